From an optimization exercise on the open Yosys and OpenROAD flow, aimed at small area; shortcuts taken in it are not production practice.
Where RTL was checked, it was by simulation tests only, not by an equivalence proof against the original.
The runs stand in the order in which they began. Some may have run side by side, so a run need not build on the results above it, and the first need not be the original design.
The series may have gaps, and a smaller design here may also do less where the tests do not look.
The RTL of runs 1, 4 and 7 was laid out without a check of its function.
No activity file was given, so power comes from the tool's default toggle rates. No driver is modelled on the clock port, so clocking that relies on it looks cheaper here than on a real chip.

`flow/design.v`:
```
`default_nettype none
package hdep_pkg;
   localparam logic [1:0] ST_OK        = 2'd0;
   localparam logic [1:0] ST_DAY_LONG  = 2'd1;
   localparam logic [1:0] ST_YEAR_LONG = 2'd2;
endpackage
`default_nettype wire
`default_nettype none
module http_date_to_epoch_parser (
   input  wire logic               clock,
   input  wire logic               reset,
   input  wire logic [7:0]         req_text_byte,
   input  wire logic               req_first,
   input  wire logic               req_push,
   output logic                    req_full,
   output logic [1:0]              rsp_status,
   output logic signed [39:0]      rsp_epoch_seconds,
   output logic                    rsp_empty,
   input  wire logic               rsp_pop,
   input  wire logic               csr_valid,
   output logic                    csr_ready,
   input  wire logic signed [17:0] csr_zone_offset
);
   localparam logic [2:0] P_IDLE = 3'd0;
   localparam logic [2:0] P_SKIP = 3'd1;
   localparam logic [2:0] P_DAY  = 3'd2;
   localparam logic [2:0] P_MON  = 3'd3;
   localparam logic [2:0] P_YEAR = 3'd4;
   localparam logic [2:0] P_TIME = 3'd5;
   logic [2:0]  ph;
   logic [2:0]  cnt;
   logic        done;
   logic [6:0]  day_v, hour_v, min_v, sec_v;
   logic [3:0]  mc;
   logic [15:0] yb;
   logic        accept, first, is_sp, is_dig, take;
   logic [7:0]  ch;
   logic [3:0]  dg;
   logic [3:0]  vsel;
   logic [6:0]  acc10;
   logic [3:0]  mnext;
   logic        fin0, fin1, fin2, fin_any;
   assign ch     = req_text_byte;
   assign dg     = ch[3:0];
   assign accept = req_push && !req_full;
   assign first  = accept && req_first;
   assign is_sp  = (ch == 8'h20);
   assign is_dig = (ch[7:4] == 4'h3) && (ch[3:0] <= 4'd9);
   assign take   = is_dig && !done;
   always_comb begin
      if (ph == P_DAY)
         vsel = day_v[3:0];
      else if (cnt[2:1] == 2'b00)
         vsel = hour_v[3:0];
      else if (cnt[2] == 1'b0 || cnt == 3'd4)
         vsel = min_v[3:0];
      else if (cnt == 3'd6)
         vsel = 4'd0;
      else
         vsel = sec_v[3:0];
      acc10 = {vsel, 3'b000} + {2'b00, vsel, 1'b0} + {3'b000, dg};
   end
   always_comb begin
      mnext = 4'd15;
      case (cnt[1:0])
         2'd0: begin
            case (ch)
               8'h4A: mnext = 4'd0;    
               8'h46: mnext = 4'd1;    
               8'h4D: mnext = 4'd2;    
               8'h41: mnext = 4'd3;    
               8'h53: mnext = 4'd8;    
               8'h4F: mnext = 4'd9;    
               8'h4E: mnext = 4'd10;   
               8'h44: mnext = 4'd11;   
               default: mnext = 4'd15;
            endcase
         end
         2'd1: begin
            case ({mc, ch})
               {4'd0,  8'h61}: mnext = 4'd0;    
               {4'd0,  8'h75}: mnext = 4'd5;    
               {4'd1,  8'h65}: mnext = 4'd1;    
               {4'd2,  8'h61}: mnext = 4'd2;    
               {4'd3,  8'h70}: mnext = 4'd3;    
               {4'd3,  8'h75}: mnext = 4'd7;    
               {4'd8,  8'h65}: mnext = 4'd8;    
               {4'd9,  8'h63}: mnext = 4'd9;    
               {4'd10, 8'h6F}: mnext = 4'd10;   
               {4'd11, 8'h65}: mnext = 4'd11;   
               default:        mnext = 4'd15;
            endcase
         end
         default: begin
            case ({mc, ch})
               {4'd0,  8'h6E}: mnext = 4'd0;    
               {4'd5,  8'h6E}: mnext = 4'd5;    
               {4'd5,  8'h6C}: mnext = 4'd6;    
               {4'd1,  8'h62}: mnext = 4'd1;    
               {4'd2,  8'h72}: mnext = 4'd2;    
               {4'd2,  8'h79}: mnext = 4'd4;    
               {4'd3,  8'h72}: mnext = 4'd3;    
               {4'd7,  8'h67}: mnext = 4'd7;    
               {4'd8,  8'h70}: mnext = 4'd8;    
               {4'd9,  8'h74}: mnext = 4'd9;    
               {4'd10, 8'h76}: mnext = 4'd10;   
               {4'd11, 8'h63}: mnext = 4'd11;   
               default:        mnext = 4'd15;
            endcase
         end
      endcase
   end
   assign fin0    = accept && !req_first && (ph == P_TIME) && (cnt == 3'd7);
   assign fin1    = accept && !req_first && (ph == P_DAY) && !is_sp && (cnt == 3'd2);
   assign fin2    = accept && !req_first && (ph == P_YEAR) && !is_sp && (cnt == 3'd4);
   assign fin_any = fin0 || fin1 || fin2;
   always_ff @(posedge clock) begin
      if (reset) begin
         ph <= P_IDLE;
      end else if (accept) begin
         if (req_first) begin
            ph <= P_SKIP;
         end else begin
            case (ph)
               P_SKIP: if (cnt == 3'd3) ph <= P_DAY;
               P_DAY:  if (is_sp) ph <= P_MON; else if (cnt == 3'd2) ph <= P_IDLE;
               P_MON:  if (is_sp) ph <= P_YEAR;
               P_YEAR: if (is_sp) ph <= P_TIME; else if (cnt == 3'd4) ph <= P_IDLE;
               P_TIME: if (cnt == 3'd7) ph <= P_IDLE;
               default: ph <= ph;
            endcase
         end
      end
   end
   always_ff @(posedge clock) begin
      if (accept) begin
         if (req_first) begin
            cnt    <= 3'd0;
            done   <= 1'b0;
            day_v  <= 7'd0;
            hour_v <= 7'd0;
            min_v  <= 7'd0;
            yb     <= 16'd0;
         end else begin
            case (ph)
               P_SKIP: cnt <= (cnt == 3'd3) ? 3'd0 : cnt + 3'd1;
               P_DAY: begin
                  if (is_sp) begin
                     cnt  <= 3'd0;
                     done <= 1'b0;
                  end else if (cnt != 3'd2) begin
                     cnt  <= cnt + 3'd1;
                     done <= done || !is_dig;
                     if (take) day_v <= acc10;
                  end
               end
               P_MON: begin
                  if (is_sp) begin
                     cnt <= 3'd0;
                     mc  <= (cnt == 3'd3 && mc != 4'd15) ? mc : 4'd0;
                  end else begin
                     if (cnt < 3'd3) mc <= mnext;
                     if (cnt != 3'd4) cnt <= cnt + 3'd1;
                  end
               end
               P_YEAR: begin
                  if (is_sp) begin
                     cnt  <= 3'd0;
                     done <= 1'b0;
                  end else if (cnt != 3'd4) begin
                     cnt  <= cnt + 3'd1;
                     done <= done || !is_dig;
                     if (take) yb <= {yb[11:0], dg};
                  end
               end
               P_TIME: begin
                  cnt <= cnt + 3'd1;
                  case (cnt)
                     3'd0, 3'd1: begin
                        done <= done || !is_dig;
                        if (take) hour_v <= acc10;
                     end
                     3'd3, 3'd4: begin
                        done <= done || !is_dig;
                        if (take) min_v <= acc10;
                     end
                     3'd6: begin
                        done  <= !is_dig;
                        sec_v <= is_dig ? acc10 : 7'd0;
                     end
                     3'd7: begin
                        if (take) sec_v <= acc10;
                     end
                     default: done <= 1'b0;
                  endcase
               end
               default: ;
            endcase
         end
      end
   end
   logic [17:0] zw;
   assign csr_ready = 1'b1;
   always_ff @(posedge clock) begin
      if (reset)
         zw <= 18'h1FFFF;
      else if (csr_valid)
         zw <= {csr_zone_offset[17], ~csr_zone_offset[16:0]};
   end
   localparam logic [3:0] E_IDLE = 4'd0;
   localparam logic [3:0] E_H2   = 4'd1;
   localparam logic [3:0] E_H1   = 4'd2;
   localparam logic [3:0] E_H0   = 4'd3;
   localparam logic [3:0] E_HS   = 4'd4;
   localparam logic [3:0] E_NS   = 4'd5;
   localparam logic [3:0] E_WF   = 4'd6;
   localparam logic [3:0] E_RDY  = 4'd7;
   logic [3:0]  est;
   logic [38:0] x;
   logic [38:0] p1, p2, p3, p4, sum;
   logic [38:0] cs1, cc1, cs2, cc2;
   logic        st_h3, st_horner, h_ready, n_ready, x_en;
   logic [1:0]  bj;
   logic [3:0]  gbits;
   logic [38:0] g;
   logic [1:0]  q3, r3;
   logic        y_mod4, y_mod100, y_mod400, leap, lc;
   logic [10:0] tdoy;
   logic        wr_x;
   assign st_h3     = (est == E_IDLE) && (ph == P_TIME) && !first;
   assign st_horner = st_h3 || (est == E_H2) || (est == E_H1) || (est == E_H0);
   assign h_ready   = (ph == P_TIME) && (cnt >= 3'd2);
   assign n_ready   = (ph == P_TIME) && (cnt >= 3'd5);
   always_comb begin
      case (est)
         E_H2:    bj = 2'd2;
         E_H1:    bj = 2'd1;
         E_H0:    bj = 2'd0;
         default: bj = 2'd3;
      endcase
      gbits = {yb[12 + bj], yb[8 + bj], yb[4 + bj], yb[bj]};
   end
   always_comb begin
      case ({st_h3, gbits})
         5'd0:  g = 39'h0000000000;
         5'd1:  g = 39'h00000005B5;
         5'd2:  g = 39'h0000003912;
         5'd3:  g = 39'h0000003EC7;
         5'd4:  g = 39'h0000023AB1;
         5'd5:  g = 39'h0000024066;
         5'd6:  g = 39'h00000273C3;
         5'd7:  g = 39'h0000027978;
         5'd8:  g = 39'h0000164AEA;
         5'd9:  g = 39'h000016509F;
         5'd10: g = 39'h00001683FC;
         5'd11: g = 39'h00001689B1;
         5'd12: g = 39'h000018859B;
         5'd13: g = 39'h0000188B50;
         5'd14: g = 39'h000018BEAD;
         5'd15: g = 39'h000018C462;
         5'd16: g = 39'h7FFFFA82A9;
         5'd17: g = 39'h7FFFFA885E;
         5'd18: g = 39'h7FFFFABBBB;
         5'd19: g = 39'h7FFFFAC170;
         5'd20: g = 39'h7FFFFCBD5A;
         5'd21: g = 39'h7FFFFCC30F;
         5'd22: g = 39'h7FFFFCF66C;
         5'd23: g = 39'h7FFFFCFC21;
         5'd24: g = 39'h000010CD93;
         5'd25: g = 39'h000010D348;
         5'd26: g = 39'h00001106A5;
         5'd27: g = 39'h0000110C5A;
         5'd28: g = 39'h0000130844;
         5'd29: g = 39'h0000130DF9;
         5'd30: g = 39'h0000134156;
         default: g = 39'h000013470B;
      endcase
   end
   assign q3       = {yb[12] ^ yb[9], yb[8]};
   assign r3       = {yb[4] ^ yb[1], yb[0]};
   assign y_mod4   = !yb[0] && !(yb[4] ^ yb[1]);
   assign y_mod100 = (yb[7:0] == 8'd0);
   assign y_mod400 = y_mod100 && !yb[8] && !(yb[12] ^ yb[9]);
   assign leap     = y_mod100 ? y_mod400 : y_mod4;
   assign lc       = leap && (mc[3:1] == 3'd0);
   always_comb begin
      case (mc)
         4'd0:    tdoy = lc ? 11'd4 : 11'd8;
         4'd1:    tdoy = lc ? 11'd128 : 11'd132;
         4'd2:    tdoy = 11'd244;
         4'd3:    tdoy = 11'd368;
         4'd4:    tdoy = 11'd488;
         4'd5:    tdoy = 11'd612;
         4'd6:    tdoy = 11'd732;
         4'd7:    tdoy = 11'd856;
         4'd8:    tdoy = 11'd980;
         4'd9:    tdoy = 11'd1100;
         4'd10:   tdoy = 11'd1224;
         default: tdoy = 11'd1344;
      endcase
   end
   always_comb begin
      if (est == E_NS || est == E_RDY)
         p1 = {x[32:0], 6'd0};
      else if (st_h3)
         p1 = 39'd0;
      else
         p1 = {x[37:0], 1'b0};
      if (st_horner)
         p2 = g;
      else if (est == E_HS)
         p2 = {x[36:0], 2'b00};
      else if (est == E_NS)
         p2 = {~x[36:0], 2'b11};
      else
         p2 = {~x[36:0], 2'b01};
      case (est)
         E_H0:    p3 = {30'd0, day_v, ~q3};
         E_HS:    p3 = {32'd0, hour_v};
         E_NS:    p3 = {28'd0, 11'd1408 | {4'd0, min_v}};
         E_RDY:   p3 = {28'd0, 11'd512 | {4'd0, sec_v}};
         default: p3 = 39'd0;
      endcase
      case (est)
         E_H0:    p4 = {28'd0, tdoy | {9'd0, ~r3}};
         E_RDY:   p4 = {21'd0, zw};
         default: p4 = 39'd0;
      endcase
      cs1 = p1 ^ p2 ^ p3;
      cc1 = {(p1[37:0] & p2[37:0]) | (p1[37:0] & p3[37:0]) | (p2[37:0] & p3[37:0]), 1'b0};
      cs2 = cs1 ^ cc1 ^ p4;
      cc2 = {(cs1[37:0] & cc1[37:0]) | (cs1[37:0] & p4[37:0]) | (cc1[37:0] & p4[37:0]), 1'b0};
      sum = cs2 + cc2;
   end
   logic [38:0] ring [9];
   logic [3:0]  wd, rdd, rc;
   logic [1:0]  pe0, pe1;
   logic [3:0]  oc;
   logic        hv;
   logic [1:0]  hs;
   logic [38:0] he;
   logic        pop, space, wr_e, wr_any, rd_now, err_tap;
   logic [38:0] tap, wword;
   assign tap     = ring[8];
   assign pop     = rsp_pop && hv;
   assign rd_now  = (rdd == 4'd0) && (rc != 4'd0) && (!hv || pop);
   assign space   = (rc != 4'd9) || rd_now;
   assign wr_x    = (est == E_RDY) && (wd == 4'd0) && space;
   assign wr_e    = (est != E_RDY) && (pe0 != 2'd0) && (wd == 4'd0) && space;
   assign wr_any  = wr_x || wr_e;
   assign wword   = wr_x ? sum : {3'b100, 35'd0, pe0[1]};
   assign err_tap = tap[38] && !tap[37] && !tap[36];
   assign req_full          = (oc > 4'd10);
   assign rsp_empty         = !hv;
   assign rsp_status        = hs;
   assign rsp_epoch_seconds = {he[38], he};
   assign x_en = st_horner || (est == E_HS && h_ready) || (est == E_NS && n_ready);
   always_ff @(posedge clock) begin
      if (x_en) x <= sum;
   end
   always_ff @(posedge clock) begin
      if (reset) begin
         est <= E_IDLE;
      end else begin
         case (est)
            E_IDLE:  if (st_h3) est <= E_H2;
            E_H2:    est <= first ? E_IDLE : E_H1;
            E_H1:    est <= first ? E_IDLE : E_H0;
            E_H0:    est <= first ? E_IDLE : E_HS;
            E_HS:    est <= first ? E_IDLE : (h_ready ? E_NS : E_HS);
            E_NS:    est <= first ? E_IDLE : (n_ready ? E_WF : E_NS);
            E_WF:    est <= first ? E_IDLE : (fin0 ? E_RDY : E_WF);
            E_RDY:   if (wr_x) est <= E_IDLE;
            default: est <= E_IDLE;
         endcase
      end
   end
   always_ff @(posedge clock) begin
      ring[0] <= wr_any ? wword : tap;
      for (int i = 1; i < 9; i++) ring[i] <= ring[i-1];
   end
   always_ff @(posedge clock) begin
      if (rd_now) begin
         hs <= err_tap ? (tap[0] ? 2'd2 : 2'd1) : 2'd0;
         he <= err_tap ? 39'd0 : tap;
      end
   end
   always_ff @(posedge clock) begin
      logic [1:0] n0, n1;
      if (reset) begin
         wd  <= 4'd0;
         rdd <= 4'd0;
         rc  <= 4'd0;
         hv  <= 1'b0;
         oc  <= 4'd0;
         pe0 <= 2'd0;
         pe1 <= 2'd0;
      end else begin
         wd  <= wr_any ? 4'd0 : ((wd == 4'd0) ? 4'd8 : wd - 4'd1);
         rdd <= rd_now ? 4'd0 : ((rdd == 4'd0) ? 4'd8 : rdd - 4'd1);
         rc  <= rc + {3'd0, wr_any} - {3'd0, rd_now};
         hv  <= rd_now || (hv && !pop);
         oc  <= oc + {3'd0, fin_any} - {3'd0, pop};
         n0 = wr_e ? pe1 : pe0;
         n1 = wr_e ? 2'd0 : pe1;
         if (fin1 || fin2) begin
            if (n0 == 2'd0) n0 = fin2 ? 2'd2 : 2'd1;
            else            n1 = fin2 ? 2'd2 : 2'd1;
         end
         pe0 <= n0;
         pe1 <= n1;
      end
   end
endmodule
`default_nettype wire
```
`flow/run.sh`:
```
#!/bin/bash
# synth_recipe.tcl (not shown) runs the flow's synth.tcl, then flattens the netlist and writes it again
# the make line also repeats each setting of config.mk as NAME=value (left out here)
make -C /OpenROAD-flow-scripts/flow DESIGN_CONFIG=/design/flow/config.mk WORK_HOME=/design/flow/orfs CLKGATE_MAP_FILE= SYNTH_SCRIPT=/design/flow/synth_recipe.tcl finish
```
`flow/config.mk`:
```
export PLATFORM = sky130hd
export DESIGN_NAME = http_date_to_epoch_parser
export DESIGN_NICKNAME = http_date_to_epoch_parser
export VERILOG_FILES = /design/flow/design.v
export SDC_FILE = /design/flow/constraint.sdc
export NUM_CORES = 4
export LEC_CHECK = 0
export CAP_MARGIN = 20
export CORE_MARGIN = 2
export CORE_UTILIZATION = 40
export SLEW_MARGIN = 20
```
`flow/constraint.sdc`:
```
create_clock -name core_clock -period 8.0 [get_ports {clock}]
set_input_delay 1.6000 -clock core_clock [delete_from_list [all_inputs] [get_ports {clock}]]
set_output_delay 1.6000 -clock core_clock [all_outputs]
set_load 0.01 [all_outputs]
```
==> results of run 1 <==
[sequential cells by signal, indices dropped and copies added, names as in the netlist, 4 cells and up]
signal / flops
oc: 4
x: 38
yb: 16
min_v: 7
wd: 4
rdd: 4
ring: 351
sec_v: 7
mc: 4
rc: 4
day_v: 7
he: 39
zw: 18
hour_v: 7
[power groups by stage]
stage	registers (mW)	clock network [mW]	logic, mW
floorplan	3.11	0	0.381
global placement	3.07	0	0.718
detailed placement	3.08	0	0.740
CTS	3.03	2.47	0.738
global route	3.04	2.57	0.809
finish	3.02	2.40	0.726
[cells by family after synthesis]
family / synth area share
AO/OA/AOI/OAI: 0.139
XOR/XNOR: 0.0366
adder cells (fa/ha/maj): 0.105
buffers and inverters: 0.0359
flip-flops: 0.551
multiplexers: 0.00755
other: 0.000174
AND/OR/NAND/NOR: 0.126
[per-layer routing]
layer	vias up	track usage	routed length, µm
met5	-	0	0
met4	0	0.0502	1060
met3	73	0.0317	2880
met2	460	0.273	21600
met1	7026	0.247	23400
li1	7163	-	-
[Yosys cell counts, drive strengths merged, types with 22 or more instances]
master,instances
xnor2,45
a211oi,24
buf,23
o21ai,112
nor2b,66
nor3,36
nand3,22
nand2,187
fa,32
a21oi,131
dfxtp,396
xor2,45
a22o,40
edfxtp,131
clkbuf,82
a21o,24
ha,129
nand2b,34
inv,92
nor2,130
[cell type report]
cell class | instances | area (µm²)
Tap cell | 696 | 871
Sequential cell | 527 | 11900
Clock buffer | 71 | 1470
Fill cell | 4946 | 28800
Timing Repair Buffer | 103 | 973
Inverter | 92 | 345
Multi-Input combinational cell | 1293 | 8970
Clock inverter | 22 | 245
[through the flow]
stage,power (mW),std cells
final,6.15,2804
after global routing,6.42,2804
after CTS,6.23,2803
after detailed placement,3.82,2710
after global placement,3.79,2710
after floorplan,3.50,2017
[worst max path at each step]
stage | startpoint | to | slack (ps) | depth (start not counted)
2_1_floorplan | req_first | ring[0][32] | 1600 | 20
3_3_place_gp | req_first | ring[0][29] | 730 | 23
3_5_place_dp | req_first | ring[0][29] | 700 | 23
4_1_cts | est[1] | ring[0][29] | 1180 | 25
5_1_grt | est[1] | ring[0][31] | 610 | 25
6_report | est[1] | ring[0][29] | 1150 | 25
[worst max-delay path: stages, from the launching register on]
cell	delay, ps
dfxtp_1	940
nand2b_1	270
nor2_1	60
a21oi_1	120
o22a_1	340
inv_1	270
ha_1	290
nand2_1	80
nand3_1	110
a311oi_1	370
a21oi_1	110
a21oi_1	240
fa_1	470
fa_1	540
inv_1	70
fa_1	450
a211oi_1	230
nor2_1	110
o31ai_1	320
o31ai_1	120
buf_4	160
a21o_1	170
a31oi_1	380
o21bai_1	150
xor2_1	180
a22o_1	180
==> flow_results.xml, run 1 <==
<?xml version="1.0" encoding="UTF-8"?>
<metrics>
  <group name="status">
    <metric name="status" unit="">timing/DRC/antenna clean</metric>
  </group>
  <group name="clocking">
    <metric name="cts_tree" unit="">done</metric>
    <metric name="tritoncts_num_sinks" unit="">527</metric>
    <metric name="post_cts_hold_buffer_count" unit="">0</metric>
    <metric name="clk_transition_reported_paths" unit="ps">60</metric>
    <metric name="cts_made_buffers" unit="">50</metric>
    <metric name="max-clock-path-buffers" unit="">3</metric>
    <metric name="count_of_buffers_added_by_post_cts_timing_repair_for_setup" unit="">0</metric>
    <metric name="cts-root-buf" unit="">clkbuf_16</metric>
    <metric name="clk_latency" unit="ps">600</metric>
    <metric name="htree_num_levels" unit="">2</metric>
    <metric name="cts_resized" unit="">0</metric>
  </group>
  <group name="synthesis">
    <metric name="synth_area_leaders" unit="">dfxtp_1 37%, edfxtp_1 18%, ha_1 7.5%, nand2_1 3.3%, a21oi_1 3.0%</metric>
    <metric name="synth-seq-area-share" unit="">0.551</metric>
    <metric name="synth.net_count" unit="">2210</metric>
    <metric name="synth_area_per_cell" unit="µm²">10.7</metric>
    <metric name="synthesis.yosys.warnings" unit="">2</metric>
    <metric name="synth.top_cell.area_share" unit="">0.368</metric>
    <metric name="synthDistinctLibCells" unit="">80</metric>
    <metric name="synth-seq-cells" unit="">527</metric>
    <metric name="post_synth_edffs" unit="">131</metric>
    <metric name="syn-cell-area" unit="µm²">21500</metric>
    <metric name="synth_flop_cell" unit="">dfxtp_1</metric>
    <metric name="syn-instance-count" unit="">2017</metric>
    <metric name="asyncSetResetFlopFracSynth" unit="">0</metric>
    <metric name="synthDominantAreaCellType" unit="">dfxtp_1</metric>
  </group>
  <group name="cells_and_area">
    <metric name="most-common-layout-cells" unit="">396 x dfxtp_1, 187 x nand2_1, 131 x edfxtp_1</metric>
    <metric name="antenna-diode-count" unit="">0</metric>
    <metric name="post-route-cell-area" unit="µm²">24700</metric>
    <metric name="layout.nets" unit="">2260</metric>
    <metric name="layout-drive-gt1-share" unit="">0.0655</metric>
    <metric name="fin_util" unit="">0.462</metric>
    <metric name="syn_to_final_growth" unit="%">14.8</metric>
    <metric name="layout_commonest_cell" unit="">dfxtp_1</metric>
  </group>
  <group name="timing">
    <metric name="setup_viol_count_final" unit="">0</metric>
    <metric name="finalHoldViolations" unit="">0</metric>
    <metric name="unrepaired_setup_endpoints_after_global_routing" unit="">false</metric>
    <metric name="setup_total_negative_slack" unit="ps">0</metric>
    <metric name="final.hold.worst_slack" unit="ps">313</metric>
    <metric name="clock.fmax" unit="MHz">146</metric>
    <metric name="final_clock_skew" unit="ps">27.8</metric>
    <metric name="finalCritPeriodShare" unit="">0.857</metric>
    <metric name="max_slew.worst_pin.slew" unit="ps">946</metric>
    <metric name="slew_viol_final" unit="">0</metric>
    <metric name="final_period_minus_worst_setup_slack" unit="ps">6850</metric>
    <metric name="relSlewSlack" unit="">0.367</metric>
    <metric name="layout_setup_ws" unit="ps">1150</metric>
  </group>
  <group name="floorplanning">
    <metric name="start_util" unit="">0.403</metric>
    <metric name="row_count" unit="">85</metric>
    <metric name="die_height" unit="µm">236</metric>
    <metric name="top_level_ports" unit="">77</metric>
    <metric name="die_width" unit="µm">236</metric>
    <metric name="die_area" unit="µm²">55700</metric>
    <metric name="core_box_area" unit="µm²">53500</metric>
  </group>
  <group name="grt">
    <metric name="antenna_found_initial" unit="">0</metric>
    <metric name="grt_pass1_wl" unit="µm">78100</metric>
    <metric name="grt_start_max_net_pins" unit="">47</metric>
    <metric name="grt_remaining_overflow" unit="">0</metric>
    <metric name="grt_pass1_vias" unit="">14300</metric>
    <metric name="grtUsageTotal" unit="">0.175</metric>
  </group>
  <group name="power_and_ir_drop">
    <metric name="switching_power_of_the_nets" unit="mW">1.47</metric>
    <metric name="p_int" unit="mW">4.68</metric>
    <metric name="p_comb_frac" unit="">0.118</metric>
    <metric name="power_frac_clock" unit="">0.390</metric>
    <metric name="power.density" unit="nW/µm²">249</metric>
    <metric name="switching_share" unit="">0.239</metric>
    <metric name="cellLeakagePower" unit="nW">9.99</metric>
    <metric name="power.sequential.fraction" unit="">0.491</metric>
    <metric name="vdd.ir_drop.worst" unit="mV">0.156</metric>
  </group>
  <group name="detailed_routing">
    <metric name="post-route-drc-count" unit="">0</metric>
    <metric name="total_via_count_in_the_routed_design" unit="">14700</metric>
    <metric name="antenna_left" unit="">0</metric>
    <metric name="drtIter0Drc" unit="">1021</metric>
    <metric name="wire_per_inst" unit="µm">17.5</metric>
    <metric name="totalWireLength" unit="µm">48900</metric>
    <metric name="routed_via_density" unit="">5.25</metric>
    <metric name="detailedRoute.firstPassIterationCount" unit="">7</metric>
  </group>
  <group name="setup_path">
    <metric name="worst-endpoint-required" unit="ps">8490</metric>
    <metric name="worst_r2r_path_cells" unit="">25</metric>
    <metric name="critical_path_class" unit="">register to register</metric>
    <metric name="worst-path-max-fanout" unit="">19</metric>
    <metric name="worst_setup_path_start_kind" unit="">register</metric>
    <metric name="crit-reg2reg-launch" unit="">est[1]</metric>
    <metric name="r2r-end" unit="">ring[0][29]</metric>
    <metric name="worst_setup_path_end_kind" unit="">register</metric>
    <metric name="worst-r2r-setup-slack" unit="ps">1150</metric>
    <metric name="crit_arrival" unit="ps">7340</metric>
  </group>
  <group name="min_path">
    <metric name="holdPathEnd" unit="">ring[4][36]</metric>
    <metric name="hold_path_startpoint" unit="">ring[3][36]</metric>
    <metric name="timing.hold.worst.class" unit="">register to register</metric>
    <metric name="hold_depth" unit="">0</metric>
  </group>
  <group name="placement">
    <metric name="io_buffer_count" unit="">75</metric>
    <metric name="placement.cell_area" unit="µm²">23000</metric>
    <metric name="globalplace.congestion" unit="">0.905</metric>
    <metric name="dp_hpwl" unit="µm">34500</metric>
    <metric name="pre_cts_ws" unit="ps">700</metric>
  </group>
  <group name="flow_run">
    <metric name="maxCapViolations" unit="">0</metric>
  </group>
</metrics>
==> inputs of run 2 (changes only) <==
--- a/flow/design.v
+++ b/flow/design.v
@@ -207,77 +207,42 @@
       else if (csr_valid)
          zw <= {csr_zone_offset[17], ~csr_zone_offset[16:0]};
    end
-   localparam logic [3:0] E_IDLE = 4'd0;
-   localparam logic [3:0] E_H2   = 4'd1;
-   localparam logic [3:0] E_H1   = 4'd2;
-   localparam logic [3:0] E_H0   = 4'd3;
-   localparam logic [3:0] E_HS   = 4'd4;
-   localparam logic [3:0] E_NS   = 4'd5;
-   localparam logic [3:0] E_WF   = 4'd6;
-   localparam logic [3:0] E_RDY  = 4'd7;
-   logic [3:0]  est;
+   logic        hor, sh1, shs, s60, sss, swf, srdy;
+   logic [1:0]  hj;
    logic [38:0] x;
-   logic [38:0] p1, p2, p3, p4, sum;
-   logic [38:0] cs1, cc1, cs2, cc2;
-   logic        st_h3, st_horner, h_ready, n_ready, x_en;
-   logic [1:0]  bj;
+   logic [38:0] p1, p2, sum;
+   logic [10:0] p3;
+   logic        h_ready, n_ready, x_en, go;
    logic [3:0]  gbits;
-   logic [38:0] g;
-   logic [1:0]  q3, r3;
+   logic [20:0] g;
    logic        y_mod4, y_mod100, y_mod400, leap, lc;
-   logic [10:0] tdoy;
+   logic [8:0]  tdoy;
    logic        wr_x;
-   assign st_h3     = (est == E_IDLE) && (ph == P_TIME) && !first;
-   assign st_horner = st_h3 || (est == E_H2) || (est == E_H1) || (est == E_H0);
-   assign h_ready   = (ph == P_TIME) && (cnt >= 3'd2);
-   assign n_ready   = (ph == P_TIME) && (cnt >= 3'd5);
+   localparam logic [38:0] K3 = 39'h7FFFFA82A9;    
+   assign h_ready = (ph == P_TIME) && (cnt >= 3'd2);
+   assign n_ready = (ph == P_TIME) && (cnt >= 3'd5);
+   assign go      = (ph == P_TIME) && !first;
+   assign gbits = {yb[12 + hj], yb[8 + hj], yb[4 + hj], yb[hj]};
    always_comb begin
-      case (est)
-         E_H2:    bj = 2'd2;
-         E_H1:    bj = 2'd1;
-         E_H0:    bj = 2'd0;
-         default: bj = 2'd3;
+      case (gbits)
+         4'd0:    g = 21'h000000;
+         4'd1:    g = 21'h0005B5;
+         4'd2:    g = 21'h003912;
+         4'd3:    g = 21'h003EC7;
+         4'd4:    g = 21'h023AB1;
+         4'd5:    g = 21'h024066;
+         4'd6:    g = 21'h0273C3;
+         4'd7:    g = 21'h027978;
+         4'd8:    g = 21'h164AEA;
+         4'd9:    g = 21'h16509F;
+         4'd10:   g = 21'h1683FC;
+         4'd11:   g = 21'h1689B1;
+         4'd12:   g = 21'h18859B;
+         4'd13:   g = 21'h188B50;
+         4'd14:   g = 21'h18BEAD;
+         default: g = 21'h18C462;
       endcase
-      gbits = {yb[12 + bj], yb[8 + bj], yb[4 + bj], yb[bj]};
    end
-   always_comb begin
-      case ({st_h3, gbits})
-         5'd0:  g = 39'h0000000000;
-         5'd1:  g = 39'h00000005B5;
-         5'd2:  g = 39'h0000003912;
-         5'd3:  g = 39'h0000003EC7;
-         5'd4:  g = 39'h0000023AB1;
-         5'd5:  g = 39'h0000024066;
-         5'd6:  g = 39'h00000273C3;
-         5'd7:  g = 39'h0000027978;
-         5'd8:  g = 39'h0000164AEA;
-         5'd9:  g = 39'h000016509F;
-         5'd10: g = 39'h00001683FC;
-         5'd11: g = 39'h00001689B1;
-         5'd12: g = 39'h000018859B;
-         5'd13: g = 39'h0000188B50;
-         5'd14: g = 39'h000018BEAD;
-         5'd15: g = 39'h000018C462;
-         5'd16: g = 39'h7FFFFA82A9;
-         5'd17: g = 39'h7FFFFA885E;
-         5'd18: g = 39'h7FFFFABBBB;
-         5'd19: g = 39'h7FFFFAC170;
-         5'd20: g = 39'h7FFFFCBD5A;
-         5'd21: g = 39'h7FFFFCC30F;
-         5'd22: g = 39'h7FFFFCF66C;
-         5'd23: g = 39'h7FFFFCFC21;
-         5'd24: g = 39'h000010CD93;
-         5'd25: g = 39'h000010D348;
-         5'd26: g = 39'h00001106A5;
-         5'd27: g = 39'h0000110C5A;
-         5'd28: g = 39'h0000130844;
-         5'd29: g = 39'h0000130DF9;
-         5'd30: g = 39'h0000134156;
-         default: g = 39'h000013470B;
-      endcase
-   end
-   assign q3       = {yb[12] ^ yb[9], yb[8]};
-   assign r3       = {yb[4] ^ yb[1], yb[0]};
    assign y_mod4   = !yb[0] && !(yb[4] ^ yb[1]);
    assign y_mod100 = (yb[7:0] == 8'd0);
    assign y_mod400 = y_mod100 && !yb[8] && !(yb[12] ^ yb[9]);
@@ -285,52 +250,76 @@
    assign lc       = leap && (mc[3:1] == 3'd0);
    always_comb begin
       case (mc)
-         4'd0:    tdoy = lc ? 11'd4 : 11'd8;
-         4'd1:    tdoy = lc ? 11'd128 : 11'd132;
-         4'd2:    tdoy = 11'd244;
-         4'd3:    tdoy = 11'd368;
-         4'd4:    tdoy = 11'd488;
-         4'd5:    tdoy = 11'd612;
-         4'd6:    tdoy = 11'd732;
-         4'd7:    tdoy = 11'd856;
-         4'd8:    tdoy = 11'd980;
-         4'd9:    tdoy = 11'd1100;
-         4'd10:   tdoy = 11'd1224;
-         default: tdoy = 11'd1344;
+         4'd0:    tdoy = lc ? 9'd1 : 9'd2;
+         4'd1:    tdoy = lc ? 9'd32 : 9'd33;
+         4'd2:    tdoy = 9'd61;
+         4'd3:    tdoy = 9'd92;
+         4'd4:    tdoy = 9'd122;
+         4'd5:    tdoy = 9'd153;
+         4'd6:    tdoy = 9'd183;
+         4'd7:    tdoy = 9'd214;
+         4'd8:    tdoy = 9'd245;
+         4'd9:    tdoy = 9'd275;
+         4'd10:   tdoy = 9'd306;
+         default: tdoy = 9'd336;
       endcase
    end
+   logic h3;
+   assign h3 = hor && !sh1;
    always_comb begin
-      if (est == E_NS || est == E_RDY)
-         p1 = {x[32:0], 6'd0};
-      else if (st_h3)
-         p1 = 39'd0;
-      else
-         p1 = {x[37:0], 1'b0};
-      if (st_horner)
-         p2 = g;
-      else if (est == E_HS)
-         p2 = {x[36:0], 2'b00};
-      else if (est == E_NS)
-         p2 = {~x[36:0], 2'b11};
-      else
-         p2 = {~x[36:0], 2'b01};
-      case (est)
-         E_H0:    p3 = {30'd0, day_v, ~q3};
-         E_HS:    p3 = {32'd0, hour_v};
-         E_NS:    p3 = {28'd0, 11'd1408 | {4'd0, min_v}};
-         E_RDY:   p3 = {28'd0, 11'd512 | {4'd0, sec_v}};
-         default: p3 = 39'd0;
-      endcase
-      case (est)
-         E_H0:    p4 = {28'd0, tdoy | {9'd0, ~r3}};
-         E_RDY:   p4 = {21'd0, zw};
-         default: p4 = 39'd0;
-      endcase
-      cs1 = p1 ^ p2 ^ p3;
-      cc1 = {(p1[37:0] & p2[37:0]) | (p1[37:0] & p3[37:0]) | (p2[37:0] & p3[37:0]), 1'b0};
-      cs2 = cs1 ^ cc1 ^ p4;
-      cc2 = {(cs1[37:0] & cc1[37:0]) | (cs1[37:0] & p4[37:0]) | (cc1[37:0] & p4[37:0]), 1'b0};
-      sum = cs2 + cc2;
+      for (int i = 0; i < 39; i++) begin
+         p1[i] = (s60 && i >= 6 && x[(i >= 6) ? i - 6 : 0])
+               | (srdy && x[i])
+               | (sh1 && i >= 1 && x[(i >= 1) ? i - 1 : 0])
+               | (h3 && K3[i]);
+      end
+      if (hor && hj == 2'd1) p1[0] = ~(yb[4] ^ yb[1]);
+      if (hor && hj == 2'd0) p1[0] = ~yb[0];
+      for (int i = 0; i < 39; i++) begin
+         p2[i] = (hor && i < 21 && g[(i < 21) ? i : 0])
+               | (shs && i >= 2 && x[(i >= 2) ? i - 2 : 0])
+               | (s60 && (i < 2 ? (i == 0 || !sss) : !x[(i >= 2) ? i - 2 : 0]))
+               | (srdy && i < 18 && zw[(i < 18) ? i : 0]);
+      end
+      if (hor && sh1 && hj == 2'd2)      p3 = {2'd0, tdoy};
+      else if (hor && hj == 2'd1)        p3 = {3'd0, day_v, ~(yb[12] ^ yb[9])};
+      else if (hor && hj == 2'd0)        p3 = {10'd0, ~yb[8]};
+      else if (shs)                      p3 = {4'd0, hour_v};
+      else if (s60 && !sss)              p3 = 11'd1408 | {4'd0, min_v};
+      else if (s60)                      p3 = 11'd512 | {4'd0, sec_v};
+      else                               p3 = 11'd0;
+   end
+   logic [38:0] csa_s, csa_c, pp, gg, cy;
+   logic [9:0]  grp_g, grp_p;
+   logic [10:0] grp_c;
+   always_comb begin
+      csa_s = p1 ^ p2 ^ {28'd0, p3};
+      csa_c = {(p1[37:0] & p2[37:0]) | (p1[37:0] & {27'd0, p3}) | (p2[37:0] & {27'd0, p3}), 1'b0};
+      pp = csa_s ^ csa_c;
+      gg = csa_s & csa_c;
+      grp_c[0] = 1'b0;
+      for (int k = 0; k < 10; k++) begin
+         grp_g[k] = 1'b0;
+         grp_p[k] = 1'b1;
+         for (int i = 0; i < 4; i++) begin
+            if (4*k + i < 39) begin
+               grp_g[k] = gg[4*k+i] | (pp[4*k+i] & grp_g[k]);
+               grp_p[k] = grp_p[k] & pp[4*k+i];
+            end
+         end
+         grp_c[k+1] = grp_g[k] | (grp_p[k] & grp_c[k]);
+      end
+      for (int k = 0; k < 10; k++) begin
+         for (int i = 0; i < 4; i++) begin
+            if (4*k + i < 39) begin
+               if (i == 0)
+                  cy[4*k] = grp_c[k];
+               else
+                  cy[4*k+i] = gg[4*k+i-1] | (pp[4*k+i-1] & cy[4*k+i-1]);
+            end
+         end
+      end
+      sum = pp ^ cy;
    end
    logic [38:0] ring [9];
    logic [3:0]  wd, rdd, rc;
@@ -345,8 +334,8 @@
    assign pop     = rsp_pop && hv;
    assign rd_now  = (rdd == 4'd0) && (rc != 4'd0) && (!hv || pop);
    assign space   = (rc != 4'd9) || rd_now;
-   assign wr_x    = (est == E_RDY) && (wd == 4'd0) && space;
-   assign wr_e    = (est != E_RDY) && (pe0 != 2'd0) && (wd == 4'd0) && space;
+   assign wr_x    = srdy && (wd == 4'd0) && space;
+   assign wr_e    = !srdy && (pe0 != 2'd0) && (wd == 4'd0) && space;
    assign wr_any  = wr_x || wr_e;
    assign wword   = wr_x ? sum : {3'b100, 35'd0, pe0[1]};
    assign err_tap = tap[38] && !tap[37] && !tap[36];
@@ -354,25 +343,67 @@
    assign rsp_empty         = !hv;
    assign rsp_status        = hs;
    assign rsp_epoch_seconds = {he[38], he};
-   assign x_en = st_horner || (est == E_HS && h_ready) || (est == E_NS && n_ready);
+   assign x_en = hor || (shs && h_ready) || (s60 && (sss || n_ready));
    always_ff @(posedge clock) begin
       if (x_en) x <= sum;
    end
    always_ff @(posedge clock) begin
       if (reset) begin
-         est <= E_IDLE;
+         hor  <= 1'b0;
+         sh1  <= 1'b0;
+         shs  <= 1'b0;
+         s60  <= 1'b0;
+         sss  <= 1'b0;
+         swf  <= 1'b0;
+         srdy <= 1'b0;
+         hj   <= 2'd3;
+      end else if (srdy) begin
+         if (wr_x) begin
+            srdy <= 1'b0;
+            hor  <= go;
+            hj   <= 2'd3;
+         end
+      end else if (s60 && sss) begin
+         s60  <= 1'b0;
+         sss  <= 1'b0;
+         srdy <= 1'b1;
+      end else if (first) begin
+         hor <= 1'b0;
+         sh1 <= 1'b0;
+         shs <= 1'b0;
+         s60 <= 1'b0;
+         swf <= 1'b0;
+         hj  <= 2'd3;
+      end else if (hor) begin
+         hj  <= hj - 2'd1;
+         sh1 <= 1'b1;
+         if (hj == 2'd0) begin
+            hor <= 1'b0;
+            shs <= 1'b1;
+         end
+      end else if (shs) begin
+         if (h_ready) begin
+            shs <= 1'b0;
+            sh1 <= 1'b0;
+            s60 <= 1'b1;
+         end
+      end else if (s60) begin
+         if (n_ready) begin
+            if (fin0) sss <= 1'b1;
+            else begin
+               s60 <= 1'b0;
+               swf <= 1'b1;
+            end
+         end
+      end else if (swf) begin
+         if (fin0) begin
+            swf <= 1'b0;
+            s60 <= 1'b1;
+            sss <= 1'b1;
+         end
       end else begin
-         case (est)
-            E_IDLE:  if (st_h3) est <= E_H2;
-            E_H2:    est <= first ? E_IDLE : E_H1;
-            E_H1:    est <= first ? E_IDLE : E_H0;
-            E_H0:    est <= first ? E_IDLE : E_HS;
-            E_HS:    est <= first ? E_IDLE : (h_ready ? E_NS : E_HS);
-            E_NS:    est <= first ? E_IDLE : (n_ready ? E_WF : E_NS);
-            E_WF:    est <= first ? E_IDLE : (fin0 ? E_RDY : E_WF);
-            E_RDY:   if (wr_x) est <= E_IDLE;
-            default: est <= E_IDLE;
-         endcase
+         hor <= go;
+         hj  <= 2'd3;
       end
    end
    always_ff @(posedge clock) begin
--- a/flow/config.mk
+++ b/flow/config.mk
@@ -5,7 +5,11 @@
 export SDC_FILE = /design/flow/constraint.sdc
 export NUM_CORES = 4
 export LEC_CHECK = 0
+export ABC_AREA = 1
 export CAP_MARGIN = 20
 export CORE_MARGIN = 2
-export CORE_UTILIZATION = 40
+export CORE_UTILIZATION = 60
+export CTS_BUF_LIST = sky130_fd_sc_hd__clkbuf_16
+export CTS_CLUSTER_DIAMETER = 100
+export CTS_CLUSTER_SIZE = 22
 export SLEW_MARGIN = 20
==> flow_results.xml, run 2 <==
<?xml version="1.0" encoding="UTF-8"?>
<metrics>
  <group name="synthesis">
    <metric name="synthDominantAreaCellType" unit="">dfxtp_1</metric>
    <metric name="synth.top_cell.area_share" unit="">0.399</metric>
    <metric name="synth_flop_cell" unit="">dfxtp_1</metric>
    <metric name="syn-cell-area" unit="µm²">20200</metric>
    <metric name="yosys.cell_count.top_type" unit="">dfxtp_1</metric>
    <metric name="synthesis.yosys.warnings" unit="">2</metric>
    <metric name="asyncSetResetFlopFracSynth" unit="">0</metric>
    <metric name="synth_area_leaders" unit="">dfxtp_1 40%, edfxtp_1 20%, ha_1 6.4%, nand2_1 5.1%, inv_1 4.5%</metric>
    <metric name="syn-instance-count" unit="">1949</metric>
    <metric name="synth_area_per_cell" unit="µm²">10.3</metric>
    <metric name="synthDistinctLibCells" unit="">62</metric>
    <metric name="synth.net_count" unit="">2127</metric>
    <metric name="synth_top_cells_by_count" unit="">402 x dfxtp_1, 276 x nand2_1, 240 x inv_1</metric>
    <metric name="post_synth_edffs" unit="">132</metric>
    <metric name="synth-seq-area-share" unit="">0.596</metric>
    <metric name="synth-seq-cells" unit="">534</metric>
  </group>
  <group name="timing">
    <metric name="unrepaired_setup_endpoints_after_global_routing" unit="">false</metric>
    <metric name="final_clock_skew" unit="ps">33.2</metric>
    <metric name="max_slew.worst_pin.slew" unit="ps">968</metric>
    <metric name="slew_viol_final" unit="">0</metric>
    <metric name="final_period_minus_worst_setup_slack" unit="ps">7130</metric>
    <metric name="finalHoldViolations" unit="">0</metric>
    <metric name="relSlewSlack" unit="">0.346</metric>
    <metric name="setup_total_negative_slack" unit="ps">0</metric>
    <metric name="finalCritPeriodShare" unit="">0.892</metric>
    <metric name="clock.fmax" unit="MHz">140</metric>
    <metric name="setup_viol_count_final" unit="">0</metric>
    <metric name="final.hold.worst_slack" unit="ps">306</metric>
  </group>
  <group name="cells_and_area">
    <metric name="syn_to_final_growth" unit="%">10.3</metric>
    <metric name="layout.nets" unit="">2190</metric>
    <metric name="layout-drive-gt1-share" unit="">0.0482</metric>
    <metric name="largest_register" unit="">ring</metric>
    <metric name="registers_with_the_most_flip_flops" unit="">ring: 351 flops, he: 39 flops, x: 39 flops</metric>
    <metric name="most-common-layout-cells" unit="">402 x dfxtp_1, 276 x nand2_1, 259 x inv_1</metric>
    <metric name="largest_reg_flops" unit="">351</metric>
    <metric name="antenna-diode-count" unit="">0</metric>
    <metric name="fin_util" unit="">0.668</metric>
    <metric name="post-route-cell-area" unit="µm²">22200</metric>
    <metric name="layout_commonest_cell" unit="">dfxtp_1</metric>
    <metric name="final_cell_count_no_fill" unit="">2481</metric>
  </group>
  <group name="placement">
    <metric name="globalplace.congestion" unit="">0.906</metric>
    <metric name="place.detailed.instances" unit="">2429</metric>
    <metric name="dp_hpwl" unit="µm">31400</metric>
    <metric name="io_buffer_count" unit="">75</metric>
    <metric name="placement.cell_area" unit="µm²">21400</metric>
  </group>
  <group name="setup_path">
    <metric name="worst_setup_path_start_kind" unit="">register</metric>
    <metric name="worst-path-max-fanout" unit="">14</metric>
    <metric name="crit_arrival" unit="ps">7600</metric>
    <metric name="r2r-end" unit="">ring[0][38]</metric>
    <metric name="crit-reg2reg-launch" unit="">hj[0]</metric>
    <metric name="worst_setup_path_end_kind" unit="">register</metric>
    <metric name="worst_path_most_repeated_cell" unit="">nand2_1</metric>
    <metric name="slowest_delay" unit="ps">570</metric>
    <metric name="worst-r2r-setup-slack" unit="ps">870</metric>
    <metric name="worst-endpoint-required" unit="ps">8470</metric>
    <metric name="worst_r2r_path_cells" unit="">39</metric>
    <metric name="cpMaxStageDelayCell" unit="">a32oi_1</metric>
    <metric name="critical_path_class" unit="">register to register</metric>
  </group>
  <group name="min_path">
    <metric name="hold_depth" unit="">0</metric>
    <metric name="holdPathEnd" unit="">ring[8][37]</metric>
    <metric name="timing.hold.worst.class" unit="">register to register</metric>
    <metric name="hold_path_startpoint" unit="">ring[7][37]</metric>
  </group>
  <group name="clocking">
    <metric name="cts_made_buffers" unit="">28</metric>
    <metric name="tritoncts_num_sinks" unit="">534</metric>
    <metric name="cts-root-buf" unit="">clkbuf_16</metric>
    <metric name="max-clock-path-buffers" unit="">3</metric>
    <metric name="clk_latency" unit="ps">600</metric>
    <metric name="clk_transition_reported_paths" unit="ps">90</metric>
    <metric name="post_cts_hold_buffer_count" unit="">0</metric>
    <metric name="htree_num_levels" unit="">1</metric>
    <metric name="count_of_buffers_added_by_post_cts_timing_repair_for_setup" unit="">0</metric>
    <metric name="cts_tree" unit="">done</metric>
    <metric name="cts_resized" unit="">0</metric>
  </group>
  <group name="power_and_ir_drop">
    <metric name="power.density" unit="nW/µm²">305</metric>
    <metric name="vdd.ir_drop.worst" unit="mV">0.229</metric>
    <metric name="cellLeakagePower" unit="nW">9.67</metric>
  </group>
  <group name="detailed_routing">
    <metric name="totalWireLength" unit="µm">43100</metric>
    <metric name="antenna_left" unit="">0</metric>
    <metric name="route.met3.wl" unit="µm">2040</metric>
    <metric name="wl_met1" unit="µm">19300</metric>
    <metric name="route.top_layer_used" unit="">met4</metric>
    <metric name="routed_via_density" unit="">5.46</metric>
    <metric name="drtIter0Drc" unit="">987</metric>
    <metric name="wire_per_inst" unit="µm">17.4</metric>
    <metric name="post-route-drc-count" unit="">0</metric>
    <metric name="detailroute.wirelength.met2" unit="µm">20100</metric>
    <metric name="total_via_count_in_the_routed_design" unit="">13500</metric>
    <metric name="detailedRoute.firstPassIterationCount" unit="">6</metric>
  </group>
  <group name="grt">
    <metric name="grt_start_max_net_pins" unit="">54</metric>
    <metric name="grtUsageTotal" unit="">0.249</metric>
    <metric name="grt_pass1_wl" unit="µm">69700</metric>
    <metric name="grt_remaining_overflow" unit="">0</metric>
    <metric name="grt_pass1_vias" unit="">13300</metric>
    <metric name="antenna_found_initial" unit="">0</metric>
  </group>
  <group name="floorplanning">
    <metric name="die_height" unit="µm">187</metric>
    <metric name="start_util" unit="">0.606</metric>
    <metric name="die_width" unit="µm">187</metric>
    <metric name="core_box_area" unit="µm²">33300</metric>
    <metric name="top_level_ports" unit="">77</metric>
    <metric name="row_count" unit="">67</metric>
    <metric name="die_area" unit="µm²">35100</metric>
  </group>
  <group name="status">
    <metric name="status" unit="">timing/DRC/antenna clean</metric>
  </group>
  <group name="flow_run">
    <metric name="maxCapViolations" unit="">0</metric>
  </group>
</metrics>
-- run 2: changes by cell type in the layout (fill, tap and decap cells not counted), sizes merged, moves of 39 or more --
cell    previous run  this run
a22o              40         1
nor2b             66         0
nand2            187       284
clkbuf            71        29
inv               97       269
nand3             22        67
nor2             130       191
-- run 2: worst max-delay path by stage --
| stage | start | to | slack, ps | depth (start not counted) |
|---|---|---|---|---|
| floorplan | hj[0] | ring[0][38] | 1880 | 39 |
| global placement | hj[0] | ring[0][38] | 1070 | 39 |
| detailed placement | hj[0] | ring[0][38] | 920 | 39 |
| CTS | hj[0] | ring[0][38] | 880 | 39 |
| global route | hj[0] | ring[0][38] | 200 | 41 |
| finish | hj[0] | ring[0][38] | 870 | 39 |
-- run 2: kinds of logic (layout without fill, tap and decap cells) --
| group | count (synthesis) | after routing | synth area share |
|---|---|---|---|
| AO/OA/AOI/OAI | 357 | 357 | 0.109 |
| XOR/XNOR | 18 | 18 | 0.00782 |
| adder cells (fa/ha/maj) | 146 | 146 | 0.107 |
| buffers and inverters | 314 | 398 | 0.0601 |
| flip-flops | 534 | 534 | 0.596 |
| other | 1 | 1 | 0.000186 |
| AND/OR/NAND/NOR | 579 | 579 | 0.121 |
-- run 2: worst max-delay path: cells and delay by family, from the launching register on --
family	cells	cell delay, ps
buffers and inverters	7	830
AND/OR/NAND/NOR	18	1570
adder cells (fa/ha/maj)	6	2390
flip-flops	1	460
AO/OA/AOI/OAI	5	1220
XOR/XNOR	3	530
-- run 2: layout make-up --
type	count	area [µm²]
Sequential cell	534	12000
Fill cell	2637	11000
Multi-Input combinational cell	1101	6970
Inverter	254	955
Timing Repair Buffer	93	893
Clock buffer	29	726
Tap cell	448	561
Clock inverter	22	121
-- run 2: routing by layer --
metal | vias up | GRT usage
li1 | 6607 | -
met1 | 6438 | 0.338
met2 | 406 | 0.415
met3 | 93 | 0.0238
met4 | 0 | 0.0955
met5 | - | 0
-- run 2: report_power, final --
group	internal [mW]	switching, mW	total [mW]
logic	0.503	0.768	1.27
clock network	0.665	0.825	1.49
registers	3.78	0.236	4.02
-- run 2: metrics by stage --
stage          power [mW]  worst slack [ps]
6_report             6.78               868
3_5_place_dp         5.36               924
3_3_place_gp         5.27              1070
5_1_grt              7.16               200
2_1_floorplan        4.79              1880
4_1_cts              6.85               878
==> inputs of run 3 (changes only) <==
--- a/flow/config.mk
+++ b/flow/config.mk
@@ -8,7 +8,7 @@
 export ABC_AREA = 1
 export CAP_MARGIN = 20
 export CORE_MARGIN = 2
-export CORE_UTILIZATION = 60
+export CORE_UTILIZATION = 40
 export CTS_BUF_LIST = sky130_fd_sc_hd__clkbuf_16
 export CTS_CLUSTER_DIAMETER = 100
 export CTS_CLUSTER_SIZE = 22
==> flow_results.xml, run 3 <==
<?xml version="1.0" encoding="UTF-8"?>
<metrics>
  <group name="status">
    <metric name="status" unit="">timing/DRC/antenna clean</metric>
  </group>
  <group name="setup_path">
    <metric name="slowest_delay" unit="ps">530</metric>
    <metric name="worst_setup_path_start_kind" unit="">register</metric>
    <metric name="worst_r2r_path_cells" unit="">41</metric>
    <metric name="r2r-end" unit="">ring[0][38]</metric>
    <metric name="worst-path-max-fanout" unit="">14</metric>
    <metric name="worst_setup_path_end_kind" unit="">register</metric>
    <metric name="crit-reg2reg-launch" unit="">hj[0]</metric>
    <metric name="critical_path_class" unit="">register to register</metric>
    <metric name="critical_path.startpoint" unit="">hj[0]</metric>
    <metric name="worst-r2r-setup-slack" unit="ps">880</metric>
    <metric name="critPathCapture" unit="">ring[0][38]</metric>
    <metric name="crit_arrival" unit="ps">7600</metric>
    <metric name="cpMaxStageDelayCell" unit="">a32oi_1</metric>
    <metric name="worst_path_most_repeated_cell" unit="">nand2_1</metric>
    <metric name="worst-endpoint-required" unit="ps">8480</metric>
  </group>
  <group name="cells_and_area">
    <metric name="final_cell_count_no_fill" unit="">2711</metric>
    <metric name="antenna-diode-count" unit="">0</metric>
    <metric name="layout.area.seq" unit="µm²">12000</metric>
    <metric name="layout-drive-gt1-share" unit="">0.0510</metric>
    <metric name="most-common-layout-cells" unit="">402 x dfxtp_1, 276 x nand2_1, 259 x inv_1</metric>
    <metric name="post-route-cell-area" unit="µm²">22600</metric>
    <metric name="syn_to_final_growth" unit="%">12.0</metric>
    <metric name="registers_with_the_most_flip_flops" unit="">ring: 351 flops, he: 39 flops, x: 39 flops</metric>
    <metric name="largest_register" unit="">ring</metric>
    <metric name="layout_commonest_cell" unit="">dfxtp_1</metric>
    <metric name="multiInputGateArea" unit="µm²">6970</metric>
    <metric name="largest_reg_flops" unit="">351</metric>
    <metric name="layout.nets" unit="">2193</metric>
    <metric name="fill_cells" unit="">4667</metric>
  </group>
  <group name="grt">
    <metric name="grt_remaining_overflow" unit="">0</metric>
    <metric name="grt_pass1_vias" unit="">13300</metric>
    <metric name="grtUsageTotal" unit="">0.167</metric>
    <metric name="grt_pass1_wl" unit="µm">70500</metric>
    <metric name="grt_start_max_net_pins" unit="">54</metric>
    <metric name="antenna_found_initial" unit="">0</metric>
  </group>
  <group name="detailed_routing">
    <metric name="antenna_left" unit="">0</metric>
    <metric name="drtIter0Drc" unit="">1092</metric>
    <metric name="totalWireLength" unit="µm">43600</metric>
    <metric name="wire_per_inst" unit="µm">16.1</metric>
    <metric name="routed_via_density" unit="">4.93</metric>
    <metric name="total_via_count_in_the_routed_design" unit="">13400</metric>
    <metric name="post-route-drc-count" unit="">0</metric>
    <metric name="detailedRoute.firstPassIterationCount" unit="">5</metric>
  </group>
  <group name="timing">
    <metric name="finalCritPeriodShare" unit="">0.890</metric>
    <metric name="final.hold.worst_slack" unit="ps">314</metric>
    <metric name="setup_viol_count_final" unit="">0</metric>
    <metric name="slew_viol_final" unit="">0</metric>
    <metric name="max_slew.worst_pin.slew" unit="ps">982</metric>
    <metric name="relSlewSlack" unit="">0.337</metric>
    <metric name="unrepaired_setup_endpoints_after_global_routing" unit="">false</metric>
    <metric name="finalHoldViolations" unit="">0</metric>
    <metric name="setup_total_negative_slack" unit="ps">0</metric>
    <metric name="final_clock_skew" unit="ps">29.7</metric>
    <metric name="final_period_minus_worst_setup_slack" unit="ps">7120</metric>
    <metric name="clock.fmax" unit="MHz">140</metric>
  </group>
  <group name="synthesis">
    <metric name="synthDistinctLibCells" unit="">62</metric>
    <metric name="synth-xor-area-share" unit="">0.00782</metric>
    <metric name="synth_simple_gate_area_share" unit="">0.121</metric>
    <metric name="yosys.cell_count.top_type" unit="">dfxtp_1</metric>
    <metric name="asyncSetResetFlopFracSynth" unit="">0</metric>
    <metric name="synth-seq-cells" unit="">534</metric>
    <metric name="synthDominantAreaCellType" unit="">dfxtp_1</metric>
    <metric name="syn-instance-count" unit="">1949</metric>
    <metric name="synth_flop_cell" unit="">dfxtp_1</metric>
    <metric name="syn-cell-area" unit="µm²">20200</metric>
    <metric name="yosys-mux-area-fraction" unit="">0</metric>
    <metric name="synth.net_count" unit="">2127</metric>
    <metric name="synth.top_cell.area_share" unit="">0.399</metric>
    <metric name="synth_compound_gate_area_share" unit="">0.109</metric>
    <metric name="post_synth_edffs" unit="">132</metric>
    <metric name="synth_area_leaders" unit="">dfxtp_1 40%, edfxtp_1 20%, ha_1 6.4%, nand2_1 5.1%, inv_1 4.5%</metric>
    <metric name="synth_area_per_cell" unit="µm²">10.3</metric>
    <metric name="synth-seq-area-share" unit="">0.596</metric>
    <metric name="synthesis.yosys.warnings" unit="">2</metric>
    <metric name="synth_top_cells_by_count" unit="">402 x dfxtp_1, 276 x nand2_1, 240 x inv_1</metric>
    <metric name="synth_comb_area_leader" unit="">simple AND/OR/NAND/NOR gates</metric>
    <metric name="post_synth_fa_ha_maj_area_fraction" unit="">0.107</metric>
  </group>
  <group name="power_and_ir_drop">
    <metric name="power.density" unit="nW/µm²">303</metric>
    <metric name="cellLeakagePower" unit="nW">9.71</metric>
    <metric name="vdd.ir_drop.worst" unit="mV">0.143</metric>
  </group>
  <group name="clocking">
    <metric name="cts_tree" unit="">done</metric>
    <metric name="cts-root-buf" unit="">clkbuf_16</metric>
    <metric name="clk_latency" unit="ps">590</metric>
    <metric name="count_of_buffers_added_by_post_cts_timing_repair_for_setup" unit="">0</metric>
    <metric name="tritoncts_num_sinks" unit="">534</metric>
    <metric name="clk_transition_reported_paths" unit="ps">90</metric>
    <metric name="post_cts_hold_buffer_count" unit="">0</metric>
    <metric name="max-clock-path-buffers" unit="">3</metric>
    <metric name="cts_made_buffers" unit="">30</metric>
    <metric name="htree_num_levels" unit="">1</metric>
    <metric name="cts_resized" unit="">0</metric>
  </group>
  <group name="floorplanning">
    <metric name="die_width" unit="µm">229</metric>
    <metric name="start_util" unit="">0.403</metric>
    <metric name="core_box_area" unit="µm²">50000</metric>
    <metric name="top_level_ports" unit="">77</metric>
    <metric name="row_count" unit="">82</metric>
    <metric name="die_area" unit="µm²">52200</metric>
    <metric name="die_height" unit="µm">229</metric>
  </group>
  <group name="placement">
    <metric name="dp_hpwl" unit="µm">32200</metric>
    <metric name="place.detailed.instances" unit="">2655</metric>
    <metric name="io_buffer_count" unit="">75</metric>
    <metric name="globalplace.congestion" unit="">0.904</metric>
    <metric name="placement.cell_area" unit="µm²">21700</metric>
  </group>
  <group name="flow_run">
    <metric name="maxCapViolations" unit="">0</metric>
  </group>
  <group name="min_path">
    <metric name="timing.hold.worst.class" unit="">register to register</metric>
  </group>
</metrics>
-- run 3: layer usage --
layer | global-route usage | routed length [µm] | part of all wire | vias up
li1 | - | - | - | 6627
met3 | 0.0217 | 1950 | 0.045 | 68
met4 | 0.0500 | 1160 | 0.026 | 0
met5 | 0 | 0 | 0 | -
met1 | 0.230 | 20500 | 0.47 | 6351
met2 | 0.275 | 20000 | 0.46 | 322
-- run 3: area by class of cell --
class / instances / area share
clock buffer: 31 / 0.0343
multi-input combinational: 1101 / 0.308
timing repair buffer: 94 / 0.0395
sequential: 534 / 0.532
clock inverter: 25 / 0.00654
tap: 672 / 0.0372
inverter: 254 / 0.0423
-- run 3: stage by stage --
step	setup WS, ps	power [mW]	util
3_5_place_dp	912	5.35	0.434
3_3_place_gp	1060	5.29	0.434
2_1_floorplan	1880	4.79	-
5_1_grt	140	7.26	0.452
4_1_cts	877	6.94	0.452
6_report	881	6.85	0.452
-- run 3: worst min path at each step --
stage                           start     endpoint  depth (start not counted)  slack (ps)
after floorplan            ring[0][0]   ring[1][0]                          0         310
after global placement    ring[4][22]  ring[5][22]                          0         310
after detailed placement   ring[0][3]   ring[1][3]                          0         310
after CTS                 ring[0][19]  ring[1][19]                          0         320
after global routing      ring[0][19]  ring[1][19]                          0         320
final                     ring[0][19]  ring[1][19]                          0         310
-- run 3: cells by family after synthesis --
family / Yosys count
AND/OR/NAND/NOR: 579
XOR/XNOR: 18
adder cells (fa/ha/maj): 146
buffers and inverters: 314
other: 1
AO/OA/AOI/OAI: 357
flip-flops: 534
-- run 3: report_power, final --
part | switching, mW | total, mW | internal [mW]
combinational | 0.756 | 1.26 | 0.502
sequential | 0.228 | 4.01 | 3.78
clock | 0.862 | 1.58 | 0.722
-- run 3: critical path: cells and delay by family, from the launching register on --
family,cells,cell delay (ps)
simple gates,21,1860
fa+ha+maj,7,2490
buf+inv,7,880
xor+xnor,3,530
compound gates,3,760
flops,1,460
==> inputs of run 4 (changes only) <==
--- a/flow/design.v
+++ b/flow/design.v
@@ -199,13 +199,14 @@
          end
       end
    end
-   logic [17:0] zw;
+   logic [17:0] zr, zw;
    assign csr_ready = 1'b1;
+   assign zw = {zr[17], ~zr[16:0]};
    always_ff @(posedge clock) begin
       if (reset)
-         zw <= 18'h1FFFF;
+         zr <= 18'd0;
       else if (csr_valid)
-         zw <= {csr_zone_offset[17], ~csr_zone_offset[16:0]};
+         zr <= csr_zone_offset;
    end
    logic        hor, sh1, shs, s60, sss, swf, srdy;
    logic [1:0]  hj;
@@ -264,29 +265,33 @@
          default: tdoy = 9'd336;
       endcase
    end
-   logic h3;
-   assign h3 = hor && !sh1;
+   logic h3, hs_go, s60_go, sh1_go, x_hold;
+   assign h3     = hor && !sh1;
+   assign hs_go  = shs && h_ready;
+   assign s60_go = s60 && (sss || n_ready);
+   assign sh1_go = sh1 && (!shs || h_ready);
+   assign x_hold = !hor && !hs_go && !s60_go;
    always_comb begin
       for (int i = 0; i < 39; i++) begin
-         p1[i] = (s60 && i >= 6 && x[(i >= 6) ? i - 6 : 0])
-               | (srdy && x[i])
-               | (sh1 && i >= 1 && x[(i >= 1) ? i - 1 : 0])
+         p1[i] = (s60_go && i >= 6 && x[(i >= 6) ? i - 6 : 0])
+               | (x_hold && x[i])
+               | (sh1_go && i >= 1 && x[(i >= 1) ? i - 1 : 0])
                | (h3 && K3[i]);
       end
       if (hor && hj == 2'd1) p1[0] = ~(yb[4] ^ yb[1]);
       if (hor && hj == 2'd0) p1[0] = ~yb[0];
       for (int i = 0; i < 39; i++) begin
          p2[i] = (hor && i < 21 && g[(i < 21) ? i : 0])
-               | (shs && i >= 2 && x[(i >= 2) ? i - 2 : 0])
-               | (s60 && (i < 2 ? (i == 0 || !sss) : !x[(i >= 2) ? i - 2 : 0]))
-               | (srdy && i < 18 && zw[(i < 18) ? i : 0]);
+               | (hs_go && i >= 2 && x[(i >= 2) ? i - 2 : 0])
+               | (s60_go && (i < 2 ? (i == 0 || !sss) : !x[(i >= 2) ? i - 2 : 0]))
+               | (wr_x && i < 18 && zw[(i < 18) ? i : 0]);
       end
       if (hor && sh1 && hj == 2'd2)      p3 = {2'd0, tdoy};
       else if (hor && hj == 2'd1)        p3 = {3'd0, day_v, ~(yb[12] ^ yb[9])};
       else if (hor && hj == 2'd0)        p3 = {10'd0, ~yb[8]};
-      else if (shs)                      p3 = {4'd0, hour_v};
-      else if (s60 && !sss)              p3 = 11'd1408 | {4'd0, min_v};
-      else if (s60)                      p3 = 11'd512 | {4'd0, sec_v};
+      else if (hs_go)                    p3 = {4'd0, hour_v};
+      else if (s60_go && !sss)           p3 = 11'd1408 | {4'd0, min_v};
+      else if (s60_go)                   p3 = 11'd512 | {4'd0, sec_v};
       else                               p3 = 11'd0;
    end
    logic [38:0] csa_s, csa_c, pp, gg, cy;
@@ -345,7 +350,7 @@
    assign rsp_epoch_seconds = {he[38], he};
    assign x_en = hor || (shs && h_ready) || (s60 && (sss || n_ready));
    always_ff @(posedge clock) begin
-      if (x_en) x <= sum;
+      x <= sum;
    end
    always_ff @(posedge clock) begin
       if (reset) begin
--- a/flow/config.mk
+++ b/flow/config.mk
@@ -8,7 +8,7 @@
 export ABC_AREA = 1
 export CAP_MARGIN = 20
 export CORE_MARGIN = 2
-export CORE_UTILIZATION = 40
+export CORE_UTILIZATION = 60
 export CTS_BUF_LIST = sky130_fd_sc_hd__clkbuf_16
 export CTS_CLUSTER_DIAMETER = 100
 export CTS_CLUSTER_SIZE = 22
==> flow_results.xml, run 4 <==
<?xml version="1.0" encoding="UTF-8"?>
<metrics>
  <group name="status">
    <metric name="status" unit="">timing/DRC/antenna clean</metric>
  </group>
  <group name="timing">
    <metric name="clock.fmax" unit="MHz">139</metric>
    <metric name="setup_total_negative_slack" unit="ps">0</metric>
    <metric name="setup_viol_count_final" unit="">0</metric>
    <metric name="final_period_minus_worst_setup_slack" unit="ps">7170</metric>
    <metric name="unrepaired_setup_endpoints_after_global_routing" unit="">false</metric>
    <metric name="slew_viol_final" unit="">0</metric>
    <metric name="relSlewSlack" unit="">0.378</metric>
    <metric name="layout_setup_ws" unit="ps">831</metric>
    <metric name="finalHoldViolations" unit="">0</metric>
    <metric name="finalCritPeriodShare" unit="">0.896</metric>
    <metric name="max_slew.worst_pin.slew" unit="ps">933</metric>
    <metric name="final.hold.worst_slack" unit="ps">317</metric>
    <metric name="final_clock_skew" unit="ps">22.5</metric>
  </group>
  <group name="cells_and_area">
    <metric name="largest_register" unit="">ring</metric>
    <metric name="multiInputGateArea" unit="µm²">6970</metric>
    <metric name="fin_util" unit="">0.671</metric>
    <metric name="registers_with_the_most_flip_flops" unit="">ring: 351 flops, he: 39 flops, x: 39 flops</metric>
    <metric name="fill_cells" unit="">2568</metric>
    <metric name="largest_reg_flops" unit="">351</metric>
    <metric name="syn_to_final_growth" unit="%">10.1</metric>
    <metric name="layout_commonest_cell" unit="">dfxtp_1</metric>
    <metric name="post-route-cell-area" unit="µm²">21900</metric>
    <metric name="final_cell_count_no_fill" unit="">2510</metric>
    <metric name="antenna-diode-count" unit="">0</metric>
    <metric name="layout.nets" unit="">2228</metric>
    <metric name="layout-drive-gt1-share" unit="">0.0416</metric>
    <metric name="most-common-layout-cells" unit="">441 x dfxtp_1, 278 x inv_1, 275 x nand2_1</metric>
    <metric name="layout.area.seq" unit="µm²">11600</metric>
  </group>
  <group name="clocking">
    <metric name="cts-root-buf" unit="">clkbuf_16</metric>
    <metric name="cts_resized" unit="">0</metric>
    <metric name="count_of_buffers_added_by_post_cts_timing_repair_for_setup" unit="">0</metric>
    <metric name="post_cts_hold_buffer_count" unit="">0</metric>
    <metric name="cts_tree" unit="">done</metric>
    <metric name="cts_made_buffers" unit="">28</metric>
    <metric name="htree_num_levels" unit="">1</metric>
    <metric name="clk_latency" unit="ps">570</metric>
    <metric name="clk_transition_reported_paths" unit="ps">90</metric>
    <metric name="tritoncts_num_sinks" unit="">534</metric>
    <metric name="max-clock-path-buffers" unit="">3</metric>
  </group>
  <group name="grt">
    <metric name="use_met1" unit="">0.342</metric>
    <metric name="grt_start_max_net_pins" unit="">43</metric>
    <metric name="grtUsageMet3" unit="">0.0260</metric>
    <metric name="busiest_layer" unit="">met2</metric>
    <metric name="grtUsageTotal" unit="">0.250</metric>
    <metric name="grt_pass1_wl" unit="µm">67400</metric>
    <metric name="grt_remaining_overflow" unit="">0</metric>
    <metric name="groute.layer.met2.usage" unit="">0.413</metric>
    <metric name="antenna_found_initial" unit="">0</metric>
    <metric name="grt_pass1_vias" unit="">13000</metric>
  </group>
  <group name="setup_path">
    <metric name="worst-path-max-fanout" unit="">14</metric>
    <metric name="worst_path_most_repeated_cell" unit="">nand2_1</metric>
    <metric name="cpMaxStageDelayCell" unit="">a32oi_1</metric>
    <metric name="worst_setup_path_start_kind" unit="">register</metric>
    <metric name="worst_setup_path_end_kind" unit="">register</metric>
    <metric name="critical_path_class" unit="">register to register</metric>
    <metric name="crit_arrival" unit="ps">7640</metric>
    <metric name="slowest_delay" unit="ps">600</metric>
    <metric name="worst-endpoint-required" unit="ps">8470</metric>
  </group>
  <group name="detailed_routing">
    <metric name="totalWireLength" unit="µm">42700</metric>
    <metric name="post-route-drc-count" unit="">0</metric>
    <metric name="routed_via_density" unit="">5.35</metric>
    <metric name="total_via_count_in_the_routed_design" unit="">13400</metric>
    <metric name="wire_per_inst" unit="µm">17.0</metric>
    <metric name="drtIter0Drc" unit="">1094</metric>
    <metric name="detailedRoute.firstPassIterationCount" unit="">6</metric>
    <metric name="antenna_left" unit="">0</metric>
  </group>
  <group name="synthesis">
    <metric name="post_synth_edffs" unit="">93</metric>
    <metric name="synthDistinctLibCells" unit="">61</metric>
    <metric name="synth.top_cell.area_share" unit="">0.444</metric>
    <metric name="synth-seq-cells" unit="">534</metric>
    <metric name="synth_top_cells_by_count" unit="">441 x dfxtp_1, 275 x nand2_1, 261 x inv_1</metric>
    <metric name="asyncSetResetFlopFracSynth" unit="">0</metric>
    <metric name="syn-cell-area" unit="µm²">19900</metric>
    <metric name="syn-instance-count" unit="">1983</metric>
    <metric name="synth_area_leaders" unit="">dfxtp_1 44%, edfxtp_1 14%, ha_1 6.5%, nand2_1 5.2%, inv_1 4.9%</metric>
    <metric name="synthesis.yosys.warnings" unit="">2</metric>
    <metric name="synthDominantAreaCellType" unit="">dfxtp_1</metric>
    <metric name="yosys.cell_count.top_type" unit="">dfxtp_1</metric>
    <metric name="synth-seq-area-share" unit="">0.585</metric>
    <metric name="synth_area_per_cell" unit="µm²">10.0</metric>
    <metric name="synth.net_count" unit="">2161</metric>
    <metric name="synth_flop_cell" unit="">dfxtp_1</metric>
  </group>
  <group name="flow_run">
    <metric name="maxCapViolations" unit="">0</metric>
  </group>
  <group name="min_path">
    <metric name="timing.hold.worst.class" unit="">register to register</metric>
  </group>
  <group name="placement">
    <metric name="pre_cts_ws" unit="ps">392</metric>
    <metric name="dp_hpwl" unit="µm">31100</metric>
    <metric name="io_buffer_count" unit="">75</metric>
    <metric name="placement.cell_area" unit="µm²">21100</metric>
    <metric name="place.detailed.instances" unit="">2461</metric>
    <metric name="globalplace.congestion" unit="">0.943</metric>
  </group>
  <group name="power_and_ir_drop">
    <metric name="design_power_total" unit="mW">7.40</metric>
    <metric name="power.density" unit="nW/µm²">338</metric>
    <metric name="cellLeakagePower" unit="nW">9.59</metric>
    <metric name="vdd.ir_drop.worst" unit="mV">0.255</metric>
  </group>
  <group name="floorplanning">
    <metric name="top_level_ports" unit="">77</metric>
    <metric name="start_util" unit="">0.609</metric>
    <metric name="die_width" unit="µm">186</metric>
    <metric name="die_height" unit="µm">186</metric>
    <metric name="row_count" unit="">66</metric>
    <metric name="core_box_area" unit="µm²">32600</metric>
    <metric name="die_area" unit="µm²">34600</metric>
  </group>
</metrics>
[run 4: cell types whose count changed after synthesis, moves of 7 or more]
cell / previous run / this run
dfxtp_1: 402 / 441
nand3_1: 65 / 50
clkbuf_1: 37 / 30
o21ai_0: 126 / 140
a21oi_1: 96 / 74
nor2_1: 181 / 213
buf_2: 9 / 18
edfxtp_1: 132 / 93
nor3_1: 12 / 21
o221ai_1: 25 / 14
inv_1: 240 / 261
[run 4: final cells by class]
cell class	instances	area share
sequential	534	0.531
multi-input combinational	1117	0.319
inverter	276	0.0473
timing repair buffer	93	0.0408
clock buffer	29	0.0332
tap	442	0.0253
clock inverter	19	0.00383
[run 4: worst paths after layout]
kind	from	endpoint	slack [ps]	cells after the start
hold / removal	ring[3][27]	ring[4][27]	320	0
setup reg to reg	hj[0]	ring[0][38]	830	44
setup / recovery	hj[0]	ring[0][38]	830	44
hold reg to reg	ring[3][27]	ring[4][27]	320	0
[run 4: kinds of logic after synthesis]
logic type                 synth area share
DFF                                   0.585
other                              0.000189
buffers and inverters                0.0648
adders and majority gates             0.108
xor gates and xnor gates            0.00749
AOI/OAI and AO/OA                     0.110
and+or+nand+nor                       0.124
[run 4: where the power goes]
part / total [mW] / internal (mW) / switching [mW] / leakage [nW]
Clock: 1.47 / 0.659 / 0.816 / 0.461
Combinational: 1.81 / 0.708 / 1.10 / 4.65
Sequential: 4.12 / 3.77 / 0.345 / 4.48
Total: 7.40 / 5.14 / 2.27 / 9.59
[run 4: critical path: cells and delay by family (launching register included)]
kind / cells / cell delay, ps
AO/OA/AOI/OAI: 3 / 840
XOR/XNOR: 2 / 380
adder cells (fa/ha/maj): 7 / 2510
buffers and inverters: 8 / 910
flip-flops: 1 / 450
AND/OR/NAND/NOR: 24 / 1950
[run 4: layer usage]
| layer | share of wire | vias up | routed length [µm] |
|---|---|---|---|
| met2 | 0.47 | 388 | 19900 |
| met5 | 0 | - | 0 |
| met3 | 0.048 | 92 | 2070 |
| li1 | - | 6652 | - |
| met4 | 0.037 | 0 | 1600 |
| met1 | 0.45 | 6290 | 19100 |
==> inputs of run 5 (changes only) <==
--- a/flow/design.v
+++ b/flow/design.v
@@ -327,9 +327,8 @@
       sum = pp ^ cy;
    end
    logic [38:0] ring [9];
-   logic [3:0]  wd, rdd, rc;
+   logic [3:0]  wd, rc;
    logic [1:0]  pe0, pe1;
-   logic [3:0]  oc;
    logic        hv;
    logic [1:0]  hs;
    logic [38:0] he;
@@ -337,14 +336,27 @@
    logic [38:0] tap, wword;
    assign tap     = ring[8];
    assign pop     = rsp_pop && hv;
-   assign rd_now  = (rdd == 4'd0) && (rc != 4'd0) && (!hv || pop);
+   logic rd_al;
+   assign rd_al   = (wd == rc) || (rc == 4'd9 && wd == 4'd0);
+   assign rd_now  = rd_al && (rc != 4'd0) && (!hv || pop);
    assign space   = (rc != 4'd9) || rd_now;
    assign wr_x    = srdy && (wd == 4'd0) && space;
    assign wr_e    = !srdy && (pe0 != 2'd0) && (wd == 4'd0) && space;
    assign wr_any  = wr_x || wr_e;
    assign wword   = wr_x ? sum : {3'b100, 35'd0, pe0[1]};
    assign err_tap = tap[38] && !tap[37] && !tap[36];
-   assign req_full          = (oc > 4'd10);
+   logic       xh, np0, np1;
+   assign xh  = sss || srdy;
+   assign np0 = (pe0 != 2'd0);
+   assign np1 = (pe1 != 2'd0);
+   always_comb begin
+      case (rc)
+         4'd9:    req_full = (hv && (xh || np0)) || (xh && np0) || np1;
+         4'd8:    req_full = (hv && xh && np0) || (hv && np1) || (xh && np1);
+         4'd7:    req_full = hv && xh && np1;
+         default: req_full = 1'b0;
+      endcase
+   end
    assign rsp_empty         = !hv;
    assign rsp_status        = hs;
    assign rsp_epoch_seconds = {he[38], he};
@@ -425,18 +437,14 @@
       logic [1:0] n0, n1;
       if (reset) begin
          wd  <= 4'd0;
-         rdd <= 4'd0;
          rc  <= 4'd0;
          hv  <= 1'b0;
-         oc  <= 4'd0;
          pe0 <= 2'd0;
          pe1 <= 2'd0;
       end else begin
          wd  <= wr_any ? 4'd0 : ((wd == 4'd0) ? 4'd8 : wd - 4'd1);
-         rdd <= rd_now ? 4'd0 : ((rdd == 4'd0) ? 4'd8 : rdd - 4'd1);
          rc  <= rc + {3'd0, wr_any} - {3'd0, rd_now};
          hv  <= rd_now || (hv && !pop);
-         oc  <= oc + {3'd0, fin_any} - {3'd0, pop};
          n0 = wr_e ? pe1 : pe0;
          n1 = wr_e ? 2'd0 : pe1;
          if (fin1 || fin2) begin
==> flow/flow/run.sh (new file) <==
#!/bin/bash
# Standard layout with two placement/CTS options changed:
#  - port buffers use the smallest buffer cell (every port still gets one);
#  - the clock tree is built without dummy load cells.
# Everything else, synthesis included, is the standard flow (standard.sh).
set -e
export BUFFER_PORTS_ARGS="-buffer_cell sky130_fd_sc_hd__buf_1"
export CTS_ARGS="-sink_clustering_enable -repair_clock_nets -dont_use_dummy_load -sink_clustering_size 22 -sink_clustering_max_diameter 100 -buf_list sky130_fd_sc_hd__clkbuf_16"
bash standard.sh > standard.log 2>&1
==> flow/standard.sh (new file) <==
#!/bin/bash
# synth_recipe.tcl (not shown) runs the flow's synth.tcl, then flattens the netlist and writes it again
# the make line also repeats each setting of config.mk as NAME=value (left out here)
make -C /OpenROAD-flow-scripts/flow DESIGN_CONFIG=/design/flow/config.mk WORK_HOME=/design/flow/orfs CLKGATE_MAP_FILE= SYNTH_SCRIPT=/design/flow/synth_recipe.tcl "${@:-finish}"
removed: flow/run.sh
==> flow_results.xml, run 5 <==
<?xml version="1.0" encoding="UTF-8"?>
<metrics>
  <group name="clocking">
    <metric name="cts_tree" unit="">done</metric>
    <metric name="cts_made_buffers" unit="">28</metric>
    <metric name="cts_resized" unit="">0</metric>
    <metric name="cts-root-buf" unit="">clkbuf_16</metric>
    <metric name="clk_latency" unit="ps">580</metric>
    <metric name="post_cts_hold_buffer_count" unit="">0</metric>
    <metric name="htree_num_levels" unit="">1</metric>
    <metric name="tritoncts_num_sinks" unit="">526</metric>
    <metric name="count_of_buffers_added_by_post_cts_timing_repair_for_setup" unit="">0</metric>
    <metric name="max-clock-path-buffers" unit="">3</metric>
    <metric name="clk_transition_reported_paths" unit="ps">80</metric>
  </group>
  <group name="cells_and_area">
    <metric name="registers_with_the_most_flip_flops" unit="">ring: 351 flops, he: 39 flops, x: 39 flops</metric>
    <metric name="layout.nets" unit="">2193</metric>
    <metric name="layout_commonest_cell" unit="">dfxtp_1</metric>
    <metric name="largest_register" unit="">ring</metric>
    <metric name="largest_reg_flops" unit="">351</metric>
    <metric name="layout-drive-gt1-share" unit="">0.0535</metric>
    <metric name="fin_util" unit="">0.650</metric>
    <metric name="syn_to_final_growth" unit="%">7.02</metric>
    <metric name="antenna-diode-count" unit="">0</metric>
    <metric name="most-common-layout-cells" unit="">433 x dfxtp_1, 291 x nand2_1, 223 x nor2_1</metric>
  </group>
  <group name="power_and_ir_drop">
    <metric name="vdd.ir_drop.worst" unit="mV">0.238</metric>
    <metric name="cellLeakagePower" unit="nW">9.21</metric>
    <metric name="power.density" unit="nW/µm²">266</metric>
    <metric name="design_power_total" unit="mW">5.59</metric>
  </group>
  <group name="timing">
    <metric name="final_period_minus_worst_setup_slack" unit="ps">7050</metric>
    <metric name="final.hold.worst_slack" unit="ps">289</metric>
    <metric name="setup_viol_count_final" unit="">0</metric>
    <metric name="finalCritPeriodShare" unit="">0.881</metric>
    <metric name="setup_total_negative_slack" unit="ps">0</metric>
    <metric name="clock.fmax" unit="MHz">142</metric>
    <metric name="unrepaired_setup_endpoints_after_global_routing" unit="">false</metric>
    <metric name="slew_viol_final" unit="">0</metric>
    <metric name="final_clock_skew" unit="ps">42.0</metric>
    <metric name="max_slew.worst_pin.slew" unit="ps">915</metric>
    <metric name="relSlewSlack" unit="">0.381</metric>
    <metric name="finalHoldViolations" unit="">0</metric>
  </group>
  <group name="setup_path">
    <metric name="crit-reg2reg-launch" unit="">hj[0]</metric>
    <metric name="crit_arrival" unit="ps">7530</metric>
    <metric name="critical_path.startpoint" unit="">hj[0]</metric>
    <metric name="worst-endpoint-required" unit="ps">8480</metric>
    <metric name="worst_setup_path_end_kind" unit="">register</metric>
    <metric name="worst_path_most_repeated_cell" unit="">nand2_1</metric>
    <metric name="slowest_delay" unit="ps">660</metric>
    <metric name="worst-r2r-setup-slack" unit="ps">950</metric>
    <metric name="r2r-end" unit="">ring[0][38]</metric>
    <metric name="cpMaxStageDelayCell" unit="">a32oi_1</metric>
    <metric name="critical_path_class" unit="">register to register</metric>
    <metric name="worst-path-max-fanout" unit="">13</metric>
    <metric name="worst_r2r_path_cells" unit="">42</metric>
    <metric name="worst_setup_path_start_kind" unit="">register</metric>
  </group>
  <group name="min_path">
    <metric name="timing.hold.worst.class" unit="">register to register</metric>
    <metric name="hold_depth" unit="">0</metric>
    <metric name="hold_path_startpoint" unit="">ring[5][20]</metric>
    <metric name="holdPathEnd" unit="">ring[6][20]</metric>
  </group>
  <group name="synthesis">
    <metric name="synth_area_leaders" unit="">dfxtp_1 44%, edfxtp_1 14%, ha_1 6.2%, nand2_1 5.6%, fa_1 4.3%</metric>
    <metric name="synthDistinctLibCells" unit="">63</metric>
    <metric name="synthDominantAreaCellType" unit="">dfxtp_1</metric>
    <metric name="asyncSetResetFlopFracSynth" unit="">0</metric>
    <metric name="synth-seq-cells" unit="">526</metric>
    <metric name="synth_flop_cell" unit="">dfxtp_1</metric>
    <metric name="synth-seq-area-share" unit="">0.583</metric>
    <metric name="synthesis.yosys.warnings" unit="">2</metric>
    <metric name="yosys.cell_count.top_type" unit="">dfxtp_1</metric>
    <metric name="syn-instance-count" unit="">1958</metric>
    <metric name="synth_area_per_cell" unit="µm²">10.0</metric>
    <metric name="synth.net_count" unit="">2130</metric>
    <metric name="synth_top_cells_by_count" unit="">433 x dfxtp_1, 291 x nand2_1, 223 x nor2_1</metric>
    <metric name="post_synth_edffs" unit="">93</metric>
    <metric name="syn-cell-area" unit="µm²">19700</metric>
    <metric name="synth.top_cell.area_share" unit="">0.441</metric>
  </group>
  <group name="detailed_routing">
    <metric name="drtIter0Drc" unit="">1135</metric>
    <metric name="wire_per_inst" unit="µm">17.1</metric>
    <metric name="total_via_count_in_the_routed_design" unit="">13200</metric>
    <metric name="post-route-drc-count" unit="">0</metric>
    <metric name="antenna_left" unit="">0</metric>
    <metric name="routed_via_density" unit="">5.38</metric>
    <metric name="detailedRoute.firstPassIterationCount" unit="">5</metric>
    <metric name="totalWireLength" unit="µm">42100</metric>
  </group>
  <group name="grt">
    <metric name="grt_pass1_vias" unit="">12600</metric>
    <metric name="antenna_found_initial" unit="">0</metric>
    <metric name="grt_remaining_overflow" unit="">0</metric>
    <metric name="grtUsageTotal" unit="">0.249</metric>
    <metric name="grt_start_max_net_pins" unit="">46</metric>
    <metric name="grt_pass1_wl" unit="µm">66700</metric>
  </group>
  <group name="floorplanning">
    <metric name="die_height" unit="µm">185</metric>
    <metric name="die_area" unit="µm²">34200</metric>
    <metric name="core_box_area" unit="µm²">32400</metric>
    <metric name="die_width" unit="µm">185</metric>
    <metric name="top_level_ports" unit="">77</metric>
    <metric name="start_util" unit="">0.607</metric>
    <metric name="row_count" unit="">66</metric>
  </group>
  <group name="flow_run">
    <metric name="maxCapViolations" unit="">0</metric>
  </group>
  <group name="placement">
    <metric name="globalplace.congestion" unit="">0.954</metric>
    <metric name="dp_hpwl" unit="µm">30100</metric>
    <metric name="io_buffer_count" unit="">75</metric>
  </group>
  <group name="status">
    <metric name="status" unit="">timing/DRC/antenna clean</metric>
  </group>
</metrics>
run 5: cell type report:
| cell class | instances | area, µm² |
|---|---|---|
| clock buffer | 28 | 701 |
| fill | 2597 | 11300 |
| inverter | 243 | 920 |
| multi-input combinational | 1132 | 7000 |
| sequential | 526 | 11500 |
| tap | 442 | 553 |
| timing repair buffer | 90 | 394 |
run 5: how the worst max path moves through the flow:
stage | endpoint | slack, ps | cells after the start
after floorplan | ring[0][38] | 1360 | 41
after global placement | ring[0][38] | 1100 | 40
after detailed placement | ring[0][38] | 1010 | 40
after CTS | ring[0][38] | 1030 | 42
after global routing | ring[0][38] | 290 | 42
final | ring[0][38] | 950 | 42
run 5: cells by family (layout without fill, tap and decap cells):
kind of cell    Yosys count  in the layout  synth area share
compound gates          330            330             0.103
fa+ha+maj               140            140             0.105
buf+inv                 300            361            0.0607
simple gates            639            639             0.138
xor+xnor                 22             22           0.00981
other cells               1              1          0.000191
flops                   526            526             0.583
run 5: where the power goes:
group          total [mW]  internal [mW]  switching, mW
Combinational       0.639          0.208          0.431
Clock                1.39          0.621          0.769
Sequential           3.56           3.37          0.190
Total                5.59           4.20           1.39
run 5: routing by layer:
metal	share of wire	global-route usage
met5	0	0
met4	0.026	0.0632
met3	0.050	0.0315
met2	0.44	0.397
met1	0.48	0.360
run 5: per-stage QoR:
stage	setup WS, ps	instances	area [µm²]
after floorplan	1360	1958	19700
after global placement	1100	2433	20300
after detailed placement	1010	2433	20300
after CTS	1030	2461	21000
after global routing	291	2461	21000
final	949	2461	21000
run 5: critical path: cells and delay by family, from the launching register on:
family,cells,cell delay (ps)
xor gates and xnor gates,2,350
DFF,1,570
adders and majority gates,7,2520
buffers and inverters,6,530
and+or+nand+nor,24,2010
AOI/OAI and AO/OA,3,990
==> inputs of run 6 (changes only) <==
==> flow/flow/run.sh (replaced) <==
#!/bin/bash
# Standard layout with two placement/CTS options changed:
#  - port buffers use the smallest buffer cell (every port still gets one);
#  - the clock tree is built without dummy load cells.
# Everything else, synthesis included, is the standard flow (standard.sh).
set -e
export BUFFER_PORTS_ARGS="-buffer_cell sky130_fd_sc_hd__buf_1"
export CTS_ARGS="-sink_clustering_enable -repair_clock_nets -dont_use_dummy_load -sink_clustering_size 26 -sink_clustering_max_diameter 100 -buf_list sky130_fd_sc_hd__clkbuf_16"
bash standard.sh > standard.log 2>&1
--- a/flow/config.mk
+++ b/flow/config.mk
@@ -8,8 +8,5 @@
 export ABC_AREA = 1
 export CAP_MARGIN = 20
 export CORE_MARGIN = 2
-export CORE_UTILIZATION = 60
-export CTS_BUF_LIST = sky130_fd_sc_hd__clkbuf_16
-export CTS_CLUSTER_DIAMETER = 100
-export CTS_CLUSTER_SIZE = 22
+export CORE_UTILIZATION = 70
 export SLEW_MARGIN = 20
==> flow_results.xml, run 6 <==
<?xml version="1.0" encoding="UTF-8"?>
<metrics>
  <group name="clocking">
    <metric name="count_of_buffers_added_by_post_cts_timing_repair_for_setup" unit="">0</metric>
    <metric name="clk_transition_reported_paths" unit="ps">100</metric>
    <metric name="max-clock-path-buffers" unit="">3</metric>
    <metric name="tritoncts_num_sinks" unit="">526</metric>
    <metric name="cts_tree" unit="">done</metric>
    <metric name="cts_resized" unit="">0</metric>
    <metric name="post_cts_hold_buffer_count" unit="">0</metric>
    <metric name="htree_num_levels" unit="">1</metric>
    <metric name="cts-root-buf" unit="">clkbuf_16</metric>
    <metric name="cts_made_buffers" unit="">24</metric>
    <metric name="clk_latency" unit="ps">580</metric>
  </group>
  <group name="grt">
    <metric name="grt_remaining_overflow" unit="">0</metric>
    <metric name="grt_pass1_vias" unit="">13200</metric>
    <metric name="grt_start_max_net_pins" unit="">46</metric>
    <metric name="grtUsageTotal" unit="">0.300</metric>
    <metric name="antenna_found_initial" unit="">1</metric>
    <metric name="grt_pass1_wl" unit="µm">68600</metric>
  </group>
  <group name="setup_path">
    <metric name="worst-path-max-fanout" unit="">13</metric>
    <metric name="worst_r2r_path_cells" unit="">42</metric>
    <metric name="worst_path_most_repeated_cell" unit="">nand2_1</metric>
    <metric name="crit_arrival" unit="ps">7580</metric>
    <metric name="cpMaxStageDelayCell" unit="">a32oi_1</metric>
    <metric name="worst_setup_path_end_kind" unit="">register</metric>
    <metric name="slowest_delay" unit="ps">690</metric>
    <metric name="critical_path_class" unit="">register to register</metric>
    <metric name="critPathCapture" unit="">ring[0][38]</metric>
    <metric name="r2r-end" unit="">ring[0][38]</metric>
    <metric name="worst_setup_path_start_kind" unit="">register</metric>
    <metric name="crit-reg2reg-launch" unit="">hj[0]</metric>
    <metric name="critical_path.startpoint" unit="">hj[0]</metric>
    <metric name="worst-r2r-setup-slack" unit="ps">900</metric>
    <metric name="worst-endpoint-required" unit="ps">8470</metric>
  </group>
  <group name="timing">
    <metric name="final_period_minus_worst_setup_slack" unit="ps">7100</metric>
    <metric name="unrepaired_setup_endpoints_after_global_routing" unit="">false</metric>
    <metric name="finalHoldViolations" unit="">0</metric>
    <metric name="clock.fmax" unit="MHz">141</metric>
    <metric name="finalCritPeriodShare" unit="">0.888</metric>
    <metric name="slew_viol_final" unit="">0</metric>
    <metric name="setup_viol_count_final" unit="">0</metric>
    <metric name="max_slew.worst_pin.slew" unit="ps">1040</metric>
    <metric name="final_clock_skew" unit="ps">90.2</metric>
    <metric name="relSlewSlack" unit="">0.303</metric>
    <metric name="setup_total_negative_slack" unit="ps">0</metric>
  </group>
  <group name="detailed_routing">
    <metric name="routed_via_density" unit="">5.70</metric>
    <metric name="wire_per_inst" unit="µm">18.3</metric>
    <metric name="antenna_left" unit="">0</metric>
    <metric name="drtIter0Drc" unit="">1245</metric>
    <metric name="detailedRoute.firstPassIterationCount" unit="">6</metric>
    <metric name="post-route-drc-count" unit="">0</metric>
    <metric name="totalWireLength" unit="µm">43800</metric>
    <metric name="total_via_count_in_the_routed_design" unit="">13600</metric>
  </group>
  <group name="power_and_ir_drop">
    <metric name="p_int" unit="mW">4.12</metric>
    <metric name="power.density" unit="nW/µm²">266</metric>
    <metric name="vdd.ir_drop.worst" unit="mV">0.248</metric>
    <metric name="power_frac_clock" unit="">0.233</metric>
    <metric name="cellLeakagePower" unit="nW">9.15</metric>
    <metric name="switching_share" unit="">0.257</metric>
    <metric name="design_power_total" unit="mW">5.54</metric>
    <metric name="power.sequential.fraction" unit="">0.647</metric>
    <metric name="switching_power_of_the_nets" unit="mW">1.42</metric>
    <metric name="p_comb_frac" unit="">0.120</metric>
  </group>
  <group name="synthesis">
    <metric name="synth.net_count" unit="">2130</metric>
    <metric name="synth.top_cell.area_share" unit="">0.441</metric>
    <metric name="yosys.cell_count.top_type" unit="">dfxtp_1</metric>
    <metric name="post_synth_edffs" unit="">93</metric>
    <metric name="synth-xor-area-share" unit="">0.00981</metric>
    <metric name="synth_compound_gate_area_share" unit="">0.103</metric>
    <metric name="synth_top_cells_by_count" unit="">433 x dfxtp_1, 291 x nand2_1, 223 x nor2_1</metric>
    <metric name="yosys-mux-area-fraction" unit="">0</metric>
    <metric name="post_synth_fa_ha_maj_area_fraction" unit="">0.105</metric>
    <metric name="synth_comb_area_leader" unit="">simple AND/OR/NAND/NOR gates</metric>
    <metric name="synth_area_per_cell" unit="µm²">10.0</metric>
    <metric name="synth-seq-area-share" unit="">0.583</metric>
    <metric name="synth_simple_gate_area_share" unit="">0.138</metric>
    <metric name="asyncSetResetFlopFracSynth" unit="">0</metric>
    <metric name="syn-instance-count" unit="">1958</metric>
    <metric name="synth_flop_cell" unit="">dfxtp_1</metric>
    <metric name="synthDistinctLibCells" unit="">63</metric>
    <metric name="syn-cell-area" unit="µm²">19700</metric>
    <metric name="synth_area_leaders" unit="">dfxtp_1 44%, edfxtp_1 14%, ha_1 6.2%, nand2_1 5.6%, fa_1 4.3%</metric>
    <metric name="synth-seq-cells" unit="">526</metric>
    <metric name="synthesis.yosys.warnings" unit="">2</metric>
    <metric name="synthDominantAreaCellType" unit="">dfxtp_1</metric>
  </group>
  <group name="cells_and_area">
    <metric name="largest_reg_flops" unit="">351</metric>
    <metric name="layout-drive-gt1-share" unit="">0.0511</metric>
    <metric name="layout.nets" unit="">2188</metric>
    <metric name="most-common-layout-cells" unit="">433 x dfxtp_1, 291 x nand2_1, 223 x nor2_1</metric>
    <metric name="syn_to_final_growth" unit="%">6.06</metric>
    <metric name="largest_register" unit="">ring</metric>
    <metric name="registers_with_the_most_flip_flops" unit="">ring: 351 flops, he: 39 flops, x: 39 flops</metric>
    <metric name="layout_commonest_cell" unit="">dfxtp_1</metric>
    <metric name="antenna-diode-count" unit="">0</metric>
  </group>
  <group name="flow_run">
    <metric name="maxCapViolations" unit="">0</metric>
  </group>
  <group name="floorplanning">
    <metric name="die_area" unit="µm²">29400</metric>
    <metric name="core_box_area" unit="µm²">27700</metric>
    <metric name="start_util" unit="">0.709</metric>
    <metric name="die_height" unit="µm">172</metric>
    <metric name="row_count" unit="">61</metric>
    <metric name="die_width" unit="µm">172</metric>
    <metric name="top_level_ports" unit="">77</metric>
  </group>
  <group name="placement">
    <metric name="dp_hpwl" unit="µm">31200</metric>
    <metric name="globalplace.congestion" unit="">0.967</metric>
    <metric name="io_buffer_count" unit="">75</metric>
  </group>
  <group name="min_path">
    <metric name="timing.hold.worst.class" unit="">register to register</metric>
  </group>
  <group name="status">
    <metric name="status" unit="">timing/DRC/antenna clean</metric>
  </group>
</metrics>
==> run 6: cell counts after synthesis <==
Identical to the previous run, type by type.
==> run 6: area by class of cell <==
| class | count | area, µm² |
|---|---|---|
| multi-input combinational | 1132 | 7000 |
| inverter | 243 | 920 |
| fill | 1878 | 6860 |
| sequential | 526 | 11500 |
| clock buffer | 24 | 601 |
| tap | 378 | 473 |
| timing repair buffer | 89 | 387 |
==> run 6: routing by layer <==
| layer | routed length [µm] | GRT usage | vias to the layer above |
|---|---|---|---|
| met4 | 1370 | 0.0980 | 2 |
| met3 | 3140 | 0.0486 | 106 |
| met2 | 20600 | 0.505 | 565 |
| met5 | 13 | 0 | - |
| met1 | 18600 | 0.400 | 6436 |
| li1 | - | - | 6525 |
==> run 6: critical path, delay by kind of cell, from the launching register on <==
family,cells,cell delay [ps]
adder cells (fa/ha/maj),7,2490
flip-flops,1,580
buffers and inverters,6,530
AND/OR/NAND/NOR,24,2010
XOR/XNOR,2,370
AO/OA/AOI/OAI,3,980
==> run 6: power by group through the flow <==
stage | sequential, mW | combinational (mW) | clock, mW
final | 3.59 | 0.666 | 1.29
after CTS | 3.59 | 0.663 | 1.31
after detailed placement | 3.63 | 0.648 | 0
after global routing | 3.64 | 0.745 | 1.39
after global placement | 3.58 | 0.615 | 0
after floorplan | 3.59 | 0.393 | 0
==> run 6: worst min-delay path by stage <==
stage	end	cells past startpoint	slack, ps	startpoint
4_1_cts	ring[3][37]	0	260	ring[2][37]
3_5_place_dp	ring[3][30]	0	310	ring[2][30]
3_3_place_gp	ring[7][29]	0	310	ring[6][29]
2_1_floorplan	ring[1][0]	0	310	ring[0][0]
5_1_grt	ring[7][10]	0	280	ring[6][10]
6_report	ring[3][37]	0	280	ring[2][37]
==> run 6: cells by family (layout without fill, tap and decap cells) <==
logic type | after synthesis | after routing
XOR/XNOR | 22 | 22
other | 1 | 1
flip-flops | 526 | 526
AO/OA/AOI/OAI | 330 | 330
buffers and inverters | 300 | 356
adder cells (fa/ha/maj) | 140 | 140
AND/OR/NAND/NOR | 639 | 639
==> run 6: through the flow <==
| stage | hold WS [ps] | area, µm² | setup slack (ps) | cells | utilization |
|---|---|---|---|---|---|
| CTS | 264 | 20800 | 1010 | 2392 | 0.752 |
| floorplan | 310 | 19700 | 1360 | 1958 | - |
| global placement | 309 | 20200 | 935 | 2368 | 0.731 |
| detailed placement | 312 | 20200 | 845 | 2368 | 0.731 |
| finish | 278 | 20800 | 898 | 2392 | 0.752 |
| global route | 282 | 20800 | 383 | 2392 | 0.752 |
==> inputs of run 7 (changes only) <==
--- a/flow/design.v
+++ b/flow/design.v
@@ -215,33 +215,33 @@
    logic [10:0] p3;
    logic        h_ready, n_ready, x_en, go;
    logic [3:0]  gbits;
-   logic [20:0] g;
+   logic [22:0] g;
    logic        y_mod4, y_mod100, y_mod400, leap, lc;
-   logic [8:0]  tdoy;
+   logic [9:0]  tdoy;
    logic        wr_x;
-   localparam logic [38:0] K3 = 39'h7FFFFA82A9;    
+   localparam logic [38:0] K3 = 39'h7FFFEF87FB;    
    assign h_ready = (ph == P_TIME) && (cnt >= 3'd2);
    assign n_ready = (ph == P_TIME) && (cnt >= 3'd5);
    assign go      = (ph == P_TIME) && !first;
    assign gbits = {yb[12 + hj], yb[8 + hj], yb[4 + hj], yb[hj]};
    always_comb begin
       case (gbits)
-         4'd0:    g = 21'h000000;
-         4'd1:    g = 21'h0005B5;
-         4'd2:    g = 21'h003912;
-         4'd3:    g = 21'h003EC7;
-         4'd4:    g = 21'h023AB1;
-         4'd5:    g = 21'h024066;
-         4'd6:    g = 21'h0273C3;
-         4'd7:    g = 21'h027978;
-         4'd8:    g = 21'h164AEA;
-         4'd9:    g = 21'h16509F;
-         4'd10:   g = 21'h1683FC;
-         4'd11:   g = 21'h1689B1;
-         4'd12:   g = 21'h18859B;
-         4'd13:   g = 21'h188B50;
-         4'd14:   g = 21'h18BEAD;
-         default: g = 21'h18C462;
+         4'd0:    g = 23'h000000;
+         4'd1:    g = 23'h00111F;
+         4'd2:    g = 23'h00AB36;
+         4'd3:    g = 23'h00BC55;
+         4'd4:    g = 23'h06B013;
+         4'd5:    g = 23'h06C132;
+         4'd6:    g = 23'h075B49;
+         4'd7:    g = 23'h076C68;
+         4'd8:    g = 23'h42E0BE;
+         4'd9:    g = 23'h42F1DD;
+         4'd10:   g = 23'h438BF4;
+         4'd11:   g = 23'h439D13;
+         4'd12:   g = 23'h4990D1;
+         4'd13:   g = 23'h49A1F0;
+         4'd14:   g = 23'h4A3C07;
+         default: g = 23'h4A4D26;
       endcase
    end
    assign y_mod4   = !yb[0] && !(yb[4] ^ yb[1]);
@@ -251,18 +251,18 @@
    assign lc       = leap && (mc[3:1] == 3'd0);
    always_comb begin
       case (mc)
-         4'd0:    tdoy = lc ? 9'd1 : 9'd2;
-         4'd1:    tdoy = lc ? 9'd32 : 9'd33;
-         4'd2:    tdoy = 9'd61;
-         4'd3:    tdoy = 9'd92;
-         4'd4:    tdoy = 9'd122;
-         4'd5:    tdoy = 9'd153;
-         4'd6:    tdoy = 9'd183;
-         4'd7:    tdoy = 9'd214;
-         4'd8:    tdoy = 9'd245;
-         4'd9:    tdoy = 9'd275;
-         4'd10:   tdoy = 9'd306;
-         default: tdoy = 9'd336;
+         4'd0:    tdoy = lc ? 10'd3 : 10'd6;
+         4'd1:    tdoy = lc ? 10'd96 : 10'd99;
+         4'd2:    tdoy = 10'd183;
+         4'd3:    tdoy = 10'd276;
+         4'd4:    tdoy = 10'd366;
+         4'd5:    tdoy = 10'd459;
+         4'd6:    tdoy = 10'd549;
+         4'd7:    tdoy = 10'd642;
+         4'd8:    tdoy = 10'd735;
+         4'd9:    tdoy = 10'd825;
+         4'd10:   tdoy = 10'd918;
+         default: tdoy = 10'd1008;
       endcase
    end
    logic h3, hs_go, s60_go, sh1_go, x_hold;
@@ -278,17 +278,17 @@
                | (sh1_go && i >= 1 && x[(i >= 1) ? i - 1 : 0])
                | (h3 && K3[i]);
       end
-      if (hor && hj == 2'd1) p1[0] = ~(yb[4] ^ yb[1]);
+      if (hor && hj[1] != hj[0]) p1[0] = ~(yb[4] ^ yb[1]);
       if (hor && hj == 2'd0) p1[0] = ~yb[0];
       for (int i = 0; i < 39; i++) begin
-         p2[i] = (hor && i < 21 && g[(i < 21) ? i : 0])
-               | (hs_go && i >= 2 && x[(i >= 2) ? i - 2 : 0])
+         p2[i] = (hor && i < 23 && g[(i < 23) ? i : 0])
+               | (hs_go && i == 2 && !yb[0])
                | (s60_go && (i < 2 ? (i == 0 || !sss) : !x[(i >= 2) ? i - 2 : 0]))
                | (wr_x && i < 18 && zw[(i < 18) ? i : 0]);
       end
-      if (hor && sh1 && hj == 2'd2)      p3 = {2'd0, tdoy};
-      else if (hor && hj == 2'd1)        p3 = {3'd0, day_v, ~(yb[12] ^ yb[9])};
-      else if (hor && hj == 2'd0)        p3 = {10'd0, ~yb[8]};
+      if (hor && sh1 && hj == 2'd2)      p3 = {1'd0, tdoy};
+      else if (hor && hj == 2'd1)        p3 = {2'd0, day_v, {2{~(yb[12] ^ yb[9])}}};
+      else if (hor && hj == 2'd0)        p3 = {2'd0, day_v, {2{~yb[8]}}};
       else if (hs_go)                    p3 = {4'd0, hour_v};
       else if (s60_go && !sss)           p3 = 11'd1408 | {4'd0, min_v};
       else if (s60_go)                   p3 = 11'd512 | {4'd0, sec_v};
==> flow/flow/run.sh (replaced) <==
#!/bin/bash
# Standard layout with two placement/CTS options changed:
#  - port buffers use the smallest buffer cell (every port still gets one);
#  - the clock tree is built without dummy load cells.
# Everything else, synthesis included, is the standard flow (standard.sh).
set -e
export BUFFER_PORTS_ARGS="-buffer_cell sky130_fd_sc_hd__buf_1"
export CTS_ARGS="-sink_clustering_enable -repair_clock_nets -dont_use_dummy_load -sink_clustering_size 24 -sink_clustering_max_diameter 100 -buf_list sky130_fd_sc_hd__clkbuf_16"
bash standard.sh > standard.log 2>&1
==> flow_results.xml, run 7 <==
<?xml version="1.0" encoding="UTF-8"?>
<metrics>
  <group name="status">
    <metric name="status" unit="">timing/DRC/antenna clean</metric>
  </group>
  <group name="detailed_routing">
    <metric name="routed_via_density" unit="">5.62</metric>
    <metric name="totalWireLength" unit="µm">40900</metric>
    <metric name="post-route-drc-count" unit="">0</metric>
    <metric name="wire_per_inst" unit="µm">17.4</metric>
    <metric name="total_via_count_in_the_routed_design" unit="">13200</metric>
    <metric name="detailedRoute.firstPassIterationCount" unit="">8</metric>
    <metric name="antenna_left" unit="">0</metric>
    <metric name="drtIter0Drc" unit="">1111</metric>
  </group>
  <group name="setup_path">
    <metric name="worst_path_most_repeated_cell" unit="">nand2_1</metric>
    <metric name="critical_path_class" unit="">register to register</metric>
    <metric name="crit_arrival" unit="ps">7670</metric>
    <metric name="worst-path-max-fanout" unit="">14</metric>
    <metric name="r2r-end" unit="">ring[0][38]</metric>
    <metric name="worst_setup_path_end_kind" unit="">register</metric>
    <metric name="worst_setup_path_start_kind" unit="">register</metric>
    <metric name="cpMaxStageDelayCell" unit="">fa_1</metric>
    <metric name="worst-r2r-setup-slack" unit="ps">770</metric>
    <metric name="worst-endpoint-required" unit="ps">8430</metric>
    <metric name="worst_r2r_path_cells" unit="">40</metric>
    <metric name="slowest_delay" unit="ps">520</metric>
    <metric name="cp_num_buf_inv" unit="">6</metric>
    <metric name="path_delay_family" unit="">adder cells</metric>
    <metric name="crit-reg2reg-launch" unit="">hj[0]</metric>
  </group>
  <group name="placement">
    <metric name="globalplace.congestion" unit="">0.993</metric>
    <metric name="pre_cts_ws" unit="ps">811</metric>
    <metric name="dp_hpwl" unit="µm">29100</metric>
    <metric name="io_buffer_count" unit="">75</metric>
    <metric name="place.detailed.instances" unit="">2323</metric>
  </group>
  <group name="synthesis">
    <metric name="synth_area_per_cell" unit="µm²">10.1</metric>
    <metric name="synth_flop_cell" unit="">dfxtp_1</metric>
    <metric name="syn-instance-count" unit="">1916</metric>
    <metric name="synth.top_cell.area_share" unit="">0.446</metric>
    <metric name="synth_area_leaders" unit="">dfxtp_1 45%, edfxtp_1 14%, ha_1 6.1%, nand2_1 5.5%, nor2_1 4.4%</metric>
    <metric name="post_synth_edffs" unit="">93</metric>
    <metric name="synthesis.yosys.warnings" unit="">2</metric>
    <metric name="synthDistinctLibCells" unit="">65</metric>
    <metric name="synth.net_count" unit="">2085</metric>
    <metric name="asyncSetResetFlopFracSynth" unit="">0</metric>
    <metric name="synth-seq-area-share" unit="">0.590</metric>
    <metric name="synth-seq-cells" unit="">526</metric>
    <metric name="synthDominantAreaCellType" unit="">dfxtp_1</metric>
    <metric name="syn-cell-area" unit="µm²">19400</metric>
    <metric name="yosys.cell_count.top_type" unit="">dfxtp_1</metric>
    <metric name="synth_top_cells_by_count" unit="">433 x dfxtp_1, 285 x nand2_1, 229 x nor2_1</metric>
  </group>
  <group name="power_and_ir_drop">
    <metric name="power.sequential.fraction" unit="">0.644</metric>
    <metric name="p_comb_frac" unit="">0.119</metric>
    <metric name="power.density" unit="nW/µm²">268</metric>
    <metric name="cellLeakagePower" unit="nW">9.07</metric>
    <metric name="vdd.ir_drop.worst" unit="mV">0.239</metric>
    <metric name="switching_share" unit="">0.252</metric>
    <metric name="p_int" unit="mW">4.14</metric>
    <metric name="power_frac_clock" unit="">0.237</metric>
    <metric name="switching_power_of_the_nets" unit="mW">1.39</metric>
  </group>
  <group name="cells_and_area">
    <metric name="fin_util" unit="">0.763</metric>
    <metric name="layout-drive-gt1-share" unit="">0.0491</metric>
    <metric name="syn_to_final_growth" unit="%">6.46</metric>
    <metric name="most-common-layout-cells" unit="">433 x dfxtp_1, 285 x nand2_1, 229 x nor2_1</metric>
    <metric name="final_cell_count_no_fill" unit="">2348</metric>
    <metric name="antenna-diode-count" unit="">0</metric>
    <metric name="largest_reg_flops" unit="">351</metric>
    <metric name="layout.nets" unit="">2147</metric>
    <metric name="registers_with_the_most_flip_flops" unit="">ring: 351 flops, he: 39 flops, x: 39 flops</metric>
    <metric name="layout_commonest_cell" unit="">dfxtp_1</metric>
    <metric name="largest_register" unit="">ring</metric>
  </group>
  <group name="min_path">
    <metric name="timing.hold.worst.class" unit="">register to register</metric>
    <metric name="holdPathEnd" unit="">ring[4][9]</metric>
    <metric name="hold_path_startpoint" unit="">ring[3][9]</metric>
    <metric name="hold_depth" unit="">0</metric>
  </group>
  <group name="timing">
    <metric name="max_slew.worst_pin.slew" unit="ps">837</metric>
    <metric name="finalHoldViolations" unit="">0</metric>
    <metric name="final_period_minus_worst_setup_slack" unit="ps">7230</metric>
    <metric name="clock.fmax" unit="MHz">138</metric>
    <metric name="unrepaired_setup_endpoints_after_global_routing" unit="">false</metric>
    <metric name="slew_viol_final" unit="">0</metric>
    <metric name="setup_total_negative_slack" unit="ps">0</metric>
    <metric name="layout_setup_ws" unit="ps">765</metric>
    <metric name="relSlewSlack" unit="">0.441</metric>
    <metric name="final_clock_skew" unit="ps">38.7</metric>
    <metric name="finalCritPeriodShare" unit="">0.904</metric>
    <metric name="setup_viol_count_final" unit="">0</metric>
  </group>
  <group name="grt">
    <metric name="grt_remaining_overflow" unit="">0</metric>
    <metric name="grt_pass1_wl" unit="µm">65300</metric>
    <metric name="antenna_found_initial" unit="">0</metric>
    <metric name="grt_pass1_vias" unit="">13000</metric>
    <metric name="grt_start_max_net_pins" unit="">42</metric>
    <metric name="grtUsageTotal" unit="">0.285</metric>
  </group>
  <group name="clocking">
    <metric name="clk_transition_reported_paths" unit="ps">100</metric>
    <metric name="cts_made_buffers" unit="">25</metric>
    <metric name="tritoncts_num_sinks" unit="">526</metric>
    <metric name="count_of_buffers_added_by_post_cts_timing_repair_for_setup" unit="">0</metric>
    <metric name="max-clock-path-buffers" unit="">3</metric>
    <metric name="cts-root-buf" unit="">clkbuf_16</metric>
    <metric name="htree_num_levels" unit="">1</metric>
    <metric name="cts_resized" unit="">0</metric>
    <metric name="post_cts_hold_buffer_count" unit="">0</metric>
    <metric name="clk_latency" unit="ps">560</metric>
    <metric name="cts_tree" unit="">done</metric>
  </group>
  <group name="floorplanning">
    <metric name="start_util" unit="">0.716</metric>
    <metric name="die_height" unit="µm">171</metric>
    <metric name="top_level_ports" unit="">77</metric>
    <metric name="core_box_area" unit="µm²">27100</metric>
    <metric name="die_area" unit="µm²">29100</metric>
    <metric name="row_count" unit="">60</metric>
    <metric name="die_width" unit="µm">171</metric>
  </group>
  <group name="flow_run">
    <metric name="maxCapViolations" unit="">0</metric>
  </group>
</metrics>
## run 7: cell types whose count changed in the layout (fill, tap and decap cells not counted), sizes merged, moves of 5 or more
cell | previous run | this run
or2 | 2 | 7
a221oi | 10 | 1
nand2 | 303 | 293
inv | 241 | 221
nand4 | 13 | 28
a21oi | 62 | 73
nor4 | 2 | 7
o21ai | 139 | 116
## run 7: metrics by stage
| step | hold slack [ps] | instance area, µm² | total power [mW] |
|---|---|---|---|
| final | 295 | 20700 | 5.54 |
| after global routing | 302 | 20700 | 5.79 |
| after CTS | 293 | 20700 | 5.57 |
| after detailed placement | 312 | 20000 | 4.27 |
| after global placement | 310 | 20000 | 4.20 |
| after floorplan | 310 | 19400 | 3.98 |
## run 7: kinds of logic (layout without fill, tap and decap cells)
kind of cell | count (synthesis) | after routing | synth area share
AO/OA/AOI/OAI | 296 | 296 | 0.0935
XOR/XNOR | 24 | 24 | 0.0112
adder cells (fa/ha/maj) | 137 | 137 | 0.105
buffers and inverters | 278 | 338 | 0.0560
flip-flops | 526 | 526 | 0.590
other | 1 | 1 | 0.000193
AND/OR/NAND/NOR | 654 | 654 | 0.144
## run 7: area by class of cell
class                           count  area, µm²
Timing Repair Buffer               89        387
Inverter                          224        841
Tap cell                          372        465
Sequential cell                   526      11500
Multi-Input combinational cell   1112       6890
Fill cell                        1816       6430
Clock buffer                       25        626
## run 7: worst reg2reg max path: cells and delay by family (launching register included)
kind	cells	cell delay, ps
adders and majority gates	7	2430
and+or+nand+nor	19	1700
AOI/OAI and AO/OA	5	1190
buffers and inverters	6	750
xor gates and xnor gates	3	580
DFF	1	460
## run 7: power by group through the flow
| stage | Clock (mW) | Sequential, mW | Combinational, mW |
|---|---|---|---|
| after floorplan | 0 | 3.59 | 0.391 |
| after global placement | 0 | 3.58 | 0.623 |
| after detailed placement | 0 | 3.62 | 0.653 |
| after CTS | 1.33 | 3.58 | 0.664 |
| after global routing | 1.42 | 3.63 | 0.747 |
| final | 1.31 | 3.57 | 0.659 |
## run 7: metal layers
metal | part of all wire | wire length (µm) | vias to the layer above | GRT usage
met3 | 0.057 | 2320 | 98 | 0.0326
met5 | 0 | 0 | - | 0
met2 | 0.48 | 19700 | 474 | 0.485
met4 | 0.039 | 1610 | 0 | 0.110
li1 | - | - | 6388 | -
met1 | 0.42 | 17200 | 6243 | 0.377
## run 7: how the worst max path moves through the flow
stage / slack, ps / endpoint / from / cells past startpoint
after detailed placement: 810 / ring[0][38] / rsp_pop / 39
after global routing: 160 / ring[0][38] / hj[0] / 40
after CTS: 860 / ring[0][38] / hj[0] / 40
after floorplan: 1350 / ring[0][38] / rsp_pop / 37
after global placement: 970 / ring[0][38] / rsp_pop / 39
final: 770 / ring[0][38] / hj[0] / 40
==> inputs of run 8 (changes only) <==
--- a/flow/design.v
+++ b/flow/design.v
@@ -157,7 +157,7 @@
                P_MON: begin
                   if (is_sp) begin
                      cnt <= 3'd0;
-                     mc  <= (cnt == 3'd3 && mc != 4'd15) ? mc : 4'd0;
+                     if (cnt != 3'd3) mc <= 4'd15;
                   end else begin
                      if (cnt < 3'd3) mc <= mnext;
                      if (cnt != 3'd4) cnt <= cnt + 3'd1;
@@ -248,10 +248,10 @@
    assign y_mod100 = (yb[7:0] == 8'd0);
    assign y_mod400 = y_mod100 && !yb[8] && !(yb[12] ^ yb[9]);
    assign leap     = y_mod100 ? y_mod400 : y_mod4;
-   assign lc       = leap && (mc[3:1] == 3'd0);
+   assign lc       = leap && (mc[3:1] == 3'd0 || mc == 4'd15);
    always_comb begin
       case (mc)
-         4'd0:    tdoy = lc ? 10'd3 : 10'd6;
+         4'd0, 4'd15: tdoy = lc ? 10'd3 : 10'd6;
          4'd1:    tdoy = lc ? 10'd96 : 10'd99;
          4'd2:    tdoy = 10'd183;
          4'd3:    tdoy = 10'd276;
==> flow_results.xml, run 8 <==
<?xml version="1.0" encoding="UTF-8"?>
<metrics>
  <group name="status">
    <metric name="status" unit="">timing/DRC/antenna clean</metric>
  </group>
  <group name="timing">
    <metric name="setup_total_negative_slack" unit="ps">0</metric>
    <metric name="final_clock_skew" unit="ps">38.4</metric>
    <metric name="slew_viol_final" unit="">0</metric>
    <metric name="setup_viol_count_final" unit="">0</metric>
    <metric name="unrepaired_setup_endpoints_after_global_routing" unit="">false</metric>
    <metric name="clock.fmax" unit="MHz">143</metric>
    <metric name="finalHoldViolations" unit="">0</metric>
    <metric name="final_period_minus_worst_setup_slack" unit="ps">7010</metric>
    <metric name="max_slew.worst_pin.slew" unit="ps">896</metric>
    <metric name="finalCritPeriodShare" unit="">0.876</metric>
    <metric name="relSlewSlack" unit="">0.402</metric>
  </group>
  <group name="power_and_ir_drop">
    <metric name="power_frac_clock" unit="">0.242</metric>
    <metric name="p_comb_frac" unit="">0.107</metric>
    <metric name="power.density" unit="nW/µm²">266</metric>
    <metric name="cellLeakagePower" unit="nW">9.11</metric>
    <metric name="vdd.ir_drop.worst" unit="mV">0.246</metric>
    <metric name="p_int" unit="mW">4.09</metric>
    <metric name="power.sequential.fraction" unit="">0.651</metric>
    <metric name="switching_power_of_the_nets" unit="mW">1.36</metric>
    <metric name="switching_share" unit="">0.250</metric>
  </group>
  <group name="floorplanning">
    <metric name="die_width" unit="µm">170</metric>
    <metric name="core_box_area" unit="µm²">27000</metric>
    <metric name="die_area" unit="µm²">29000</metric>
    <metric name="top_level_ports" unit="">77</metric>
    <metric name="start_util" unit="">0.715</metric>
    <metric name="die_height" unit="µm">170</metric>
    <metric name="row_count" unit="">60</metric>
  </group>
  <group name="clocking">
    <metric name="cts-root-buf" unit="">clkbuf_16</metric>
    <metric name="post_cts_hold_buffer_count" unit="">0</metric>
    <metric name="cts_tree" unit="">done</metric>
    <metric name="max-clock-path-buffers" unit="">3</metric>
    <metric name="htree_num_levels" unit="">1</metric>
    <metric name="tritoncts_num_sinks" unit="">526</metric>
    <metric name="clk_latency" unit="ps">570</metric>
    <metric name="cts_made_buffers" unit="">25</metric>
    <metric name="cts_resized" unit="">0</metric>
    <metric name="clk_transition_reported_paths" unit="ps">100</metric>
    <metric name="count_of_buffers_added_by_post_cts_timing_repair_for_setup" unit="">0</metric>
  </group>
  <group name="setup_path">
    <metric name="worst-endpoint-required" unit="ps">8440</metric>
    <metric name="slowest_delay" unit="ps">620</metric>
    <metric name="worst_r2r_path_cells" unit="">42</metric>
    <metric name="critPathCapture" unit="">ring[0][38]</metric>
    <metric name="crit-reg2reg-launch" unit="">hj[0]</metric>
    <metric name="worst_setup_path_start_kind" unit="">register</metric>
    <metric name="critical_path.startpoint" unit="">hj[0]</metric>
    <metric name="cpMaxStageDelayCell" unit="">dfxtp_1</metric>
    <metric name="worst_path_most_repeated_cell" unit="">nand2_1</metric>
    <metric name="worst-r2r-setup-slack" unit="ps">990</metric>
    <metric name="r2r-end" unit="">ring[0][38]</metric>
    <metric name="crit_arrival" unit="ps">7450</metric>
    <metric name="worst-path-max-fanout" unit="">14</metric>
    <metric name="worst_setup_path_end_kind" unit="">register</metric>
    <metric name="critical_path_class" unit="">register to register</metric>
  </group>
  <group name="detailed_routing">
    <metric name="antenna_left" unit="">0</metric>
    <metric name="wire_per_inst" unit="µm">18.3</metric>
    <metric name="routed_via_density" unit="">5.75</metric>
    <metric name="detailedRoute.firstPassIterationCount" unit="">7</metric>
    <metric name="post-route-drc-count" unit="">0</metric>
    <metric name="drtIter0Drc" unit="">1313</metric>
    <metric name="totalWireLength" unit="µm">42300</metric>
    <metric name="total_via_count_in_the_routed_design" unit="">13300</metric>
  </group>
  <group name="synthesis">
    <metric name="synth_area_leaders" unit="">dfxtp_1 45%, edfxtp_1 14%, ha_1 6.2%, nand2_1 5.7%, nor2_1 4.5%</metric>
    <metric name="yosys.cell_count.top_type" unit="">dfxtp_1</metric>
    <metric name="synth.net_count" unit="">2081</metric>
    <metric name="syn-cell-area" unit="µm²">19300</metric>
    <metric name="synthesis.yosys.warnings" unit="">2</metric>
    <metric name="syn-instance-count" unit="">1912</metric>
    <metric name="synth_top_cells_by_count" unit="">433 x dfxtp_1, 295 x nand2_1, 230 x nor2_1</metric>
    <metric name="asyncSetResetFlopFracSynth" unit="">0</metric>
    <metric name="synth-seq-cells" unit="">526</metric>
    <metric name="synthDominantAreaCellType" unit="">dfxtp_1</metric>
    <metric name="synth_flop_cell" unit="">dfxtp_1</metric>
    <metric name="synth.top_cell.area_share" unit="">0.449</metric>
    <metric name="post_synth_edffs" unit="">93</metric>
    <metric name="synth-seq-area-share" unit="">0.593</metric>
    <metric name="synthDistinctLibCells" unit="">57</metric>
    <metric name="synth_area_per_cell" unit="µm²">10.1</metric>
  </group>
  <group name="cells_and_area">
    <metric name="layout_commonest_cell" unit="">dfxtp_1</metric>
    <metric name="most-common-layout-cells" unit="">433 x dfxtp_1, 295 x nand2_1, 230 x nor2_1</metric>
    <metric name="fill_cells" unit="">1870</metric>
    <metric name="largest_reg_flops" unit="">351</metric>
    <metric name="registers_with_the_most_flip_flops" unit="">ring: 351 flops, he: 39 flops, x: 39 flops</metric>
    <metric name="layout-drive-gt1-share" unit="">0.0396</metric>
    <metric name="fin_util" unit="">0.759</metric>
    <metric name="antenna-diode-count" unit="">0</metric>
    <metric name="largest_register" unit="">ring</metric>
    <metric name="syn_to_final_growth" unit="%">6.16</metric>
    <metric name="layout.nets" unit="">2143</metric>
  </group>
  <group name="grt">
    <metric name="grt_start_max_net_pins" unit="">42</metric>
    <metric name="grtUsageTotal" unit="">0.299</metric>
    <metric name="grt_remaining_overflow" unit="">0</metric>
    <metric name="grt_pass1_vias" unit="">13300</metric>
    <metric name="grt_pass1_wl" unit="µm">67800</metric>
    <metric name="antenna_found_initial" unit="">0</metric>
  </group>
  <group name="flow_run">
    <metric name="maxCapViolations" unit="">0</metric>
  </group>
  <group name="placement">
    <metric name="dp_hpwl" unit="µm">30000</metric>
    <metric name="io_buffer_count" unit="">75</metric>
    <metric name="globalplace.congestion" unit="">0.948</metric>
  </group>
  <group name="min_path">
    <metric name="hold_depth" unit="">0</metric>
    <metric name="timing.hold.worst.class" unit="">register to register</metric>
    <metric name="hold_path_startpoint" unit="">ring[6][34]</metric>
  </group>
</metrics>
## run 8: how the worst min path moves through the flow
stage	to	slack, ps
2_1_floorplan	ring[1][0]	310
5_1_grt	ring[2][29]	330
6_report	ring[7][34]	320
3_5_place_dp	ring[2][0]	310
4_1_cts	ring[7][34]	310
3_3_place_gp	ring[3][32]	310
## run 8: area by class of cell
type / instances / area, µm² / share of cell area
sequential: 526 / 11500 / 0.559
multi-input combinational: 1102 / 6750 / 0.329
inverter: 231 / 872 / 0.0425
clock buffer: 25 / 626 / 0.0305
tap: 341 / 427 / 0.0208
timing repair buffer: 88 / 379 / 0.0185
## run 8: power groups by stage
stage / sequential, mW / clock, mW / combinational, mW
after floorplan: 3.56 / 0 / 0.343
after global placement: 3.56 / 0 / 0.553
after detailed placement: 3.60 / 0 / 0.580
after CTS: 3.56 / 1.34 / 0.588
after global routing: 3.61 / 1.42 / 0.660
final: 3.55 / 1.32 / 0.586
## run 8: critical path: cells and delay by family, from the launching register on
kind / cells / cell delay [ps]
adders and majority gates: 7 / 2460
buffers and inverters: 6 / 460
AOI/OAI and AO/OA: 5 / 1180
xor gates and xnor gates: 2 / 390
DFF: 1 / 620
and+or+nand+nor: 22 / 1800
## run 8: cells by family (layout without fill, tap and decap cells)
kind of cell,count (synthesis),in the layout,synth area share
xor+xnor,21,21,0.00952
buf+inv,284,344,0.0581
other cells,1,1,0.000194
fa+ha+maj,137,137,0.105
flops,526,526,0.593
compound gates,287,287,0.0926
simple gates,656,656,0.142
## run 8: metrics by stage
stage          hold slack (ps)  area [µm²]  setup WS, ps  power (mW)  instances
6_report                   318       20500           989        5.46       2313
3_5_place_dp               312       19900           759        4.18       2288
2_1_floorplan              310       19300          1350        3.91       1912
5_1_grt                    328       20500           310        5.69       2313
4_1_cts                    314       20500          1020        5.49       2313
3_3_place_gp               310       19900           892        4.11       2288
## run 8: routing by layer
layer	global-route usage	up-vias	part of all wire
met5	0	-	0
met3	0.0402	103	0.058
met2	0.524	487	0.49
li1	-	6363	-
met1	0.384	6347	0.42
met4	0.0988	0	0.032
==> inputs of run 9 (changes only) <==
==> flow/flow/run.sh (replaced) <==
#!/bin/bash
# Standard layout with two placement/CTS options changed:
#  - port buffers use the smallest buffer cell (every port still gets one);
#  - the clock tree is built without dummy load cells.
# Everything else, synthesis included, is the standard flow (standard.sh).
set -e
export BUFFER_PORTS_ARGS="-buffer_cell sky130_fd_sc_hd__buf_1"
export CTS_ARGS="-sink_clustering_enable -repair_clock_nets -dont_use_dummy_load -sink_clustering_size 28 -sink_clustering_max_diameter 100 -buf_list sky130_fd_sc_hd__clkbuf_16"
bash standard.sh > standard.log 2>&1
--- a/flow/config.mk
+++ b/flow/config.mk
@@ -8,5 +8,5 @@
 export ABC_AREA = 1
 export CAP_MARGIN = 20
 export CORE_MARGIN = 2
-export CORE_UTILIZATION = 70
+export CORE_UTILIZATION = 75
 export SLEW_MARGIN = 20
==> flow_results.xml, run 9 <==
<?xml version="1.0" encoding="UTF-8"?>
<metrics>
  <group name="clocking">
    <metric name="post_cts_hold_buffer_count" unit="">0</metric>
    <metric name="cts_resized" unit="">0</metric>
    <metric name="tritoncts_num_sinks" unit="">526</metric>
    <metric name="clk_transition_reported_paths" unit="ps">110</metric>
    <metric name="clk_latency" unit="ps">560</metric>
    <metric name="cts_made_buffers" unit="">22</metric>
    <metric name="max-clock-path-buffers" unit="">3</metric>
    <metric name="htree_num_levels" unit="">1</metric>
    <metric name="count_of_buffers_added_by_post_cts_timing_repair_for_setup" unit="">0</metric>
    <metric name="cts_tree" unit="">done</metric>
    <metric name="cts-root-buf" unit="">clkbuf_16</metric>
  </group>
  <group name="grt">
    <metric name="antenna_found_initial" unit="">0</metric>
    <metric name="grt_pass1_wl" unit="µm">70400</metric>
    <metric name="grt_start_max_net_pins" unit="">42</metric>
    <metric name="grt_remaining_overflow" unit="">0</metric>
    <metric name="grtUsageTotal" unit="">0.336</metric>
    <metric name="grt_pass1_vias" unit="">13600</metric>
  </group>
  <group name="floorplanning">
    <metric name="row_count" unit="">58</metric>
    <metric name="core_box_area" unit="µm²">25300</metric>
    <metric name="die_height" unit="µm">165</metric>
    <metric name="start_util" unit="">0.765</metric>
    <metric name="top_level_ports" unit="">77</metric>
    <metric name="die_area" unit="µm²">27100</metric>
    <metric name="die_width" unit="µm">165</metric>
  </group>
  <group name="synthesis">
    <metric name="synth_area_per_cell" unit="µm²">10.1</metric>
    <metric name="asyncSetResetFlopFracSynth" unit="">0</metric>
    <metric name="yosys.cell_count.top_type" unit="">dfxtp_1</metric>
    <metric name="syn-instance-count" unit="">1912</metric>
    <metric name="synthDominantAreaCellType" unit="">dfxtp_1</metric>
    <metric name="syn-cell-area" unit="µm²">19300</metric>
    <metric name="synth_flop_cell" unit="">dfxtp_1</metric>
    <metric name="synth-seq-area-share" unit="">0.593</metric>
    <metric name="synth_top_cells_by_count" unit="">433 x dfxtp_1, 295 x nand2_1, 230 x nor2_1</metric>
    <metric name="synth_area_leaders" unit="">dfxtp_1 45%, edfxtp_1 14%, ha_1 6.2%, nand2_1 5.7%, nor2_1 4.5%</metric>
    <metric name="synth.net_count" unit="">2081</metric>
    <metric name="synth.top_cell.area_share" unit="">0.449</metric>
    <metric name="post_synth_edffs" unit="">93</metric>
    <metric name="synthDistinctLibCells" unit="">57</metric>
    <metric name="synthesis.yosys.warnings" unit="">2</metric>
    <metric name="synth-seq-cells" unit="">526</metric>
  </group>
  <group name="timing">
    <metric name="unrepaired_setup_endpoints_after_global_routing" unit="">false</metric>
    <metric name="finalHoldViolations" unit="">0</metric>
    <metric name="relSlewSlack" unit="">0.261</metric>
    <metric name="final_period_minus_worst_setup_slack" unit="ps">7060</metric>
    <metric name="layout_setup_ws" unit="ps">936</metric>
    <metric name="clock.fmax" unit="MHz">142</metric>
    <metric name="slew_viol_final" unit="">0</metric>
    <metric name="setup_total_negative_slack" unit="ps">0</metric>
    <metric name="max_slew.worst_pin.slew" unit="ps">1100</metric>
    <metric name="setup_viol_count_final" unit="">0</metric>
    <metric name="finalCritPeriodShare" unit="">0.883</metric>
    <metric name="final_clock_skew" unit="ps">37.5</metric>
  </group>
  <group name="cells_and_area">
    <metric name="fill_cells" unit="">1555</metric>
    <metric name="layout-drive-gt1-share" unit="">0.0376</metric>
    <metric name="layout_commonest_cell" unit="">dfxtp_1</metric>
    <metric name="registers_with_the_most_flip_flops" unit="">ring: 351 flops, he: 39 flops, x: 39 flops</metric>
    <metric name="syn_to_final_growth" unit="%">5.66</metric>
    <metric name="largest_register" unit="">ring</metric>
    <metric name="largest_reg_flops" unit="">351</metric>
    <metric name="layout.nets" unit="">2139</metric>
    <metric name="antenna-diode-count" unit="">0</metric>
    <metric name="most-common-layout-cells" unit="">433 x dfxtp_1, 295 x nand2_1, 230 x nor2_1</metric>
  </group>
  <group name="power_and_ir_drop">
    <metric name="power.density" unit="nW/µm²">265</metric>
    <metric name="design_power_total" unit="mW">5.41</metric>
    <metric name="cellLeakagePower" unit="nW">9.07</metric>
    <metric name="vdd.ir_drop.worst" unit="mV">0.335</metric>
  </group>
  <group name="detailed_routing">
    <metric name="total_via_count_in_the_routed_design" unit="">13600</metric>
    <metric name="drtIter0Drc" unit="">1578</metric>
    <metric name="wire_per_inst" unit="µm">19.6</metric>
    <metric name="detailedRoute.firstPassIterationCount" unit="">6</metric>
    <metric name="totalWireLength" unit="µm">45000</metric>
    <metric name="routed_via_density" unit="">5.92</metric>
    <metric name="post-route-drc-count" unit="">0</metric>
    <metric name="antenna_left" unit="">0</metric>
  </group>
  <group name="min_path">
    <metric name="hold_depth" unit="">0</metric>
    <metric name="timing.hold.worst.class" unit="">register to register</metric>
    <metric name="holdPathEnd" unit="">ring[6][35]</metric>
    <metric name="hold_path_startpoint" unit="">ring[5][35]</metric>
  </group>
  <group name="setup_path">
    <metric name="critical_path_class" unit="">register to register</metric>
    <metric name="r2r-end" unit="">ring[0][38]</metric>
    <metric name="worst_path_most_repeated_cell" unit="">nand2_1</metric>
    <metric name="worst-endpoint-required" unit="ps">8440</metric>
    <metric name="worst_r2r_path_cells" unit="">42</metric>
    <metric name="worst_setup_path_end_kind" unit="">register</metric>
    <metric name="path_delay_family" unit="">adder cells</metric>
    <metric name="crit-reg2reg-launch" unit="">hj[0]</metric>
    <metric name="worst_setup_path_start_kind" unit="">register</metric>
    <metric name="slowest_delay" unit="ps">630</metric>
    <metric name="cp_num_buf_inv" unit="">6</metric>
    <metric name="cpMaxStageDelayCell" unit="">dfxtp_1</metric>
    <metric name="worst-path-max-fanout" unit="">14</metric>
    <metric name="worst-r2r-setup-slack" unit="ps">940</metric>
    <metric name="crit_arrival" unit="ps">7510</metric>
  </group>
  <group name="status">
    <metric name="status" unit="">timing/DRC/antenna clean</metric>
  </group>
  <group name="placement">
    <metric name="dp_hpwl" unit="µm">30800</metric>
    <metric name="pre_cts_ws" unit="ps">772</metric>
    <metric name="globalplace.congestion" unit="">0.951</metric>
    <metric name="io_buffer_count" unit="">75</metric>
  </group>
  <group name="flow_run">
    <metric name="maxCapViolations" unit="">0</metric>
  </group>
</metrics>
[run 9: cell counts after synthesis]
Identical to the previous run, type by type.
[run 9: power by group]
group	switching, mW	total [mW]	internal, mW
combinational	0.412	0.598	0.186
sequential	0.214	3.57	3.35
clock	0.753	1.25	0.497
[run 9: worst max-delay path by stage]
stage                       start          end  slack (ps)  cells after the start
after global placement    rsp_pop  ring[0][38]         940                     39
after global routing        hj[0]  ring[0][38]         250                     42
after detailed placement  rsp_pop  ring[0][38]         770                     39
after floorplan           rsp_pop  ring[0][38]        1350                     40
final                       hj[0]  ring[0][38]         940                     42
after CTS                   hj[0]  ring[0][38]        1050                     42
[run 9: through the flow]
step,utilization,instance area [µm²],instances,hold slack (ps)
final,0.809,20400,2298,317
after floorplan,-,19300,1912,310
after detailed placement,0.787,19900,2276,312
after CTS,0.809,20400,2298,323
after global placement,0.787,19900,2276,310
after global routing,0.809,20400,2298,325
[run 9: cell families (layout without fill, tap and decap cells)]
group | Yosys count | count (layout) | synth area share
buffers and inverters | 284 | 340 | 0.0581
other | 1 | 1 | 0.000194
and+or+nand+nor | 656 | 656 | 0.142
adders and majority gates | 137 | 137 | 0.105
AOI/OAI and AO/OA | 287 | 287 | 0.0926
xor gates and xnor gates | 21 | 21 | 0.00952
DFF | 526 | 526 | 0.593
[run 9: layer usage]
layer,part of all wire,track usage
met1,0.39,0.424
met2,0.49,0.580
met3,0.073,0.0442
met4,0.050,0.157
met5,0,0
[run 9: area by class of cell]
type,count,area [µm²],share of cell area
Multi-Input combinational cell,1102,6750,0.331
Clock buffer,22,551,0.0270
Tap cell,330,413,0.0202
Inverter,231,872,0.0427
Sequential cell,526,11500,0.561
Timing Repair Buffer,87,372,0.0182
==> inputs of run 10 (changes only) <==
--- a/flow/config.mk
+++ b/flow/config.mk
@@ -6,7 +6,7 @@
 export NUM_CORES = 4
 export LEC_CHECK = 0
 export ABC_AREA = 1
-export CAP_MARGIN = 20
+export CAP_MARGIN = 10
 export CORE_MARGIN = 2
 export CORE_UTILIZATION = 75
-export SLEW_MARGIN = 20
+export SLEW_MARGIN = 10
==> flow_results.xml, run 10 <==
<?xml version="1.0" encoding="UTF-8"?>
<metrics>
  <group name="grt">
    <metric name="grt_pass1_vias" unit="">13700</metric>
    <metric name="grtUsageTotal" unit="">0.341</metric>
    <metric name="antenna_found_initial" unit="">0</metric>
    <metric name="grt_start_max_net_pins" unit="">42</metric>
    <metric name="grt_pass1_wl" unit="µm">71500</metric>
    <metric name="grt_remaining_overflow" unit="">0</metric>
  </group>
  <group name="min_path">
    <metric name="holdPathEnd" unit="">ring[8][28]</metric>
    <metric name="hold_depth" unit="">0</metric>
    <metric name="timing.hold.worst.class" unit="">register to register</metric>
    <metric name="hold_path_startpoint" unit="">ring[7][28]</metric>
  </group>
  <group name="clocking">
    <metric name="count_of_buffers_added_by_post_cts_timing_repair_for_setup" unit="">0</metric>
    <metric name="clk_transition_reported_paths" unit="ps">110</metric>
    <metric name="post_cts_hold_buffer_count" unit="">0</metric>
    <metric name="cts_made_buffers" unit="">22</metric>
    <metric name="cts_resized" unit="">0</metric>
    <metric name="cts_tree" unit="">done</metric>
    <metric name="max-clock-path-buffers" unit="">3</metric>
    <metric name="htree_num_levels" unit="">1</metric>
    <metric name="cts-root-buf" unit="">clkbuf_16</metric>
    <metric name="tritoncts_num_sinks" unit="">526</metric>
    <metric name="clk_latency" unit="ps">560</metric>
  </group>
  <group name="setup_path">
    <metric name="slowest_delay" unit="ps">620</metric>
    <metric name="crit-reg2reg-launch" unit="">hj[0]</metric>
    <metric name="worst_path_most_repeated_cell" unit="">nand2_1</metric>
    <metric name="cpMaxStageDelayCell" unit="">dfxtp_1</metric>
    <metric name="critical_path_class" unit="">register to register</metric>
    <metric name="worst_r2r_path_cells" unit="">42</metric>
    <metric name="worst_setup_path_start_kind" unit="">register</metric>
    <metric name="worst-path-max-fanout" unit="">14</metric>
    <metric name="worst-endpoint-required" unit="ps">8440</metric>
    <metric name="r2r-end" unit="">ring[0][38]</metric>
    <metric name="worst_setup_path_end_kind" unit="">register</metric>
    <metric name="worst-r2r-setup-slack" unit="ps">870</metric>
    <metric name="crit_arrival" unit="ps">7570</metric>
  </group>
  <group name="synthesis">
    <metric name="synth_top_cells_by_count" unit="">433 x dfxtp_1, 295 x nand2_1, 230 x nor2_1</metric>
    <metric name="synth.net_count" unit="">2081</metric>
    <metric name="syn-instance-count" unit="">1912</metric>
    <metric name="synth_area_per_cell" unit="µm²">10.1</metric>
    <metric name="yosys.cell_count.top_type" unit="">dfxtp_1</metric>
    <metric name="synth_area_leaders" unit="">dfxtp_1 45%, edfxtp_1 14%, ha_1 6.2%, nand2_1 5.7%, nor2_1 4.5%</metric>
    <metric name="synth_comb_area_leader" unit="">simple AND/OR/NAND/NOR gates</metric>
    <metric name="synth-seq-cells" unit="">526</metric>
    <metric name="asyncSetResetFlopFracSynth" unit="">0</metric>
    <metric name="synth-xor-area-share" unit="">0.00952</metric>
    <metric name="synthesis.yosys.warnings" unit="">2</metric>
    <metric name="post_synth_edffs" unit="">93</metric>
    <metric name="synth_simple_gate_area_share" unit="">0.142</metric>
    <metric name="post_synth_fa_ha_maj_area_fraction" unit="">0.105</metric>
    <metric name="synth.top_cell.area_share" unit="">0.449</metric>
    <metric name="synth_flop_cell" unit="">dfxtp_1</metric>
    <metric name="synthDominantAreaCellType" unit="">dfxtp_1</metric>
    <metric name="syn-cell-area" unit="µm²">19300</metric>
    <metric name="synth-seq-area-share" unit="">0.593</metric>
    <metric name="yosys-mux-area-fraction" unit="">0</metric>
    <metric name="synth_compound_gate_area_share" unit="">0.0926</metric>
    <metric name="synthDistinctLibCells" unit="">57</metric>
  </group>
  <group name="power_and_ir_drop">
    <metric name="vdd.ir_drop.worst" unit="mV">0.371</metric>
    <metric name="power.density" unit="nW/µm²">265</metric>
    <metric name="switching_share" unit="">0.255</metric>
    <metric name="power.sequential.fraction" unit="">0.659</metric>
    <metric name="cellLeakagePower" unit="nW">9.07</metric>
    <metric name="p_comb_frac" unit="">0.111</metric>
    <metric name="switching_power_of_the_nets" unit="mW">1.38</metric>
    <metric name="power_frac_clock" unit="">0.230</metric>
    <metric name="p_int" unit="mW">4.03</metric>
  </group>
  <group name="timing">
    <metric name="clock.fmax" unit="MHz">140</metric>
    <metric name="max_slew.worst_pin.slew" unit="ps">1090</metric>
    <metric name="relSlewSlack" unit="">0.269</metric>
    <metric name="unrepaired_setup_endpoints_after_global_routing" unit="">false</metric>
    <metric name="final_clock_skew" unit="ps">41.4</metric>
    <metric name="setup_viol_count_final" unit="">0</metric>
    <metric name="final_period_minus_worst_setup_slack" unit="ps">7130</metric>
    <metric name="slew_viol_final" unit="">0</metric>
    <metric name="setup_total_negative_slack" unit="ps">0</metric>
    <metric name="finalCritPeriodShare" unit="">0.891</metric>
    <metric name="finalHoldViolations" unit="">0</metric>
    <metric name="final.hold.worst_slack" unit="ps">313</metric>
  </group>
  <group name="cells_and_area">
    <metric name="syn_to_final_growth" unit="%">5.64</metric>
    <metric name="antenna-diode-count" unit="">0</metric>
    <metric name="most-common-layout-cells" unit="">433 x dfxtp_1, 295 x nand2_1, 230 x nor2_1</metric>
    <metric name="largest_reg_flops" unit="">351</metric>
    <metric name="layout.nets" unit="">2139</metric>
    <metric name="fin_util" unit="">0.808</metric>
    <metric name="fill_cells" unit="">1548</metric>
    <metric name="registers_with_the_most_flip_flops" unit="">ring: 351 flops, he: 39 flops, x: 39 flops</metric>
    <metric name="multiInputGateArea" unit="µm²">6750</metric>
    <metric name="layout.area.seq" unit="µm²">11500</metric>
    <metric name="layout-drive-gt1-share" unit="">0.0371</metric>
    <metric name="largest_register" unit="">ring</metric>
    <metric name="layout_commonest_cell" unit="">dfxtp_1</metric>
  </group>
  <group name="detailed_routing">
    <metric name="wire_per_inst" unit="µm">19.7</metric>
    <metric name="post-route-drc-count" unit="">0</metric>
    <metric name="total_via_count_in_the_routed_design" unit="">13700</metric>
    <metric name="totalWireLength" unit="µm">45300</metric>
    <metric name="antenna_left" unit="">0</metric>
    <metric name="routed_via_density" unit="">5.97</metric>
    <metric name="drtIter0Drc" unit="">1780</metric>
    <metric name="detailedRoute.firstPassIterationCount" unit="">10</metric>
  </group>
  <group name="floorplanning">
    <metric name="start_util" unit="">0.765</metric>
    <metric name="die_width" unit="µm">165</metric>
    <metric name="core_box_area" unit="µm²">25300</metric>
    <metric name="die_height" unit="µm">165</metric>
    <metric name="die_area" unit="µm²">27100</metric>
    <metric name="top_level_ports" unit="">77</metric>
    <metric name="row_count" unit="">58</metric>
  </group>
  <group name="flow_run">
    <metric name="maxCapViolations" unit="">0</metric>
  </group>
  <group name="placement">
    <metric name="dp_hpwl" unit="µm">30900</metric>
    <metric name="io_buffer_count" unit="">75</metric>
    <metric name="globalplace.congestion" unit="">0.951</metric>
  </group>
  <group name="status">
    <metric name="status" unit="">timing/DRC/antenna clean</metric>
  </group>
</metrics>
[run 10: cell counts after synthesis]
Identical to the previous run, type by type.
[run 10: cells by family (layout without fill, tap and decap cells)]
| group | count (synthesis) | after routing |
|---|---|---|
| buffers and inverters | 284 | 340 |
| adders and majority gates | 137 | 137 |
| other | 1 | 1 |
| AOI/OAI and AO/OA | 287 | 287 |
| DFF | 526 | 526 |
| and+or+nand+nor | 656 | 656 |
| xor gates and xnor gates | 21 | 21 |
[run 10: power groups by stage]
stage	Combinational [mW]	Sequential [mW]	Clock [mW]
6_report	0.601	3.57	1.25
5_1_grt	0.673	3.62	1.34
4_1_cts	0.602	3.57	1.26
3_5_place_dp	0.585	3.61	0
2_1_floorplan	0.343	3.56	0
3_3_place_gp	0.550	3.55	0
[run 10: how the worst max path moves through the flow]
stage / depth (start not counted) / slack (ps) / start / endpoint
final: 42 / 870 / hj[0] / ring[0][38]
after global routing: 42 / 190 / hj[0] / ring[0][38]
after CTS: 42 / 1000 / hj[0] / ring[0][38]
after detailed placement: 39 / 800 / rsp_pop / ring[0][38]
after global placement: 39 / 940 / rsp_pop / ring[0][38]
after floorplan: 40 / 1350 / rsp_pop / ring[0][38]
[run 10: per-stage QoR]
step | cells | power [mW] | worst slack [ps] | area, µm²
after floorplan | 1912 | 3.91 | 1350 | 19300
after global placement | 2276 | 4.10 | 940 | 19900
after detailed placement | 2276 | 4.19 | 801 | 19900
after CTS | 2298 | 5.43 | 1000 | 20400
after global routing | 2298 | 5.63 | 189 | 20400
final | 2298 | 5.41 | 872 | 20400
[run 10: area by class of cell]
class                      count  share of cell area
tap                          330              0.0202
sequential                   526               0.561
timing repair buffer          87              0.0182
multi-input combinational   1102               0.331
inverter                     231              0.0427
clock buffer                  22              0.0270
[run 10: critical path: cells and delay by family (launching register included)]
kind,cells,cell delay [ps]
adders and majority gates,7,2500
and+or+nand+nor,22,1900
AOI/OAI and AO/OA,5,1160
DFF,1,620
buffers and inverters,6,430
xor gates and xnor gates,2,380
[run 10: per-layer routing]
metal  track usage  wire length (µm)  vias up
li1              -                 -     6346
met4         0.167              2440        0
met2         0.585             22100      737
met5             0                 0        -
met1         0.432             17500     6462
met3        0.0414              3290      185
==> inputs of run 11 (changes only) <==
--- a/flow/config.mk
+++ b/flow/config.mk
@@ -6,7 +6,8 @@
 export NUM_CORES = 4
 export LEC_CHECK = 0
 export ABC_AREA = 1
-export CAP_MARGIN = 10
+export CAP_MARGIN = 20
 export CORE_MARGIN = 2
 export CORE_UTILIZATION = 75
-export SLEW_MARGIN = 10
+export GPL_TIMING_DRIVEN = 0
+export SLEW_MARGIN = 20
==> flow_results.xml, run 11 <==
<?xml version="1.0" encoding="UTF-8"?>
<metrics>
  <group name="cells_and_area">
    <metric name="largest_reg_flops" unit="">351</metric>
    <metric name="syn_to_final_growth" unit="%">6.65</metric>
    <metric name="layout.area.seq" unit="µm²">11500</metric>
    <metric name="final_cell_count_no_fill" unit="">2339</metric>
    <metric name="fin_util" unit="">0.816</metric>
    <metric name="layout_commonest_cell" unit="">dfxtp_1</metric>
    <metric name="registers_with_the_most_flip_flops" unit="">ring: 351 flops, he: 39 flops, x: 39 flops</metric>
    <metric name="most-common-layout-cells" unit="">433 x dfxtp_1, 295 x nand2_1, 230 x nor2_1</metric>
    <metric name="antenna-diode-count" unit="">0</metric>
    <metric name="layout.nets" unit="">2180</metric>
    <metric name="multiInputGateArea" unit="µm²">6760</metric>
    <metric name="layout-drive-gt1-share" unit="">0.0428</metric>
    <metric name="post-route-cell-area" unit="µm²">20600</metric>
    <metric name="fill_cells" unit="">1487</metric>
    <metric name="largest_register" unit="">ring</metric>
  </group>
  <group name="synthesis">
    <metric name="synth.top_cell.area_share" unit="">0.449</metric>
    <metric name="yosys.cell_count.top_type" unit="">dfxtp_1</metric>
    <metric name="synthesis.yosys.warnings" unit="">2</metric>
    <metric name="synth_area_per_cell" unit="µm²">10.1</metric>
    <metric name="synth-seq-area-share" unit="">0.593</metric>
    <metric name="post_synth_edffs" unit="">93</metric>
    <metric name="synthDominantAreaCellType" unit="">dfxtp_1</metric>
    <metric name="synth-seq-cells" unit="">526</metric>
    <metric name="asyncSetResetFlopFracSynth" unit="">0</metric>
    <metric name="syn-instance-count" unit="">1912</metric>
    <metric name="synth_area_leaders" unit="">dfxtp_1 45%, edfxtp_1 14%, ha_1 6.2%, nand2_1 5.7%, nor2_1 4.5%</metric>
    <metric name="synth.net_count" unit="">2081</metric>
    <metric name="syn-cell-area" unit="µm²">19300</metric>
    <metric name="synth_top_cells_by_count" unit="">433 x dfxtp_1, 295 x nand2_1, 230 x nor2_1</metric>
    <metric name="synthDistinctLibCells" unit="">57</metric>
    <metric name="synth_flop_cell" unit="">dfxtp_1</metric>
  </group>
  <group name="detailed_routing">
    <metric name="route.met3.wl" unit="µm">3240</metric>
    <metric name="post-route-drc-count" unit="">0</metric>
    <metric name="drtIter0Drc" unit="">1564</metric>
    <metric name="total_via_count_in_the_routed_design" unit="">13800</metric>
    <metric name="antenna_left" unit="">0</metric>
    <metric name="totalWireLength" unit="µm">45100</metric>
    <metric name="routed_via_density" unit="">5.90</metric>
    <metric name="wire_per_inst" unit="µm">19.3</metric>
    <metric name="wl_met1" unit="µm">18200</metric>
    <metric name="detailedRoute.firstPassIterationCount" unit="">6</metric>
    <metric name="detailroute.wirelength.met2" unit="µm">21600</metric>
    <metric name="route.top_layer_used" unit="">met4</metric>
  </group>
  <group name="floorplanning">
    <metric name="core_box_area" unit="µm²">25300</metric>
    <metric name="die_area" unit="µm²">27100</metric>
    <metric name="start_util" unit="">0.765</metric>
    <metric name="die_height" unit="µm">165</metric>
    <metric name="top_level_ports" unit="">77</metric>
    <metric name="die_width" unit="µm">165</metric>
    <metric name="row_count" unit="">58</metric>
  </group>
  <group name="placement">
    <metric name="place.detailed.instances" unit="">2317</metric>
    <metric name="placement.cell_area" unit="µm²">20100</metric>
    <metric name="globalplace.congestion" unit="">0.964</metric>
    <metric name="io_buffer_count" unit="">73</metric>
    <metric name="dp_hpwl" unit="µm">32000</metric>
  </group>
  <group name="setup_path">
    <metric name="worst_r2r_path_cells" unit="">43</metric>
    <metric name="critical_path_class" unit="">register to register</metric>
    <metric name="cp_num_buf_inv" unit="">7</metric>
    <metric name="cpMaxStageDelayCell" unit="">a32oi_1</metric>
    <metric name="worst_setup_path_start_kind" unit="">register</metric>
    <metric name="path_delay_family" unit="">adder cells</metric>
    <metric name="r2r-end" unit="">ring[0][38]</metric>
    <metric name="crit-reg2reg-launch" unit="">hj[0]</metric>
    <metric name="crit_arrival" unit="ps">7870</metric>
    <metric name="slowest_delay" unit="ps">560</metric>
    <metric name="worst_setup_path_end_kind" unit="">register</metric>
    <metric name="worst_path_most_repeated_cell" unit="">nand2_1</metric>
    <metric name="worst-r2r-setup-slack" unit="ps">590</metric>
    <metric name="worst-endpoint-required" unit="ps">8460</metric>
    <metric name="worst-path-max-fanout" unit="">10</metric>
  </group>
  <group name="min_path">
    <metric name="holdPathEnd" unit="">ring[8][28]</metric>
    <metric name="hold_path_startpoint" unit="">ring[7][28]</metric>
    <metric name="timing.hold.worst.class" unit="">register to register</metric>
    <metric name="hold_depth" unit="">0</metric>
  </group>
  <group name="status">
    <metric name="status" unit="">timing/DRC/antenna clean</metric>
  </group>
  <group name="power_and_ir_drop">
    <metric name="cellLeakagePower" unit="nW">9.16</metric>
    <metric name="vdd.ir_drop.worst" unit="mV">0.369</metric>
    <metric name="power.density" unit="nW/µm²">263</metric>
  </group>
  <group name="grt">
    <metric name="grtUsageTotal" unit="">0.334</metric>
    <metric name="grt_pass1_wl" unit="µm">70200</metric>
    <metric name="grt_start_max_net_pins" unit="">34</metric>
    <metric name="antenna_found_initial" unit="">0</metric>
    <metric name="grt_pass1_vias" unit="">13700</metric>
    <metric name="grt_remaining_overflow" unit="">0</metric>
  </group>
  <group name="timing">
    <metric name="final_clock_skew" unit="ps">40.1</metric>
    <metric name="final.hold.worst_slack" unit="ps">323</metric>
    <metric name="slew_viol_final" unit="">0</metric>
    <metric name="relSlewSlack" unit="">0.411</metric>
    <metric name="setup_viol_count_final" unit="">0</metric>
    <metric name="finalHoldViolations" unit="">0</metric>
    <metric name="clock.fmax" unit="MHz">135</metric>
    <metric name="final_period_minus_worst_setup_slack" unit="ps">7410</metric>
    <metric name="setup_total_negative_slack" unit="ps">0</metric>
    <metric name="finalCritPeriodShare" unit="">0.926</metric>
    <metric name="max_slew.worst_pin.slew" unit="ps">884</metric>
    <metric name="unrepaired_setup_endpoints_after_global_routing" unit="">false</metric>
  </group>
  <group name="clocking">
    <metric name="tritoncts_num_sinks" unit="">526</metric>
    <metric name="post_cts_hold_buffer_count" unit="">0</metric>
    <metric name="cts_made_buffers" unit="">22</metric>
    <metric name="cts-root-buf" unit="">clkbuf_16</metric>
    <metric name="clk_latency" unit="ps">560</metric>
    <metric name="cts_tree" unit="">done</metric>
    <metric name="htree_num_levels" unit="">1</metric>
    <metric name="clk_transition_reported_paths" unit="ps">110</metric>
    <metric name="max-clock-path-buffers" unit="">3</metric>
  </group>
  <group name="flow_run">
    <metric name="maxCapViolations" unit="">0</metric>
  </group>
</metrics>
-- run 11: repair_timing --
action                     CTS  global route
setup endpoints to repair    0             1
setup buffers                0             0
gates resized for setup      0             1
-- run 11: worst reg2reg max path: cells and delay by family, from the launching register on --
family | cells | cell delay, ps
fa+ha+maj | 7 | 2490
simple gates | 22 | 2040
xor+xnor | 2 | 350
compound gates | 5 | 1200
flops | 1 | 470
buf+inv | 7 | 740
-- run 11: how the worst max path moves through the flow --
stage | depth (start not counted) | startpoint | slack [ps] | endpoint
floorplan | 40 | rsp_pop | 1350 | ring[0][38]
global placement | 41 | rsp_pop | 540 | ring[0][38]
detailed placement | 41 | rsp_pop | 310 | ring[0][38]
CTS | 43 | hj[1] | 570 | ring[0][38]
global route | 43 | hj[0] | 30 | ring[0][38]
finish | 43 | hj[0] | 590 | ring[0][38]
-- run 11: metal layers --
layer  vias up  GRT usage
li1       6454          -
met1      6518      0.426
met2       644      0.575
met3       179     0.0455
met4         0      0.141
met5         -          0
-- run 11: per-stage QoR --
step                      setup WS (ps)  power (mW)
final                               589        5.42
after global routing               33.5        5.62
after global placement              538        4.09
after CTS                           568        5.42
after floorplan                    1350        3.91
after detailed placement            310        4.19
-- run 11: where the power goes --
| group | switching [mW] | internal, mW | total (mW) |
|---|---|---|---|
| registers | 0.208 | 3.35 | 3.56 |
| logic | 0.412 | 0.197 | 0.609 |
| clock network | 0.753 | 0.496 | 1.25 |
-- run 11: cell families (layout without fill, tap and decap cells) --
kind of cell    after synthesis  in the layout  share of synthesized area
other cells                   1              1                   0.000194
xor+xnor                     21             21                    0.00952
flops                       526            526                      0.593
fa+ha+maj                   137            137                      0.105
compound gates              287            287                     0.0926
simple gates                656            656                      0.142
buf+inv                     284            381                     0.0581
-- run 11: final cells by class --
type,instances,area share
multi-input cells,1102,0.328
flip-flops and latches,526,0.556
plain buffers,53,0.0121
well taps,330,0.0200
inverters,231,0.0423
clock buffers,22,0.0267
repair buffers,75,0.0148
==> inputs of run 12 (changes only) <==
--- a/flow/config.mk
+++ b/flow/config.mk
@@ -8,6 +8,5 @@
 export ABC_AREA = 1
 export CAP_MARGIN = 20
 export CORE_MARGIN = 2
-export CORE_UTILIZATION = 75
-export GPL_TIMING_DRIVEN = 0
+export CORE_UTILIZATION = 80
 export SLEW_MARGIN = 20
==> flow_results.xml, run 12 <==
<?xml version="1.0" encoding="UTF-8"?>
<metrics>
  <group name="setup_path">
    <metric name="worst-endpoint-required" unit="ps">8450</metric>
    <metric name="worst_path_most_repeated_cell" unit="">nand2_1</metric>
    <metric name="cpMaxStageDelayCell" unit="">dfxtp_1</metric>
    <metric name="crit_arrival" unit="ps">7850</metric>
    <metric name="worst_setup_path_end_kind" unit="">register</metric>
    <metric name="worst_setup_path_start_kind" unit="">register</metric>
    <metric name="slowest_delay" unit="ps">610</metric>
    <metric name="worst-path-max-fanout" unit="">14</metric>
    <metric name="critical_path_class" unit="">register to register</metric>
  </group>
  <group name="detailed_routing">
    <metric name="drtIter0Drc" unit="">1949</metric>
    <metric name="totalWireLength" unit="µm">48400</metric>
    <metric name="post-route-drc-count" unit="">0</metric>
    <metric name="wire_per_inst" unit="µm">21.2</metric>
    <metric name="antenna_left" unit="">0</metric>
    <metric name="routed_via_density" unit="">6.22</metric>
    <metric name="total_via_count_in_the_routed_design" unit="">14200</metric>
    <metric name="detailedRoute.firstPassIterationCount" unit="">9</metric>
  </group>
  <group name="grt">
    <metric name="grt_pass1_vias" unit="">14400</metric>
    <metric name="antenna_found_initial" unit="">0</metric>
    <metric name="grt_pass1_wl" unit="µm">76800</metric>
    <metric name="grt_start_max_net_pins" unit="">43</metric>
    <metric name="grt_remaining_overflow" unit="">0</metric>
    <metric name="grtUsageTotal" unit="">0.386</metric>
  </group>
  <group name="timing">
    <metric name="slew_viol_final" unit="">0</metric>
    <metric name="final_period_minus_worst_setup_slack" unit="ps">7400</metric>
    <metric name="setup_total_negative_slack" unit="ps">0</metric>
    <metric name="max_slew.worst_pin.slew" unit="ps">1110</metric>
    <metric name="setup_viol_count_final" unit="">0</metric>
    <metric name="relSlewSlack" unit="">0.257</metric>
    <metric name="finalCritPeriodShare" unit="">0.925</metric>
    <metric name="layout_setup_ws" unit="ps">603</metric>
    <metric name="finalHoldViolations" unit="">0</metric>
    <metric name="final_clock_skew" unit="ps">43.3</metric>
    <metric name="final.hold.worst_slack" unit="ps">311</metric>
    <metric name="clock.fmax" unit="MHz">135</metric>
    <metric name="unrepaired_setup_endpoints_after_global_routing" unit="">false</metric>
  </group>
  <group name="floorplanning">
    <metric name="top_level_ports" unit="">77</metric>
    <metric name="core_box_area" unit="µm²">23600</metric>
    <metric name="die_width" unit="µm">159</metric>
    <metric name="row_count" unit="">56</metric>
    <metric name="die_height" unit="µm">159</metric>
    <metric name="start_util" unit="">0.818</metric>
    <metric name="die_area" unit="µm²">25400</metric>
  </group>
  <group name="cells_and_area">
    <metric name="final_cell_count_no_fill" unit="">2288</metric>
    <metric name="multiInputGateArea" unit="µm²">6750</metric>
    <metric name="most-common-layout-cells" unit="">433 x dfxtp_1, 295 x nand2_1, 230 x nor2_1</metric>
    <metric name="registers_with_the_most_flip_flops" unit="">ring: 351 flops, he: 39 flops, x: 39 flops</metric>
    <metric name="fill_cells" unit="">1073</metric>
    <metric name="fin_util" unit="">0.865</metric>
    <metric name="largest_reg_flops" unit="">351</metric>
    <metric name="syn_to_final_growth" unit="%">5.63</metric>
    <metric name="post-route-cell-area" unit="µm²">20400</metric>
    <metric name="antenna-diode-count" unit="">0</metric>
    <metric name="layout_commonest_cell" unit="">dfxtp_1</metric>
    <metric name="largest_register" unit="">ring</metric>
    <metric name="layout.area.seq" unit="µm²">11500</metric>
    <metric name="layout.nets" unit="">2140</metric>
    <metric name="layout-drive-gt1-share" unit="">0.0376</metric>
  </group>
  <group name="power_and_ir_drop">
    <metric name="design_power_total" unit="mW">5.44</metric>
    <metric name="vdd.ir_drop.worst" unit="mV">0.288</metric>
    <metric name="p_comb_frac" unit="">0.111</metric>
    <metric name="p_int" unit="mW">4.04</metric>
    <metric name="switching_share" unit="">0.258</metric>
    <metric name="power_frac_clock" unit="">0.231</metric>
    <metric name="power.sequential.fraction" unit="">0.658</metric>
    <metric name="switching_power_of_the_nets" unit="mW">1.40</metric>
    <metric name="cellLeakagePower" unit="nW">9.07</metric>
    <metric name="power.density" unit="nW/µm²">266</metric>
  </group>
  <group name="synthesis">
    <metric name="synthDistinctLibCells" unit="">57</metric>
    <metric name="synth-seq-area-share" unit="">0.593</metric>
    <metric name="synth_flop_cell" unit="">dfxtp_1</metric>
    <metric name="syn-cell-area" unit="µm²">19300</metric>
    <metric name="synth_area_per_cell" unit="µm²">10.1</metric>
    <metric name="synth_area_leaders" unit="">dfxtp_1 45%, edfxtp_1 14%, ha_1 6.2%, nand2_1 5.7%, nor2_1 4.5%</metric>
    <metric name="post_synth_edffs" unit="">93</metric>
    <metric name="yosys.cell_count.top_type" unit="">dfxtp_1</metric>
    <metric name="asyncSetResetFlopFracSynth" unit="">0</metric>
    <metric name="synth_top_cells_by_count" unit="">433 x dfxtp_1, 295 x nand2_1, 230 x nor2_1</metric>
    <metric name="synth.top_cell.area_share" unit="">0.449</metric>
    <metric name="synth.net_count" unit="">2081</metric>
    <metric name="syn-instance-count" unit="">1912</metric>
    <metric name="synthDominantAreaCellType" unit="">dfxtp_1</metric>
    <metric name="synthesis.yosys.warnings" unit="">2</metric>
    <metric name="synth-seq-cells" unit="">526</metric>
  </group>
  <group name="clocking">
    <metric name="clk_latency" unit="ps">560</metric>
    <metric name="clk_transition_reported_paths" unit="ps">110</metric>
    <metric name="cts_resized" unit="">0</metric>
    <metric name="htree_num_levels" unit="">1</metric>
    <metric name="tritoncts_num_sinks" unit="">526</metric>
    <metric name="count_of_buffers_added_by_post_cts_timing_repair_for_setup" unit="">0</metric>
    <metric name="post_cts_hold_buffer_count" unit="">0</metric>
    <metric name="cts_made_buffers" unit="">22</metric>
    <metric name="max-clock-path-buffers" unit="">3</metric>
    <metric name="cts_tree" unit="">done</metric>
    <metric name="cts-root-buf" unit="">clkbuf_16</metric>
  </group>
  <group name="placement">
    <metric name="place.detailed.instances" unit="">2266</metric>
    <metric name="io_buffer_count" unit="">75</metric>
    <metric name="pre_cts_ws" unit="ps">679</metric>
    <metric name="placement.cell_area" unit="µm²">19900</metric>
    <metric name="dp_hpwl" unit="µm">32800</metric>
    <metric name="globalplace.congestion" unit="">0.969</metric>
  </group>
  <group name="status">
    <metric name="status" unit="">timing/DRC/antenna clean</metric>
  </group>
  <group name="min_path">
    <metric name="timing.hold.worst.class" unit="">register to register</metric>
  </group>
  <group name="flow_run">
    <metric name="maxCapViolations" unit="">0</metric>
  </group>
</metrics>
[run 12: path summary, 6_finish.rpt]
kind / startpoint / end / slack [ps] / cells after the start
setup / recovery: hj[0] / ring[0][38] / 600 / 42
hold / removal: ring[7][38] / ring[8][38] / 310 / 0
setup reg to reg: hj[0] / ring[0][38] / 600 / 42
hold reg to reg: ring[7][38] / ring[8][38] / 310 / 0
[run 12: power groups by stage]
| stage | sequential [mW] | clock [mW] | combinational (mW) |
|---|---|---|---|
| after floorplan | 3.56 | 0 | 0.343 |
| final | 3.58 | 1.26 | 0.606 |
| after CTS | 3.58 | 1.25 | 0.603 |
| after detailed placement | 3.61 | 0 | 0.591 |
| after global routing | 3.62 | 1.34 | 0.670 |
| after global placement | 3.55 | 0 | 0.547 |
[run 12: layout make-up]
type	count	share of cell area
inverter	231	0.0427
multi-input combinational	1102	0.331
tap	319	0.0196
sequential	526	0.561
clock buffer	22	0.0270
timing repair buffer	88	0.0186
[run 12: logic make-up (layout without fill, tap and decap cells)]
logic type,count (synthesis),count (layout),synth area share
buffers and inverters,284,341,0.0581
and+or+nand+nor,656,656,0.142
xor gates and xnor gates,21,21,0.00952
AOI/OAI and AO/OA,287,287,0.0926
adders and majority gates,137,137,0.105
other,1,1,0.000194
DFF,526,526,0.593
[run 12: worst max-delay path: cells and delay by family, from the launching register on]
kind | cells | cell delay, ps
xor gates and xnor gates | 2 | 400
and+or+nand+nor | 22 | 2010
AOI/OAI and AO/OA | 5 | 1290
buffers and inverters | 6 | 460
DFF | 1 | 610
adders and majority gates | 7 | 2510
[run 12: per-layer routing]
layer / wire [µm] / global-route usage / vias to the layer above
li1: - / - / 6361
met1: 17600 / 0.480 / 6593
met2: 22800 / 0.639 / 1004
met3: 4960 / 0.0852 / 281
met4: 3030 / 0.202 / 0
met5: 0 / 0 / -
==> inputs of run 13 (changes only) <==
==> flow/flow/run.sh (replaced) <==
#!/bin/bash
# Standard layout with two placement/CTS options changed:
#  - port buffers use the smallest buffer cell (every port still gets one);
#  - the clock tree is built without dummy load cells.
# Everything else, synthesis included, is the standard flow (standard.sh).
set -e
export BUFFER_PORTS_ARGS="-buffer_cell sky130_fd_sc_hd__buf_1"
export CTS_ARGS="-sink_clustering_enable -repair_clock_nets -dont_use_dummy_load -sink_clustering_size 30 -sink_clustering_max_diameter 100 -buf_list sky130_fd_sc_hd__clkbuf_16"
bash standard.sh > standard.log 2>&1
--- a/flow/config.mk
+++ b/flow/config.mk
@@ -8,5 +8,5 @@
 export ABC_AREA = 1
 export CAP_MARGIN = 20
 export CORE_MARGIN = 2
-export CORE_UTILIZATION = 80
+export CORE_UTILIZATION = 75
 export SLEW_MARGIN = 20
==> flow_results.xml, run 13 <==
<?xml version="1.0" encoding="UTF-8"?>
<metrics>
  <group name="floorplanning">
    <metric name="die_width" unit="µm">165</metric>
    <metric name="top_level_ports" unit="">77</metric>
    <metric name="core_box_area" unit="µm²">25300</metric>
    <metric name="start_util" unit="">0.765</metric>
    <metric name="row_count" unit="">58</metric>
    <metric name="die_area" unit="µm²">27100</metric>
    <metric name="die_height" unit="µm">165</metric>
  </group>
  <group name="cells_and_area">
    <metric name="most-common-layout-cells" unit="">433 x dfxtp_1, 295 x nand2_1, 230 x nor2_1</metric>
    <metric name="layout.nets" unit="">2138</metric>
    <metric name="fill_cells" unit="">1570</metric>
    <metric name="largest_reg_flops" unit="">351</metric>
    <metric name="layout-drive-gt1-share" unit="">0.0371</metric>
    <metric name="multiInputGateArea" unit="µm²">6750</metric>
    <metric name="registers_with_the_most_flip_flops" unit="">ring: 351 flops, he: 39 flops, x: 39 flops</metric>
    <metric name="layout_commonest_cell" unit="">dfxtp_1</metric>
    <metric name="final_cell_count_no_fill" unit="">2297</metric>
    <metric name="layout.area.seq" unit="µm²">11500</metric>
    <metric name="antenna-diode-count" unit="">0</metric>
    <metric name="largest_register" unit="">ring</metric>
    <metric name="syn_to_final_growth" unit="%">5.54</metric>
  </group>
  <group name="status">
    <metric name="status" unit="">timing/DRC/antenna clean</metric>
  </group>
  <group name="timing">
    <metric name="relSlewSlack" unit="">0.256</metric>
    <metric name="finalCritPeriodShare" unit="">0.894</metric>
    <metric name="setup_viol_count_final" unit="">0</metric>
    <metric name="finalHoldViolations" unit="">0</metric>
    <metric name="final_period_minus_worst_setup_slack" unit="ps">7150</metric>
    <metric name="unrepaired_setup_endpoints_after_global_routing" unit="">false</metric>
    <metric name="layout_setup_ws" unit="ps">849</metric>
    <metric name="slew_viol_final" unit="">0</metric>
    <metric name="clock.fmax" unit="MHz">140</metric>
    <metric name="setup_total_negative_slack" unit="ps">0</metric>
    <metric name="final_clock_skew" unit="ps">44.5</metric>
    <metric name="max_slew.worst_pin.slew" unit="ps">1100</metric>
    <metric name="final.hold.worst_slack" unit="ps">308</metric>
  </group>
  <group name="synthesis">
    <metric name="synth_flop_cell" unit="">dfxtp_1</metric>
    <metric name="synth.net_count" unit="">2081</metric>
    <metric name="syn-instance-count" unit="">1912</metric>
    <metric name="synth.top_cell.area_share" unit="">0.449</metric>
    <metric name="synthDominantAreaCellType" unit="">dfxtp_1</metric>
    <metric name="synth_top_cells_by_count" unit="">433 x dfxtp_1, 295 x nand2_1, 230 x nor2_1</metric>
    <metric name="synth_area_per_cell" unit="µm²">10.1</metric>
    <metric name="post_synth_edffs" unit="">93</metric>
    <metric name="asyncSetResetFlopFracSynth" unit="">0</metric>
    <metric name="synth-seq-cells" unit="">526</metric>
    <metric name="synth-seq-area-share" unit="">0.593</metric>
    <metric name="syn-cell-area" unit="µm²">19300</metric>
    <metric name="yosys.cell_count.top_type" unit="">dfxtp_1</metric>
    <metric name="synthDistinctLibCells" unit="">57</metric>
    <metric name="synth_area_leaders" unit="">dfxtp_1 45%, edfxtp_1 14%, ha_1 6.2%, nand2_1 5.7%, nor2_1 4.5%</metric>
    <metric name="synthesis.yosys.warnings" unit="">2</metric>
  </group>
  <group name="grt">
    <metric name="antenna_found_initial" unit="">0</metric>
    <metric name="grt_remaining_overflow" unit="">0</metric>
    <metric name="grt_pass1_vias" unit="">13500</metric>
    <metric name="grt_start_max_net_pins" unit="">42</metric>
    <metric name="grtUsageTotal" unit="">0.330</metric>
    <metric name="grt_pass1_wl" unit="µm">69500</metric>
  </group>
  <group name="clocking">
    <metric name="tritoncts_num_sinks" unit="">526</metric>
    <metric name="count_of_buffers_added_by_post_cts_timing_repair_for_setup" unit="">0</metric>
    <metric name="cts_made_buffers" unit="">21</metric>
    <metric name="cts_resized" unit="">0</metric>
    <metric name="max-clock-path-buffers" unit="">3</metric>
    <metric name="clk_transition_reported_paths" unit="ps">120</metric>
    <metric name="post_cts_hold_buffer_count" unit="">0</metric>
    <metric name="cts_tree" unit="">done</metric>
    <metric name="htree_num_levels" unit="">1</metric>
    <metric name="clk_latency" unit="ps">560</metric>
    <metric name="cts-root-buf" unit="">clkbuf_16</metric>
  </group>
  <group name="detailed_routing">
    <metric name="antenna_left" unit="">0</metric>
    <metric name="detailedRoute.firstPassIterationCount" unit="">6</metric>
    <metric name="totalWireLength" unit="µm">43900</metric>
    <metric name="post-route-drc-count" unit="">0</metric>
    <metric name="total_via_count_in_the_routed_design" unit="">13600</metric>
    <metric name="routed_via_density" unit="">5.90</metric>
    <metric name="wire_per_inst" unit="µm">19.1</metric>
    <metric name="drtIter0Drc" unit="">1423</metric>
  </group>
  <group name="setup_path">
    <metric name="worst-path-max-fanout" unit="">14</metric>
    <metric name="slowest_delay" unit="ps">630</metric>
    <metric name="crit_arrival" unit="ps">7600</metric>
    <metric name="worst-endpoint-required" unit="ps">8450</metric>
    <metric name="cpMaxStageDelayCell" unit="">dfxtp_1</metric>
    <metric name="critical_path_class" unit="">register to register</metric>
    <metric name="worst_setup_path_start_kind" unit="">register</metric>
    <metric name="worst_path_most_repeated_cell" unit="">nand2_1</metric>
    <metric name="worst_setup_path_end_kind" unit="">register</metric>
  </group>
  <group name="placement">
    <metric name="pre_cts_ws" unit="ps">772</metric>
    <metric name="dp_hpwl" unit="µm">30800</metric>
    <metric name="globalplace.congestion" unit="">0.951</metric>
    <metric name="io_buffer_count" unit="">75</metric>
    <metric name="place.detailed.instances" unit="">2276</metric>
  </group>
  <group name="power_and_ir_drop">
    <metric name="vdd.ir_drop.worst" unit="mV">0.310</metric>
    <metric name="power.density" unit="nW/µm²">264</metric>
    <metric name="cellLeakagePower" unit="nW">9.06</metric>
  </group>
  <group name="min_path">
    <metric name="timing.hold.worst.class" unit="">register to register</metric>
  </group>
  <group name="flow_run">
    <metric name="maxCapViolations" unit="">0</metric>
  </group>
</metrics>
## run 13: kinds of logic (layout without fill, tap and decap cells)
logic type | Yosys count | count (layout) | share of synthesized area
AND/OR/NAND/NOR | 656 | 656 | 0.142
buffers and inverters | 284 | 339 | 0.0581
adder cells (fa/ha/maj) | 137 | 137 | 0.105
other | 1 | 1 | 0.000194
AO/OA/AOI/OAI | 287 | 287 | 0.0926
XOR/XNOR | 21 | 21 | 0.00952
flip-flops | 526 | 526 | 0.593
## run 13: stage by stage
step                      instance area (µm²)   util  power (mW)
after floorplan                         19300      -        3.91
after global routing                    20400  0.808        5.59
after CTS                               20400  0.808        5.38
after global placement                  19900  0.787        4.10
final                                   20400  0.808        5.38
after detailed placement                19900  0.787        4.19
## run 13: power by group
part	total (mW)	internal (mW)	switching [mW]
sequential	3.56	3.35	0.209
clock	1.22	0.475	0.749
combinational	0.594	0.186	0.408
total	5.38	4.01	1.37
## run 13: cell type report
cell class / instances / area share
flip-flops and latches: 526 / 0.562
inverters: 231 / 0.0428
repair buffers: 87 / 0.0182
well taps: 330 / 0.0202
multi-input cells: 1102 / 0.331
clock buffers: 21 / 0.0258
## run 13: routing by layer
metal / global-route usage / share of wire / wire length, µm / up-vias
li1: - / - / - / 6361
met1: 0.421 / 0.40 / 17500 / 6374
met2: 0.568 / 0.48 / 21200 / 668
met3: 0.0422 / 0.072 / 3180 / 152
met4: 0.149 / 0.047 / 2080 / 0
met5: 0 / 0 / 0 / -
## run 13: path summary, 6_finish.rpt
path / from / end / slack [ps] / cells after the start
max: hj[0] / ring[0][38] / 850 / 42
min reg2reg: ring[5][35] / ring[6][35] / 310 / 0
max reg2reg: hj[0] / ring[0][38] / 850 / 42
min: ring[5][35] / ring[6][35] / 310 / 0
## run 13: worst max-delay path, delay by kind of cell, from the launching register on
kind / cells / cell delay (ps)
fa+ha+maj: 7 / 2500
compound gates: 5 / 1200
simple gates: 22 / 1860
buf+inv: 6 / 460
flops: 1 / 630
xor+xnor: 2 / 390
==> inputs of run 14 (changes only) <==
--- a/flow/design.v
+++ b/flow/design.v
@@ -328,11 +328,11 @@
    end
    logic [38:0] ring [9];
    logic [3:0]  wd, rc;
-   logic [1:0]  pe0, pe1;
+   logic [1:0]  pe0;
    logic        hv;
    logic [1:0]  hs;
    logic [38:0] he;
-   logic        pop, space, wr_e, wr_any, rd_now, err_tap;
+   logic        pop, space, wr_e, wr_d, wr_any, rd_now, err_tap;
    logic [38:0] tap, wword;
    assign tap     = ring[8];
    assign pop     = rsp_pop && hv;
@@ -342,18 +342,17 @@
    assign space   = (rc != 4'd9) || rd_now;
    assign wr_x    = srdy && (wd == 4'd0) && space;
    assign wr_e    = !srdy && (pe0 != 2'd0) && (wd == 4'd0) && space;
-   assign wr_any  = wr_x || wr_e;
-   assign wword   = wr_x ? sum : {3'b100, 35'd0, pe0[1]};
+   assign wr_d    = !srdy && (pe0 == 2'd0) && (fin1 || fin2) && (wd == 4'd0) && space;
+   assign wr_any  = wr_x || wr_e || wr_d;
+   assign wword   = wr_x ? sum : {3'b100, 35'd0, wr_e ? pe0[1] : fin2};
    assign err_tap = tap[38] && !tap[37] && !tap[36];
-   logic       xh, np0, np1;
+   logic       xh, np0;
    assign xh  = sss || srdy;
    assign np0 = (pe0 != 2'd0);
-   assign np1 = (pe1 != 2'd0);
    always_comb begin
       case (rc)
-         4'd9:    req_full = (hv && (xh || np0)) || (xh && np0) || np1;
-         4'd8:    req_full = (hv && xh && np0) || (hv && np1) || (xh && np1);
-         4'd7:    req_full = hv && xh && np1;
+         4'd9:    req_full = (hv && (xh || np0)) || (xh && np0);
+         4'd8:    req_full = hv && xh && np0;
          default: req_full = 1'b0;
       endcase
    end
@@ -434,25 +433,19 @@
       end
    end
    always_ff @(posedge clock) begin
-      logic [1:0] n0, n1;
       if (reset) begin
          wd  <= 4'd0;
          rc  <= 4'd0;
          hv  <= 1'b0;
          pe0 <= 2'd0;
-         pe1 <= 2'd0;
       end else begin
          wd  <= wr_any ? 4'd0 : ((wd == 4'd0) ? 4'd8 : wd - 4'd1);
          rc  <= rc + {3'd0, wr_any} - {3'd0, rd_now};
          hv  <= rd_now || (hv && !pop);
-         n0 = wr_e ? pe1 : pe0;
-         n1 = wr_e ? 2'd0 : pe1;
-         if (fin1 || fin2) begin
-            if (n0 == 2'd0) n0 = fin2 ? 2'd2 : 2'd1;
-            else            n1 = fin2 ? 2'd2 : 2'd1;
-         end
-         pe0 <= n0;
-         pe1 <= n1;
+         if ((fin1 || fin2) && !wr_d)
+            pe0 <= fin2 ? 2'd2 : 2'd1;
+         else if (wr_e)
+            pe0 <= 2'd0;
       end
    end
 endmodule
==> flow/flow/run.sh (replaced) <==
#!/bin/bash
# Standard layout with two placement/CTS options changed:
#  - port buffers use the smallest buffer cell (every port still gets one);
#  - the clock tree is built without dummy load cells.
# Everything else, synthesis included, is the standard flow (standard.sh).
set -e
export BUFFER_PORTS_ARGS="-buffer_cell sky130_fd_sc_hd__buf_1"
export CTS_ARGS="-sink_clustering_enable -repair_clock_nets -dont_use_dummy_load -sink_clustering_size 28 -sink_clustering_max_diameter 100 -buf_list sky130_fd_sc_hd__clkbuf_16"
bash standard.sh > standard.log 2>&1
==> flow_results.xml, run 14 <==
<?xml version="1.0" encoding="UTF-8"?>
<metrics>
  <group name="status">
    <metric name="status" unit="">timing/DRC/antenna clean</metric>
  </group>
  <group name="timing">
    <metric name="max_slew.worst_pin.slew" unit="ps">966</metric>
    <metric name="slew_viol_final" unit="">0</metric>
    <metric name="final_period_minus_worst_setup_slack" unit="ps">7330</metric>
    <metric name="finalHoldViolations" unit="">0</metric>
    <metric name="clock.fmax" unit="MHz">136</metric>
    <metric name="final_clock_skew" unit="ps">39.4</metric>
    <metric name="relSlewSlack" unit="">0.355</metric>
    <metric name="finalCritPeriodShare" unit="">0.916</metric>
    <metric name="setup_total_negative_slack" unit="ps">0</metric>
    <metric name="unrepaired_setup_endpoints_after_global_routing" unit="">false</metric>
    <metric name="setup_viol_count_final" unit="">0</metric>
  </group>
  <group name="synthesis">
    <metric name="syn-instance-count" unit="">1891</metric>
    <metric name="synth_simple_gate_area_share" unit="">0.143</metric>
    <metric name="synthDominantAreaCellType" unit="">dfxtp_1</metric>
    <metric name="syn-cell-area" unit="µm²">19200</metric>
    <metric name="synth_flop_cell" unit="">dfxtp_1</metric>
    <metric name="post_synth_edffs" unit="">93</metric>
    <metric name="synthesis.yosys.warnings" unit="">2</metric>
    <metric name="synth-seq-cells" unit="">524</metric>
    <metric name="synth_area_leaders" unit="">dfxtp_1 45%, edfxtp_1 15%, ha_1 6.1%, nand2_1 5.6%, nor2_1 4.5%</metric>
    <metric name="synth.net_count" unit="">2059</metric>
    <metric name="synth_top_cells_by_count" unit="">431 x dfxtp_1, 287 x nand2_1, 229 x nor2_1</metric>
    <metric name="synth-xor-area-share" unit="">0.0105</metric>
    <metric name="synth_area_per_cell" unit="µm²">10.2</metric>
    <metric name="synth_compound_gate_area_share" unit="">0.0892</metric>
    <metric name="synth.top_cell.area_share" unit="">0.449</metric>
    <metric name="synth-seq-area-share" unit="">0.594</metric>
    <metric name="yosys.cell_count.top_type" unit="">dfxtp_1</metric>
    <metric name="synth_comb_area_leader" unit="">simple AND/OR/NAND/NOR gates</metric>
    <metric name="yosys-mux-area-fraction" unit="">0</metric>
    <metric name="asyncSetResetFlopFracSynth" unit="">0</metric>
    <metric name="post_synth_fa_ha_maj_area_fraction" unit="">0.106</metric>
    <metric name="synthDistinctLibCells" unit="">60</metric>
  </group>
  <group name="setup_path">
    <metric name="worst-r2r-setup-slack" unit="ps">670</metric>
    <metric name="cpMaxStageDelayCell" unit="">nor2_4</metric>
    <metric name="worst_r2r_path_cells" unit="">40</metric>
    <metric name="crit_arrival" unit="ps">7830</metric>
    <metric name="critical_path_class" unit="">register to register</metric>
    <metric name="worst-endpoint-required" unit="ps">8500</metric>
    <metric name="crit-reg2reg-launch" unit="">cnt[2]</metric>
    <metric name="r2r-end" unit="">ring[0][38]</metric>
    <metric name="worst-path-max-fanout" unit="">34</metric>
    <metric name="worst_setup_path_end_kind" unit="">register</metric>
    <metric name="critical_path.startpoint" unit="">cnt[2]</metric>
    <metric name="worst_setup_path_start_kind" unit="">register</metric>
    <metric name="worst_path_most_repeated_cell" unit="">nand2_1</metric>
    <metric name="slowest_delay" unit="ps">670</metric>
  </group>
  <group name="floorplanning">
    <metric name="start_util" unit="">0.763</metric>
    <metric name="core_box_area" unit="µm²">25200</metric>
    <metric name="die_height" unit="µm">164</metric>
    <metric name="top_level_ports" unit="">77</metric>
    <metric name="die_area" unit="µm²">26900</metric>
    <metric name="row_count" unit="">58</metric>
    <metric name="die_width" unit="µm">164</metric>
  </group>
  <group name="grt">
    <metric name="grtUsageTotal" unit="">0.330</metric>
    <metric name="grt_pass1_vias" unit="">13600</metric>
    <metric name="grt_remaining_overflow" unit="">0</metric>
    <metric name="grt_pass1_wl" unit="µm">69100</metric>
    <metric name="grt_start_max_net_pins" unit="">43</metric>
    <metric name="antenna_found_initial" unit="">0</metric>
  </group>
  <group name="placement">
    <metric name="dp_hpwl" unit="µm">31200</metric>
    <metric name="globalplace.congestion" unit="">0.923</metric>
    <metric name="io_buffer_count" unit="">75</metric>
    <metric name="place.detailed.instances" unit="">2259</metric>
  </group>
  <group name="detailed_routing">
    <metric name="route.top_layer_used" unit="">met4</metric>
    <metric name="detailroute.wirelength.met2" unit="µm">21500</metric>
    <metric name="route.met3.wl" unit="µm">3610</metric>
    <metric name="detailedRoute.firstPassIterationCount" unit="">6</metric>
    <metric name="routed_via_density" unit="">5.93</metric>
    <metric name="totalWireLength" unit="µm">44200</metric>
    <metric name="antenna_left" unit="">0</metric>
    <metric name="wl_met1" unit="µm">17300</metric>
    <metric name="post-route-drc-count" unit="">0</metric>
    <metric name="wire_per_inst" unit="µm">19.4</metric>
    <metric name="total_via_count_in_the_routed_design" unit="">13500</metric>
    <metric name="drtIter0Drc" unit="">1432</metric>
  </group>
  <group name="cells_and_area">
    <metric name="largest_register" unit="">ring</metric>
    <metric name="largest_reg_flops" unit="">351</metric>
    <metric name="layout_commonest_cell" unit="">dfxtp_1</metric>
    <metric name="final_cell_count_no_fill" unit="">2281</metric>
    <metric name="layout-drive-gt1-share" unit="">0.0384</metric>
    <metric name="layout.nets" unit="">2121</metric>
    <metric name="fill_cells" unit="">1470</metric>
    <metric name="syn_to_final_growth" unit="%">5.92</metric>
    <metric name="antenna-diode-count" unit="">0</metric>
    <metric name="registers_with_the_most_flip_flops" unit="">ring: 351 flops, he: 39 flops, x: 39 flops</metric>
    <metric name="most-common-layout-cells" unit="">431 x dfxtp_1, 287 x nand2_1, 229 x nor2_1</metric>
  </group>
  <group name="power_and_ir_drop">
    <metric name="power.density" unit="nW/µm²">298</metric>
    <metric name="vdd.ir_drop.worst" unit="mV">0.371</metric>
    <metric name="cellLeakagePower" unit="nW">8.93</metric>
    <metric name="design_power_total" unit="mW">6.07</metric>
  </group>
  <group name="clocking">
    <metric name="post_cts_hold_buffer_count" unit="">0</metric>
    <metric name="clk_latency" unit="ps">550</metric>
    <metric name="count_of_buffers_added_by_post_cts_timing_repair_for_setup" unit="">0</metric>
    <metric name="cts_tree" unit="">done</metric>
    <metric name="cts_made_buffers" unit="">22</metric>
    <metric name="htree_num_levels" unit="">1</metric>
    <metric name="cts_resized" unit="">0</metric>
    <metric name="tritoncts_num_sinks" unit="">524</metric>
    <metric name="clk_transition_reported_paths" unit="ps">100</metric>
    <metric name="cts-root-buf" unit="">clkbuf_16</metric>
    <metric name="max-clock-path-buffers" unit="">3</metric>
  </group>
  <group name="min_path">
    <metric name="hold_depth" unit="">0</metric>
    <metric name="timing.hold.worst.class" unit="">register to register</metric>
    <metric name="holdPathEnd" unit="">ring[5][21]</metric>
    <metric name="hold_path_startpoint" unit="">ring[4][21]</metric>
  </group>
  <group name="flow_run">
    <metric name="maxCapViolations" unit="">0</metric>
  </group>
</metrics>
## run 14: changes by cell type in the layout (fill, tap and decap cells not counted), moves of 8 or more
cell      change
a21oi_1      -15
nand2_1       -8
nand4_1       +9
nor3_1        -8
o211ai_1      -8
## run 14: layer usage
layer	vias up	GRT usage
met3	137	0.0470
met4	0	0.123
met1	6359	0.427
met5	-	0
li1	6297	-
met2	731	0.569
## run 14: cell families after synthesis
group / Yosys count
buf+inv: 282
simple gates: 649
fa+ha+maj: 137
flops: 524
compound gates: 275
other cells: 1
xor+xnor: 23
## run 14: power breakdown
group	internal (mW)	leakage (nW)	switching [mW]
Clock	0.497	0.271	0.744
Combinational	0.438	4.29	0.847
Sequential	3.28	4.38	0.268
Total	4.21	8.93	1.86
## run 14: how the worst max path moves through the flow
stage                  end  slack, ps  depth (start not counted)
2_1_floorplan  ring[0][38]       1370                         36
3_3_place_gp   ring[0][38]        890                         36
3_5_place_dp   ring[0][38]        750                         36
4_1_cts        ring[0][38]        750                         39
5_1_grt        ring[0][38]         10                         39
6_report       ring[0][38]        670                         40
## run 14: worst max-delay path, delay by kind of cell, from the launching register on
| kind | cells | cell delay, ps |
|---|---|---|
| simple gates | 23 | 3220 |
| fa+ha+maj | 6 | 2030 |
| xor+xnor | 3 | 610 |
| flops | 1 | 540 |
| buf+inv | 5 | 440 |
| compound gates | 3 | 440 |
## run 14: area by class of cell
class	instances	area [µm²]	share of cell area
clock buffer	22	551	0.0271
sequential	524	11400	0.561
inverter	234	885	0.0435
multi-input combinational	1085	6720	0.330
timing repair buffer	86	364	0.0179
tap	330	413	0.0203
## run 14: metrics by stage
step,util,area (µm²),hold WS (ps),setup slack (ps)
3_5_place_dp,0.786,19800,312,752
3_3_place_gp,0.786,19800,310,895
5_1_grt,0.808,20300,327,14.8
6_report,0.808,20300,319,669
4_1_cts,0.808,20300,312,754
2_1_floorplan,-,19200,310,1370
==> inputs of run 15 (changes only) <==
--- a/flow/design.v
+++ b/flow/design.v
@@ -429,7 +429,7 @@
    always_ff @(posedge clock) begin
       if (rd_now) begin
          hs <= err_tap ? (tap[0] ? 2'd2 : 2'd1) : 2'd0;
-         he <= err_tap ? 39'd0 : tap;
+         he <= {tap[38] && !err_tap, tap[37:1], tap[0] && !err_tap};
       end
    end
    always_ff @(posedge clock) begin
==> flow_results.xml, run 15 <==
<?xml version="1.0" encoding="UTF-8"?>
<metrics>
  <group name="timing">
    <metric name="layout_setup_ws" unit="ps">396</metric>
    <metric name="slew_viol_final" unit="">0</metric>
    <metric name="clock.fmax" unit="MHz">132</metric>
    <metric name="finalCritPeriodShare" unit="">0.951</metric>
    <metric name="unrepaired_setup_endpoints_after_global_routing" unit="">false</metric>
    <metric name="setup_total_negative_slack" unit="ps">0</metric>
    <metric name="setup_viol_count_final" unit="">0</metric>
    <metric name="final_period_minus_worst_setup_slack" unit="ps">7600</metric>
    <metric name="finalHoldViolations" unit="">0</metric>
    <metric name="max_slew.worst_pin.slew" unit="ps">1020</metric>
    <metric name="final.hold.worst_slack" unit="ps">298</metric>
    <metric name="final_clock_skew" unit="ps">68.1</metric>
    <metric name="relSlewSlack" unit="">0.318</metric>
  </group>
  <group name="placement">
    <metric name="io_buffer_count" unit="">75</metric>
    <metric name="pre_cts_ws" unit="ps">522</metric>
    <metric name="dp_hpwl" unit="µm">33500</metric>
    <metric name="placement.cell_area" unit="µm²">19600</metric>
    <metric name="globalplace.congestion" unit="">0.965</metric>
  </group>
  <group name="detailed_routing">
    <metric name="drtIter0Drc" unit="">1862</metric>
    <metric name="post-route-drc-count" unit="">0</metric>
    <metric name="routed_via_density" unit="">6.31</metric>
    <metric name="antenna_left" unit="">0</metric>
    <metric name="total_via_count_in_the_routed_design" unit="">13700</metric>
    <metric name="totalWireLength" unit="µm">49800</metric>
    <metric name="wire_per_inst" unit="µm">22.9</metric>
    <metric name="detailedRoute.firstPassIterationCount" unit="">8</metric>
  </group>
  <group name="synthesis">
    <metric name="synth_flop_cell" unit="">dfxtp_1</metric>
    <metric name="synthDistinctLibCells" unit="">62</metric>
    <metric name="synth.net_count" unit="">1954</metric>
    <metric name="synth.top_cell.area_share" unit="">0.454</metric>
    <metric name="synth_area_leaders" unit="">dfxtp_1 45%, edfxtp_1 15%, ha_1 6.2%, nand2_1 4.9%, fa_1 4.4%</metric>
    <metric name="syn-cell-area" unit="µm²">19000</metric>
    <metric name="post_synth_fa_ha_maj_area_fraction" unit="">0.106</metric>
    <metric name="yosys.cell_count.top_type" unit="">dfxtp_1</metric>
    <metric name="synth-seq-cells" unit="">524</metric>
    <metric name="synth-seq-area-share" unit="">0.601</metric>
    <metric name="synth-xor-area-share" unit="">0.0106</metric>
    <metric name="synthesis.yosys.warnings" unit="">2</metric>
    <metric name="yosys-mux-area-fraction" unit="">0</metric>
    <metric name="asyncSetResetFlopFracSynth" unit="">0</metric>
    <metric name="syn-instance-count" unit="">1786</metric>
    <metric name="post_synth_edffs" unit="">93</metric>
    <metric name="synth_simple_gate_area_share" unit="">0.130</metric>
    <metric name="synth_area_per_cell" unit="µm²">10.6</metric>
    <metric name="synth_compound_gate_area_share" unit="">0.101</metric>
    <metric name="synth_comb_area_leader" unit="">simple AND/OR/NAND/NOR gates</metric>
    <metric name="synthDominantAreaCellType" unit="">dfxtp_1</metric>
    <metric name="synth_top_cells_by_count" unit="">431 x dfxtp_1, 248 x nand2_1, 194 x nor2_1</metric>
  </group>
  <group name="grt">
    <metric name="grtUsageTotal" unit="">0.378</metric>
    <metric name="grt_remaining_overflow" unit="">0</metric>
    <metric name="antenna_found_initial" unit="">0</metric>
    <metric name="grt_pass1_wl" unit="µm">76500</metric>
    <metric name="grt_pass1_vias" unit="">13600</metric>
    <metric name="grt_start_max_net_pins" unit="">45</metric>
  </group>
  <group name="clocking">
    <metric name="clk_latency" unit="ps">580</metric>
    <metric name="clk_transition_reported_paths" unit="ps">110</metric>
    <metric name="cts_made_buffers" unit="">22</metric>
    <metric name="tritoncts_num_sinks" unit="">524</metric>
    <metric name="cts_resized" unit="">0</metric>
    <metric name="cts_tree" unit="">done</metric>
    <metric name="post_cts_hold_buffer_count" unit="">0</metric>
    <metric name="count_of_buffers_added_by_post_cts_timing_repair_for_setup" unit="">0</metric>
    <metric name="max-clock-path-buffers" unit="">3</metric>
    <metric name="cts-root-buf" unit="">clkbuf_16</metric>
    <metric name="htree_num_levels" unit="">1</metric>
  </group>
  <group name="setup_path">
    <metric name="crit_arrival" unit="ps">8070</metric>
    <metric name="worst-endpoint-required" unit="ps">8470</metric>
    <metric name="worst_r2r_path_cells" unit="">44</metric>
    <metric name="r2r-end" unit="">ring[0][38]</metric>
    <metric name="worst-r2r-setup-slack" unit="ps">400</metric>
    <metric name="worst_path_most_repeated_cell" unit="">nand2_1</metric>
    <metric name="worst-path-max-fanout" unit="">30</metric>
    <metric name="slowest_delay" unit="ps">500</metric>
    <metric name="worst_setup_path_start_kind" unit="">register</metric>
    <metric name="critical_path_class" unit="">register to register</metric>
    <metric name="path_delay_family" unit="">simple AND/OR/NAND/NOR gates</metric>
    <metric name="crit-reg2reg-launch" unit="">cnt[1]</metric>
    <metric name="cp_num_buf_inv" unit="">6</metric>
    <metric name="cpMaxStageDelayCell" unit="">fa_1</metric>
    <metric name="worst_setup_path_end_kind" unit="">register</metric>
  </group>
  <group name="cells_and_area">
    <metric name="layout.nets" unit="">2017</metric>
    <metric name="fill_cells" unit="">1384</metric>
    <metric name="layout_commonest_cell" unit="">dfxtp_1</metric>
    <metric name="largest_register" unit="">ring</metric>
    <metric name="layout.area.seq" unit="µm²">11400</metric>
    <metric name="antenna-diode-count" unit="">0</metric>
    <metric name="syn_to_final_growth" unit="%">6.06</metric>
    <metric name="multiInputGateArea" unit="µm²">6670</metric>
    <metric name="post-route-cell-area" unit="µm²">20200</metric>
    <metric name="layout-drive-gt1-share" unit="">0.0476</metric>
    <metric name="registers_with_the_most_flip_flops" unit="">ring: 351 flops, he: 39 flops, x: 39 flops</metric>
    <metric name="largest_reg_flops" unit="">351</metric>
    <metric name="most-common-layout-cells" unit="">430 x dfxtp_1, 247 x nand2_1, 194 x nor2_1</metric>
  </group>
  <group name="min_path">
    <metric name="hold_depth" unit="">0</metric>
    <metric name="hold_path_startpoint" unit="">ring[1][7]</metric>
    <metric name="holdPathEnd" unit="">ring[2][7]</metric>
    <metric name="timing.hold.worst.class" unit="">register to register</metric>
  </group>
  <group name="floorplanning">
    <metric name="row_count" unit="">58</metric>
    <metric name="die_area" unit="µm²">26600</metric>
    <metric name="die_width" unit="µm">163</metric>
    <metric name="top_level_ports" unit="">77</metric>
    <metric name="die_height" unit="µm">163</metric>
    <metric name="start_util" unit="">0.759</metric>
    <metric name="core_box_area" unit="µm²">25000</metric>
  </group>
  <group name="power_and_ir_drop">
    <metric name="power.density" unit="nW/µm²">287</metric>
    <metric name="power.sequential.fraction" unit="">0.549</metric>
    <metric name="cellLeakagePower" unit="nW">8.54</metric>
    <metric name="switching_share" unit="">0.323</metric>
    <metric name="vdd.ir_drop.worst" unit="mV">0.288</metric>
    <metric name="switching_power_of_the_nets" unit="mW">1.87</metric>
    <metric name="power_frac_clock" unit="">0.219</metric>
    <metric name="p_int" unit="mW">3.91</metric>
    <metric name="p_comb_frac" unit="">0.232</metric>
  </group>
  <group name="flow_run">
    <metric name="maxCapViolations" unit="">0</metric>
  </group>
  <group name="status">
    <metric name="status" unit="">timing/DRC/antenna clean</metric>
  </group>
</metrics>
[run 15: per-layer routing]
metal  global-route usage  wire length, µm  up-vias
li1                     -                -     6073
met1                0.477            18300     6469
met2                0.645            24200      949
met3               0.0693             4800      235
met4                0.153             2480        0
met5                    0                0        -
[run 15: worst max path at each step]
stage | from | end | slack (ps) | cells after the start
after floorplan | rsp_pop | ring[0][38] | 1500 | 38
after global placement | rsp_pop | ring[0][38] | 890 | 40
after detailed placement | hj[0] | ring[0][38] | 520 | 41
after CTS | hj[0] | ring[0][38] | 110 | 41
after global routing | cnt[2] | ring[0][38] | 80 | 41
final | cnt[1] | ring[0][38] | 400 | 44
[run 15: final cells by class]
class                   count  share of cell area
repair buffers             86              0.0181
multi-input cells        1020               0.331
flip-flops and latches    524               0.567
clock buffers              22              0.0273
well taps                 330              0.0205
inverters                 195              0.0365
[run 15: worst reg2reg max path, delay by kind of cell, from the launching register on]
kind	cells	cell delay (ps)
simple gates	24	2740
flops	1	470
compound gates	5	800
xor+xnor	2	520
fa+ha+maj	7	2300
buf+inv	6	740
[run 15: cell families after synthesis]
| logic type | Yosys count |
|---|---|
| compound gates | 290 |
| xor+xnor | 23 |
| fa+ha+maj | 136 |
| buf+inv | 242 |
| flops | 524 |
| other cells | 1 |
| simple gates | 570 |
[run 15: stage by stage]
| stage | utilization | power (mW) | cells |
|---|---|---|---|
| after global placement | 0.782 | 4.33 | 2155 |
| after global routing | 0.805 | 6.00 | 2177 |
| after CTS | 0.804 | 5.72 | 2177 |
| after floorplan | - | 4.01 | 1786 |
| final | 0.805 | 5.78 | 2177 |
| after detailed placement | 0.782 | 4.46 | 2155 |
[run 15: power by group through the flow]
| stage | combinational, mW | clock (mW) | sequential [mW] |
|---|---|---|---|
| CTS | 1.31 | 1.26 | 3.15 |
| detailed placement | 1.26 | 0 | 3.20 |
| global route | 1.47 | 1.34 | 3.18 |
| finish | 1.34 | 1.27 | 3.17 |
| floorplan | 0.841 | 0 | 3.17 |
| global placement | 1.14 | 0 | 3.19 |
==> inputs of run 16 (changes only) <==
==> flow/flow/run.sh (replaced) <==
#!/bin/bash
# Standard layout with two placement/CTS options changed:
#  - port buffers use the smallest buffer cell (every port still gets one);
#  - the clock tree is built without dummy load cells.
# Everything else, synthesis included, is the standard flow (standard.sh).
set -e
export BUFFER_PORTS_ARGS="-buffer_cell sky130_fd_sc_hd__buf_1"
export CTS_ARGS="-sink_clustering_enable -repair_clock_nets -dont_use_dummy_load -sink_clustering_size 24 -sink_clustering_max_diameter 100 -buf_list sky130_fd_sc_hd__clkbuf_16"
bash standard.sh > standard.log 2>&1
==> flow_results.xml, run 16 <==
<?xml version="1.0" encoding="UTF-8"?>
<metrics>
  <group name="min_path">
    <metric name="timing.hold.worst.class" unit="">register to register</metric>
    <metric name="hold_depth" unit="">0</metric>
  </group>
  <group name="cells_and_area">
    <metric name="syn_to_final_growth" unit="%">6.37</metric>
    <metric name="layout-drive-gt1-share" unit="">0.0465</metric>
    <metric name="layout.nets" unit="">2020</metric>
    <metric name="final_cell_count_no_fill" unit="">2180</metric>
    <metric name="antenna-diode-count" unit="">0</metric>
    <metric name="layout_commonest_cell" unit="">dfxtp_1</metric>
    <metric name="multiInputGateArea" unit="µm²">6660</metric>
    <metric name="most-common-layout-cells" unit="">431 x dfxtp_1, 248 x nand2_1, 194 x nor2_1</metric>
    <metric name="layout.area.seq" unit="µm²">11400</metric>
    <metric name="registers_with_the_most_flip_flops" unit="">ring: 351 flops, he: 39 flops, x: 39 flops</metric>
    <metric name="fill_cells" unit="">1361</metric>
    <metric name="largest_register" unit="">ring</metric>
    <metric name="largest_reg_flops" unit="">351</metric>
  </group>
  <group name="clocking">
    <metric name="tritoncts_num_sinks" unit="">524</metric>
    <metric name="cts_resized" unit="">0</metric>
    <metric name="clk_transition_reported_paths" unit="ps">100</metric>
    <metric name="max-clock-path-buffers" unit="">3</metric>
    <metric name="cts-root-buf" unit="">clkbuf_16</metric>
    <metric name="htree_num_levels" unit="">1</metric>
    <metric name="cts_made_buffers" unit="">25</metric>
    <metric name="count_of_buffers_added_by_post_cts_timing_repair_for_setup" unit="">0</metric>
    <metric name="clk_latency" unit="ps">560</metric>
    <metric name="post_cts_hold_buffer_count" unit="">0</metric>
    <metric name="cts_tree" unit="">done</metric>
  </group>
  <group name="setup_path">
    <metric name="critical_path_class" unit="">register to register</metric>
    <metric name="cp_num_buf_inv" unit="">6</metric>
    <metric name="worst_setup_path_start_kind" unit="">register</metric>
    <metric name="slowest_delay" unit="ps">540</metric>
    <metric name="cpMaxStageDelayCell" unit="">fa_1</metric>
    <metric name="crit_arrival" unit="ps">7950</metric>
    <metric name="worst_path_most_repeated_cell" unit="">nand2_1</metric>
    <metric name="path_delay_family" unit="">adder cells</metric>
    <metric name="total_stage_count_of_the_critical_path" unit="">41</metric>
    <metric name="worst_r2r_path_cells" unit="">41</metric>
    <metric name="worst_setup_path_end_kind" unit="">register</metric>
    <metric name="worst-path-max-fanout" unit="">14</metric>
    <metric name="worst-endpoint-required" unit="ps">8440</metric>
  </group>
  <group name="timing">
    <metric name="setup_viol_count_final" unit="">0</metric>
    <metric name="finalCritPeriodShare" unit="">0.939</metric>
    <metric name="final_period_minus_worst_setup_slack" unit="ps">7510</metric>
    <metric name="setup_total_negative_slack" unit="ps">0</metric>
    <metric name="unrepaired_setup_endpoints_after_global_routing" unit="">false</metric>
    <metric name="slew_viol_final" unit="">0</metric>
    <metric name="max_slew.worst_pin.slew" unit="ps">1060</metric>
    <metric name="final_clock_skew" unit="ps">24.4</metric>
    <metric name="clock.fmax" unit="MHz">133</metric>
    <metric name="final.hold.worst_slack" unit="ps">323</metric>
    <metric name="layout_setup_ws" unit="ps">491</metric>
    <metric name="relSlewSlack" unit="">0.292</metric>
    <metric name="finalHoldViolations" unit="">0</metric>
  </group>
  <group name="power_and_ir_drop">
    <metric name="switching_share" unit="">0.321</metric>
    <metric name="power_frac_clock" unit="">0.229</metric>
    <metric name="power.density" unit="nW/µm²">290</metric>
    <metric name="cellLeakagePower" unit="nW">8.58</metric>
    <metric name="p_int" unit="mW">3.98</metric>
    <metric name="vdd.ir_drop.worst" unit="mV">0.262</metric>
    <metric name="p_comb_frac" unit="">0.231</metric>
    <metric name="design_power_total" unit="mW">5.86</metric>
    <metric name="switching_power_of_the_nets" unit="mW">1.88</metric>
    <metric name="power.sequential.fraction" unit="">0.540</metric>
  </group>
  <group name="placement">
    <metric name="place.detailed.instances" unit="">2155</metric>
    <metric name="globalplace.congestion" unit="">0.965</metric>
    <metric name="pre_cts_ws" unit="ps">522</metric>
    <metric name="io_buffer_count" unit="">75</metric>
    <metric name="dp_hpwl" unit="µm">33500</metric>
  </group>
  <group name="flow_run">
    <metric name="maxCapViolations" unit="">0</metric>
  </group>
  <group name="detailed_routing">
    <metric name="detailedRoute.firstPassIterationCount" unit="">6</metric>
    <metric name="total_via_count_in_the_routed_design" unit="">13700</metric>
    <metric name="post-route-drc-count" unit="">0</metric>
    <metric name="antenna_left" unit="">0</metric>
    <metric name="routed_via_density" unit="">6.28</metric>
    <metric name="drtIter0Drc" unit="">1879</metric>
    <metric name="totalWireLength" unit="µm">50000</metric>
    <metric name="wire_per_inst" unit="µm">23.0</metric>
  </group>
  <group name="grt">
    <metric name="antenna_found_initial" unit="">0</metric>
    <metric name="grt_start_max_net_pins" unit="">45</metric>
    <metric name="grt_pass1_vias" unit="">13600</metric>
    <metric name="grt_pass1_wl" unit="µm">76400</metric>
    <metric name="grt_remaining_overflow" unit="">0</metric>
    <metric name="grtUsageTotal" unit="">0.376</metric>
  </group>
  <group name="floorplanning">
    <metric name="start_util" unit="">0.759</metric>
    <metric name="core_box_area" unit="µm²">25000</metric>
    <metric name="top_level_ports" unit="">77</metric>
    <metric name="die_area" unit="µm²">26600</metric>
    <metric name="row_count" unit="">58</metric>
    <metric name="die_height" unit="µm">163</metric>
    <metric name="die_width" unit="µm">163</metric>
  </group>
  <group name="status">
    <metric name="status" unit="">timing/DRC/antenna clean</metric>
  </group>
  <group name="synthesis">
    <metric name="synth_area_leaders" unit="">dfxtp_1 45%, edfxtp_1 15%, ha_1 6.2%, nand2_1 4.9%, fa_1 4.4%</metric>
    <metric name="syn-instance-count" unit="">1786</metric>
    <metric name="synthDistinctLibCells" unit="">62</metric>
    <metric name="synth.top_cell.area_share" unit="">0.454</metric>
    <metric name="syn-cell-area" unit="µm²">19000</metric>
    <metric name="synth_flop_cell" unit="">dfxtp_1</metric>
    <metric name="synthDominantAreaCellType" unit="">dfxtp_1</metric>
    <metric name="synth.net_count" unit="">1954</metric>
    <metric name="asyncSetResetFlopFracSynth" unit="">0</metric>
    <metric name="synth-seq-cells" unit="">524</metric>
    <metric name="synthesis.yosys.warnings" unit="">2</metric>
    <metric name="synth_top_cells_by_count" unit="">431 x dfxtp_1, 248 x nand2_1, 194 x nor2_1</metric>
    <metric name="post_synth_edffs" unit="">93</metric>
    <metric name="synth_area_per_cell" unit="µm²">10.6</metric>
    <metric name="yosys.cell_count.top_type" unit="">dfxtp_1</metric>
    <metric name="synth-seq-area-share" unit="">0.601</metric>
  </group>
</metrics>
[run 16: cell counts after synthesis]
No cell type changed its count.
[run 16: cell type report]
type | instances | share of cell area
flip-flops and latches | 524 | 0.565
multi-input cells | 1020 | 0.329
inverters | 195 | 0.0362
clock buffers | 25 | 0.0309
well taps | 330 | 0.0204
repair buffers | 86 | 0.0180
[run 16: cell families (layout without fill, tap and decap cells)]
family          after synthesis  in the layout  share of synthesized area
xor+xnor                     23             23                     0.0106
other cells                   1              1                   0.000197
flops                       524            524                      0.601
simple gates                570            570                      0.130
fa+ha+maj                   136            136                      0.106
compound gates              290            290                      0.101
buf+inv                     242            306                     0.0512
[run 16: stage by stage]
stage                     utilization  instance area [µm²]
final                           0.807                20200
after global routing            0.807                20200
after CTS                       0.807                20200
after detailed placement        0.782                19600
after global placement          0.782                19600
after floorplan                     -                19000
[run 16: power by group through the flow]
stage | registers [mW] | logic [mW] | clock network, mW
after floorplan | 3.17 | 0.841 | 0
after global placement | 3.19 | 1.14 | 0
after detailed placement | 3.20 | 1.26 | 0
after CTS | 3.15 | 1.33 | 1.34
after global routing | 3.18 | 1.47 | 1.42
final | 3.16 | 1.36 | 1.34
[run 16: final timing paths]
path / start / to / slack (ps)
setup / recovery: hj[0] / ring[0][38] / 490
hold / removal: ring[4][32] / ring[5][32] / 320
setup reg to reg: hj[0] / ring[0][38] / 490
hold reg to reg: ring[4][32] / ring[5][32] / 320
[run 16: per-layer routing]
layer  part of all wire  track usage  vias up  wire length, µm
li1                   -            -     6078                -
met1               0.37        0.474     6472            18600
met2               0.49        0.648      912            24500
met3              0.090       0.0630      219             4480
met4              0.050        0.154        0             2480
met5                  0            0        -                0

-- static timing again, ports no longer ideal --
In the flow no input, the clock included, has a driving cell. The finished layouts below were timed again as built, in two steps.
Step 1 assumes that a clkbuf_16 drives the clock port and a buf_2 every other input.
Step 2 moves the port delays by t, midway between the first and last clock arrival at a register: inputs arrive t later, outputs are due t later. That takes back most of the time a late clock gives input paths.
a / b / c = ideal ports / drivers / drivers and shift; a / b = the first two.
run | t, ns | setup WS [ns] | worst slew at a driven data input, ns | cell pins on the clock port's net
run 1 | 0.645 | 1.146 / 1.146 / 0.683 | 0.04 | 1
run 2 | 0.631 | 0.868 / 0.868 / 0.868 | 0.05 | 1
run 3 | 0.636 | 0.881 / 0.881 / 0.881 | 0.05 | 1
run 4 | 0.612 | 0.831 / 0.831 / 0.395 | 0.05 | 1
run 5 | 0.595 | 0.949 / 0.949 / 0.949 | 0.04 | 1
run 6 | 0.589 | 0.898 / 0.898 / 0.737 | 0.04 | 1
run 7 | 0.591 | 0.765 / 0.765 / 0.765 | 0.05 | 1
run 8 | 0.601 | 0.989 / 0.989 / 0.732 | 0.04 | 1
run 9 | 0.586 | 0.936 / 0.936 / 0.706 | 0.05 | 1
run 10 | 0.584 | 0.872 / 0.872 / 0.640 | 0.05 | 1
run 11 | 0.596 | 0.589 / 0.589 / 0.084 | 0.04 | 1
run 12 | 0.591 | 0.603 / 0.603 / 0.423 | 0.04 | 1
run 13 | 0.588 | 0.849 / 0.849 / 0.657 | 0.05 | 1
run 14 | 0.579 | 0.669 / 0.669 / 0.532 | 0.05 | 1
run 15 | 0.592 | 0.396 / 0.396 / 0.035 | 0.04 | 1
run 16 | 0.593 | 0.491 / 0.491 / 0.175 | 0.04 | 1
After both steps setup and hold are still met in every run listed. For run 11, which loses most, drivers alone change the setup slack by 0.000 ns; drivers and shift together by -0.505 ns.
